Source: an optimization exercise on an open RTL-to-GDS flow (aim: small area, a short achievable clock period and few clock cycles per item). Production flows keep margins and buffers that such runs may drop. At most, simulation tests tie the RTL to the original design; equivalence was not proved. Order is by start time. A run may have started before the one above it ended, and the first run may already hold edits. Some runs may be left out. An edit can pass the tests and still lose a function that they never use. For runs 3, 11, 12 and 14 to 17, only the layout was checked, not whether the RTL still works.

==> flow/design.v <==
module muldiv_seq #(
    parameter int XLEN = 64
) (
    input  logic            clk,
    input  logic            reset,
    input  logic            start_i,
    input  logic [3:0]      op_i,
    input  logic [XLEN-1:0] a_i,
    input  logic [XLEN-1:0] b_i,
    input  logic            flush_i,
    input  logic            ack_i,
    output logic            busy_o,
    output logic            stall_o,
    output logic            done_o,
    output logic [XLEN-1:0] result_o,
    output logic [1:0]      dbg_state_o
);
    localparam int CW = $clog2(XLEN) + 1;
    typedef enum logic [1:0] {
        S_IDLE = 2'd0,
        S_CALC = 2'd1,
        S_DONE = 2'd2
    } state_t;
    state_t state_q, state_d;
    logic [XLEN-1:0] acc_q, acc_d;
    logic [XLEN-1:0] opa_q, opa_d;
    logic [XLEN-1:0] opb_q, opb_d;
    logic [XLEN-1:0] prem_q, prem_d;
    logic [CW-1:0]   cnt_q, cnt_d;
    logic [XLEN-1:0] result_q, result_d;
    logic            mul_q, mul_d;
    logic            w_q, w_d;
    logic            rem_sel_q, rem_sel_d;
    logic            negq_q, negq_d;
    logic            negr_q, negr_d;
    function automatic logic [XLEN-1:0] sext32(input logic [31:0] v);
        sext32 = {{(XLEN-32){v[31]}}, v};
    endfunction
    logic            accept;
    logic            dec_mul, dec_w, dec_signed, dec_rem, dec_legal;
    logic [XLEN-1:0] a_ext, b_ext, a_abs, b_abs, min_neg;
    logic            a_neg, b_neg, div_zero, ovf, special;
    logic [XLEN-1:0] special_res;
    always_comb begin
        accept     = (state_q == S_IDLE) && start_i && !flush_i;
        dec_mul    = (op_i == 4'd0) || (op_i == 4'd1);
        dec_w      = (op_i == 4'd1) || (op_i == 4'd6) || (op_i == 4'd7) ||
                     (op_i == 4'd8) || (op_i == 4'd9);
        dec_signed = (op_i == 4'd2) || (op_i == 4'd4) || (op_i == 4'd6) || (op_i == 4'd8);
        dec_rem    = (op_i == 4'd4) || (op_i == 4'd5) || (op_i == 4'd8) || (op_i == 4'd9);
        dec_legal  = (op_i <= 4'd9);
        if (dec_w) begin
            a_ext = dec_signed ? sext32(a_i[31:0]) : {{(XLEN-32){1'b0}}, a_i[31:0]};
            b_ext = dec_signed ? sext32(b_i[31:0]) : {{(XLEN-32){1'b0}}, b_i[31:0]};
        end else begin
            a_ext = a_i;
            b_ext = b_i;
        end
        a_neg = dec_signed && a_ext[XLEN-1];
        b_neg = dec_signed && b_ext[XLEN-1];
        a_abs = a_neg ? -a_ext : a_ext;
        b_abs = b_neg ? -b_ext : b_ext;
        min_neg  = dec_w ? sext32(32'h8000_0000) : {1'b1, {(XLEN-1){1'b0}}};
        div_zero = !dec_mul && (b_ext == '0);
        ovf      = !dec_mul && dec_signed && (a_ext == min_neg) && (b_ext == '1);
        special  = !dec_legal || div_zero || ovf;
        if (!dec_legal) begin
            special_res = '0;
        end else if (div_zero) begin
            special_res = dec_rem ? (dec_w ? sext32(a_ext[31:0]) : a_ext) : '1;
        end else begin
            special_res = dec_rem ? '0 : a_ext;
        end
    end
    logic [XLEN:0]   shifted, diff;
    logic            qbit;
    logic [XLEN-1:0] it_acc, it_opa, it_opb, it_prem;
    logic [XLEN-1:0] q_fix, r_fix, raw_res, final_res;
    always_comb begin
        shifted = {prem_q, acc_q[XLEN-1]};
        diff    = shifted - {1'b0, opb_q};
        qbit    = !diff[XLEN];
        if (mul_q) begin
            it_acc  = acc_q + (opa_q[0] ? opb_q : '0);
            it_opb  = opb_q << 1;
            it_prem = prem_q;
        end else begin
            it_acc  = {acc_q[XLEN-2:0], qbit};
            it_opb  = opb_q;
            it_prem = qbit ? diff[XLEN-1:0] : shifted[XLEN-1:0];
        end
        it_opa = opa_q >> 1;
        q_fix     = negq_q ? -it_acc : it_acc;
        r_fix     = negr_q ? -it_prem : it_prem;
        raw_res   = mul_q ? it_acc : (rem_sel_q ? r_fix : q_fix);
        final_res = w_q ? sext32(raw_res[31:0]) : raw_res;
    end
    always_comb begin
        acc_d     = acc_q;
        opa_d     = opa_q;
        opb_d     = opb_q;
        prem_d    = prem_q;
        cnt_d     = cnt_q;
        result_d  = result_q;
        mul_d     = mul_q;
        w_d       = w_q;
        rem_sel_d = rem_sel_q;
        negq_d    = negq_q;
        negr_d    = negr_q;
        if (accept) begin
            mul_d     = dec_mul;
            w_d       = dec_w;
            rem_sel_d = dec_rem;
            negq_d    = a_neg ^ b_neg;
            negr_d    = a_neg;
            prem_d    = '0;
            cnt_d     = dec_w ? CW'(32) : CW'(XLEN);
            if (dec_mul) begin
                acc_d = '0;
                opb_d = a_ext;
                opa_d = b_ext;
            end else begin
                acc_d = dec_w ? {a_abs[31:0], {(XLEN-32){1'b0}}} : a_abs;
                opb_d = b_abs;
                opa_d = '0;
            end
            if (special) begin
                result_d = special_res;
                cnt_d    = '0;
            end
        end else if (state_q == S_CALC) begin
            if (flush_i) begin
                cnt_d = '0;
            end else begin
                acc_d  = it_acc;
                opa_d  = it_opa;
                opb_d  = it_opb;
                prem_d = it_prem;
                cnt_d  = cnt_q - CW'(1);
                if (cnt_q == CW'(1)) begin
                    result_d = final_res;
                end
            end
        end
    end
    always_ff @(posedge clk) begin
        if (!reset) begin
            state_q   <= S_IDLE;
            acc_q     <= '0;
            opa_q     <= '0;
            opb_q     <= '0;
            prem_q    <= '0;
            cnt_q     <= '0;
            result_q  <= '0;
            mul_q     <= 1'b0;
            w_q       <= 1'b0;
            rem_sel_q <= 1'b0;
            negq_q    <= 1'b0;
            negr_q    <= 1'b0;
        end else begin
            state_q   <= state_d;
            acc_q     <= acc_d;
            opa_q     <= opa_d;
            opb_q     <= opb_d;
            prem_q    <= prem_d;
            cnt_q     <= cnt_d;
            result_q  <= result_d;
            mul_q     <= mul_d;
            w_q       <= w_d;
            rem_sel_q <= rem_sel_d;
            negq_q    <= negq_d;
            negr_q    <= negr_d;
        end
    end
    always_comb begin
        state_d = state_q;
        case (state_q)
            S_IDLE: begin
                if (accept) begin
                    state_d = special ? S_DONE : S_CALC;
                end
            end
            S_CALC: begin
                if (flush_i) begin
                    state_d = S_IDLE;
                end else if (cnt_q == CW'(1)) begin
                    state_d = S_DONE;
                end
            end
            S_DONE: begin
                if (flush_i || ack_i) begin
                    state_d = S_IDLE;
                end
            end
            default: state_d = S_IDLE;
        endcase
    end
    always_comb begin
        busy_o      = (state_q != S_IDLE);
        stall_o     = accept || (state_q == S_CALC);
        done_o      = (state_q == S_DONE);
        result_o    = result_q;
        dbg_state_o = state_q;
    end
endmodule
==> flow/run.sh <==
#!/bin/bash
# synth_recipe.tcl (not shown) runs the flow's synth.tcl, then flattens the netlist and writes it again
# the make line also repeats each setting of config.mk as NAME=value (left out here)
make -C /OpenROAD-flow-scripts/flow DESIGN_CONFIG=/design/flow/config.mk WORK_HOME=/design/flow/orfs CLKGATE_MAP_FILE= SYNTH_SCRIPT=/design/flow/synth_recipe.tcl finish
==> flow/config.mk <==
export PLATFORM = sky130hd
export DESIGN_NAME = muldiv_seq
export DESIGN_NICKNAME = muldiv_seq
export VERILOG_FILES = /design/flow/design.v
export SDC_FILE = /design/flow/constraint.sdc
export NUM_CORES = 4
export LEC_CHECK = 0
export CAP_MARGIN = 20
export CORE_MARGIN = 2
export CORE_UTILIZATION = 40
export SLEW_MARGIN = 20
==> flow/constraint.sdc <==
create_clock -name core_clock -period 7.0 [get_ports {clk}]
set_input_delay 1.4000 -clock core_clock [delete_from_list [all_inputs] [get_ports {clk}]]
set_output_delay 1.4000 -clock core_clock [all_outputs]
set_load 0.01 [all_outputs]
==> flow_summary.yaml, run 1 <==
global_routing:
  grt_pass1_wl_microns: 265000
  grt_overflow: 0
  grt_max_degree: 150
  grt_use_total: 0.385
  grt_pass1_vias: 39429
  antenna_found_initial: 7
synthesis:
  yosys.area.top_type: "dfxtp_1"
  synth.distinct_cells: 110
  synth_top_area_frac: 0.187
  syn_avg_cell_area_sq_um: 6.74
  synth_area_sq_um: 35700
  async_flop_share: 0
  synthFlopType: "dfxtp_1"
  synth_edf_count: 0
  yosysMostFrequentCell: "nand2_1"
  ys_ff_latch: 334
  yosysWarnings: 1
  synthesis.nets: 5577
  synth_common_cells: "694 x nand2_1, 581 x a21oi_1, 533 x o21ai_0, 487 x nor2_1, 334 x dfxtp_1"
  ys_seq_area_frac: 0.187
  synth.area.top_cells: "dfxtp_1 19%, a21oi_1 8.1%, o21ai_0 7.5%, nand2_1 7.3%, nor2_1 5.1%"
  synthCells: 5304
timing:
  max_freq_ghz: 0.150
  setup_viol_count_final: 0
  maxSlewViolCount: 0
  period_needed_ns: 6.65
  slew_headroom: 0.232
  timing.final.crit_share: 0.950
  tns_ns: 0
  rsz0062_at_grt: "false"
  clock-skew-final_ns: 0.0386
  hold_viol: 0
  worst_pin_slew_ns: 1.15
clocking:
  clock_path_buffers: 3
  cts_buffers: 43
  holdBufCountCts: 0
  clock_latency_ns: 0.63
  clk_pin_slew_worst_paths_ns: 0.06
  cts_tree: "done"
  htree_num_levels: 2
  root_buffer: "clkbuf_16"
  cts.sinks: 334
worst_setup_path:
  crit_arrival_ns: 7.16
  crit_start: "opb_q[9]$_SDFFE_PN0P_"
  crit_type: "flop to flop"
  endpoint_kind: "flop"
  cpMaxStageDelayCell: "or4_1"
  worstPathMaxFanout: 25
  cpPeakStageDelay_ns: 0.76
  required_ns: 7.51
  rr_startpoint: "opb_q[9]$_SDFFE_PN0P_"
  crit_top_cell: "buf_4"
  cp-start-kind: "flop"
  path_cells: "inv_1 > ha_1 > a21o_1 > a21oi_1 > nor4b_2 > a2111oi_2 > buf_4 > nor4b_2 > nor2_1 > buf_4 > nor2_4 > buf_4 > o311ai_1 > buf_4 > nand4bb_1 > or4_1 > a221oi_2 > nand2_1 > o21ai_1 > buf_4 > a31oi_1 > o221a_2"
floorplan:
  start_util: 0.404
  fp-row-count: 109
  fp.dieH_microns: 303
  io_pins: 206
  die_x_microns: 303
  core_sq_um: 88500
  die_area_sq_um: 91700
place:
  place_congestion: 1.03
  port_buffers: 205
  dp_cells: 6477
  dp_hpwl_microns: 141000
flow_run:
  maxCapViolCount: 0
drt:
  drc_errors: 0
  wl_microns: 183000
  routed_via_density: 6.58
  vias: 43133
  drt_first_pass_iters: 6
  ant_nets: 0
  wire_per_inst_microns: 27.9
  drt_iter0_markers: 5802
cells_and_area:
  finalNetCount: 5630
  area_delta_synth_final_pct: 14.2
  layout-drive-gt1-share: 0.0729
  fin_cells: 6556
hold_path:
  hold_class: "flop to flop"
  min_from: "opa_q[38]$_SDFFE_PN0P_"
run_status:
  outcome: "no timing/DRC/antenna violations"
## state kept, by name (all words and copies together) (netlist names), 2 cells and up
signal / count
state_q: 2
opb_q: 64
cnt_q: 7
result_q: 64
acc_q: 64
opa_q: 64
prem_q: 64
## repair_timing
action / 4_1_cts / 5_1_grt
setup buffers: 0 / 0
setup endpoints to repair: 0 / 6
resized for setup: 0 / 3
## path summary, 6_finish.rpt
kind / depth (start not counted) / slack [ns] / endpoint
worst max-delay path: 22 / 0.35 / result_q[40]$_SDFFE_PN0P_
worst min-delay path: 2 / 0.49 / opa_q[38]$_SDFFE_PN0P_
worst max register to register: 22 / 0.35 / result_q[40]$_SDFFE_PN0P_
worst min register to register: 2 / 0.49 / opa_q[38]$_SDFFE_PN0P_
## per-stage QoR
stage                      util  worst slack, ns  instance area, sq um  hold WS [ns]
after global placement    0.443            0.343                 39200         0.472
after floorplan               -            0.470                 35700         0.454
after CTS                 0.460            0.301                 40800         0.494
after detailed placement  0.443            0.321                 39200         0.480
after global routing      0.461           0.0994                 40800         0.512
final                     0.461            0.352                 40800         0.489
## metal layers
layer | GRT usage | vias to the layer above | routed length, microns
met5 | 0 | - | 13
met3 | 0.124 | 438 | 23900
met1 | 0.527 | 20413 | 76500
met4 | 0.182 | 2 | 10100
li1 | - | 19664 | -
met2 | 0.542 | 2616 | 72700
## cell type report
cell class,count,area (sq um)
diodes,3,7.51
clock buffers,55,1200
clock inverters,21,317
fillers,9220,47700
inverters,141,537
multi-input cells,4428,27000
flip-flops and latches,334,6690
well taps,1165,1460
repair buffers,409,3630
## critical path: cells and delay by family (launching register included)
kind            cells  cell delay (ns)
simple gates        7             2.78
compound gates      8             1.71
fa+ha+maj           1             0.37
buf+inv             6             1.22
flops               1             0.45
## cell families (layout without fill, tap and decap cells)
logic type / after synthesis / in the layout / synth area share
buffers and inverters: 542 / 626 / 0.0635
xor gates and xnor gates: 282 / 282 / 0.0691
adders and majority gates: 137 / 137 / 0.0483
DFF: 334 / 334 / 0.187
and+or+nand+nor: 1928 / 1928 / 0.254
other: 0 / 3 / 0
AOI/OAI and AO/OA: 1980 / 1980 / 0.349
muxes: 101 / 101 / 0.0285
## placed cells by master (no fill, tap or decap), drive strengths merged, types with 57 or more instances in the layout
master and instances:
xor2 123, mux2i 95, ha 134, a21oi 584, o31ai 70, o21ai 542
nor4 58, nor3 109, and2 89, a31oi 105, a211oi 122, a311oi 57
nand3 110, clkdlybuf4s50 204, buf 205, dfxtp 334, xnor2 159, inv 140
nand2 695, a21o 64, nor2 487, nand4 89
Testbench counts, summed over its fixed seeds: cycles 101,792, ops 1,920.
Power of run 1 is not shown: the default activity estimate is doubtful for this run.
==> run 2, diff against run 1 <==
==> flow/design.v (replaced) <==
module muldiv_seq #(
    parameter int XLEN = 64
) (
    input  logic            clk,
    input  logic            reset,
    input  logic            start_i,
    input  logic [3:0]      op_i,
    input  logic [XLEN-1:0] a_i,
    input  logic [XLEN-1:0] b_i,
    input  logic            flush_i,
    input  logic            ack_i,
    output logic            busy_o,
    output logic            stall_o,
    output logic            done_o,
    output logic [XLEN-1:0] result_o,
    output logic [1:0]      dbg_state_o
);
    logic busy_q, done_q;
    logic ph_mul_q, ph_prep_q, ph_div_q, ph_fix_q;
    logic w_q, rem_q, sa_q, sb_q, negres_q;
    logic yp_q;
    logic [5:0]  cnt_q;
    logic [63:0] r_q;    
    logic [64:0] x_q;    
    logic [63:0] y_q;    
    function automatic logic [63:0] wsext(input logic w, input logic [63:0] v);
        wsext = w ? {{32{v[31]}}, v[31:0]} : v;
    endfunction
    function automatic logic [6:0] lzc64(input logic [63:0] v);
        logic [31:0][1:0] c1;
        logic [15:0][2:0] c2;
        logic [7:0][3:0]  c3;
        logic [3:0][4:0]  c4;
        logic [1:0][5:0]  c5;
        for (int i = 0; i < 32; i++)
            c1[i] = v[2*i+1] ? 2'd0 : (v[2*i] ? 2'd1 : 2'd2);
        for (int i = 0; i < 16; i++)
            c2[i] = c1[2*i+1][1] ? {c1[2*i][1], ~c1[2*i][1], c1[2*i][0]}
                                 : {1'b0, c1[2*i+1]};
        for (int i = 0; i < 8; i++)
            c3[i] = c2[2*i+1][2] ? {c2[2*i][2], ~c2[2*i][2], c2[2*i][1:0]}
                                 : {1'b0, c2[2*i+1]};
        for (int i = 0; i < 4; i++)
            c4[i] = c3[2*i+1][3] ? {c3[2*i][3], ~c3[2*i][3], c3[2*i][2:0]}
                                 : {1'b0, c3[2*i+1]};
        for (int i = 0; i < 2; i++)
            c5[i] = c4[2*i+1][4] ? {c4[2*i][4], ~c4[2*i][4], c4[2*i][3:0]}
                                 : {1'b0, c4[2*i+1]};
        lzc64 = c5[1][5] ? {c5[0][5], ~c5[0][5], c5[0][4:0]} : {1'b0, c5[1]};
    endfunction
    logic accept, working;
    logic d_mul, d_w, d_sgn, d_rem, d_legal, d_sx;
    logic [63:0] a_ext, b_ext;
    always_comb begin
        accept  = !busy_q && start_i && !flush_i;
        working = busy_q && !done_q;
        d_mul   = (op_i == 4'd0) || (op_i == 4'd1);
        d_w     = (op_i == 4'd1) || (op_i == 4'd6) || (op_i == 4'd7) ||
                  (op_i == 4'd8) || (op_i == 4'd9);
        d_sgn   = (op_i == 4'd2) || (op_i == 4'd4) || (op_i == 4'd6) || (op_i == 4'd8);
        d_rem   = (op_i == 4'd4) || (op_i == 4'd5) || (op_i == 4'd8) || (op_i == 4'd9);
        d_legal = (op_i <= 4'd9);
        d_sx    = d_sgn || d_mul;
        a_ext   = d_w ? {{32{d_sx & a_i[31]}}, a_i[31:0]} : a_i;
        b_ext   = d_w ? {{32{d_sx & b_i[31]}}, b_i[31:0]} : b_i;
    end
    logic bneg, bone, btwo;
    logic mul_last;
    always_comb begin
        bneg = y_q[1] & ~(y_q[0] & yp_q);
        bone = y_q[0] ^ yp_q;
        btwo = (y_q[1] & ~y_q[0] & ~yp_q) | (~y_q[1] & y_q[0] & yp_q);
        mul_last = (&y_q[63:1]) | ~(|y_q[63:1]);
    end
    logic [63:0] add_a, bsel;
    logic [65:0] add_b, sum;
    logic        add_ci;
    always_comb begin
        if (ph_fix_q)
            add_a = ~(rem_q ? r_q : y_q);
        else if (ph_prep_q)
            add_a = r_q ^ {64{sa_q}};
        else
            add_a = r_q;
        bsel = bone ? x_q[63:0] : (btwo ? {x_q[62:0], 1'b0} : 64'd0);
        if (ph_mul_q) begin
            add_b  = {2'b00, bsel ^ {64{bneg}}};
            add_ci = bneg;
        end else if (ph_div_q) begin
            add_b  = sb_q ? {x_q[64], x_q} : ~{x_q[64], x_q};
            add_ci = ~sb_q;
        end else begin
            add_b  = 66'd0;
            add_ci = ph_fix_q | (ph_prep_q & sa_q);
        end
        sum = {2'b00, add_a} + add_b + {65'd0, add_ci};
    end
    logic [6:0]  ca, cb;
    logic [7:0]  jdiff;
    logic        early, bzero;
    logic [64:0] x_al;
    always_comb begin
        ca    = lzc64(r_q ^ {64{sa_q}});
        cb    = lzc64(x_q[63:0] ^ {64{x_q[64]}});
        if (cb[6]) cb = 7'd63;
        jdiff = {2'b00, cb[5:0]} + {7'd0, sa_q} - {1'b0, ca};
        bzero = (x_q[63:0] == 64'd0);
        early = jdiff[7] | bzero;
        x_al  = x_q << jdiff[5:0];
    end
    logic        qbit, div_last;
    logic [63:0] r_div, y_div;
    always_comb begin
        qbit     = ~sum[65];
        r_div    = qbit ? sum[63:0] : r_q;
        y_div    = {y_q[62:0], qbit};
        div_last = (cnt_q == 6'd0);
    end
    always_ff @(posedge clk) begin
        if (!reset) begin
            busy_q    <= 1'b0;
            done_q    <= 1'b0;
            ph_mul_q  <= 1'b0;
            ph_prep_q <= 1'b0;
            ph_div_q  <= 1'b0;
            ph_fix_q  <= 1'b0;
        end else if (accept) begin
            busy_q    <= 1'b1;
            done_q    <= !d_legal;
            ph_mul_q  <= d_legal && d_mul;
            ph_prep_q <= d_legal && !d_mul;
            ph_div_q  <= 1'b0;
            ph_fix_q  <= 1'b0;
        end else if (working && flush_i) begin
            busy_q    <= 1'b0;
            ph_mul_q  <= 1'b0;
            ph_prep_q <= 1'b0;
            ph_div_q  <= 1'b0;
            ph_fix_q  <= 1'b0;
        end else if (done_q) begin
            if (ack_i || flush_i) begin
                busy_q <= 1'b0;
                done_q <= 1'b0;
            end
        end else begin
            if (ph_mul_q && mul_last) begin
                ph_mul_q <= 1'b0;
                done_q   <= 1'b1;
            end
            if (ph_prep_q) begin
                ph_prep_q <= 1'b0;
                ph_div_q  <= !early;
                done_q    <= early;
            end
            if (ph_div_q && div_last) begin
                ph_div_q <= 1'b0;
                ph_fix_q <= negres_q;
                done_q   <= !negres_q;
            end
            if (ph_fix_q) begin
                ph_fix_q <= 1'b0;
                done_q   <= 1'b1;
            end
        end
    end
    always_ff @(posedge clk) begin
        if (accept) begin
            w_q      <= d_w;
            rem_q    <= d_rem;
            sa_q     <= d_sgn & a_ext[63];
            sb_q     <= d_sgn & b_ext[63];
            negres_q <= d_sgn & (d_rem ? a_ext[63] : (a_ext[63] ^ b_ext[63]));
            r_q      <= (d_mul || !d_legal) ? 64'd0 : a_ext;
            x_q      <= {d_sgn & b_ext[63], b_ext};
            y_q      <= d_mul ? a_ext : 64'd0;
            yp_q     <= 1'b0;
        end else if (ph_mul_q) begin
            r_q  <= mul_last ? wsext(w_q, sum[63:0]) : sum[63:0];
            x_q  <= {x_q[62:0], 2'b00};
            y_q  <= {{2{y_q[63]}}, y_q[63:2]};
            yp_q <= y_q[1];
        end else if (ph_prep_q) begin
            r_q   <= early ? (rem_q ? wsext(w_q, r_q) : {64{bzero}}) : sum[63:0];
            x_q   <= x_al;
            cnt_q <= jdiff[5:0];
        end else if (ph_div_q) begin
            r_q   <= (div_last && !negres_q) ? wsext(w_q, rem_q ? r_div : y_div) : r_div;
            y_q   <= y_div;
            x_q   <= {x_q[64], x_q[64:1]};
            cnt_q <= cnt_q - 6'd1;
        end else if (ph_fix_q) begin
            r_q <= wsext(w_q, sum[63:0]);
        end
    end
    always_comb begin
        busy_o      = busy_q;
        done_o      = done_q;
        stall_o     = accept || working;
        result_o    = r_q;
        dbg_state_o = {done_q, working};
    end
endmodule
==> run 2 against run 1 <==
Clock skew is 0.019 ns lower. Register-to-register slack worse by 0.14 ns. Utilization is 0.83 points higher. Global-route usage is 3.2 points lower. Via count is 24% lower. First-iteration DRC count is 18% lower. Non-clock buffer count is 8 lower. Clock-buffer cell count is 24 lower. Final cell count is 26% lower. Critical path depth stayed put.
==> flow_summary.yaml, run 2 <==
run_status:
  outcome: "no timing/DRC/antenna violations"
synthesis:
  synth_common_cells: "475 x nand2_1, 390 x nor2_1, 363 x a21oi_1, 346 x o21ai_0, 316 x clkbuf_1"
  yosysWarnings: 1
  synthesis.nets: 4097
  synth_edf_count: 204
  synth.area.top_cells: "edfxtp_1 22%, a21oi_1 6.4%, nand2_1 6.3%, o21ai_0 6.1%, nor2_1 5.1%"
  async_flop_share: 0
  ys_ff_latch: 211
  ys_seq_area_frac: 0.220
  synth_top_area_frac: 0.215
  synthCells: 3880
  yosysMostFrequentCell: "nand2_1"
  syn_avg_cell_area_sq_um: 7.34
  yosys.area.top_type: "edfxtp_1"
  synth_area_sq_um: 28500
  synthFlopType: "edfxtp_1"
  synth.distinct_cells: 103
global_routing:
  grt_pass1_vias: 29300
  grt_pass1_wl_microns: 199000
  grt_use_total: 0.353
  grt_max_degree: 73
  grt_overflow: 0
  antenna_found_initial: 1
floorplan:
  fp-row-count: 97
  die_area_sq_um: 73300
  core_sq_um: 70300
  die_x_microns: 271
  fp.dieH_microns: 271
  start_util: 0.405
  io_pins: 206
cells_and_area:
  regMostFlops: "x_q"
  layout-drive-gt1-share: 0.0958
  final_util: 0.469
  layout_common_cells: "472 x nand2_1, 385 x nor2_1, 362 x a21oi_1"
  finalNetCount: 4119
  largest_reg_flops: 65
  area_delta_synth_final_pct: 15.8
  mostFrequentLayoutCell: "nand2_1"
  largestRegisters: "x_q: 65 flops, r_q: 64 flops, y_q: 64 flops"
place:
  port_buffers: 205
  place_congestion: 1.01
  dp_hpwl_microns: 98800
worst_setup_path:
  ff2ff_setup_slack_ns: 0.21
  worstReg2RegEnd: "x_q[40]$_DFFE_PN_"
  crit_type: "flop to flop"
  worstPathMaxFanout: 28
  required_ns: 7.35
  endpoint_kind: "flop"
  crit_arrival_ns: 7.14
  rr_startpoint: "r_q[56]$_DFFE_PP_"
  rr_worst_depth: 22
  cp-start-kind: "flop"
timing:
  timing.final.crit_share: 0.970
  period_needed_ns: 6.79
  setup_viol_count_final: 0
  slew_headroom: 0.148
  hold_slack_ns: 0.557
  maxSlewViolCount: 0
  clock-skew-final_ns: 0.0196
  max_freq_ghz: 0.147
  tns_ns: 0
  worst_pin_slew_ns: 1.27
  rsz0062_at_grt: "false"
  hold_viol: 0
drt:
  vias: 32640
  drc_errors: 0
  ant_nets: 0
  wl_microns: 135000
  wire_per_inst_microns: 27.7
  drt_first_pass_iters: 8
  routed_via_density: 6.71
  drt_iter0_markers: 4756
hold_path:
  hold_class: "flop to flop"
  hold_depth: 2
  min_from: "yp_q$_SDFFE_PP0P_"
  worstHoldEndpoint: "yp_q$_SDFFE_PP0P_"
flow_run:
  maxCapViolCount: 0
clocking:
  clock_latency_ns: 0.62
  clock_path_buffers: 3
  cts.sinks: 211
  htree_num_levels: 1
  clk_pin_slew_worst_paths_ns: 0.07
  holdBufCountCts: 0
  cts_tree: "done"
  root_buffer: "clkbuf_16"
  cts_buffers: 27
[run 2: cell count changes in the layout (fill, tap and decap cells not counted), sizes merged, moves of 65 or more]
| cell | previous run | this run |
|---|---|---|
| nand2 | 695 | 475 |
| and2 | 89 | 16 |
| edfxtp | 0 | 204 |
| xor2 | 123 | 34 |
| a211oi | 122 | 35 |
| a21oi | 584 | 366 |
| o21ai | 542 | 370 |
| a221oi | 29 | 99 |
| a22oi | 11 | 76 |
| dfxtp | 334 | 7 |
| nor2 | 487 | 391 |
[run 2: logic make-up after synthesis]
family | after synthesis | share of synthesized area
flip-flops | 211 | 0.220
XOR/XNOR | 201 | 0.0619
multiplexers | 187 | 0.0898
buffers and inverters | 485 | 0.0687
AND/OR/NAND/NOR | 1343 | 0.213
AO/OA/AOI/OAI | 1373 | 0.310
adder cells (fa/ha/maj) | 80 | 0.0360
[run 2: worst max path at each step]
stage                                  from           endpoint  slack (ns)  depth (start not counted)
after detailed placement     sa_q$_DFFE_PP_  x_q[48]$_DFFE_PN_        0.39                         22
after floorplan           x_q[64]$_DFFE_PP_  r_q[32]$_DFFE_PP_        0.46                         23
after global routing      x_q[64]$_DFFE_PP_  x_q[48]$_DFFE_PN_        0.02                         26
final                     r_q[56]$_DFFE_PP_  x_q[40]$_DFFE_PN_        0.21                         22
after global placement       sa_q$_DFFE_PP_  x_q[58]$_DFFE_PN_        0.49                         23
after CTS                    sa_q$_DFFE_PP_  x_q[48]$_DFFE_PN_        0.35                         22
[run 2: area by class of cell]
cell class / count / area [sq um]
Tap cell: 940 / 1180
Clock inverter: 19 / 259
Sequential cell: 211 / 6270
Fill cell: 7021 / 37300
Antenna cell: 4 / 10.0
Multi-Input combinational cell: 3184 / 20500
Timing Repair Buffer: 401 / 3790
Inverter: 77 / 292
Clock buffer: 31 / 691
[run 2: routing by layer]
metal / global-route usage / share of wire
met1: 0.489 / 0.41
met2: 0.532 / 0.43
met3: 0.0684 / 0.11
met4: 0.155 / 0.054
met5: 0 / 0
[run 2: repair_timing]
action	CTS	global route
setup buffers	0	3
endpoints found under the setup margin	0	8
gates resized for setup	0	1
[run 2: metrics by stage]
stage               instance area [sq um]  setup slack [ns]  std cells
floorplan                           28500             0.456       3880
global placement                    32000             0.487       4810
detailed placement                  32000             0.386       4810
CTS                                 32900             0.345       4860
global route                        33000            0.0154       4863
finish                              33000             0.211       4867
[run 2: critical path, cell delays in order (launching register included)]
cell and delay [ns]:
edfxtp_1 0.51, or4_1 0.58, o22ai_1 0.35, nand2_1 0.17, nor2_1 0.34, nand2_1 0.14
nor4_1 0.42, a21oi_1 0.17, ha_1 0.33, inv_1 0.06, ha_4 0.16, fa_4 1.05
buf_12 0.25, mux4_2 0.55, and2_1 0.19, a211oi_1 0.24, a21oi_1 0.09, nand2_1 0.10
a21oi_1 0.07, a311oi_1 0.43, nor3_1 0.10, a21oi_1 0.16, a21oi_1 0.08
Testbench counts for the RTL of run 2, summed over its fixed seeds: cycles 27,693, ops 1,920.
Power of run 2 is not shown: the default activity estimate is doubtful for this run.
==> run 3, diff against run 2 <==
--- a/flow/design.v
+++ b/flow/design.v
@@ -64,17 +64,20 @@
         a_ext   = d_w ? {{32{d_sx & a_i[31]}}, a_i[31:0]} : a_i;
         b_ext   = d_w ? {{32{d_sx & b_i[31]}}, b_i[31:0]} : b_i;
     end
-    logic bneg, bone, btwo;
+    logic b1neg, b1one, b1two, b2neg, b2one, b2two;
     logic mul_last;
     always_comb begin
-        bneg = y_q[1] & ~(y_q[0] & yp_q);
-        bone = y_q[0] ^ yp_q;
-        btwo = (y_q[1] & ~y_q[0] & ~yp_q) | (~y_q[1] & y_q[0] & yp_q);
-        mul_last = (&y_q[63:1]) | ~(|y_q[63:1]);
-    end
-    logic [63:0] add_a, bsel;
-    logic [65:0] add_b, sum;
-    logic        add_ci;
+        b1neg = y_q[1] & ~(y_q[0] & yp_q);
+        b1one = y_q[0] ^ yp_q;
+        b1two = (y_q[1] & ~y_q[0] & ~yp_q) | (~y_q[1] & y_q[0] & yp_q);
+        b2neg = y_q[3] & ~(y_q[2] & y_q[1]);
+        b2one = y_q[2] ^ y_q[1];
+        b2two = (y_q[3] & ~y_q[2] & ~y_q[1]) | (~y_q[3] & y_q[2] & y_q[1]);
+        mul_last = (&y_q[63:3]) | ~(|y_q[63:3]);
+    end
+    logic [63:0] add_a, sel1, sel2;
+    logic [65:0] op0, op1, op2, cs_s, cs_c, sum;
+    logic        ci0, ci1;
     always_comb begin
         if (ph_fix_q)
             add_a = ~(rem_q ? r_q : y_q);
@@ -82,18 +85,28 @@
             add_a = r_q ^ {64{sa_q}};
         else
             add_a = r_q;
-        bsel = bone ? x_q[63:0] : (btwo ? {x_q[62:0], 1'b0} : 64'd0);
+        sel1 = b1one ? x_q[63:0] : (b1two ? {x_q[62:0], 1'b0} : 64'd0);
+        sel2 = b2one ? {x_q[61:0], 2'b00} : (b2two ? {x_q[60:0], 3'b000} : 64'd0);
         if (ph_mul_q) begin
-            add_b  = {2'b00, bsel ^ {64{bneg}}};
-            add_ci = bneg;
+            op1 = {2'b00, sel1 ^ {64{b1neg}}};
+            op2 = {2'b00, sel2 ^ {64{b2neg}}};
+            ci0 = b1neg;
+            ci1 = b2neg;
         end else if (ph_div_q) begin
-            add_b  = sb_q ? {x_q[64], x_q} : ~{x_q[64], x_q};
-            add_ci = ~sb_q;
+            op1 = sb_q ? {x_q[64], x_q} : ~{x_q[64], x_q};
+            op2 = 66'd0;
+            ci0 = ~sb_q;
+            ci1 = 1'b0;
         end else begin
-            add_b  = 66'd0;
-            add_ci = ph_fix_q | (ph_prep_q & sa_q);
+            op1 = 66'd0;
+            op2 = 66'd0;
+            ci0 = ph_fix_q | (ph_prep_q & sa_q);
+            ci1 = 1'b0;
         end
-        sum = {2'b00, add_a} + add_b + {65'd0, add_ci};
+        op0  = {2'b00, add_a};
+        cs_s = op0 ^ op1 ^ op2;
+        cs_c = {((op0 & op1) | (op0 & op2) | (op1 & op2)), ci0};
+        sum  = cs_s + cs_c + {65'd0, ci1};
     end
     logic [6:0]  ca, cb;
     logic [7:0]  jdiff;
@@ -176,9 +189,9 @@
             yp_q     <= 1'b0;
         end else if (ph_mul_q) begin
             r_q  <= mul_last ? wsext(w_q, sum[63:0]) : sum[63:0];
-            x_q  <= {x_q[62:0], 2'b00};
-            y_q  <= {{2{y_q[63]}}, y_q[63:2]};
-            yp_q <= y_q[1];
+            x_q  <= {x_q[60:0], 4'b0000};
+            y_q  <= {{4{y_q[63]}}, y_q[63:4]};
+            yp_q <= y_q[3];
         end else if (ph_prep_q) begin
             r_q   <= early ? (rem_q ? wsext(w_q, r_q) : {64{bzero}}) : sum[63:0];
             x_q   <= x_al;
--- a/flow/config.mk
+++ b/flow/config.mk
@@ -8,4 +8,5 @@
 export CAP_MARGIN = 20
 export CORE_MARGIN = 2
 export CORE_UTILIZATION = 40
+export SETUP_SLACK_MARGIN = 3.0
 export SLEW_MARGIN = 20
==> run 3 against run 2 <==
Maximum frequency up 17%. Worst hold slack gained 0.053 ns. Utilization increased by 7.1 points. Die area rose by 18%. Area after synthesis increased by 18%. Via count is 20% higher. Critical endpoint is now r_q[39]$_DFFE_PP_.
==> flow_summary.yaml, run 3 <==
run_status:
  outcome: "no timing/DRC/antenna violations"
drt:
  vias: 39199
  drc_errors: 0
  wire_per_inst_microns: 28.4
  ant_nets: 0
  drt_first_pass_iters: 8
  drt_iter0_markers: 5137
  routed_via_density: 6.68
  wl_microns: 167000
synthesis:
  async_flop_share: 0
  ys_seq_area_frac: 0.187
  synthesis.nets: 4765
  synthFlopType: "edfxtp_1"
  synth.area.top_cells: "edfxtp_1 18%, a21oi_1 6.4%, mux2i_1 6.4%, nand2_1 5.1%, o21ai_0 4.5%"
  synth_area_sq_um: 33500
  ys_ff_latch: 211
  syn_avg_cell_area_sq_um: 7.49
  synth_comb_area_leader: "compound AO/OA/AOI/OAI gates"
  synth_mux_area_frac: 0.106
  synth.distinct_cells: 107
  synth_compound_area_frac: 0.296
  yosys.area.top_type: "edfxtp_1"
  yosys.area_share.simple: 0.190
  synth_edf_count: 204
  yosysMostFrequentCell: "nand2_1"
  synth_common_cells: "458 x nand2_1, 432 x a21oi_1, 400 x nor2_1, 349 x clkbuf_1, 302 x o21ai_0"
  synth_xor_area_frac: 0.0757
  synthCells: 4482
  post_synth_fa_ha_maj_area_fraction: 0.0692
  synth_top_area_frac: 0.183
  yosysWarnings: 1
cells_and_area:
  antennaDiodeCount: 0
  fin_cells: 5872
  area_delta_synth_final_pct: 34.0
  layout_common_cells: "418 x nand2_1, 365 x buf_4, 355 x nor2_1"
  largestRegisters: "x_q: 65 flops, r_q: 64 flops, y_q: 64 flops"
  mostFrequentLayoutCell: "nand2_1"
  finalNetCount: 5051
  regMostFlops: "x_q"
  fillers: 7816
  layout-drive-gt1-share: 0.259
  largest_reg_flops: 65
clocking:
  cts_tree: "done"
  clk_pin_slew_worst_paths_ns: 0.07
  cts.sinks: 211
  root_buffer: "clkbuf_16"
  clock_path_buffers: 3
  htree_num_levels: 1
  clock_latency_ns: 0.67
  holdBufCountCts: 0
  cts_buffers: 30
global_routing:
  grt_max_degree: 128
  grt_use_total: 0.355
  antenna_found_initial: 2
  grt_overflow: 0
  grt_pass1_vias: 35495
  grt_pass1_wl_microns: 233000
place:
  dp_hpwl_microns: 116000
  place_congestion: 0.997
  dp_cells: 5531
  port_buffers: 205
worst_setup_path:
  critPathBufInv: 8
  crit_type: "flop to flop"
  rr_worst_depth: 26
  endpoint_kind: "flop"
  crit_arrival_ns: 6.29
  required_ns: 7.47
  crit_top_cell: "a21oi_4"
  cpMaxStageDelayCell: "fa_1"
  crit_family: "compound AO/OA/AOI/OAI gates"
  cp-start-kind: "flop"
  cpPeakStageDelay_ns: 0.51
  cp_num_cells: 26
  worstPathMaxFanout: 14
timing:
  setup_viol_count_final: 0
  period_needed_ns: 5.81
  clock-skew-final_ns: 0.0769
  maxSlewViolCount: 0
  hold_viol: 0
  rsz0062_at_grt: "true"
  slew_headroom: 0.178
  max_freq_ghz: 0.172
  worst_pin_slew_ns: 1.23
  timing.final.crit_share: 0.830
hold_path:
  hold_class: "flop to flop"
  hold_depth: 2
floorplan:
  fp-row-count: 106
  die_area_sq_um: 86200
  io_pins: 206
  die_x_microns: 294
  core_sq_um: 83300
  fp.dieH_microns: 294
  start_util: 0.403
flow_run:
  maxCapViolCount: 0
==> run 3: what timing repair did <==
action                                  in CTS  in global routing
pin swaps                                   45                214
endpoints found under the setup margin     269                337
cloned                                      10                 23
resized for setup                          212                590
setup buffers                               96                156
==> run 3: final cells by class <==
| class | instances | area, sq um | share of cell area |
|---|---|---|---|
| clock inverters | 23 | 231 | 0.00515 |
| clock buffers | 33 | 762 | 0.0169 |
| repair inverters | 1 | 11.3 | 0.000250 |
| repair buffers | 695 | 6990 | 0.155 |
| inverters | 199 | 781 | 0.0174 |
| well taps | 1080 | 1350 | 0.0301 |
| multi-input cells | 3630 | 28600 | 0.635 |
| flip-flops and latches | 211 | 6280 | 0.140 |
==> run 3: cells by family (layout without fill, tap and decap cells) <==
| group | after synthesis | count (layout) |
|---|---|---|
| AOI/OAI and AO/OA | 1518 | 1518 |
| xor gates and xnor gates | 290 | 290 |
| adders and majority gates | 146 | 146 |
| buffers and inverters | 644 | 951 |
| DFF | 211 | 211 |
| muxes | 289 | 289 |
| and+or+nand+nor | 1384 | 1387 |
==> run 3: through the flow <==
stage	cell area (sq um)	worst slack, ns	util	hold WS, ns	TNS (ns)
2_1_floorplan	34400	1.73	-	0.545	0
3_3_place_gp	37600	-0.187	0.451	0.585	-0.931
3_5_place_dp	37600	-0.177	0.452	0.590	-0.789
4_1_cts	40500	1.23	0.487	0.602	0
5_1_grt	45000	1.10	0.540	0.631	0
6_report	45000	1.19	0.540	0.610	0
==> run 3: worst paths after layout <==
path / slack, ns / from / end
worst max-delay path: 1.19 / y_q[0]$_DFFE_PP_ / r_q[39]$_DFFE_PP_
worst min-delay path: 0.61 / negres_q$_DFFE_PP_ / ph_fix_q$_SDFFE_PP0N_
worst max register to register: 1.19 / y_q[0]$_DFFE_PP_ / r_q[39]$_DFFE_PP_
worst min register to register: 0.61 / negres_q$_DFFE_PP_ / ph_fix_q$_SDFFE_PP0N_
==> run 3: tightest hold or removal path, stage by stage (launching register included) <==
cell and delay (ns):
edfxtp_1 0.41, nand4_1 0.11, a21oi_1 0.06
==> run 3: routing by layer <==
| metal | vias to the layer above | wire (microns) | track usage |
|---|---|---|---|
| li1 | 17140 | - | - |
| met1 | 18702 | 64600 | 0.481 |
| met2 | 2735 | 72600 | 0.549 |
| met3 | 618 | 18500 | 0.0610 |
| met4 | 4 | 11000 | 0.167 |
| met5 | - | 32 | 0 |
Power of run 3 is not shown: the default activity estimate is doubtful for this run.
==> run 4, diff against run 3 <==
--- a/flow/design.v
+++ b/flow/design.v
@@ -108,18 +108,21 @@
         cs_c = {((op0 & op1) | (op0 & op2) | (op1 & op2)), ci0};
         sum  = cs_s + cs_c + {65'd0, ci1};
     end
-    logic [6:0]  ca, cb;
+    logic [6:0]  ca, cb, cbr;
     logic [7:0]  jdiff;
+    logic        swap;
+    logic [7:0]  jd_q;
     logic        early, bzero;
     logic [64:0] x_al;
     always_comb begin
-        ca    = lzc64(r_q ^ {64{sa_q}});
-        cb    = lzc64(x_q[63:0] ^ {64{x_q[64]}});
-        if (cb[6]) cb = 7'd63;
-        jdiff = {2'b00, cb[5:0]} + {7'd0, sa_q} - {1'b0, ca};
+        ca    = lzc64(a_ext ^ {64{d_sx & a_ext[63]}});
+        cbr   = lzc64(b_ext ^ {64{d_sx & b_ext[63]}});
+        cb    = cbr[6] ? 7'd63 : cbr;
+        swap  = cbr > ca;   
+        jdiff = {2'b00, cb[5:0]} + {7'd0, d_sgn & a_ext[63]} - {1'b0, ca};
         bzero = (x_q[63:0] == 64'd0);
-        early = jdiff[7] | bzero;
-        x_al  = x_q << jdiff[5:0];
+        early = jd_q[7] | bzero;
+        x_al  = x_q << jd_q[5:0];
     end
     logic        qbit, div_last;
     logic [63:0] r_div, y_div;
@@ -184,9 +187,10 @@
             sb_q     <= d_sgn & b_ext[63];
             negres_q <= d_sgn & (d_rem ? a_ext[63] : (a_ext[63] ^ b_ext[63]));
             r_q      <= (d_mul || !d_legal) ? 64'd0 : a_ext;
-            x_q      <= {d_sgn & b_ext[63], b_ext};
-            y_q      <= d_mul ? a_ext : 64'd0;
+            x_q      <= (d_mul && swap) ? {1'b0, a_ext} : {d_sgn & b_ext[63], b_ext};
+            y_q      <= d_mul ? (swap ? b_ext : a_ext) : 64'd0;
             yp_q     <= 1'b0;
+            jd_q     <= jdiff;
         end else if (ph_mul_q) begin
             r_q  <= mul_last ? wsext(w_q, sum[63:0]) : sum[63:0];
             x_q  <= {x_q[60:0], 4'b0000};
@@ -195,7 +199,7 @@
         end else if (ph_prep_q) begin
             r_q   <= early ? (rem_q ? wsext(w_q, r_q) : {64{bzero}}) : sum[63:0];
             x_q   <= x_al;
-            cnt_q <= jdiff[5:0];
+            cnt_q <= jd_q[5:0];
         end else if (ph_div_q) begin
             r_q   <= (div_last && !negres_q) ? wsext(w_q, rem_q ? r_div : y_div) : r_div;
             y_q   <= y_div;
==> run 4 against run 3 <==
Clock skew is 0.034 ns lower. Highest routed layer unchanged. Clock-buffer cell count is 8 higher. Worst hold slack worse by 0.0091 ns. Still clean on timing, DRC and antenna. Critical path depth is 3 higher. Largest cell class unchanged.
==> flow_summary.yaml, run 4 <==
drt:
  drt_iter0_markers: 7727
  wl_microns: 223000
  vias: 45626
  routed_via_density: 7.01
  wire_per_inst_microns: 34.2
  drt_first_pass_iters: 9
  drc_errors: 0
  ant_nets: 0
worst_setup_path:
  cpMaxStageDelayCell: "nor2_1"
  cp-start-kind: "input pin"
  endpoint_kind: "flop"
  critPathBufInv: 8
  crit_top_cell: "buf_12"
  cpPeakStageDelay_ns: 0.43
  crit_type: "input pin to flop"
  crit_arrival_ns: 6.37
  crit_family: "compound AO/OA/AOI/OAI gates"
  worstPathMaxFanout: 7
  required_ns: 7.29
cells_and_area:
  layout_common_cells: "531 x nand2_1, 486 x buf_4, 404 x a21oi_1"
  largest_reg_flops: 65
  layout-drive-gt1-share: 0.294
  regMostFlops: "x_q"
  largestRegisters: "x_q: 65 flops, r_q: 64 flops, y_q: 64 flops"
  area_delta_synth_final_pct: 41.1
  mostFrequentLayoutCell: "nand2_1"
  finalNetCount: 5611
floorplan:
  die_area_sq_um: 91700
  start_util: 0.404
  die_x_microns: 303
  core_sq_um: 88400
  io_pins: 206
  fp-row-count: 109
  fp.dieH_microns: 303
synthesis:
  synthesis.nets: 5156
  synthFlopType: "edfxtp_1"
  yosysMostFrequentCell: "nand2_1"
  yosysWarnings: 1
  synth_top_area_frac: 0.177
  synth_common_cells: "604 x nand2_1, 550 x a21oi_1, 375 x clkbuf_1, 334 x o21ai_0, 318 x nor2_1"
  ys_seq_area_frac: 0.181
  synth.distinct_cells: 106
  synth_edf_count: 211
  syn_avg_cell_area_sq_um: 7.34
  synth_area_sq_um: 35700
  async_flop_share: 0
  synthCells: 4865
  yosys.area.top_type: "edfxtp_1"
  synth.area.top_cells: "edfxtp_1 18%, a21oi_1 7.7%, mux2i_1 7.1%, nand2_1 6.3%, o21ai_0 4.7%"
  ys_ff_latch: 218
global_routing:
  gr-usage-met2: 0.644
  antenna_found_initial: 6
  grt_use_met3: 0.162
  grt_use_total: 0.461
  grt_pass1_wl_microns: 306000
  grt.busiest_layer: "met2"
  grt_pass1_vias: 41539
  grt_overflow: 0
  grtUsageMet1: 0.596
  grt_max_degree: 124
clocking:
  htree_num_levels: 1
  clock_latency_ns: 0.62
  cts_tree: "done"
  clock_path_buffers: 3
  cts_buffers: 29
  root_buffer: "clkbuf_16"
  holdBufCountCts: 0
  clk_pin_slew_worst_paths_ns: 0.07
  cts.sinks: 218
place:
  port_buffers: 205
  dp_slack_ns: -0.312
  dp_hpwl_microns: 156000
  place_congestion: 1.06
timing:
  period_needed_ns: 6.08
  max_freq_ghz: 0.165
  timing.final.crit_share: 0.868
  slew_headroom: 0.112
  finalWorstSetupSlack_ns: 0.923
  clock-skew-final_ns: 0.0433
  worst_pin_slew_ns: 1.33
  hold_viol: 0
  setup_viol_count_final: 0
  maxSlewViolCount: 0
  rsz0062_at_grt: "true"
hold_path:
  hold_class: "flop to flop"
flow_run:
  maxCapViolCount: 0
run_status:
  outcome: "no timing/DRC/antenna violations"
[run 4: changes by cell type after synthesis, moves of 27 or more]
cell	before	now
mux2i_1	214	254
nand2_1	458	604
a22o_1	32	59
xnor2_1	167	124
o211ai_1	68	39
o21ai_0	302	334
nor2_1	400	318
a21oi_1	432	550
o22ai_1	57	90
a221o_1	18	52
[run 4: layout make-up]
class,instances,area (sq um)
Timing Repair Buffer,902,9400
Sequential cell,218,6490
Timing Repair inverter,3,33.8
Tap cell,1165,1460
Antenna cell,2,5.00
Clock buffer,41,801
Clock inverter,13,204
Multi-Input combinational cell,3973,31200
Inverter,193,759
Fill cell,8028,38000
[run 4: metal layers]
metal | up-vias | part of all wire
met5 | - | 0.00089
met2 | 3724 | 0.39
met3 | 938 | 0.15
met1 | 21970 | 0.37
met4 | 14 | 0.087
li1 | 18980 | -
[run 4: through the flow]
| stage | hold slack [ns] | util | TNS [ns] | cell area, sq um | std cells |
|---|---|---|---|---|---|
| 2_1_floorplan | 0.513 | - | 0 | 37100 | 4865 |
| 3_3_place_gp | 0.540 | 0.466 | -0.706 | 41200 | 6105 |
| 3_5_place_dp | 0.546 | 0.466 | -1.11 | 41200 | 6105 |
| 4_1_cts | 0.601 | 0.549 | 0 | 48500 | 6435 |
| 5_1_grt | 0.639 | 0.570 | 0 | 50400 | 6508 |
| 6_report | 0.601 | 0.570 | 0 | 50400 | 6510 |
[run 4: path summary, 6_finish.rpt]
path / startpoint / endpoint / slack [ns] / cells after the start
setup / recovery: op_i[2] / x_q[60]$_DFFE_PP_ / 0.92 / 29
hold / removal: yp_q$_SDFFE_PP0P_ / yp_q$_SDFFE_PP0P_ / 0.60 / 2
setup reg to reg: y_q[1]$_DFFE_PP_ / r_q[32]$_DFFE_PP_ / 1.03 / 32
hold reg to reg: yp_q$_SDFFE_PP0P_ / yp_q$_SDFFE_PP0P_ / 0.60 / 2
[run 4: cells by family after synthesis]
logic type,after synthesis,share of synthesized area
DFF,218,0.181
and+or+nand+nor,1476,0.190
buffers and inverters,681,0.0739
AOI/OAI and AO/OA,1741,0.314
muxes,324,0.107
xor gates and xnor gates,271,0.0665
adders and majority gates,154,0.0678
[run 4: what timing repair did]
action | 4_1_cts | 5_1_grt
pin swaps | 240 | 187
endpoints found under the setup margin | 265 | 265
setup buffers | 230 | 63
gates cloned | 46 | 9
gates resized for setup | 812 | 224
[run 4: tightest hold or removal path, cell delays in order (launching register included)]
cell     delay (ns)
dfxtp_1        0.36
mux2i_1        0.14
nor2_1         0.05
Power of run 4 is not shown: the default activity estimate is doubtful for this run.
==> run 5, diff against run 4 <==
==> flow/design.v (replaced) <==
module muldiv_seq #(
    parameter int XLEN = 64
) (
    input  logic            clk,
    input  logic            reset,
    input  logic            start_i,
    input  logic [3:0]      op_i,
    input  logic [XLEN-1:0] a_i,
    input  logic [XLEN-1:0] b_i,
    input  logic            flush_i,
    input  logic            ack_i,
    output logic            busy_o,
    output logic            stall_o,
    output logic            done_o,
    output logic [XLEN-1:0] result_o,
    output logic [1:0]      dbg_state_o
);
    logic busy_q, done_q;
    logic ph_mul_q, ph_prep_q, ph_div_q, ph_fix_q;
    logic w_q, rem_q, sa_q, sb_q, negres_q;
    logic b1one_q, b1two_q, b1neg_q, b2one_q, b2two_q, b2neg_q;
    logic cx_q, asel_y_q, aselz_q, ainv_q;
    logic [5:0]  jd_q, cnt_q;
    logic [64:0] r_q;    
    logic [64:0] x_q;    
    logic [63:0] y_q;    
    function automatic logic [64:0] wsext(input logic w, input logic [64:0] v);
        wsext = w ? {{33{v[31]}}, v[31:0]} : v;
    endfunction
    function automatic logic [6:0] lzc64(input logic [63:0] v);
        logic [31:0][1:0] c1;
        logic [15:0][2:0] c2;
        logic [7:0][3:0]  c3;
        logic [3:0][4:0]  c4;
        logic [1:0][5:0]  c5;
        for (int i = 0; i < 32; i++)
            c1[i] = v[2*i+1] ? 2'd0 : (v[2*i] ? 2'd1 : 2'd2);
        for (int i = 0; i < 16; i++)
            c2[i] = c1[2*i+1][1] ? {c1[2*i][1], ~c1[2*i][1], c1[2*i][0]}
                                 : {1'b0, c1[2*i+1]};
        for (int i = 0; i < 8; i++)
            c3[i] = c2[2*i+1][2] ? {c2[2*i][2], ~c2[2*i][2], c2[2*i][1:0]}
                                 : {1'b0, c2[2*i+1]};
        for (int i = 0; i < 4; i++)
            c4[i] = c3[2*i+1][3] ? {c3[2*i][3], ~c3[2*i][3], c3[2*i][2:0]}
                                 : {1'b0, c3[2*i+1]};
        for (int i = 0; i < 2; i++)
            c5[i] = c4[2*i+1][4] ? {c4[2*i][4], ~c4[2*i][4], c4[2*i][3:0]}
                                 : {1'b0, c4[2*i+1]};
        lzc64 = c5[1][5] ? {c5[0][5], ~c5[0][5], c5[0][4:0]} : {1'b0, c5[1]};
    endfunction
    function automatic logic [2:0] booth(input logic hi, input logic lo, input logic prev);
        booth = {lo ^ prev,
                 (hi & ~lo & ~prev) | (~hi & lo & prev),
                 hi & ~(lo & prev)};
    endfunction
    logic accept, working;
    logic d_mul, d_w, d_sgn, d_rem, d_legal, d_sx;
    logic [63:0] a_ext, b_ext, ymul, xmul;
    logic [6:0]  ca, cb, cbr;
    logic [7:0]  jdiff;
    logic        swap, d_sa, d_sb, d_bzero, d_early;
    logic [2:0]  d_bt1, d_bt2;
    always_comb begin
        accept  = !busy_q && start_i && !flush_i;
        working = busy_q && !done_q;
        d_mul   = (op_i == 4'd0) || (op_i == 4'd1);
        d_w     = (op_i == 4'd1) || (op_i == 4'd6) || (op_i == 4'd7) ||
                  (op_i == 4'd8) || (op_i == 4'd9);
        d_sgn   = (op_i == 4'd2) || (op_i == 4'd4) || (op_i == 4'd6) || (op_i == 4'd8);
        d_rem   = (op_i == 4'd4) || (op_i == 4'd5) || (op_i == 4'd8) || (op_i == 4'd9);
        d_legal = (op_i <= 4'd9);
        d_sx    = d_sgn || d_mul;
        a_ext   = d_w ? {{32{d_sx & a_i[31]}}, a_i[31:0]} : a_i;
        b_ext   = d_w ? {{32{d_sx & b_i[31]}}, b_i[31:0]} : b_i;
        d_sa    = d_sgn & a_ext[63];
        d_sb    = d_sgn & b_ext[63];
        ca    = lzc64(a_ext ^ {64{d_sx & a_ext[63]}});
        cbr   = lzc64(b_ext ^ {64{d_sx & b_ext[63]}});
        cb    = cbr[6] ? 7'd63 : cbr;
        swap  = cbr > ca;
        jdiff   = {2'b00, cb[5:0]} + {7'd0, d_sa} - {1'b0, ca};
        d_bzero = (b_ext == 64'd0);
        d_early = jdiff[7] | d_bzero;
        ymul  = swap ? b_ext : a_ext;
        xmul  = swap ? a_ext : b_ext;
        d_bt1 = booth(ymul[1], ymul[0], 1'b0);
        d_bt2 = booth(ymul[3], ymul[2], ymul[1]);
    end
    logic [65:0] op_a, sel1, sel2, op1, op2, cs_s, cs_c, sum;
    logic [65:0] x66;
    always_comb begin
        x66  = {x_q[64], x_q};
        op_a = (aselz_q ? 66'd0 : (asel_y_q ? {2'b00, y_q} : {r_q[64], r_q}))
               ^ {66{ainv_q}};
        sel1 = b1one_q ? x66 : (b1two_q ? {x66[64:0], 1'b0} : 66'd0);
        sel2 = b2one_q ? {x66[63:0], 2'b00} : (b2two_q ? {x66[62:0], 3'b000} : 66'd0);
        op1  = sel1 ^ {66{b1neg_q}};
        op2  = sel2 ^ {66{b2neg_q}};
        cs_s = op_a ^ op1 ^ op2;
        cs_c = {((op_a & op1) | (op_a & op2) | (op1 & op2)), b1neg_q};
        sum  = cs_s + cs_c[65:0] + {65'd0, b2neg_q | cx_q};
    end
    logic mul_last, div_last, rneg, wfin;
    logic [2:0] n_bt1, n_bt2;
    always_comb begin
        mul_last = (&y_q[63:3]) | ~(|y_q[63:3]);
        div_last = (cnt_q == 6'd0);
        rneg     = sum[64];
        n_bt1    = booth(y_q[5], y_q[4], y_q[3]);
        n_bt2    = booth(y_q[7], y_q[6], y_q[5]);
        wfin     = w_q & (ph_fix_q | (ph_mul_q & mul_last) | (ph_div_q & rem_q & div_last));
    end
    always_ff @(posedge clk) begin
        if (!reset) begin
            busy_q    <= 1'b0;
            done_q    <= 1'b0;
            ph_mul_q  <= 1'b0;
            ph_prep_q <= 1'b0;
            ph_div_q  <= 1'b0;
            ph_fix_q  <= 1'b0;
        end else if (accept) begin
            busy_q    <= 1'b1;
            done_q    <= !d_legal;
            ph_mul_q  <= d_legal && d_mul;
            ph_prep_q <= d_legal && !d_mul && !d_early;
            ph_div_q  <= 1'b0;
            ph_fix_q  <= d_legal && !d_mul && d_early;
        end else if (working && flush_i) begin
            busy_q    <= 1'b0;
            ph_mul_q  <= 1'b0;
            ph_prep_q <= 1'b0;
            ph_div_q  <= 1'b0;
            ph_fix_q  <= 1'b0;
        end else if (done_q) begin
            if (ack_i || flush_i) begin
                busy_q <= 1'b0;
                done_q <= 1'b0;
            end
        end else begin
            if (ph_mul_q && mul_last) begin
                ph_mul_q <= 1'b0;
                done_q   <= 1'b1;
            end
            if (ph_prep_q) begin
                ph_prep_q <= 1'b0;
                ph_div_q  <= 1'b1;
            end
            if (ph_div_q && div_last) begin
                ph_div_q <= 1'b0;
                if (!rem_q || rneg || negres_q) ph_fix_q <= 1'b1;
                else done_q <= 1'b1;
            end
            if (ph_fix_q) begin
                ph_fix_q <= 1'b0;
                done_q   <= 1'b1;
            end
        end
    end
    always_ff @(posedge clk) begin
        if (accept) begin
            w_q      <= d_w;
            rem_q    <= d_rem;
            sa_q     <= d_sa;
            sb_q     <= d_sb;
            negres_q <= d_rem ? d_sa : (d_sa ^ d_sb);
            jd_q     <= d_mul ? 6'd4 : jdiff[5:0];   
            r_q      <= (d_mul || !d_legal) ? 65'd0 : {1'b0, a_ext};
            x_q      <= d_mul ? {xmul[63], xmul} : {d_sb, b_ext};
            y_q      <= d_mul ? ymul : 64'd0;
            {b1one_q, b1two_q, b1neg_q} <= d_mul ? d_bt1 : 3'b000;
            {b2one_q, b2two_q, b2neg_q} <= d_mul ? d_bt2 : 3'b000;
            cx_q     <= !d_mul && !d_early && d_sa;
            ainv_q   <= !d_mul && (d_early ? (!d_rem && d_bzero) : d_sa);
            aselz_q  <= !d_mul && d_early && !d_rem;
            asel_y_q <= 1'b0;
        end else if (working) begin
            r_q <= wsext(wfin, {sum[64] & ~ph_prep_q, sum[63:0]});
            if (ph_mul_q) begin
                x_q <= x_q << jd_q;
                y_q <= {{4{y_q[63]}}, y_q[63:4]};
                {b1one_q, b1two_q, b1neg_q} <= n_bt1;
                {b2one_q, b2two_q, b2neg_q} <= n_bt2;
            end
            if (ph_prep_q) begin
                x_q     <= x_q << jd_q;
                cnt_q   <= jd_q;
                b1one_q <= 1'b1;
                b1neg_q <= ~sb_q;
                cx_q    <= 1'b0;
                ainv_q  <= 1'b0;
            end
            if (ph_div_q) begin
                y_q <= {y_q[62:0], ~rneg};
                if (!div_last) begin
                    x_q     <= {x_q[64], x_q[64:1]};
                    cnt_q   <= cnt_q - 6'd1;
                    b1neg_q <= ~rneg ^ sb_q;
                end else begin
                    asel_y_q <= !rem_q;
                    ainv_q   <= negres_q;
                    cx_q     <= negres_q;
                    b1one_q  <= rem_q && rneg;
                    b1neg_q  <= rem_q && rneg && (negres_q ^ sb_q);
                end
            end
        end
    end
    always_comb begin
        busy_o      = busy_q;
        done_o      = done_q;
        stall_o     = accept || working;
        result_o    = r_q[63:0];
        dbg_state_o = {done_q, working};
    end
endmodule
--- a/flow/config.mk
+++ b/flow/config.mk
@@ -8,5 +8,4 @@
 export CAP_MARGIN = 20
 export CORE_MARGIN = 2
 export CORE_UTILIZATION = 40
-export SETUP_SLACK_MARGIN = 3.0
 export SLEW_MARGIN = 20
==> run 5 against run 4 <==
Still clean on timing, DRC and antenna. Synthesized cell count decreased by 16%. Wire length down 34%. Die area decreased by 7.2%. Critical endpoint is now x_q[1]$_DFFE_PP_. Largest cell class unchanged. Highest routed layer unchanged.
==> flow_summary.yaml, run 5 <==
run_status:
  outcome: "no timing/DRC/antenna violations"
timing:
  clock-skew-final_ns: 0.0188
  setup_viol_count_final: 0
  period_needed_ns: 6.72
  slew_headroom: 0.306
  timing.final.crit_share: 0.960
  hold_viol: 0
  rsz0062_at_grt: "false"
  hold_slack_ns: 0.572
  worst_pin_slew_ns: 1.04
  max_freq_ghz: 0.149
  maxSlewViolCount: 0
  finalWorstSetupSlack_ns: 0.281
synthesis:
  synth_area_sq_um: 33100
  ys_seq_area_frac: 0.203
  yosys.area_share.simple: 0.168
  synth.area.top_cells: "edfxtp_1 20%, mux2i_1 7.2%, xnor2_1 4.4%, mux4_2 4.4%, a21oi_1 4.4%"
  synthCells: 4110
  synth_comb_area_leader: "compound AO/OA/AOI/OAI gates"
  post_synth_fa_ha_maj_area_fraction: 0.0746
  syn_avg_cell_area_sq_um: 8.05
  yosysMostFrequentCell: "nand2_1"
  synth_top_area_frac: 0.199
  synth_mux_area_frac: 0.131
  synth_common_cells: "354 x nand2_1, 289 x a21oi_1, 280 x o21ai_0, 260 x clkbuf_1, 249 x nor2_1"
  synthFlopType: "edfxtp_1"
  synth.distinct_cells: 101
  yosysWarnings: 1
  ys_ff_latch: 226
  synthesis.nets: 4403
  yosys.area.top_type: "edfxtp_1"
  async_flop_share: 0
  synth_compound_area_frac: 0.268
  synth_edf_count: 219
  synth_xor_area_frac: 0.0691
floorplan:
  die_x_microns: 292
  fp-row-count: 105
  fp.dieH_microns: 292
  start_util: 0.404
  core_sq_um: 82000
  die_area_sq_um: 85000
  io_pins: 206
clocking:
  clk_pin_slew_worst_paths_ns: 0.07
  htree_num_levels: 1
  root_buffer: "clkbuf_16"
  cts_buffers: 21
  cts_tree: "done"
  clock_latency_ns: 0.53
  clock_path_buffers: 3
  cts.sinks: 226
cells_and_area:
  finalNetCount: 4468
  mostFrequentLayoutCell: "nand2_1"
  area_delta_synth_final_pct: 13.6
  layout_common_cells: "348 x nand2_1, 308 x buf_4, 287 x a21oi_1"
  layout-drive-gt1-share: 0.132
  largestRegisters: "r_q: 65 flops, x_q: 65 flops, y_q: 64 flops"
drt:
  wl_microns: 146000
  drt_iter0_markers: 5440
  drt_first_pass_iters: 9
  vias: 34645
  wire_per_inst_microns: 27.8
  drc_errors: 0
  ant_nets: 0
  routed_via_density: 6.59
flow_run:
  maxCapViolCount: 0
worst_setup_path:
  crit_family: "compound AO/OA/AOI/OAI gates"
  required_ns: 7.24
  critPathBufInv: 5
  crit_top_cell: "buf_4"
  worstPathMaxFanout: 32
  cp-start-kind: "input pin"
  path_cells: "clkdlybuf4s50_1 > nor4bb_4 > buf_4 > a211oi_1 > o211a_1 > or3_1 > o22a_1 > buf_4 > nor4b_4 > buf_4 > o311ai_0 > a221oi_1 > o41a_1 > ha_1 > nor2b_1 > o21ai_0 > a21oi_1 > a211oi_1 > nor2_1 > maj3_4 > and2_2 > buf_12 > a21oi_1 > o21ai_1"
  endpoint_kind: "flop"
  crit_arrival_ns: 6.96
  cpMaxStageDelayCell: "clkdlybuf4s50_1"
  cpPeakStageDelay_ns: 0.59
  crit_type: "input pin to flop"
global_routing:
  grt_max_degree: 85
  grt_overflow: 0
  grt_use_total: 0.329
  grt_pass1_vias: 31918
  grt_pass1_wl_microns: 213000
  antenna_found_initial: 5
place:
  place_congestion: 0.992
  port_buffers: 205
  dp_hpwl_microns: 113000
  dp_slack_ns: -0.428
hold_path:
  hold_class: "flop to flop"
-- run 5: cell count changes in the layout (fill, tap and decap cells not counted), sizes merged, moves of 55 or more --
cell / before / now
nor2: 320 / 251
nor3: 138 / 54
o211ai: 39 / 104
buf: 690 / 331
xor2: 148 / 93
a21oi: 553 / 289
nand2: 607 / 355
-- run 5: layer usage --
metal  track usage  routed length [microns]  vias up
met5             0                       13        -
met4         0.139                     7450        2
met3        0.0669                    17400      321
met2         0.509                    64200     2253
met1         0.447                    57200    16658
li1              -                        -    15411
-- run 5: cell families after synthesis --
kind of cell,after synthesis
adder cells (fa/ha/maj),157
AND/OR/NAND/NOR,1140
AO/OA/AOI/OAI,1348
flip-flops,226
multiplexers,347
XOR/XNOR,261
buffers and inverters,631
-- run 5: tightest hold or removal path: stages (launching register included) --
cell     delay (ns)
dfxtp_1        0.35
o21ai_0        0.10
nor2_1         0.09
-- run 5: timing repair --
item,in CTS,in global routing
hold buffers,0,0
gates resized for setup,0,5
endpoints found under the setup margin,0,107
setup buffers,0,0
-- run 5: worst paths after layout --
path | startpoint | to | slack (ns) | cells after the start
max reg2reg | b1one_q$_DFFE_PP_ | r_q[62]$_DFFE_PP_ | 0.58 | 19
min reg2reg | ph_fix_q$_SDFFE_PN0P_ | ph_fix_q$_SDFFE_PN0P_ | 0.57 | 2
min | ph_fix_q$_SDFFE_PN0P_ | ph_fix_q$_SDFFE_PN0P_ | 0.57 | 2
max | op_i[0] | x_q[1]$_DFFE_PP_ | 0.28 | 24
-- run 5: area by class of cell --
type,count,area [sq um]
fillers,8167,44400
multi-input cells,3253,23600
flip-flops and latches,226,6720
repair buffers,533,4750
well taps,1070,1340
clock buffers,27,548
inverters,140,531
clock inverters,9,70.1
diodes,3,7.51
-- run 5: metrics by stage --
stage                util  instance area [sq um]  instances  TNS, ns
floorplan               -                  33100       4110        0
global placement    0.450                  36900       5221   -28.97
detailed placement  0.450                  36900       5221   -31.76
CTS                 0.458                  37500       5257        0
global route        0.458                  37600       5258        0
finish              0.458                  37600       5261        0
Testbench counts for the RTL of run 5, summed over its fixed seeds: cycles 17,329, ops 1,920.
Power of run 5 is not shown: the default activity estimate is doubtful for this run.
==> run 6, diff against run 5 <==
--- a/flow/design.v
+++ b/flow/design.v
@@ -16,11 +16,11 @@
     output logic [1:0]      dbg_state_o
 );
     logic busy_q, done_q;
-    logic ph_mul_q, ph_prep_q, ph_div_q, ph_fix_q;
+    logic ph_mul_q, ph_div_q, ph_fix_q;
     logic w_q, rem_q, sa_q, sb_q, negres_q;
     logic b1one_q, b1two_q, b1neg_q, b2one_q, b2two_q, b2neg_q;
     logic cx_q, asel_y_q, aselz_q, ainv_q;
-    logic [5:0]  jd_q, cnt_q;
+    logic [5:0]  cnt_q;
     logic [64:0] r_q;    
     logic [64:0] x_q;    
     logic [63:0] y_q;    
@@ -57,6 +57,7 @@
     logic accept, working;
     logic d_mul, d_w, d_sgn, d_rem, d_legal, d_sx;
     logic [63:0] a_ext, b_ext, ymul, xmul;
+    logic [64:0] x_al;
     logic [6:0]  ca, cb, cbr;
     logic [7:0]  jdiff;
     logic        swap, d_sa, d_sb, d_bzero, d_early;
@@ -82,6 +83,7 @@
         jdiff   = {2'b00, cb[5:0]} + {7'd0, d_sa} - {1'b0, ca};
         d_bzero = (b_ext == 64'd0);
         d_early = jdiff[7] | d_bzero;
+        x_al    = {d_sb, b_ext} << jdiff[5:0];
         ymul  = swap ? b_ext : a_ext;
         xmul  = swap ? a_ext : b_ext;
         d_bt1 = booth(ymul[1], ymul[0], 1'b0);
@@ -91,8 +93,8 @@
     logic [65:0] x66;
     always_comb begin
         x66  = {x_q[64], x_q};
-        op_a = (aselz_q ? 66'd0 : (asel_y_q ? {2'b00, y_q} : {r_q[64], r_q}))
-               ^ {66{ainv_q}};
+        op_a = {{2{r_q[64] & ~aselz_q & ~asel_y_q}},
+                (aselz_q ? 64'd0 : (asel_y_q ? y_q : r_q[63:0])) ^ {64{ainv_q}}};
         sel1 = b1one_q ? x66 : (b1two_q ? {x66[64:0], 1'b0} : 66'd0);
         sel2 = b2one_q ? {x66[63:0], 2'b00} : (b2two_q ? {x66[62:0], 3'b000} : 66'd0);
         op1  = sel1 ^ {66{b1neg_q}};
@@ -116,20 +118,17 @@
             busy_q    <= 1'b0;
             done_q    <= 1'b0;
             ph_mul_q  <= 1'b0;
-            ph_prep_q <= 1'b0;
             ph_div_q  <= 1'b0;
             ph_fix_q  <= 1'b0;
         end else if (accept) begin
             busy_q    <= 1'b1;
             done_q    <= !d_legal;
             ph_mul_q  <= d_legal && d_mul;
-            ph_prep_q <= d_legal && !d_mul && !d_early;
-            ph_div_q  <= 1'b0;
+            ph_div_q  <= d_legal && !d_mul && !d_early;
             ph_fix_q  <= d_legal && !d_mul && d_early;
         end else if (working && flush_i) begin
             busy_q    <= 1'b0;
             ph_mul_q  <= 1'b0;
-            ph_prep_q <= 1'b0;
             ph_div_q  <= 1'b0;
             ph_fix_q  <= 1'b0;
         end else if (done_q) begin
@@ -141,10 +140,6 @@
             if (ph_mul_q && mul_last) begin
                 ph_mul_q <= 1'b0;
                 done_q   <= 1'b1;
-            end
-            if (ph_prep_q) begin
-                ph_prep_q <= 1'b0;
-                ph_div_q  <= 1'b1;
             end
             if (ph_div_q && div_last) begin
                 ph_div_q <= 1'b0;
@@ -164,38 +159,34 @@
             sa_q     <= d_sa;
             sb_q     <= d_sb;
             negres_q <= d_rem ? d_sa : (d_sa ^ d_sb);
-            jd_q     <= d_mul ? 6'd4 : jdiff[5:0];   
+            cnt_q    <= jdiff[5:0];
             r_q      <= (d_mul || !d_legal) ? 65'd0 : {1'b0, a_ext};
-            x_q      <= d_mul ? {xmul[63], xmul} : {d_sb, b_ext};
+            x_q      <= d_mul ? {xmul[63], xmul} : x_al;
             y_q      <= d_mul ? ymul : 64'd0;
-            {b1one_q, b1two_q, b1neg_q} <= d_mul ? d_bt1 : 3'b000;
+            {b1one_q, b1two_q, b1neg_q} <= d_mul ? d_bt1 : (d_early ? 3'b000 : {2'b10, ~d_sb});
             {b2one_q, b2two_q, b2neg_q} <= d_mul ? d_bt2 : 3'b000;
             cx_q     <= !d_mul && !d_early && d_sa;
             ainv_q   <= !d_mul && (d_early ? (!d_rem && d_bzero) : d_sa);
             aselz_q  <= !d_mul && d_early && !d_rem;
             asel_y_q <= 1'b0;
-        end else if (working) begin
-            r_q <= wsext(wfin, {sum[64] & ~ph_prep_q, sum[63:0]});
+        end else begin
+            if (ph_mul_q) y_q <= {{4{y_q[63]}}, y_q[63:4]};
+            else          y_q <= {y_q[62:0], ~rneg};
+        end
+        if (!accept && working) begin
+            r_q <= wsext(wfin, sum[64:0]);
             if (ph_mul_q) begin
-                x_q <= x_q << jd_q;
-                y_q <= {{4{y_q[63]}}, y_q[63:4]};
+                x_q <= {x_q[60:0], 4'b0000};
                 {b1one_q, b1two_q, b1neg_q} <= n_bt1;
                 {b2one_q, b2two_q, b2neg_q} <= n_bt2;
             end
-            if (ph_prep_q) begin
-                x_q     <= x_q << jd_q;
-                cnt_q   <= jd_q;
-                b1one_q <= 1'b1;
-                b1neg_q <= ~sb_q;
-                cx_q    <= 1'b0;
-                ainv_q  <= 1'b0;
-            end
             if (ph_div_q) begin
-                y_q <= {y_q[62:0], ~rneg};
                 if (!div_last) begin
                     x_q     <= {x_q[64], x_q[64:1]};
                     cnt_q   <= cnt_q - 6'd1;
                     b1neg_q <= ~rneg ^ sb_q;
+                    cx_q    <= 1'b0;
+                    ainv_q  <= 1'b0;
                 end else begin
                     asel_y_q <= !rem_q;
                     ainv_q   <= negres_q;
--- a/flow/config.mk
+++ b/flow/config.mk
@@ -8,4 +8,5 @@
 export CAP_MARGIN = 20
 export CORE_MARGIN = 2
 export CORE_UTILIZATION = 40
+export SETUP_SLACK_MARGIN = 0.3
 export SLEW_MARGIN = 20
==> run 6 against run 5 <==
Still clean. Non-clock buffer count grew 340. Register-to-register slack improved by 0.41 ns. Utilization increased by 5.1 points. Critical path depth is 5 higher. Final cell count rose by 10%. Setup slack improved by 0.063 ns. Design area increased by 6.6%. Largest cell class unchanged.
==> flow_summary.yaml, run 6 <==
cells_and_area:
  largestRegisters: "r_q: 65 flops, x_q: 65 flops, y_q: 64 flops"
  antennaDiodeCount: 0
  fillers: 7712
  fin_cells: 5785
  mostFrequentLayoutCell: "buf_4"
  area_delta_synth_final_pct: 26.8
  post-route-cell-area_sq_um: 40100
  finalNetCount: 5008
  layout_common_cells: "620 x buf_4, 384 x nand2_1, 341 x nor2_1"
  layout-drive-gt1-share: 0.205
worst_setup_path:
  cpMaxStageDelayCell: "fa_2"
  worstPathMaxFanout: 13
  crit_top_cell: "buf_4"
  rr_startpoint: "b2two_q$_DFF_P_"
  crit_type: "input pin to flop"
  crit_arrival_ns: 7.12
  cp-start-kind: "input pin"
  crit_start: "a_i[63]"
  endpoint_kind: "flop"
  cpPeakStageDelay_ns: 0.64
  required_ns: 7.47
global_routing:
  grt_pass1_wl_microns: 220000
  grt_overflow: 0
  grt_max_degree: 67
  antenna_found_initial: 1
  grt_pass1_vias: 33621
  grt_use_total: 0.353
place:
  port_buffers: 205
  place_congestion: 1.05
  place_area_sq_um: 38000
  dp_hpwl_microns: 120000
  dp_cells: 5696
timing:
  clock-skew-final_ns: 0.0168
  maxSlewViolCount: 0
  hold_viol: 0
  rsz0062_at_grt: "true"
  timing.final.crit_share: 0.951
  hold_slack_ns: 0.460
  max_freq_ghz: 0.150
  worst_pin_slew_ns: 1.12
  slew_headroom: 0.249
  period_needed_ns: 6.66
  setup_viol_count_final: 0
floorplan:
  die_area_sq_um: 81200
  fp-row-count: 103
  core_sq_um: 78600
  start_util: 0.402
  die_x_microns: 285
  fp.dieH_microns: 285
  io_pins: 206
drt:
  wl_microns: 151000
  routed_via_density: 6.35
  drt_iter0_markers: 4967
  vias: 36758
  ant_nets: 0
  drt_first_pass_iters: 7
  wire_per_inst_microns: 26.2
  drc_errors: 0
clocking:
  htree_num_levels: 1
  clock_path_buffers: 3
  clk_pin_slew_worst_paths_ns: 0.07
  cts_buffers: 27
  clock_latency_ns: 0.58
  root_buffer: "clkbuf_16"
  cts.sinks: 219
  cts_tree: "done"
synthesis:
  yosysWarnings: 1
  synth_edf_count: 72
  yosysMostFrequentCell: "nand2_1"
  synthFlopType: "dfxtp_1"
  synthCells: 4277
  synth_top_area_frac: 0.0931
  synth.distinct_cells: 104
  ys_ff_latch: 219
  yosys.area.top_type: "dfxtp_1"
  async_flop_share: 0
  synthesis.nets: 4571
  syn_avg_cell_area_sq_um: 7.39
  ys_seq_area_frac: 0.162
  synth_area_sq_um: 31600
  synth_common_cells: "391 x nand2_1, 357 x nor2_1, 343 x a21oi_1, 278 x o21ai_0, 274 x mux2i_1"
  synth.area.top_cells: "dfxtp_1 9.3%, mux2i_1 8.7%, edfxtp_1 6.8%, xnor2_1 6.7%, a21oi_1 5.4%"
run_status:
  outcome: "no timing/DRC/antenna violations"
hold_path:
  hold_class: "flop to flop"
  min_from: "cx_q$_DFF_P_"
flow_run:
  maxCapViolCount: 0
-- run 6: cell count changes after synthesis, moves of 58 or more --
cell	previous run	this run
xor2_1	93	29
edfxtp_1	219	72
xnor2_1	168	243
nor2_1	249	357
nand3_1	145	87
dfxtp_1	7	147
-- run 6: area by class of cell --
| cell class | instances | area [sq um] | area share |
|---|---|---|---|
| Clock buffer | 38 | 810 | 0.0202 |
| Timing Repair Buffer | 873 | 7600 | 0.190 |
| Multi-Input combinational cell | 3394 | 24400 | 0.608 |
| Tap cell | 1050 | 1310 | 0.0328 |
| Sequential cell | 219 | 5120 | 0.128 |
| Inverter | 199 | 756 | 0.0189 |
| Clock inverter | 12 | 100 | 0.00250 |
-- run 6: what timing repair did --
item                                    CTS  global route
gates cloned                              3             3
setup buffers                            13            20
hold buffers                              0             0
pin swaps                                33            40
resized for setup                        92           111
endpoints found under the setup margin  140            70
-- run 6: path summary, 6_finish.rpt --
check                          to  depth (start not counted)  slack (ns)
setup / recovery  x_q[33]$_DFF_P_                         29        0.34
hold / removal       cx_q$_DFF_P_                          2        0.46
setup reg to reg  b1neg_q$_DFF_P_                         17        0.99
hold reg to reg      cx_q$_DFF_P_                          2        0.46
-- run 6: worst max-delay path: cells and delay by family --
family | cells | cell delay [ns]
adders and majority gates | 3 | 0.95
muxes | 1 | 0.17
buffers and inverters | 9 | 1.47
and+or+nand+nor | 5 | 1.28
AOI/OAI and AO/OA | 11 | 1.84
-- run 6: logic make-up (layout without fill, tap and decap cells) --
kind of cell,count (synthesis),after routing,share of synthesized area
compound gates,1417,1417,0.295
simple gates,1215,1215,0.181
buf+inv,664,1122,0.0923
mux,332,332,0.116
xor+xnor,273,273,0.0759
flops,219,219,0.162
fa+ha+maj,157,157,0.0781
-- run 6: per-layer routing --
| layer | up-vias | GRT usage | share of wire | wire length, microns |
|---|---|---|---|---|
| li1 | 16572 | - | - | - |
| met1 | 17580 | 0.489 | 0.42 | 63000 |
| met2 | 2261 | 0.530 | 0.42 | 64300 |
| met3 | 345 | 0.0663 | 0.11 | 16000 |
| met4 | 0 | 0.162 | 0.054 | 8170 |
| met5 | - | 0 | 0 | 0 |
-- run 6: through the flow --
stage          setup TNS [ns]  utilization  setup slack (ns)
4_1_cts                     0        0.502             0.303
3_3_place_gp           -97.09        0.484             -1.33
3_5_place_dp          -105.24        0.484             -1.31
5_1_grt                     0        0.510             0.258
2_1_floorplan               0            -             0.312
6_report                    0        0.510             0.344
Testbench counts for the RTL of run 6, summed over its fixed seeds: cycles 16,899, ops 1,920.
Power of run 6 is not shown: the default activity estimate is doubtful for this run.
==> run 7, diff against run 6 <==
--- a/flow/config.mk
+++ b/flow/config.mk
@@ -8,5 +8,5 @@
 export CAP_MARGIN = 20
 export CORE_MARGIN = 2
 export CORE_UTILIZATION = 40
-export SETUP_SLACK_MARGIN = 0.3
+export SETUP_SLACK_MARGIN = 1.5
 export SLEW_MARGIN = 20
==> run 7 against run 6 <==
Design area grew 11%. Die area did not move. Largest cell class unchanged. Wire length rose by 6.4%. Final cell count increased by 3.1%. Synthesized cell count unchanged. Non-clock buffer count rose by 178. Highest routed layer is now met5. Clock skew rose by 0.013 ns.
==> flow_summary.yaml, run 7 <==
run_status:
  outcome: "no timing/DRC/antenna violations"
global_routing:
  grt_max_degree: 78
  antenna_found_initial: 3
  grt_overflow: 0
  grt_pass1_wl_microns: 229000
  grt_use_total: 0.369
  grt_pass1_vias: 34801
synthesis:
  yosysMostFrequentCell: "nand2_1"
  synthCells: 4277
  yosys.area.top_type: "dfxtp_1"
  synth_common_cells: "391 x nand2_1, 357 x nor2_1, 343 x a21oi_1, 278 x o21ai_0, 274 x mux2i_1"
  synth.distinct_cells: 104
  syn_avg_cell_area_sq_um: 7.39
  synthesis.nets: 4571
  synth_edf_count: 72
  ys_seq_area_frac: 0.162
  synthFlopType: "dfxtp_1"
  synth_top_area_frac: 0.0931
  yosysWarnings: 1
  synth_area_sq_um: 31600
  synth.area.top_cells: "dfxtp_1 9.3%, mux2i_1 8.7%, edfxtp_1 6.8%, xnor2_1 6.7%, a21oi_1 5.4%"
  ys_ff_latch: 219
  async_flop_share: 0
clocking:
  cts_tree: "done"
  htree_num_levels: 1
  clk_pin_slew_worst_paths_ns: 0.07
  holdBufCountCts: 0
  root_buffer: "clkbuf_16"
  clock_latency_ns: 0.57
  cts.sinks: 219
  clock_path_buffers: 3
  cts_buffers: 25
worst_setup_path:
  cp-start-kind: "input pin"
  cpPeakStageDelay_ns: 0.48
  crit_top_cell: "buf_6"
  worstPathMaxFanout: 6
  crit_arrival_ns: 7.05
  cpMaxStageDelayCell: "fa_2"
  endpoint_kind: "flop"
  crit_type: "input pin to flop"
  required_ns: 7.40
cells_and_area:
  fillers: 7416
  multi_input_area_sq_um: 26600
  seq_area_sq_um: 5120
  layout_common_cells: "686 x buf_4, 355 x nand2_1, 293 x nor2_1"
  finalNetCount: 5186
  layout-drive-gt1-share: 0.294
  mostFrequentLayoutCell: "buf_4"
  largestRegisters: "r_q: 65 flops, x_q: 65 flops, y_q: 64 flops"
  area_delta_synth_final_pct: 40.6
  post-route-cell-area_sq_um: 44400
drt:
  routed_via_density: 6.41
  wire_per_inst_microns: 27.0
  wl_microns: 161000
  vias: 38203
  ant_nets: 0
  drc_errors: 0
  drt_iter0_markers: 4666
  drt_first_pass_iters: 9
floorplan:
  fp.dieH_microns: 285
  die_area_sq_um: 81200
  start_util: 0.402
  fp-row-count: 103
  io_pins: 206
  die_x_microns: 285
  core_sq_um: 78600
timing:
  maxSlewViolCount: 0
  setup_viol_count_final: 0
  period_needed_ns: 6.65
  timing.final.crit_share: 0.950
  worst_pin_slew_ns: 1.13
  rsz0062_at_grt: "true"
  tns_ns: 0
  max_freq_ghz: 0.150
  hold_viol: 0
  clock-skew-final_ns: 0.0298
  slew_headroom: 0.245
  finalWorstSetupSlack_ns: 0.350
place:
  place_congestion: 1.09
  dp_slack_ns: -1.17
  port_buffers: 205
  dp_hpwl_microns: 123000
  place_area_sq_um: 38500
flow_run:
  maxCapViolCount: 0
hold_path:
  hold_class: "flop to flop"
-- run 7: cell counts after synthesis --
No cell type changed its count.
-- run 7: worst paths after layout --
| check | start | endpoint | slack, ns | cells past startpoint |
|---|---|---|---|---|
| min | cx_q$_DFF_P_ | cx_q$_DFF_P_ | 0.49 | 2 |
| max | op_i[1] | x_q[49]$_DFF_P_ | 0.35 | 34 |
| max reg2reg | b2one_q$_DFF_P_ | b1neg_q$_DFF_P_ | 1.49 | 16 |
| min reg2reg | cx_q$_DFF_P_ | cx_q$_DFF_P_ | 0.49 | 2 |
-- run 7: metrics by stage --
stage / utilization / cells / hold WS [ns]
finish: 0.565 / 5962 / 0.486
global route: 0.565 / 5961 / 0.502
detailed placement: 0.490 / 5747 / 0.462
floorplan: - / 4277 / 0.436
global placement: 0.490 / 5747 / 0.463
CTS: 0.528 / 5872 / 0.471
-- run 7: cell type report --
cell class	instances	area share
clock buffer	35	0.0161
timing repair buffer	1051	0.221
antenna	1	0.0000564
multi-input combinational	3396	0.599
tap	1050	0.0296
sequential	219	0.115
inverter	199	0.0170
clock inverter	11	0.00211
-- run 7: worst max-delay path: cells and delay by family --
| family | cells | cell delay [ns] |
|---|---|---|
| multiplexers | 1 | 0.18 |
| AO/OA/AOI/OAI | 12 | 1.92 |
| adder cells (fa/ha/maj) | 3 | 0.82 |
| buffers and inverters | 12 | 1.53 |
| AND/OR/NAND/NOR | 6 | 1.17 |
-- run 7: cells by family after synthesis --
family	Yosys count	synth area share
AOI/OAI and AO/OA	1417	0.295
xor gates and xnor gates	273	0.0759
adders and majority gates	157	0.0781
buffers and inverters	664	0.0923
DFF	219	0.162
muxes	332	0.116
and+or+nand+nor	1215	0.181
-- run 7: what timing repair did --
item	CTS	global route
setup buffers	67	73
gates cloned	12	16
pin swaps	110	133
gates resized for setup	340	458
endpoints found under the setup margin	169	178
-- run 7: layer usage --
| layer | vias up | global-route usage | wire length (microns) |
|---|---|---|---|
| met5 | - | 0 | 49 |
| met4 | 2 | 0.181 | 10200 |
| met3 | 490 | 0.0757 | 17900 |
| met2 | 2469 | 0.556 | 68500 |
| met1 | 18300 | 0.502 | 64700 |
| li1 | 16942 | - | - |
Power of run 7 is not shown: the default activity estimate is doubtful for this run.
==> run 8, diff against run 7 <==
--- a/flow/design.v
+++ b/flow/design.v
@@ -16,11 +16,11 @@
     output logic [1:0]      dbg_state_o
 );
     logic busy_q, done_q;
-    logic ph_mul_q, ph_div_q, ph_fix_q;
+    logic ph_mul_q, ph_prep_q, ph_div_q, ph_fix_q;
     logic w_q, rem_q, sa_q, sb_q, negres_q;
     logic b1one_q, b1two_q, b1neg_q, b2one_q, b2two_q, b2neg_q;
     logic cx_q, asel_y_q, aselz_q, ainv_q;
-    logic [5:0]  cnt_q;
+    logic [5:0]  jd_q, cnt_q;
     logic [64:0] r_q;    
     logic [64:0] x_q;    
     logic [63:0] y_q;    
@@ -57,10 +57,10 @@
     logic accept, working;
     logic d_mul, d_w, d_sgn, d_rem, d_legal, d_sx;
     logic [63:0] a_ext, b_ext, ymul, xmul;
-    logic [64:0] x_al;
     logic [6:0]  ca, cb, cbr;
     logic [7:0]  jdiff;
     logic        swap, d_sa, d_sb, d_bzero, d_early;
+    logic [7:0]  ga, gb, ta, tb;
     logic [2:0]  d_bt1, d_bt2;
     always_comb begin
         accept  = !busy_q && start_i && !flush_i;
@@ -79,12 +79,21 @@
         ca    = lzc64(a_ext ^ {64{d_sx & a_ext[63]}});
         cbr   = lzc64(b_ext ^ {64{d_sx & b_ext[63]}});
         cb    = cbr[6] ? 7'd63 : cbr;
-        swap  = cbr > ca;
+        for (int k = 0; k < 8; k++) begin
+            ga[k] = (a_ext[8*k +: 8] == {8{a_ext[63]}});
+            gb[k] = (b_ext[8*k +: 8] == {8{b_ext[63]}});
+        end
+        ta[7] = ga[7];
+        tb[7] = gb[7];
+        for (int k = 6; k >= 0; k--) begin
+            ta[k] = ta[k+1] & ga[k];
+            tb[k] = tb[k+1] & gb[k];
+        end
+        swap  = |(tb & ~ta);
         jdiff   = {2'b00, cb[5:0]} + {7'd0, d_sa} - {1'b0, ca};
         d_bzero = (b_ext == 64'd0);
         d_early = jdiff[7] | d_bzero;
-        x_al    = {d_sb, b_ext} << jdiff[5:0];
-        ymul  = swap ? b_ext : a_ext;
+        ymul  = (d_mul && swap) ? b_ext : a_ext;
         xmul  = swap ? a_ext : b_ext;
         d_bt1 = booth(ymul[1], ymul[0], 1'b0);
         d_bt2 = booth(ymul[3], ymul[2], ymul[1]);
@@ -93,8 +102,8 @@
     logic [65:0] x66;
     always_comb begin
         x66  = {x_q[64], x_q};
-        op_a = {{2{r_q[64] & ~aselz_q & ~asel_y_q}},
-                (aselz_q ? 64'd0 : (asel_y_q ? y_q : r_q[63:0])) ^ {64{ainv_q}}};
+        op_a = (aselz_q ? 66'd0 : (asel_y_q ? {2'b00, y_q} : {r_q[64], r_q}))
+               ^ {66{ainv_q}};
         sel1 = b1one_q ? x66 : (b1two_q ? {x66[64:0], 1'b0} : 66'd0);
         sel2 = b2one_q ? {x66[63:0], 2'b00} : (b2two_q ? {x66[62:0], 3'b000} : 66'd0);
         op1  = sel1 ^ {66{b1neg_q}};
@@ -118,17 +127,20 @@
             busy_q    <= 1'b0;
             done_q    <= 1'b0;
             ph_mul_q  <= 1'b0;
+            ph_prep_q <= 1'b0;
             ph_div_q  <= 1'b0;
             ph_fix_q  <= 1'b0;
         end else if (accept) begin
             busy_q    <= 1'b1;
             done_q    <= !d_legal;
             ph_mul_q  <= d_legal && d_mul;
-            ph_div_q  <= d_legal && !d_mul && !d_early;
+            ph_prep_q <= d_legal && !d_mul && !d_early;
+            ph_div_q  <= 1'b0;
             ph_fix_q  <= d_legal && !d_mul && d_early;
         end else if (working && flush_i) begin
             busy_q    <= 1'b0;
             ph_mul_q  <= 1'b0;
+            ph_prep_q <= 1'b0;
             ph_div_q  <= 1'b0;
             ph_fix_q  <= 1'b0;
         end else if (done_q) begin
@@ -140,6 +152,10 @@
             if (ph_mul_q && mul_last) begin
                 ph_mul_q <= 1'b0;
                 done_q   <= 1'b1;
+            end
+            if (ph_prep_q) begin
+                ph_prep_q <= 1'b0;
+                ph_div_q  <= 1'b1;
             end
             if (ph_div_q && div_last) begin
                 ph_div_q <= 1'b0;
@@ -159,34 +175,42 @@
             sa_q     <= d_sa;
             sb_q     <= d_sb;
             negres_q <= d_rem ? d_sa : (d_sa ^ d_sb);
-            cnt_q    <= jdiff[5:0];
-            r_q      <= (d_mul || !d_legal) ? 65'd0 : {1'b0, a_ext};
-            x_q      <= d_mul ? {xmul[63], xmul} : x_al;
-            y_q      <= d_mul ? ymul : 64'd0;
-            {b1one_q, b1two_q, b1neg_q} <= d_mul ? d_bt1 : (d_early ? 3'b000 : {2'b10, ~d_sb});
+            jd_q     <= d_mul ? 6'd4 : jdiff[5:0];   
+            r_q      <= 65'd0;
+            x_q      <= d_mul ? {xmul[63], xmul} : {d_sb, b_ext};
+            y_q      <= ymul;
+            {b1one_q, b1two_q, b1neg_q} <= d_mul ? d_bt1 : 3'b000;
             {b2one_q, b2two_q, b2neg_q} <= d_mul ? d_bt2 : 3'b000;
             cx_q     <= !d_mul && !d_early && d_sa;
             ainv_q   <= !d_mul && (d_early ? (!d_rem && d_bzero) : d_sa);
             aselz_q  <= !d_mul && d_early && !d_rem;
-            asel_y_q <= 1'b0;
+            asel_y_q <= !d_mul;
         end else begin
-            if (ph_mul_q) y_q <= {{4{y_q[63]}}, y_q[63:4]};
-            else          y_q <= {y_q[62:0], ~rneg};
+            if (ph_mul_q)       y_q <= {{4{y_q[63]}}, y_q[63:4]};
+            else if (ph_prep_q) y_q <= 64'd0;
+            else                y_q <= {y_q[62:0], ~rneg};
         end
         if (!accept && working) begin
-            r_q <= wsext(wfin, sum[64:0]);
+            r_q <= wsext(wfin, {sum[64] & ~ph_prep_q, sum[63:0]});
             if (ph_mul_q) begin
-                x_q <= {x_q[60:0], 4'b0000};
+                x_q <= x_q << jd_q;
                 {b1one_q, b1two_q, b1neg_q} <= n_bt1;
                 {b2one_q, b2two_q, b2neg_q} <= n_bt2;
+            end
+            if (ph_prep_q) begin
+                asel_y_q <= 1'b0;
+                x_q     <= x_q << jd_q;
+                cnt_q   <= jd_q;
+                b1one_q <= 1'b1;
+                b1neg_q <= ~sb_q;
+                cx_q    <= 1'b0;
+                ainv_q  <= 1'b0;
             end
             if (ph_div_q) begin
                 if (!div_last) begin
                     x_q     <= {x_q[64], x_q[64:1]};
                     cnt_q   <= cnt_q - 6'd1;
                     b1neg_q <= ~rneg ^ sb_q;
-                    cx_q    <= 1'b0;
-                    ainv_q  <= 1'b0;
                 end else begin
                     asel_y_q <= !rem_q;
                     ainv_q   <= negres_q;
--- a/flow/config.mk
+++ b/flow/config.mk
@@ -8,5 +8,5 @@
 export CAP_MARGIN = 20
 export CORE_MARGIN = 2
 export CORE_UTILIZATION = 40
-export SETUP_SLACK_MARGIN = 1.5
+export SETUP_SLACK_MARGIN = 0.3
 export SLEW_MARGIN = 20
==> run 8 against run 7 <==
Via count is 13% lower. Highest routed layer unchanged. Utilization decreased by 11 points. Global-route usage decreased by 5.0 points. Still clean. Critical path type unchanged.
==> flow_summary.yaml, run 8 <==
cells_and_area:
  area_delta_synth_final_pct: 13.1
  finalNetCount: 4475
  layout_common_cells: "412 x nand2_1, 370 x a21oi_1, 284 x nor2_1"
  layout-drive-gt1-share: 0.109
  fillers: 7990
  largestRegisters: "r_q: 65 flops, x_q: 65 flops, y_q: 64 flops"
  final_util: 0.457
  mostFrequentLayoutCell: "nand2_1"
global_routing:
  grt_pass1_wl_microns: 198000
  grt_max_degree: 95
  grt_use_total: 0.319
  grt_overflow: 0
  grt_pass1_vias: 30306
  antenna_found_initial: 5
synthesis:
  post_synth_fa_ha_maj_area_fraction: 0.0764
  yosysWarnings: 1
  synth_compound_area_frac: 0.296
  synth_comb_area_leader: "compound AO/OA/AOI/OAI gates"
  synth_edf_count: 84
  ys_ff_latch: 226
  syn_avg_cell_area_sq_um: 7.48
  synth_common_cells: "414 x nand2_1, 372 x a21oi_1, 287 x nor2_1, 273 x o21ai_0, 268 x clkbuf_1"
  synth_mux_area_frac: 0.108
  synth_area_sq_um: 31300
  synthesis.nets: 4473
  synth.area.top_cells: "dfxtp_1 9.1%, edfxtp_1 8.1%, xnor2_1 6.5%, a21oi_1 5.9%, mux2i_1 5.6%"
  ys_seq_area_frac: 0.171
  yosysMostFrequentCell: "nand2_1"
  yosys.area_share.simple: 0.176
  synthCells: 4185
  synth_top_area_frac: 0.0908
  yosys.area.top_type: "dfxtp_1"
  synthFlopType: "dfxtp_1"
  async_flop_share: 0
  synth_xor_area_frac: 0.0733
  synth.distinct_cells: 97
worst_setup_path:
  cpPeakStageDelay_ns: 0.39
  cp-start-kind: "input pin"
  critPathBufInv: 6
  endpoint_kind: "flop"
  cpMaxStageDelayCell: "clkdlybuf4s50_1"
  required_ns: 7.53
  crit_family: "compound AO/OA/AOI/OAI gates"
  worstPathMaxFanout: 16
  crit_type: "input pin to flop"
  crit_arrival_ns: 6.88
  crit_top_cell: "buf_4"
floorplan:
  fp.dieH_microns: 284
  start_util: 0.404
  die_area_sq_um: 80500
  io_pins: 206
  core_sq_um: 77500
  die_x_microns: 284
  fp-row-count: 102
timing:
  finalWorstSetupSlack_ns: 0.647
  tns_ns: 0
  maxSlewViolCount: 0
  setup_viol_count_final: 0
  hold_slack_ns: 0.590
  period_needed_ns: 6.35
  timing.final.crit_share: 0.908
  rsz0062_at_grt: "false"
  worst_pin_slew_ns: 1.28
  clock-skew-final_ns: 0.0480
  max_freq_ghz: 0.157
  slew_headroom: 0.138
  hold_viol: 0
clocking:
  cts_resized: 0
  cts_buffers: 27
  holdBufCountCts: 0
  root_buffer: "clkbuf_16"
  cts_setup_buffers: 0
  clock_path_buffers: 3
  htree_num_levels: 1
  clk_pin_slew_worst_paths_ns: 0.06
  cts.sinks: 226
  cts_tree: "done"
  clock_latency_ns: 0.62
drt:
  drt_first_pass_iters: 6
  wire_per_inst_microns: 25.5
  routed_via_density: 6.35
  wl_microns: 134000
  vias: 33345
  ant_nets: 0
  drt_iter0_markers: 3907
  drc_errors: 0
place:
  dp_slack_ns: 0.0641
  place_congestion: 1.08
  dp_hpwl_microns: 106000
  port_buffers: 205
run_status:
  outcome: "no timing/DRC/antenna violations"
flow_run:
  maxCapViolCount: 0
hold_path:
  hold_class: "flop to flop"
run 8: cell families (layout without fill, tap and decap cells):
logic type | count (synthesis) | in the layout
and+or+nand+nor | 1168 | 1168
AOI/OAI and AO/OA | 1402 | 1402
adders and majority gates | 151 | 151
buffers and inverters | 706 | 728
DFF | 226 | 226
other | 0 | 4
xor gates and xnor gates | 262 | 262
muxes | 270 | 270
run 8: final timing paths:
| check | from | end | slack, ns | cells after the start |
|---|---|---|---|---|
| max | op_i[0] | ph_fix_q$_SDFFE_PN0P_ | 0.65 | 27 |
| min | y_q[2]$_DFF_P_ | y_q[3]$_DFF_P_ | 0.59 | 2 |
| max reg2reg | b1two_q$_DFF_P_ | done_q$_SDFFE_PN0P_ | 0.71 | 20 |
| min reg2reg | y_q[2]$_DFF_P_ | y_q[3]$_DFF_P_ | 0.59 | 2 |
run 8: stage by stage:
stage               instance area [sq um]  cells
detailed placement                  34400   5198
floorplan                           31300   4185
global route                        35400   5250
CTS                                 35300   5247
global placement                    34400   5198
finish                              35400   5251
run 8: cell type report:
cell class,count,area [sq um],area share
Clock inverter,7,56.3,0.00159
Tap cell,1040,1300,0.0368
Timing Repair Buffer,450,4000,0.113
Antenna cell,4,10.0,0.000283
Sequential cell,226,5380,0.152
Clock buffer,42,845,0.0239
Inverter,229,865,0.0244
Multi-Input combinational cell,3253,22900,0.648
run 8: worst register-to-register path, cell delays in order, from the launching register on:
cell       delay (ns)
dfxtp_1          0.46
nor2b_4          0.69
buf_4            0.46
a22oi_1          0.14
xnor2_1          0.18
fa_1             0.52
inv_1            0.05
ha_1             0.39
a21oi_1          0.23
o21ai_0          0.18
a21oi_1          0.32
o21ai_0          0.20
a221oi_1         0.46
o2111ai_1        0.30
a41o_1           0.34
a21o_1           0.18
a21oi_1          0.21
xnor2_1          0.10
buf_4            0.19
o41ai_1          0.46
a32o_1           0.19
run 8: layer usage:
layer | GRT usage | share of wire | vias up
met4 | 0.112 | 0.042 | 2
met3 | 0.0587 | 0.095 | 275
met1 | 0.442 | 0.43 | 16153
met2 | 0.495 | 0.44 | 1691
met5 | 0 | 0.000097 | -
li1 | - | - | 15224
Testbench counts for the RTL of run 8, summed over its fixed seeds: cycles 17,377, ops 1,920.
Power of run 8 is not shown: the default activity estimate is doubtful for this run.
==> run 9, diff against run 8 <==
--- a/flow/config.mk
+++ b/flow/config.mk
@@ -8,5 +8,5 @@
 export CAP_MARGIN = 20
 export CORE_MARGIN = 2
 export CORE_UTILIZATION = 40
-export SETUP_SLACK_MARGIN = 0.3
+export SETUP_SLACK_MARGIN = 1.5
 export SLEW_MARGIN = 20
==> run 9 against run 8 <==
Still clean. Worst hold slack got worse by 0.014 ns. Clock-buffer cell count shrank 2. Global-route usage increased by 0.38 points. First-iteration DRC count increased by 5.6%. Flip-flop and latch count stayed put. Maximum frequency up 14%. Sequential share of layout area shrank 0.85 points. Critical path depth unchanged. Largest cell class unchanged. Highest routed layer unchanged.
==> flow_summary.yaml, run 9 <==
run_status:
  outcome: "no timing/DRC/antenna violations"
hold_path:
  min_from: "ph_fix_q$_SDFFE_PN0P_"
  hold_depth: 2
  hold_class: "flop to flop"
  worstHoldEndpoint: "ph_fix_q$_SDFFE_PN0P_"
global_routing:
  grt_use_total: 0.323
  grt_use_met3: 0.0500
  grt.busiest_layer: "met2"
  gr-usage-met2: 0.500
  grt_max_degree: 90
  grt_pass1_wl_microns: 201000
  grtUsageMet1: 0.451
  grt_pass1_vias: 30727
  grt_overflow: 0
  antenna_found_initial: 8
timing:
  clock-skew-final_ns: 0.0364
  setup_viol_count_final: 0
  tns_ns: 0
  slew_headroom: 0.151
  rsz0062_at_grt: "true"
  timing.final.crit_share: 0.793
  hold_viol: 0
  period_needed_ns: 5.55
  maxSlewViolCount: 0
  worst_pin_slew_ns: 1.26
  max_freq_ghz: 0.180
clocking:
  cts_buffers: 26
  clk_pin_slew_worst_paths_ns: 0.06
  cts_tree: "done"
  cts.sinks: 226
  clock_path_buffers: 3
  clock_latency_ns: 0.60
  htree_num_levels: 1
  root_buffer: "clkbuf_16"
flow_run:
  maxCapViolCount: 0
worst_setup_path:
  cp-start-kind: "input pin"
  required_ns: 7.47
  rr_worst_depth: 21
  worstPathMaxFanout: 6
  worstReg2RegEnd: "done_q$_SDFFE_PN0P_"
  crit_top_cell: "a21o_1"
  crit_type: "input pin to flop"
  crit_arrival_ns: 6.03
  cpMaxStageDelayCell: "o41ai_4"
  rr_startpoint: "asel_y_q$_DFF_P_"
  endpoint_kind: "flop"
  cpPeakStageDelay_ns: 0.34
  ff2ff_setup_slack_ns: 1.66
  crit_start: "op_i[3]"
cells_and_area:
  finalNetCount: 4528
  layout_common_cells: "406 x nand2_1, 347 x a21oi_1, 273 x nor2_1"
  area_delta_synth_final_pct: 19.9
  layout-drive-gt1-share: 0.160
  largestRegisters: "r_q: 65 flops, x_q: 65 flops, y_q: 64 flops"
  mostFrequentLayoutCell: "nand2_1"
  fillers: 7639
floorplan:
  core_sq_um: 77500
  die_area_sq_um: 80500
  start_util: 0.404
  fp.dieH_microns: 284
  die_x_microns: 284
  fp-row-count: 102
  io_pins: 206
drt:
  drc_errors: 0
  ant_nets: 0
  routed_via_density: 6.39
  wire_per_inst_microns: 26.0
  drt_iter0_markers: 4127
  drt_first_pass_iters: 6
  vias: 33887
  wl_microns: 138000
synthesis:
  yosysMostFrequentCell: "nand2_1"
  ys_ff_latch: 226
  synth_edf_count: 84
  ys_seq_area_frac: 0.171
  synth_comb_area_leader: "compound AO/OA/AOI/OAI gates"
  synth_mux_area_frac: 0.108
  synth_top_area_frac: 0.0908
  synthFlopType: "dfxtp_1"
  yosysWarnings: 1
  post_synth_fa_ha_maj_area_fraction: 0.0764
  synth_area_sq_um: 31300
  yosys.area.top_type: "dfxtp_1"
  async_flop_share: 0
  syn_avg_cell_area_sq_um: 7.48
  synth_compound_area_frac: 0.296
  synth_xor_area_frac: 0.0733
  yosys.area_share.simple: 0.176
  synth.area.top_cells: "dfxtp_1 9.1%, edfxtp_1 8.1%, xnor2_1 6.5%, a21oi_1 5.9%, mux2i_1 5.6%"
  synthesis.nets: 4473
  synth_common_cells: "414 x nand2_1, 372 x a21oi_1, 287 x nor2_1, 273 x o21ai_0, 268 x clkbuf_1"
  synthCells: 4185
  synth.distinct_cells: 97
place:
  dp_hpwl_microns: 106000
  port_buffers: 205
  place_congestion: 1.05
run 9: cell counts after synthesis:
Identical to the previous run, type by type.
run 9: cells by family (layout without fill, tap and decap cells):
logic type,count (synthesis),in the layout
flip-flops,226,226
buffers and inverters,706,778
AND/OR/NAND/NOR,1168,1170
adder cells (fa/ha/maj),151,151
XOR/XNOR,262,262
AO/OA/AOI/OAI,1402,1402
other,0,3
multiplexers,270,270
run 9: per-stage QoR:
step	worst slack, ns	instances	utilization	instance area (sq um)	hold WS, ns
2_1_floorplan	0.950	4185	-	31500	0.461
3_3_place_gp	0.174	5149	0.441	34200	0.537
3_5_place_dp	0.0805	5149	0.441	34200	0.554
4_1_cts	1.33	5261	0.469	36300	0.566
5_1_grt	1.26	5301	0.484	37500	0.607
6_report	1.45	5302	0.484	37500	0.577
run 9: worst max-delay path by stage:
stage	to	depth (start not counted)	slack (ns)
after floorplan	ainv_q$_DFF_P_	29	0.95
after global placement	ainv_q$_DFF_P_	27	0.17
after detailed placement	ph_fix_q$_SDFFE_PN0P_	28	0.08
after CTS	ainv_q$_DFF_P_	28	1.33
after global routing	ainv_q$_DFF_P_	26	1.26
final	ainv_q$_DFF_P_	27	1.45
run 9: final cells by class:
type	count	area, sq um	share of cell area
multi-input cells	3255	24000	0.640
flip-flops and latches	226	5380	0.143
repair buffers	502	5050	0.135
well taps	1040	1300	0.0347
inverters	229	870	0.0232
clock buffers	40	827	0.0220
clock inverters	7	51.3	0.00137
diodes	3	7.51	0.000200
run 9: critical path, delay by kind of cell:
family          cells  cell delay, ns
buf+inv             4            0.59
simple gates        5            0.76
fa+ha+maj           2            0.45
compound gates     15            2.63
xor+xnor            1            0.17
run 9: metal layers:
metal,up-vias,share of wire
met4,6,0.047
met2,1846,0.44
met1,16376,0.42
met5,-,0.00024
met3,324,0.096
li1,15335,-
run 9: what timing repair did:
item                       in CTS  in global routing
hold buffers                    0                  0
resized for setup             141                201
pin swaps                      51                 70
setup buffers                  55                 35
setup endpoints to repair     148                 44
gates cloned                   10                  3
Power of run 9 is not shown: the default activity estimate is doubtful for this run.
==> run 10, diff against run 9 <==
--- a/flow/config.mk
+++ b/flow/config.mk
@@ -8,5 +8,5 @@
 export CAP_MARGIN = 20
 export CORE_MARGIN = 2
 export CORE_UTILIZATION = 40
-export SETUP_SLACK_MARGIN = 1.5
+export SETUP_SLACK_MARGIN = 2.5
 export SLEW_MARGIN = 20
==> run 10 against run 9 <==
Register-to-register slack improved by 0.17 ns. Non-clock buffer count rose by 166. Via count rose by 4.5%. Flip-flop and latch count did not move. Largest cell class unchanged. Wire length rose by 11%. Final cell count rose by 3.5%. Critical endpoint unchanged. Die area did not move. Area after synthesis did not move.
==> flow_summary.yaml, run 10 <==
clocking:
  cts_buffers: 30
  htree_num_levels: 1
  clock_latency_ns: 0.64
  cts_tree: "done"
  holdBufCountCts: 0
  clock_path_buffers: 3
  clk_pin_slew_worst_paths_ns: 0.06
  cts.sinks: 226
  root_buffer: "clkbuf_16"
cells_and_area:
  largestRegisters: "r_q: 65 flops, x_q: 65 flops, y_q: 64 flops"
  layout_common_cells: "349 x nand2_1, 298 x a21oi_1, 297 x buf_4"
  finalNetCount: 4707
  area_delta_synth_final_pct: 34.1
  mostFrequentLayoutCell: "nand2_1"
  layout-drive-gt1-share: 0.256
synthesis:
  yosysWarnings: 1
  synthCells: 4185
  synth_comb_area_leader: "compound AO/OA/AOI/OAI gates"
  ys_ff_latch: 226
  synth_edf_count: 84
  ys_seq_area_frac: 0.171
  yosys.area.top_type: "dfxtp_1"
  synth_top_area_frac: 0.0908
  synth_area_sq_um: 31300
  synthesis.nets: 4473
  synth_common_cells: "414 x nand2_1, 372 x a21oi_1, 287 x nor2_1, 273 x o21ai_0, 268 x clkbuf_1"
  synthFlopType: "dfxtp_1"
  yosys.area_share.simple: 0.176
  synth.area.top_cells: "dfxtp_1 9.1%, edfxtp_1 8.1%, xnor2_1 6.5%, a21oi_1 5.9%, mux2i_1 5.6%"
  synth_compound_area_frac: 0.296
  yosysMostFrequentCell: "nand2_1"
  synth.distinct_cells: 97
  synth_mux_area_frac: 0.108
  async_flop_share: 0
  synth_xor_area_frac: 0.0733
  syn_avg_cell_area_sq_um: 7.48
  post_synth_fa_ha_maj_area_fraction: 0.0764
timing:
  max_freq_ghz: 0.180
  tns_ns: 0
  rsz0062_at_grt: "true"
  hold_viol: 0
  period_needed_ns: 5.55
  maxSlewViolCount: 0
  slew_headroom: 0.219
  clock-skew-final_ns: 0.0500
  setup_viol_count_final: 0
  worst_pin_slew_ns: 1.16
  timing.final.crit_share: 0.792
floorplan:
  fp-row-count: 102
  start_util: 0.404
  io_pins: 206
  fp.dieH_microns: 284
  core_sq_um: 77500
  die_x_microns: 284
  die_area_sq_um: 80500
drt:
  vias: 35401
  ant_nets: 0
  drt_first_pass_iters: 7
  drt_iter0_markers: 4788
  drc_errors: 0
  routed_via_density: 6.45
  wl_microns: 153000
  wire_per_inst_microns: 27.9
worst_setup_path:
  endpoint_kind: "flop"
  worstPathMaxFanout: 7
  worstReg2RegEnd: "y_q[0]$_DFF_P_"
  ff2ff_setup_slack_ns: 1.83
  cp-endpoint: "ainv_q$_DFF_P_"
  crit_type: "input pin to flop"
  crit_arrival_ns: 6.07
  required_ns: 7.52
  rr_worst_depth: 20
  crit_start: "op_i[3]"
  rr_startpoint: "asel_y_q$_DFF_P_"
  cp-start-kind: "input pin"
global_routing:
  grt_overflow: 0
  grt_max_degree: 144
  grt_pass1_wl_microns: 218000
  grt_use_total: 0.355
  antenna_found_initial: 10
  grt_pass1_vias: 32585
place:
  place_congestion: 1.01
  dp_hpwl_microns: 109000
  port_buffers: 205
hold_path:
  hold_class: "flop to flop"
run_status:
  outcome: "no timing/DRC/antenna violations"
flow_run:
  maxCapViolCount: 0
run 10: logic make-up (layout without fill, tap and decap cells):
group | after synthesis | after routing
and+or+nand+nor | 1168 | 1176
DFF | 226 | 226
other | 0 | 3
AOI/OAI and AO/OA | 1402 | 1402
xor gates and xnor gates | 262 | 262
muxes | 270 | 270
adders and majority gates | 151 | 151
buffers and inverters | 706 | 956
run 10: stage by stage:
step           std cells  worst slack [ns]  utilization  hold slack, ns  cell area, sq um
6_report            5486              1.45        0.542           0.581             42000
5_1_grt             5486              1.32        0.542           0.595             42000
4_1_cts             5359              1.51        0.501           0.567             38800
3_5_place_dp        5149             0.168        0.444           0.553             34400
3_3_place_gp        5149             0.140        0.444           0.559             34400
2_1_floorplan       4185             0.951            -           0.467             31900
run 10: timing repair:
| action | in CTS | in global routing |
|---|---|---|
| cloned | 25 | 21 |
| endpoints found under the setup margin | 193 | 173 |
| setup buffers | 129 | 103 |
| pin swaps | 148 | 172 |
| resized for setup | 410 | 430 |
run 10: area by class of cell:
cell class	instances	area, sq um
Inverter	229	891
Timing Repair inverter	3	38.8
Timing Repair Buffer	668	7230
Clock inverter	15	145
Tap cell	1040	1300
Fill cell	7282	35500
Multi-Input combinational cell	3261	26100
Sequential cell	226	5390
Antenna cell	3	7.51
Clock buffer	41	896
run 10: worst min path at each step:
stage,startpoint,endpoint,slack [ns],cells past startpoint
after floorplan,b1two_q$_DFF_P_,b1two_q$_DFF_P_,0.47,2
after global placement,rem_q$_DFFE_PP_,asel_y_q$_DFF_P_,0.56,1
after detailed placement,ph_fix_q$_SDFFE_PN0P_,ph_fix_q$_SDFFE_PN0P_,0.55,2
after CTS,ph_fix_q$_SDFFE_PN0P_,ph_fix_q$_SDFFE_PN0P_,0.57,2
after global routing,ph_fix_q$_SDFFE_PN0P_,ph_fix_q$_SDFFE_PN0P_,0.60,2
final,ph_fix_q$_SDFFE_PN0P_,ph_fix_q$_SDFFE_PN0P_,0.58,2
run 10: routing by layer:
metal / GRT usage / vias up / wire length, microns
li1: - / 15724 / -
met1: 0.493 / 17257 / 64000
met2: 0.537 / 2062 / 65900
met3: 0.0810 / 344 / 16500
met4: 0.124 / 14 / 6500
met5: 0 / - / 99
run 10: critical path, cell delays in order:
cell and delay (ns):
buf_12 0.09, buf_12 0.12, and4bb_1 0.22, buf_4 0.14, a211o_1 0.33, a22o_1 0.30, nor2_2 0.14, and4_1 0.21
a21oi_2 0.06, nor2_4 0.18, nand3_2 0.13, buf_6 0.15, buf_6 0.10, buf_6 0.10, buf_6 0.11, o41ai_4 0.38
ha_4 0.27, ha_4 0.24, a21o_1 0.20, a21o_1 0.18, a21oi_2 0.13, nor2b_1 0.07, o21a_1 0.18, o21a_1 0.21
nor3b_4 0.16, a211oi_2 0.17, o21ai_1 0.09
Power of run 10 is not shown: the default activity estimate is doubtful for this run.
==> run 11, diff against run 10 <==
--- a/flow/design.v
+++ b/flow/design.v
@@ -20,7 +20,8 @@
     logic w_q, rem_q, sa_q, sb_q, negres_q;
     logic b1one_q, b1two_q, b1neg_q, b2one_q, b2two_q, b2neg_q;
     logic cx_q, asel_y_q, aselz_q, ainv_q;
-    logic [5:0]  jd_q, cnt_q;
+    logic [6:0]  jd_q;
+    logic [5:0]  cnt_q, sh;
     logic [64:0] r_q;    
     logic [64:0] x_q;    
     logic [63:0] y_q;    
@@ -60,7 +61,7 @@
     logic [6:0]  ca, cb, cbr;
     logic [7:0]  jdiff;
     logic        swap, d_sa, d_sb, d_bzero, d_early;
-    logic [7:0]  ga, gb, ta, tb;
+    logic [7:0]  ga, gb, ta, tb, tas;
     logic [2:0]  d_bt1, d_bt2;
     always_comb begin
         accept  = !busy_q && start_i && !flush_i;
@@ -80,8 +81,8 @@
         cbr   = lzc64(b_ext ^ {64{d_sx & b_ext[63]}});
         cb    = cbr[6] ? 7'd63 : cbr;
         for (int k = 0; k < 8; k++) begin
-            ga[k] = (a_ext[8*k +: 8] == {8{a_ext[63]}});
-            gb[k] = (b_ext[8*k +: 8] == {8{b_ext[63]}});
+            ga[k] = (a_ext[8*k +: 8] == {8{d_sx & a_ext[63]}});
+            gb[k] = (b_ext[8*k +: 8] == {8{d_sx & b_ext[63]}});
         end
         ta[7] = ga[7];
         tb[7] = gb[7];
@@ -92,7 +93,10 @@
         swap  = |(tb & ~ta);
         jdiff   = {2'b00, cb[5:0]} + {7'd0, d_sa} - {1'b0, ca};
         d_bzero = (b_ext == 64'd0);
-        d_early = jdiff[7] | d_bzero;
+        tas[0] = ta[0] & ~d_sa;
+        for (int k = 1; k < 8; k++)
+            tas[k] = ta[k] & (~d_sa | a_ext[8*k-1]);
+        d_early = |(tas & ~tb) | d_bzero;
         ymul  = (d_mul && swap) ? b_ext : a_ext;
         xmul  = swap ? a_ext : b_ext;
         d_bt1 = booth(ymul[1], ymul[0], 1'b0);
@@ -120,6 +124,7 @@
         rneg     = sum[64];
         n_bt1    = booth(y_q[5], y_q[4], y_q[3]);
         n_bt2    = booth(y_q[7], y_q[6], y_q[5]);
+        sh       = jd_q[6] ? 6'd0 : jd_q[5:0];
         wfin     = w_q & (ph_fix_q | (ph_mul_q & mul_last) | (ph_div_q & rem_q & div_last));
     end
     always_ff @(posedge clk) begin
@@ -175,7 +180,7 @@
             sa_q     <= d_sa;
             sb_q     <= d_sb;
             negres_q <= d_rem ? d_sa : (d_sa ^ d_sb);
-            jd_q     <= d_mul ? 6'd4 : jdiff[5:0];   
+            jd_q     <= d_mul ? 7'd4 : {jdiff[7], jdiff[5:0]};   
             r_q      <= 65'd0;
             x_q      <= d_mul ? {xmul[63], xmul} : {d_sb, b_ext};
             y_q      <= ymul;
@@ -193,14 +198,14 @@
         if (!accept && working) begin
             r_q <= wsext(wfin, {sum[64] & ~ph_prep_q, sum[63:0]});
             if (ph_mul_q) begin
-                x_q <= x_q << jd_q;
+                x_q <= x_q << sh;
                 {b1one_q, b1two_q, b1neg_q} <= n_bt1;
                 {b2one_q, b2two_q, b2neg_q} <= n_bt2;
             end
             if (ph_prep_q) begin
                 asel_y_q <= 1'b0;
-                x_q     <= x_q << jd_q;
-                cnt_q   <= jd_q;
+                x_q     <= x_q << sh;
+                cnt_q   <= sh;
                 b1one_q <= 1'b1;
                 b1neg_q <= ~sb_q;
                 cx_q    <= 1'b0;
--- a/flow/config.mk
+++ b/flow/config.mk
@@ -8,5 +8,5 @@
 export CAP_MARGIN = 20
 export CORE_MARGIN = 2
 export CORE_UTILIZATION = 40
-export SETUP_SLACK_MARGIN = 2.5
+export SETUP_SLACK_MARGIN = 1.5
 export SLEW_MARGIN = 20
==> run 11 against run 10 <==
Largest cell class unchanged. Critical endpoint is now x_q[35]$_DFF_P_. Critical path depth down 11. Register-to-register slack worse by 0.19 ns. Highest routed layer is now met4. Setup slack better by 0.16 ns. Synthesized cell count down 0.81%.
==> flow_summary.yaml, run 11 <==
drt:
  wire_per_inst_microns: 26.1
  drc_errors: 0
  routed_via_density: 6.41
  vias: 33379
  wl_microns: 136000
  ant_nets: 0
  drt_first_pass_iters: 6
  drt_iter0_markers: 3946
worst_setup_path:
  cpMaxStageDelayCell: "mux2i_1"
  critPathBufInv: 5
  crit_type: "input pin to flop"
  cp-start-kind: "input pin"
  endpoint_kind: "flop"
  crit_arrival_ns: 5.87
  cpPeakStageDelay_ns: 0.48
  path_cells: "clkdlybuf4s50_1 > nor3b_4 > or3_4 > buf_12 > buf_4 > or3_4 > a2bb2o_2 > nand4_4 > buf_4 > nor4_4 > o221ai_4 > o21ai_4 > buf_6 > mux2i_1 > o21ai_1 > a22o_1"
  worstPathMaxFanout: 28
  required_ns: 7.49
  crit_family: "simple AND/OR/NAND/NOR gates"
place:
  port_buffers: 205
  place_congestion: 1.07
  dp_slack_ns: 0.0653
  dp_hpwl_microns: 104000
  dp_cells: 5046
synthesis:
  ys_seq_area_frac: 0.176
  synth_area_sq_um: 30600
  synth.distinct_cells: 102
  ys_ff_latch: 227
  syn_avg_cell_area_sq_um: 7.37
  synth.area.top_cells: "mux2i_1 10%, dfxtp_1 9.3%, edfxtp_1 8.3%, nand2_1 5.8%, xnor2_1 4.8%"
  synthCells: 4151
  synthFlopType: "dfxtp_1"
  synthesis.nets: 4438
  synth_top_area_frac: 0.101
  yosysWarnings: 1
  async_flop_share: 0
  synth_edf_count: 85
  yosysMostFrequentCell: "nand2_1"
  yosys.area.top_type: "mux2i_1"
  synth_common_cells: "475 x nand2_1, 309 x mux2i_1, 296 x nor2_1, 294 x clkbuf_1, 265 x a21oi_1"
timing:
  hold_slack_ns: 0.546
  hold_viol: 0
  maxSlewViolCount: 0
  slew_headroom: 0.312
  tns_ns: 0
  timing.final.crit_share: 0.769
  setup_viol_count_final: 0
  rsz0062_at_grt: "true"
  max_freq_ghz: 0.186
  clock-skew-final_ns: 0.0275
  worst_pin_slew_ns: 1.03
  finalWorstSetupSlack_ns: 1.62
  period_needed_ns: 5.38
clocking:
  clock_latency_ns: 0.60
  clk_pin_slew_worst_paths_ns: 0.06
  root_buffer: "clkbuf_16"
  holdBufCountCts: 0
  cts.sinks: 227
  htree_num_levels: 1
  cts_buffers: 30
  cts_tree: "done"
  clock_path_buffers: 3
floorplan:
  core_sq_um: 75800
  io_pins: 206
  die_x_microns: 281
  die_area_sq_um: 78800
  fp-row-count: 101
  start_util: 0.404
  fp.dieH_microns: 281
cells_and_area:
  fin_cells: 5204
  layout_common_cells: "469 x nand2_1, 308 x mux2i_1, 290 x nor2_1"
  area_delta_synth_final_pct: 19.4
  multi_input_area_sq_um: 23400
  largestRegisters: "r_q: 65 flops, x_q: 65 flops, y_q: 64 flops"
  seq_area_sq_um: 5410
  mostFrequentLayoutCell: "nand2_1"
  finalNetCount: 4489
  fillers: 7641
  layout-drive-gt1-share: 0.128
hold_path:
  hold_class: "flop to flop"
flow_run:
  maxCapViolCount: 0
global_routing:
  antenna_found_initial: 0
  grt_overflow: 0
  grt_max_degree: 97
  grt_pass1_wl_microns: 198000
  grt_use_total: 0.329
  grt_pass1_vias: 30494
run_status:
  outcome: "no timing/DRC/antenna violations"
run 11: cell count changes after synthesis, moves of 46 or more:
cell,delta
a2111oi_0,+46
xnor2_1,-64
xor2_1,+60
a211oi_1,+51
nand2_1,+61
mux4_2,-49
a21oi_1,-107
mux2i_1,+134
run 11: repair_timing:
item / CTS / global route
gates cloned: 4 / 5
hold endpoints to repair: 0 / 0
setup endpoints to repair: 121 / 83
resized for setup: 88 / 177
setup buffers: 43 / 50
pin swaps: 34 / 56
run 11: cell type report:
class	count	share of cell area
sequential	227	0.148
inverter	199	0.0208
clock buffer	46	0.0259
tap	978	0.0335
multi-input combinational	3255	0.641
clock inverter	9	0.00161
timing repair buffer	489	0.129
antenna	1	0.0000685
run 11: stage by stage:
stage / cell area, sq um / utilization
final: 36500 / 0.482
after global routing: 36500 / 0.482
after CTS: 35400 / 0.466
after detailed placement: 33600 / 0.443
after global placement: 33600 / 0.443
after floorplan: 30800 / -
run 11: path summary, 6_finish.rpt:
kind                         from                    end  cells after the start  slack, ns
setup / recovery          a_i[63]        x_q[35]$_DFF_P_                     16       1.62
hold / removal     y_q[1]$_DFF_P_         y_q[2]$_DFF_P_                      2       0.55
setup reg to reg  b1two_q$_DFF_P_  r_q[64]$_SDFFCE_PN0P_                     21       1.64
hold reg to reg    y_q[1]$_DFF_P_         y_q[2]$_DFF_P_                      2       0.55
run 11: logic make-up (layout without fill, tap and decap cells):
group,Yosys count,count (layout),share of synthesized area
AOI/OAI and AO/OA,1337,1337,0.296
and+or+nand+nor,1194,1196,0.179
buffers and inverters,671,743,0.0934
muxes,313,313,0.103
xor gates and xnor gates,259,259,0.0744
DFF,227,227,0.176
adders and majority gates,150,150,0.0777
other,0,1,0
run 11: routing by layer:
layer  GRT usage  vias up  share of wire
li1            -    15242              -
met1       0.437    16018           0.41
met2       0.510     1731           0.43
met3      0.0431      388          0.083
met4       0.193        0          0.073
met5           0        -              0
run 11: worst min-delay path: stages (launching register included):
cell,delay (ns)
dfxtp_1,0.34
a221oi_1,0.08
nor2_1,0.09
Power of run 11 is not shown: the default activity estimate is doubtful for this run.
==> run 12, diff against run 11 <==
--- a/flow/config.mk
+++ b/flow/config.mk
@@ -8,5 +8,5 @@
 export CAP_MARGIN = 20
 export CORE_MARGIN = 2
 export CORE_UTILIZATION = 40
-export SETUP_SLACK_MARGIN = 1.5
+export SETUP_SLACK_MARGIN = 2.5
 export SLEW_MARGIN = 20
==> run 12 against run 11 <==
Still clean. Setup slack got worse by 0.11 ns. Wire length increased by 7.8%. Clock-buffer cell count decreased by 10. Non-clock buffer count increased by 160. Die area unchanged. Area after synthesis unchanged. Critical path depth increased by 4. Critical endpoint is now jd_q[6]$_SDFFCE_PN0P_. Highest routed layer is now met5.
==> flow_summary.yaml, run 12 <==
cells_and_area:
  mostFrequentLayoutCell: "nand2_1"
  final_util: 0.543
  fillers: 7093
  finalNetCount: 4656
  layout_common_cells: "411 x nand2_1, 294 x mux2i_1, 273 x buf_4"
  area_delta_synth_final_pct: 34.4
  largestRegisters: "r_q: 65 flops, x_q: 65 flops, y_q: 64 flops"
  layout-drive-gt1-share: 0.228
floorplan:
  fp.dieH_microns: 281
  start_util: 0.404
  die_area_sq_um: 78800
  fp-row-count: 101
  core_sq_um: 75800
  die_x_microns: 281
  io_pins: 206
synthesis:
  post_synth_fa_ha_maj_area_fraction: 0.0777
  synth_mux_area_frac: 0.103
  ys_seq_area_frac: 0.176
  synth_xor_area_frac: 0.0744
  synth_area_sq_um: 30600
  synthFlopType: "dfxtp_1"
  yosysWarnings: 1
  ys_ff_latch: 227
  yosysMostFrequentCell: "nand2_1"
  yosys.area_share.simple: 0.179
  synth_compound_area_frac: 0.296
  synth_top_area_frac: 0.101
  async_flop_share: 0
  synth.distinct_cells: 102
  syn_avg_cell_area_sq_um: 7.37
  synth_edf_count: 85
  synthCells: 4151
  yosys.area.top_type: "mux2i_1"
  synthesis.nets: 4438
  synth.area.top_cells: "mux2i_1 10%, dfxtp_1 9.3%, edfxtp_1 8.3%, nand2_1 5.8%, xnor2_1 4.8%"
  synth_common_cells: "475 x nand2_1, 309 x mux2i_1, 296 x nor2_1, 294 x clkbuf_1, 265 x a21oi_1"
  synth_comb_area_leader: "compound AO/OA/AOI/OAI gates"
clocking:
  cts.sinks: 227
  htree_num_levels: 1
  clk_pin_slew_worst_paths_ns: 0.06
  cts_buffers: 26
  clock_latency_ns: 0.59
  cts_tree: "done"
  clock_path_buffers: 3
  holdBufCountCts: 0
  root_buffer: "clkbuf_16"
timing:
  worst_pin_slew_ns: 1.15
  hold_viol: 0
  clock-skew-final_ns: 0.0328
  rsz0062_at_grt: "true"
  slew_headroom: 0.232
  tns_ns: 0
  maxSlewViolCount: 0
  max_freq_ghz: 0.182
  period_needed_ns: 5.49
  setup_viol_count_final: 0
  timing.final.crit_share: 0.784
  hold_slack_ns: 0.575
worst_setup_path:
  crit_type: "input pin to flop"
  crit_top_cell: "a21o_1"
  rr_worst_depth: 23
  crit_family: "simple AND/OR/NAND/NOR gates"
  path_cells: "buf_12 > and4b_4 > buf_12 > a2111oi_4 > o21ai_2 > or3_1 > o22a_1 > or4b_4 > or3_4 > nand3b_1 > o311ai_2 > ha_1 > ha_1 > a21o_1 > a21o_1 > a21o_1 > a21oi_2 > nor2b_1 > o21a_1 > nor3_1"
  cp-start-kind: "input pin"
  rr_startpoint: "asel_y_q$_DFF_P_"
  cpPeakStageDelay_ns: 0.53
  required_ns: 7.42
  worstReg2RegEnd: "r_q[62]$_SDFFCE_PN0P_"
  endpoint_kind: "flop"
  cpMaxStageDelayCell: "or4b_4"
  ff2ff_setup_slack_ns: 1.85
  critPathBufInv: 2
  worstPathMaxFanout: 8
  crit_arrival_ns: 5.91
drt:
  ant_nets: 0
  wire_per_inst_microns: 27.3
  wl_microns: 147000
  routed_via_density: 6.48
  drc_errors: 0
  drt_first_pass_iters: 6
  drt_iter0_markers: 3930
  vias: 34810
global_routing:
  grt_pass1_vias: 31858
  grt_overflow: 0
  grt_use_total: 0.347
  antenna_found_initial: 6
  grt_max_degree: 97
  grt_pass1_wl_microns: 207000
place:
  place_congestion: 1.01
  dp_hpwl_microns: 103000
  port_buffers: 205
run_status:
  outcome: "no timing/DRC/antenna violations"
flow_run:
  maxCapViolCount: 0
hold_path:
  worstHoldEndpoint: "ph_fix_q$_SDFFE_PN0P_"
  hold_class: "flop to flop"
  hold_depth: 2
  min_from: "ph_fix_q$_SDFFE_PN0P_"
## run 12: layer usage
layer | GRT usage | up-vias | wire length [microns]
li1 | - | 15609 | -
met1 | 0.451 | 17005 | 58400
met2 | 0.554 | 1795 | 65600
met3 | 0.0555 | 391 | 12900
met4 | 0.176 | 10 | 9560
met5 | 0 | - | 58
## run 12: cell type report
class                           count  area, sq um  area share
Multi-Input combinational cell   3264        25800       0.627
Timing Repair Buffer              649         7030       0.171
Sequential cell                   227         5420       0.132
Tap cell                          978         1220      0.0297
Inverter                          199          774      0.0188
Clock buffer                       36          739      0.0180
Clock inverter                     12          130     0.00316
Timing Repair inverter              2         17.5    0.000426
Antenna cell                        1         2.50   0.0000608
## run 12: worst max path at each step
stage / cells past startpoint / startpoint / end
floorplan: 19 / op_i[1] / jd_q[6]$_SDFFCE_PN0P_
global placement: 20 / op_i[2] / jd_q[6]$_SDFFCE_PN0P_
CTS: 20 / op_i[2] / jd_q[6]$_SDFFCE_PN0P_
finish: 20 / op_i[2] / jd_q[6]$_SDFFCE_PN0P_
global route: 23 / op_i[1] / jd_q[6]$_SDFFCE_PN0P_
detailed placement: 21 / op_i[0] / jd_q[6]$_SDFFCE_PN0P_
## run 12: repair_timing
| item | in CTS | in global routing |
|---|---|---|
| endpoints found under the setup margin | 187 | 184 |
| setup buffers | 144 | 113 |
| gates resized for setup | 418 | 359 |
| pin swaps | 130 | 157 |
| gates cloned | 26 | 18 |
| endpoints found under the hold margin | 0 | 0 |
## run 12: logic make-up (layout without fill, tap and decap cells)
| family | count (synthesis) | count (layout) |
|---|---|---|
| buf+inv | 671 | 898 |
| fa+ha+maj | 150 | 150 |
| flops | 227 | 227 |
| xor+xnor | 259 | 259 |
| simple gates | 1194 | 1203 |
| compound gates | 1337 | 1339 |
| other cells | 0 | 1 |
| mux | 313 | 313 |
## run 12: tightest hold or removal path: stages (launching register included)
cell and delay [ns]:
dfxtp_1 0.32, o21ai_0 0.16, a31oi_1 0.05
## run 12: stage by stage
stage               instance area, sq um  worst slack [ns]  cells
floorplan                          31600              1.27   4151
global placement                   33900             0.217   5018
detailed placement                 33900             0.201   5018
CTS                                38400              1.66   5236
global route                       41100              1.37   5367
finish                             41100              1.51   5368
Power of run 12 is not shown: the default activity estimate is doubtful for this run.
==> run 13, diff against run 12 <==
--- a/flow/design.v
+++ b/flow/design.v
@@ -20,7 +20,9 @@
     logic w_q, rem_q, sa_q, sb_q, negres_q;
     logic b1one_q, b1two_q, b1neg_q, b2one_q, b2two_q, b2neg_q;
     logic cx_q, asel_y_q, aselz_q, ainv_q;
-    logic [6:0]  jd_q;
+    logic [6:0]  ca_q;
+    logic [5:0]  cb_q;
+    logic [7:0]  jd;
     logic [5:0]  cnt_q, sh;
     logic [64:0] r_q;    
     logic [64:0] x_q;    
@@ -59,7 +61,6 @@
     logic d_mul, d_w, d_sgn, d_rem, d_legal, d_sx;
     logic [63:0] a_ext, b_ext, ymul, xmul;
     logic [6:0]  ca, cb, cbr;
-    logic [7:0]  jdiff;
     logic        swap, d_sa, d_sb, d_bzero, d_early;
     logic [7:0]  ga, gb, ta, tb, tas;
     logic [2:0]  d_bt1, d_bt2;
@@ -91,7 +92,6 @@
             tb[k] = tb[k+1] & gb[k];
         end
         swap  = |(tb & ~ta);
-        jdiff   = {2'b00, cb[5:0]} + {7'd0, d_sa} - {1'b0, ca};
         d_bzero = (b_ext == 64'd0);
         tas[0] = ta[0] & ~d_sa;
         for (int k = 1; k < 8; k++)
@@ -124,7 +124,8 @@
         rneg     = sum[64];
         n_bt1    = booth(y_q[5], y_q[4], y_q[3]);
         n_bt2    = booth(y_q[7], y_q[6], y_q[5]);
-        sh       = jd_q[6] ? 6'd0 : jd_q[5:0];
+        jd       = {2'b00, cb_q} + {7'd0, sa_q} - {1'b0, ca_q};
+        sh       = jd[7] ? 6'd0 : jd[5:0];
         wfin     = w_q & (ph_fix_q | (ph_mul_q & mul_last) | (ph_div_q & rem_q & div_last));
     end
     always_ff @(posedge clk) begin
@@ -180,7 +181,8 @@
             sa_q     <= d_sa;
             sb_q     <= d_sb;
             negres_q <= d_rem ? d_sa : (d_sa ^ d_sb);
-            jd_q     <= d_mul ? 7'd4 : {jdiff[7], jdiff[5:0]};   
+            ca_q     <= d_mul ? 7'd0 : ca;
+            cb_q     <= d_mul ? 6'd4 : cb[5:0];
             r_q      <= 65'd0;
             x_q      <= d_mul ? {xmul[63], xmul} : {d_sb, b_ext};
             y_q      <= ymul;
--- a/flow/config.mk
+++ b/flow/config.mk
@@ -8,5 +8,5 @@
 export CAP_MARGIN = 20
 export CORE_MARGIN = 2
 export CORE_UTILIZATION = 40
-export SETUP_SLACK_MARGIN = 2.5
+export SETUP_SLACK_MARGIN = 1.5
 export SLEW_MARGIN = 20
==> run 13 against run 12 <==
Sequential share of layout area rose by 3.3 points. Final cell count down 7.1%. Clock skew fell by 0.0082 ns. Design area fell by 17%. Non-clock buffer count shrank 313. Wire length shrank 8.4%. Utilization down 9.2 points. Register-to-register slack got worse by 0.13 ns. Area after synthesis grew 0.37%.
==> flow_summary.yaml, run 13 <==
synthesis:
  yosys.area.top_type: "mux2i_1"
  synth.area.top_cells: "mux2i_1 11%, dfxtp_1 9.3%, edfxtp_1 9.0%, a21oi_1 5.0%, xnor2_1 4.7%"
  yosysWarnings: 1
  synth_common_cells: "343 x mux2i_1, 310 x a21oi_1, 296 x nand2_1, 292 x nor2_1, 259 x clkbuf_1"
  synthCells: 4019
  yosysMostFrequentCell: "mux2i_1"
  synth_edf_count: 92
  synthesis.nets: 4306
  ys_ff_latch: 234
  synthFlopType: "dfxtp_1"
  synth_top_area_frac: 0.112
  syn_avg_cell_area_sq_um: 7.64
  synth_area_sq_um: 30700
  synth.distinct_cells: 106
  ys_seq_area_frac: 0.182
  async_flop_share: 0
drt:
  wl_microns: 134000
  vias: 32059
  ant_nets: 0
  highest_layer: "met4"
  drc_errors: 0
  dr_wl_met3_microns: 12100
  wl_met2_microns: 58200
  drt_iter0_markers: 3809
  drt_first_pass_iters: 9
  drt-met1-wl_microns: 57100
  wire_per_inst_microns: 26.9
  routed_via_density: 6.43
hold_path:
  hold_class: "flop to flop"
  min_from: "ph_fix_q$_SDFFE_PN0P_"
floorplan:
  start_util: 0.405
  core_sq_um: 75900
  fp.dieH_microns: 281
  die_x_microns: 281
  io_pins: 206
  fp-row-count: 101
  die_area_sq_um: 79000
worst_setup_path:
  rr_startpoint: "b1one_q$_DFF_P_"
  cp-start-kind: "input pin"
  cpPeakStageDelay_ns: 0.55
  endpoint_kind: "flop"
  crit_type: "input pin to flop"
  path_cells: "clkdlybuf4s15_2 > buf_4 > nand2b_1 > nand2_1 > buf_4 > o211ai_1 > nand2_1 > o32ai_2 > nor4b_4 > buf_4 > a31oi_1 > o31a_4 > mux2i_1 > inv_1 > ha_1 > a22oi_1 > a21oi_1"
  critPathBufInv: 5
  cpMaxStageDelayCell: "o32ai_2"
  crit_family: "compound AO/OA/AOI/OAI gates"
  crit_start: "op_i[2]"
  required_ns: 7.47
  crit_top_cell: "buf_4"
  worstPathMaxFanout: 27
  crit_arrival_ns: 5.83
cells_and_area:
  area_delta_synth_final_pct: 11.3
  finalNetCount: 4223
  largestRegisters: "r_q: 65 flops, x_q: 65 flops, y_q: 64 flops"
  layout-drive-gt1-share: 0.0746
  fin_cells: 4988
  layout_common_cells: "343 x mux2i_1, 309 x a21oi_1, 292 x nand2_1"
  mostFrequentLayoutCell: "mux2i_1"
  fillers: 7834
timing:
  period_needed_ns: 5.36
  hold_slack_ns: 0.590
  timing.final.crit_share: 0.766
  worst_pin_slew_ns: 1.09
  rsz0062_at_grt: "false"
  tns_ns: 0
  hold_viol: 0
  clock-skew-final_ns: 0.0246
  maxSlewViolCount: 0
  setup_viol_count_final: 0
  slew_headroom: 0.264
  finalWorstSetupSlack_ns: 1.64
  max_freq_ghz: 0.186
clocking:
  htree_num_levels: 1
  cts.sinks: 234
  cts_tree: "done"
  holdBufCountCts: 0
  root_buffer: "clkbuf_16"
  clock_path_buffers: 3
  clk_pin_slew_worst_paths_ns: 0.06
  clock_latency_ns: 0.60
  cts_buffers: 27
place:
  port_buffers: 205
  dp_hpwl_microns: 104000
  place_congestion: 1.09
  dp_slack_ns: 0.384
  dp_cells: 4916
global_routing:
  grt_use_total: 0.327
  grt_pass1_vias: 29831
  antenna_found_initial: 0
  grt_max_degree: 85
  grt_pass1_wl_microns: 196000
  grt_overflow: 0
flow_run:
  maxCapViolCount: 0
run_status:
  outcome: "no timing/DRC/antenna violations"
run 13: cell count changes after synthesis, moves of 23 or more:
cell	delta
a22oi_1	+40
a21oi_1	+45
nor2b_1	+23
clkbuf_1	-35
a2111oi_0	-50
a31oi_1	-49
nand2_1	-179
mux2i_1	+34
a211oi_1	-56
run 13: final cells by class:
| class | count | area, sq um | area share |
|---|---|---|---|
| tap | 1030 | 1290 | 0.0377 |
| clock buffer | 41 | 838 | 0.0245 |
| multi-input combinational | 3124 | 22400 | 0.655 |
| timing repair buffer | 336 | 3190 | 0.0931 |
| antenna | 2 | 5.00 | 0.000146 |
| inverter | 213 | 807 | 0.0236 |
| clock inverter | 8 | 51.3 | 0.00150 |
| sequential | 234 | 5630 | 0.164 |
run 13: final timing paths:
kind                                       endpoint  slack (ns)  cells past startpoint
worst min register to register  done_q$_SDFFE_PN0P_        0.59                      2
worst max register to register  done_q$_SDFFE_PN0P_        1.72                     20
worst max-delay path                b2one_q$_DFF_P_        1.64                     17
worst min-delay path            done_q$_SDFFE_PN0P_        0.59                      2
run 13: worst reg2reg max path, delay by kind of cell (launching register included):
kind | cells | cell delay [ns]
adders and majority gates | 2 | 0.89
DFF | 1 | 0.45
and+or+nand+nor | 3 | 0.98
AOI/OAI and AO/OA | 10 | 1.95
xor gates and xnor gates | 1 | 0.19
buffers and inverters | 4 | 0.73
run 13: timing repair:
action / in CTS / in global routing
pin swaps: 3 / 2
endpoints found under the setup margin: 152 / 79
gates resized for setup: 23 / 33
setup buffers: 9 / 8
cloned: 2 / 2
run 13: kinds of logic (layout without fill, tap and decap cells):
logic type,Yosys count,count (layout),synth area share
mux,377,377,0.125
other cells,0,2,0
buf+inv,663,598,0.0951
xor+xnor,254,255,0.0730
compound gates,1288,1288,0.281
flops,234,234,0.182
fa+ha+maj,150,150,0.0775
simple gates,1053,1054,0.165
run 13: per-stage QoR:
stage / area (sq um) / utilization
CTS: 34000 / 0.447
global route: 34200 / 0.450
finish: 34200 / 0.450
global placement: 32900 / 0.433
floorplan: 30700 / -
detailed placement: 32900 / 0.433
run 13: layer usage:
metal  global-route usage  vias to the layer above
met5                    0                        -
met4                0.148                        0
met3               0.0445                      313
met2                0.503                     1718
met1                0.453                    15518
li1                     -                    14510
Testbench counts for the RTL of run 13, summed over its fixed seeds: cycles 17,527, ops 1,920.
Power of run 13 is not shown: the default activity estimate is doubtful for this run.
==> run 14, diff against run 13 <==
--- a/flow/design.v
+++ b/flow/design.v
@@ -19,7 +19,7 @@
     logic ph_mul_q, ph_prep_q, ph_div_q, ph_fix_q;
     logic w_q, rem_q, sa_q, sb_q, negres_q;
     logic b1one_q, b1two_q, b1neg_q, b2one_q, b2two_q, b2neg_q;
-    logic cx_q, asel_y_q, aselz_q, ainv_q;
+    logic cx_q, asel_y_q, ainv_q;
     logic [6:0]  ca_q;
     logic [5:0]  cb_q;
     logic [7:0]  jd;
@@ -106,7 +106,7 @@
     logic [65:0] x66;
     always_comb begin
         x66  = {x_q[64], x_q};
-        op_a = (aselz_q ? 66'd0 : (asel_y_q ? {2'b00, y_q} : {r_q[64], r_q}))
+        op_a = (asel_y_q ? {2'b00, y_q} : {r_q[64], r_q})
                ^ {66{ainv_q}};
         sel1 = b1one_q ? x66 : (b1two_q ? {x66[64:0], 1'b0} : 66'd0);
         sel2 = b2one_q ? {x66[63:0], 2'b00} : (b2two_q ? {x66[62:0], 3'b000} : 66'd0);
@@ -185,12 +185,11 @@
             cb_q     <= d_mul ? 6'd4 : cb[5:0];
             r_q      <= 65'd0;
             x_q      <= d_mul ? {xmul[63], xmul} : {d_sb, b_ext};
-            y_q      <= ymul;
+            y_q      <= (!d_mul && d_early && !d_rem) ? {64{d_bzero}} : ymul;
             {b1one_q, b1two_q, b1neg_q} <= d_mul ? d_bt1 : 3'b000;
             {b2one_q, b2two_q, b2neg_q} <= d_mul ? d_bt2 : 3'b000;
             cx_q     <= !d_mul && !d_early && d_sa;
-            ainv_q   <= !d_mul && (d_early ? (!d_rem && d_bzero) : d_sa);
-            aselz_q  <= !d_mul && d_early && !d_rem;
+            ainv_q   <= !d_mul && !d_early && d_sa;
             asel_y_q <= !d_mul;
         end else begin
             if (ph_mul_q)       y_q <= {{4{y_q[63]}}, y_q[63:4]};
--- a/flow/config.mk
+++ b/flow/config.mk
@@ -8,5 +8,5 @@
 export CAP_MARGIN = 20
 export CORE_MARGIN = 2
 export CORE_UTILIZATION = 40
-export SETUP_SLACK_MARGIN = 1.5
+export SETUP_SLACK_MARGIN = 2.5
 export SLEW_MARGIN = 20
==> run 14 against run 13 <==
Utilization increased by 8.3 points. Setup slack improved by 0.38 ns. Non-clock buffer count increased by 306. Flip-flop and latch count decreased by 1. Final cell count increased by 11%. Sequential share of layout area decreased by 2.9 points. Synthesized cell count increased by 5.5%. Wire length increased by 17%. Largest cell class unchanged.
==> flow_summary.yaml, run 14 <==
clocking:
  cts_buffers: 29
  clock_path_buffers: 3
  root_buffer: "clkbuf_16"
  clock_latency_ns: 0.62
  htree_num_levels: 1
  holdBufCountCts: 0
  clk_pin_slew_worst_paths_ns: 0.06
  cts.sinks: 233
  cts_tree: "done"
worst_setup_path:
  rr_worst_depth: 21
  critPathBufInv: 6
  endpoint_kind: "flop"
  rr_startpoint: "b2two_q$_DFF_P_"
  worstReg2RegEnd: "r_q[53]$_SDFFCE_PN0P_"
  crit_arrival_ns: 5.46
  path_cells: "buf_2 > buf_12 > and4bb_4 > o21a_1 > a211oi_4 > buf_6 > nor4_4 > o21ai_2 > or4_4 > buf_6 > nor3b_4 > o311ai_4 > buf_12 > mux2_4 > buf_4 > a211oi_2 > nor3_1"
  cpMaxStageDelayCell: "or4_4"
  cp-start-kind: "input pin"
  cpPeakStageDelay_ns: 0.58
  crit_family: "simple AND/OR/NAND/NOR gates"
  worstPathMaxFanout: 8
  required_ns: 7.48
  ff2ff_setup_slack_ns: 2.39
  crit_type: "input pin to flop"
hold_path:
  min_from: "b1two_q$_DFF_P_"
  worstHoldEndpoint: "b1two_q$_DFF_P_"
  hold_depth: 2
  hold_class: "flop to flop"
drt:
  drc_errors: 0
  routed_via_density: 6.71
  dr_wl_met3_microns: 18200
  ant_nets: 0
  drt_first_pass_iters: 7
  vias: 37098
  drt-met1-wl_microns: 59100
  wire_per_inst_microns: 28.4
  drt_iter0_markers: 5507
  highest_layer: "met5"
  wl_met2_microns: 67100
  wl_microns: 157000
cells_and_area:
  layout-drive-gt1-share: 0.220
  area_delta_synth_final_pct: 32.1
  largestRegisters: "r_q: 65 flops, x_q: 65 flops, y_q: 64 flops"
  final_util: 0.533
  layout_common_cells: "394 x nand2_1, 309 x buf_4, 244 x a21oi_1"
  finalNetCount: 4748
  mostFrequentLayoutCell: "nand2_1"
  fillers: 7161
timing:
  period_needed_ns: 4.98
  maxSlewViolCount: 0
  hold_viol: 0
  rsz0062_at_grt: "true"
  clock-skew-final_ns: 0.0203
  setup_viol_count_final: 0
  hold_slack_ns: 0.513
  slew_headroom: 0.213
  worst_pin_slew_ns: 1.18
  timing.final.crit_share: 0.712
  max_freq_ghz: 0.201
  tns_ns: 0
floorplan:
  core_sq_um: 77500
  fp.dieH_microns: 284
  io_pins: 206
  start_util: 0.404
  fp-row-count: 102
  die_x_microns: 284
  die_area_sq_um: 80400
synthesis:
  synthesis.nets: 4528
  synth_area_sq_um: 31300
  ys_ff_latch: 233
  synth.distinct_cells: 103
  synth_common_cells: "420 x nand2_1, 289 x a21oi_1, 281 x clkbuf_1, 273 x nor2_1, 271 x o21ai_0"
  synthCells: 4241
  async_flop_share: 0
  synth_top_area_frac: 0.0909
  yosys.area.top_type: "dfxtp_1"
  ys_seq_area_frac: 0.178
  syn_avg_cell_area_sq_um: 7.37
  synth.area.top_cells: "dfxtp_1 9.1%, edfxtp_1 8.7%, mux2i_1 6.5%, nand2_1 5.0%, a22oi_1 4.6%"
  synthFlopType: "dfxtp_1"
  yosysMostFrequentCell: "nand2_1"
  synth_edf_count: 91
  yosysWarnings: 1
place:
  dp_hpwl_microns: 105000
  place_congestion: 1.09
  port_buffers: 205
global_routing:
  grt_overflow: 0
  grt_pass1_vias: 32901
  antenna_found_initial: 5
  grt_pass1_wl_microns: 219000
  grt_max_degree: 91
  grt_use_total: 0.354
flow_run:
  maxCapViolCount: 0
run_status:
  outcome: "no timing/DRC/antenna violations"
-- run 14: changes by cell type after synthesis, moves of 24 or more --
| cell | change |
|---|---|
| mux2i_1 | -140 |
| nand2_1 | +124 |
| nand3_1 | +64 |
| xor2_1 | +55 |
| xnor2_1 | -52 |
| a221oi_1 | -51 |
| nor2b_1 | +50 |
| o21ai_0 | +47 |
| a211oi_1 | +35 |
| o211ai_1 | +35 |
| o21ai_1 | -35 |
| nand4_1 | +34 |
| buf_2 | +24 |
-- run 14: through the flow --
stage	instance area (sq um)	worst slack (ns)	std cells
final	41300	2.02	5526
after global routing	41300	1.96	5525
after CTS	38400	2.25	5376
after detailed placement	33900	0.413	5155
after global placement	33900	0.520	5155
after floorplan	31600	1.74	4241
-- run 14: tightest hold or removal path, delay by kind of cell, from the launching register on --
family          cells  cell delay [ns]
compound gates      2             0.13
flops               1             0.35
-- run 14: cell type report --
| type | count | area, sq um | share of cell area |
|---|---|---|---|
| Clock inverter | 14 | 108 | 0.00261 |
| Timing Repair Buffer | 642 | 6900 | 0.167 |
| Multi-Input combinational cell | 3346 | 25700 | 0.622 |
| Inverter | 209 | 798 | 0.0193 |
| Clock buffer | 40 | 893 | 0.0216 |
| Antenna cell | 2 | 5.00 | 0.000121 |
| Sequential cell | 233 | 5610 | 0.136 |
| Tap cell | 1040 | 1300 | 0.0315 |
-- run 14: what timing repair did --
item                                    4_1_cts  5_1_grt
cloned                                       32       19
gates resized for setup                     432      343
endpoints found under the setup margin      198      180
pin swaps                                   104      199
setup buffers                               135      129
-- run 14: per-layer routing --
layer | up-vias | global-route usage
met3 | 723 | 0.0779
met4 | 6 | 0.211
met2 | 2752 | 0.541
li1 | 15952 | -
met5 | - | 0.00536
met1 | 17665 | 0.455
-- run 14: kinds of logic after synthesis --
group	count (synthesis)	share of synthesized area
AOI/OAI and AO/OA	1339	0.286
xor gates and xnor gates	257	0.0722
adders and majority gates	150	0.0761
buffers and inverters	670	0.0926
DFF	233	0.178
muxes	239	0.0824
and+or+nand+nor	1353	0.213
-- run 14: worst max path at each step --
stage	start	end	slack, ns	cells after the start
2_1_floorplan	op_i[0]	b2neg_q$_DFF_P_	1.74	19
3_3_place_gp	op_i[3]	x_q[5]$_DFF_P_	0.52	14
3_5_place_dp	op_i[3]	x_q[21]$_DFF_P_	0.41	14
4_1_cts	op_i[1]	b2neg_q$_DFF_P_	2.25	16
5_1_grt	a_i[31]	x_q[55]$_DFF_P_	1.96	18
6_report	a_i[31]	y_q[2]$_DFF_P_	2.02	17
Power of run 14 is not shown: the default activity estimate is doubtful for this run.
==> run 15, diff against run 14 <==
--- a/flow/config.mk
+++ b/flow/config.mk
@@ -8,5 +8,5 @@
 export CAP_MARGIN = 20
 export CORE_MARGIN = 2
 export CORE_UTILIZATION = 40
-export SETUP_SLACK_MARGIN = 2.5
+export SETUP_SLACK_MARGIN = 3.5
 export SLEW_MARGIN = 20
==> run 15 against run 14 <==
Clock skew is 0.0036 ns higher. Final cell count increased by 1.1%. Area after synthesis unchanged. Critical path type unchanged.
==> flow_summary.yaml, run 15 <==
global_routing:
  grt_max_degree: 86
  antenna_found_initial: 8
  grt_use_total: 0.368
  grt_pass1_vias: 33424
  grt_overflow: 0
  grt_pass1_wl_microns: 226000
clocking:
  root_buffer: "clkbuf_16"
  clock_latency_ns: 0.63
  clock_path_buffers: 3
  cts_buffers: 29
  holdBufCountCts: 0
  htree_num_levels: 1
  cts.sinks: 233
  clk_pin_slew_worst_paths_ns: 0.07
  cts_tree: "done"
hold_path:
  hold_class: "flop to flop"
synthesis:
  synth.distinct_cells: 103
  synth_edf_count: 91
  yosys.area.top_type: "dfxtp_1"
  synthCells: 4241
  async_flop_share: 0
  synthFlopType: "dfxtp_1"
  ys_ff_latch: 233
  synth_area_sq_um: 31300
  synth_top_area_frac: 0.0909
  yosysWarnings: 1
  syn_avg_cell_area_sq_um: 7.37
  synth_common_cells: "420 x nand2_1, 289 x a21oi_1, 281 x clkbuf_1, 273 x nor2_1, 271 x o21ai_0"
  yosysMostFrequentCell: "nand2_1"
  synthesis.nets: 4528
  ys_seq_area_frac: 0.178
  synth.area.top_cells: "dfxtp_1 9.1%, edfxtp_1 8.7%, mux2i_1 6.5%, nand2_1 5.0%, a22oi_1 4.6%"
worst_setup_path:
  crit_arrival_ns: 5.47
  crit_type: "input pin to flop"
  worstPathMaxFanout: 8
  cp-start-kind: "input pin"
  ff2ff_setup_slack_ns: 2.35
  endpoint_kind: "flop"
  required_ns: 7.56
drt:
  drc_errors: 0
  vias: 37420
  drt_first_pass_iters: 7
  routed_via_density: 6.70
  ant_nets: 0
  wire_per_inst_microns: 28.9
  drt_iter0_markers: 5166
  wl_microns: 162000
timing:
  hold_slack_ns: 0.613
  rsz0062_at_grt: "true"
  hold_viol: 0
  setup_viol_count_final: 0
  slew_headroom: 0.202
  timing.final.crit_share: 0.702
  worst_pin_slew_ns: 1.19
  max_freq_ghz: 0.204
  maxSlewViolCount: 0
  tns_ns: 0
  clock-skew-final_ns: 0.0239
  period_needed_ns: 4.91
floorplan:
  die_x_microns: 284
  fp-row-count: 102
  die_area_sq_um: 80400
  start_util: 0.404
  core_sq_um: 77500
  fp.dieH_microns: 284
  io_pins: 206
flow_run:
  maxCapViolCount: 0
place:
  place_congestion: 1.06
  dp_hpwl_microns: 108000
  dp_cells: 5158
  port_buffers: 205
cells_and_area:
  fin_cells: 5589
  area_delta_synth_final_pct: 37.4
  mostFrequentLayoutCell: "nand2_1"
  layout-drive-gt1-share: 0.251
  largestRegisters: "r_q: 65 flops, x_q: 65 flops, y_q: 64 flops"
  finalNetCount: 4812
  layout_common_cells: "391 x nand2_1, 282 x buf_4, 241 x nor2_1"
run_status:
  outcome: "no timing/DRC/antenna violations"
run 15: changes by cell type in the layout (fill, tap and decap cells not counted), sizes merged, moves of 2 or more:
cell	before	now
and4bb	4	6
inv	210	213
clkinv	10	8
buf	423	487
a21boi	11	14
clkbuf	55	51
clkdlybuf4s50	165	174
dlymetal6s2s	20	5
bufbuf	6	8
dlygate4sd2	11	15
run 15: through the flow:
step                area (sq um)  setup slack, ns  utilization
finish                     43000             2.09        0.555
global route               43000             1.99        0.555
CTS                        40900             2.25        0.527
detailed placement         34100            0.248        0.441
global placement           34100            0.351        0.441
floorplan                  32100             1.74            -
run 15: worst paths after layout:
| path | from | end | cells after the start |
|---|---|---|---|
| max | a_i[53] | b2neg_q$_DFF_P_ | 16 |
| min | cx_q$_DFF_P_ | cx_q$_DFF_P_ | 2 |
| max reg2reg | b1two_q$_DFF_P_ | r_q[55]$_SDFFCE_PN0P_ | 23 |
| min reg2reg | cx_q$_DFF_P_ | cx_q$_DFF_P_ | 2 |
run 15: what timing repair did:
action | CTS | global route
resized for setup | 652 | 257
pin swaps | 234 | 178
setup endpoints to repair | 217 | 214
setup buffers | 234 | 85
cloned | 44 | 13
run 15: logic make-up after synthesis:
logic type	after synthesis	share of synthesized area
compound gates	1339	0.286
xor+xnor	257	0.0722
fa+ha+maj	150	0.0761
buf+inv	670	0.0926
flops	233	0.178
mux	239	0.0824
simple gates	1353	0.213
run 15: layer usage:
layer | global-route usage | vias up | share of wire
met5 | 0 | - | 0.00044
met4 | 0.208 | 12 | 0.074
met3 | 0.0845 | 722 | 0.12
met2 | 0.567 | 2688 | 0.43
met1 | 0.474 | 17896 | 0.38
li1 | - | 16102 | -
run 15: cell type report:
| class | count | area (sq um) |
|---|---|---|
| Fill cell | 7031 | 34500 |
| Clock inverter | 14 | 131 |
| Inverter | 209 | 801 |
| Timing Repair Buffer | 701 | 7840 |
| Multi-Input combinational cell | 3351 | 26400 |
| Antenna cell | 1 | 2.50 |
| Clock buffer | 40 | 892 |
| Sequential cell | 233 | 5610 |
| Tap cell | 1040 | 1300 |
run 15: worst max-delay path, cell delays in order:
cell	delay, ns
clkdlybuf4s50_1	0.49
nor2b_1	0.18
o21ai_0	0.17
nand4_1	0.23
or2_4	0.32
o22a_1	0.24
or4_4	0.63
a211oi_4	0.23
or3_4	0.18
o311ai_4	0.08
buf_6	0.18
buf_6	0.12
mux2_4	0.31
ha_4	0.16
or4_1	0.40
a31oi_1	0.16
Power of run 15 is not shown: the default activity estimate is doubtful for this run.
==> run 16, diff against run 15 <==
--- a/flow/design.v
+++ b/flow/design.v
@@ -19,7 +19,7 @@
     logic ph_mul_q, ph_prep_q, ph_div_q, ph_fix_q;
     logic w_q, rem_q, sa_q, sb_q, negres_q;
     logic b1one_q, b1two_q, b1neg_q, b2one_q, b2two_q, b2neg_q;
-    logic cx_q, asel_y_q, ainv_q;
+    logic b1y_q, b2r_q, azero_q;
     logic [6:0]  ca_q;
     logic [5:0]  cb_q;
     logic [7:0]  jd;
@@ -96,7 +96,7 @@
         tas[0] = ta[0] & ~d_sa;
         for (int k = 1; k < 8; k++)
             tas[k] = ta[k] & (~d_sa | a_ext[8*k-1]);
-        d_early = |(tas & ~tb) | d_bzero;
+        d_early = |(tas & ~tb);
         ymul  = (d_mul && swap) ? b_ext : a_ext;
         xmul  = swap ? a_ext : b_ext;
         d_bt1 = booth(ymul[1], ymul[0], 1'b0);
@@ -106,15 +106,16 @@
     logic [65:0] x66;
     always_comb begin
         x66  = {x_q[64], x_q};
-        op_a = (asel_y_q ? {2'b00, y_q} : {r_q[64], r_q})
-               ^ {66{ainv_q}};
-        sel1 = b1one_q ? x66 : (b1two_q ? {x66[64:0], 1'b0} : 66'd0);
-        sel2 = b2one_q ? {x66[63:0], 2'b00} : (b2two_q ? {x66[62:0], 3'b000} : 66'd0);
+        op_a = {r_q[64], r_q} & {66{~azero_q}};
+        sel1 = b1one_q ? x66 : (b1two_q ? {x66[64:0], 1'b0} :
+               (b1y_q ? {2'b00, y_q} : 66'd0));
+        sel2 = b2one_q ? {x66[63:0], 2'b00} : (b2two_q ? {x66[62:0], 3'b000} :
+               (b2r_q ? {r_q[64], r_q} : 66'd0));
         op1  = sel1 ^ {66{b1neg_q}};
         op2  = sel2 ^ {66{b2neg_q}};
         cs_s = op_a ^ op1 ^ op2;
         cs_c = {((op_a & op1) | (op_a & op2) | (op1 & op2)), b1neg_q};
-        sum  = cs_s + cs_c[65:0] + {65'd0, b2neg_q | cx_q};
+        sum  = cs_s + cs_c[65:0] + {65'd0, b2neg_q};
     end
     logic mul_last, div_last, rneg, wfin;
     logic [2:0] n_bt1, n_bt2;
@@ -180,17 +181,17 @@
             rem_q    <= d_rem;
             sa_q     <= d_sa;
             sb_q     <= d_sb;
-            negres_q <= d_rem ? d_sa : (d_sa ^ d_sb);
-            ca_q     <= d_mul ? 7'd0 : ca;
-            cb_q     <= d_mul ? 6'd4 : cb[5:0];
+            negres_q <= d_rem ? d_sa : (d_sa ^ d_sb) & !d_bzero;
+            ca_q     <= d_mul ? 7'd0 : (d_bzero ? {6'd0, d_sa} : ca);
+            cb_q     <= d_mul ? 6'd4 : (d_bzero ? 6'd63 : cb[5:0]);
             r_q      <= 65'd0;
             x_q      <= d_mul ? {xmul[63], xmul} : {d_sb, b_ext};
-            y_q      <= (!d_mul && d_early && !d_rem) ? {64{d_bzero}} : ymul;
-            {b1one_q, b1two_q, b1neg_q} <= d_mul ? d_bt1 : 3'b000;
+            y_q      <= ymul;
+            {b1one_q, b1two_q, b1neg_q} <= d_mul ? d_bt1 : {2'b00, !d_early && d_sa};
             {b2one_q, b2two_q, b2neg_q} <= d_mul ? d_bt2 : 3'b000;
-            cx_q     <= !d_mul && !d_early && d_sa;
-            ainv_q   <= !d_mul && !d_early && d_sa;
-            asel_y_q <= !d_mul;
+            b1y_q    <= !d_mul && !(d_early && !d_rem);
+            b2r_q    <= 1'b0;
+            azero_q  <= 1'b0;
         end else begin
             if (ph_mul_q)       y_q <= {{4{y_q[63]}}, y_q[63:4]};
             else if (ph_prep_q) y_q <= 64'd0;
@@ -204,13 +205,11 @@
                 {b2one_q, b2two_q, b2neg_q} <= n_bt2;
             end
             if (ph_prep_q) begin
-                asel_y_q <= 1'b0;
                 x_q     <= x_q << sh;
                 cnt_q   <= sh;
+                b1y_q   <= 1'b0;
                 b1one_q <= 1'b1;
                 b1neg_q <= ~sb_q;
-                cx_q    <= 1'b0;
-                ainv_q  <= 1'b0;
             end
             if (ph_div_q) begin
                 if (!div_last) begin
@@ -218,11 +217,12 @@
                     cnt_q   <= cnt_q - 6'd1;
                     b1neg_q <= ~rneg ^ sb_q;
                 end else begin
-                    asel_y_q <= !rem_q;
-                    ainv_q   <= negres_q;
-                    cx_q     <= negres_q;
+                    azero_q  <= 1'b1;
+                    b1y_q    <= !rem_q;
+                    b2r_q    <= rem_q;
+                    b2neg_q  <= rem_q && negres_q;
                     b1one_q  <= rem_q && rneg;
-                    b1neg_q  <= rem_q && rneg && (negres_q ^ sb_q);
+                    b1neg_q  <= rem_q ? (rneg && (negres_q ^ sb_q)) : negres_q;
                 end
             end
         end
--- a/flow/config.mk
+++ b/flow/config.mk
@@ -8,5 +8,5 @@
 export CAP_MARGIN = 20
 export CORE_MARGIN = 2
 export CORE_UTILIZATION = 40
-export SETUP_SLACK_MARGIN = 3.5
+export SETUP_SLACK_MARGIN = 2.5
 export SLEW_MARGIN = 20
==> run 16 against run 15 <==
Still clean. Synthesized cell count increased by 5.5%. Sequential share of layout area increased by 0.31 points. First-iteration DRC count decreased by 6.9%. Flip-flop and latch count unchanged. Final cell count increased by 2.3%. Worst hold slack improved by 0.0061 ns. Die area increased by 2.3%. Non-clock buffer count decreased by 78. Design area decreased by 2.4%. Critical path type is now flop to flop. Largest cell class unchanged. Highest routed layer unchanged.
==> flow_summary.yaml, run 16 <==
run_status:
  outcome: "no timing/DRC/antenna violations"
clocking:
  holdBufCountCts: 0
  cts_tree: "done"
  cts_buffers: 30
  clock_path_buffers: 3
  clk_pin_slew_worst_paths_ns: 0.06
  cts.sinks: 233
  htree_num_levels: 1
  clock_latency_ns: 0.61
  root_buffer: "clkbuf_16"
cells_and_area:
  largestRegisters: "r_q: 65 flops, x_q: 65 flops, y_q: 64 flops"
  fillers: 7614
  finalNetCount: 4931
  layout_common_cells: "547 x nand2_1, 325 x a21oi_1, 301 x nor2_1"
  multi_input_area_sq_um: 26900
  seq_area_sq_um: 5610
  fin_cells: 5720
  mostFrequentLayoutCell: "nand2_1"
  area_delta_synth_final_pct: 31.1
  layout-drive-gt1-share: 0.212
worst_setup_path:
  required_ns: 7.49
  path_cells: "nor2b_4 > nor2b_4 > nand2_2 > xnor2_2 > fa_1 > fa_2 > fa_2 > a211oi_2 > nor2_2 > o21ai_4 > a311oi_4 > a211oi_4 > o21bai_4 > a221oi_2 > o211ai_1 > buf_4 > o311a_1 > a2111oi_2"
  cpPeakStageDelay_ns: 0.51
  cpMaxStageDelayCell: "fa_1"
  cp-start-kind: "flop"
  rr_startpoint: "b2r_q$_DFF_P_"
  endpoint_kind: "flop"
  crit_type: "flop to flop"
  crit_start: "b2r_q$_DFF_P_"
  crit_arrival_ns: 5.51
  worstPathMaxFanout: 4
timing:
  max_freq_ghz: 0.199
  hold_viol: 0
  maxSlewViolCount: 0
  rsz0062_at_grt: "true"
  slew_headroom: 0.176
  timing.final.crit_share: 0.718
  tns_ns: 0
  finalWorstSetupSlack_ns: 1.98
  worst_pin_slew_ns: 1.24
  setup_viol_count_final: 0
  period_needed_ns: 5.02
  clock-skew-final_ns: 0.0160
hold_path:
  min_from: "y_q[0]$_DFF_P_"
  hold_class: "flop to flop"
floorplan:
  fp-row-count: 103
  io_pins: 206
  core_sq_um: 79100
  start_util: 0.405
  die_area_sq_um: 82300
  fp.dieH_microns: 287
  die_x_microns: 287
global_routing:
  grt_pass1_vias: 34242
  grt_max_degree: 125
  grt_use_total: 0.362
  antenna_found_initial: 5
  grt_pass1_wl_microns: 228000
  grt_overflow: 0
drt:
  routed_via_density: 6.60
  ant_nets: 0
  drt_first_pass_iters: 6
  drt_iter0_markers: 4810
  wire_per_inst_microns: 27.8
  drc_errors: 0
  wl_microns: 159000
  vias: 37773
place:
  port_buffers: 205
  dp_slack_ns: 0.535
  dp_cells: 5369
  place_congestion: 1.04
  dp_hpwl_microns: 113000
synthesis:
  synth_area_sq_um: 32000
  yosys.area.top_type: "dfxtp_1"
  ys_ff_latch: 233
  synth_top_area_frac: 0.0888
  yosysWarnings: 1
  synth.area.top_cells: "dfxtp_1 8.9%, edfxtp_1 8.5%, nand2_1 7.6%, a21oi_1 5.6%, o21ai_0 5.1%"
  async_flop_share: 0
  synth_common_cells: "648 x nand2_1, 355 x a21oi_1, 325 x o21ai_0, 316 x nor2_1, 305 x clkbuf_1"
  synth.distinct_cells: 105
  synthCells: 4475
  synth_edf_count: 91
  syn_avg_cell_area_sq_um: 7.15
  ys_seq_area_frac: 0.174
  synthFlopType: "dfxtp_1"
  yosysMostFrequentCell: "nand2_1"
  synthesis.nets: 4762
flow_run:
  maxCapViolCount: 0
==> run 16: cell type report <==
class	instances	share of cell area
multi-input combinational	3656	0.642
timing repair buffer	623	0.159
sequential	233	0.134
tap	1050	0.0313
clock buffer	36	0.0209
inverter	100	0.00930
clock inverter	20	0.00385
antenna	2	0.000119
==> run 16: metal layers <==
metal	wire (microns)	GRT usage	up-vias	share of wire
met5	27	0	-	0.00017
met3	15000	0.0665	552	0.094
met2	69800	0.571	2197	0.44
met1	62300	0.460	18227	0.39
met4	11800	0.214	4	0.075
li1	-	-	16793	-
==> run 16: what timing repair did <==
item,CTS,global route
cloned,22,16
resized for setup,363,464
setup buffers,162,93
setup endpoints to repair,191,177
pin swaps,113,201
==> run 16: final timing paths <==
kind	depth (start not counted)	slack (ns)	end
max	18	1.98	done_q$_SDFFE_PN0P_
min reg2reg	2	0.62	y_q[1]$_DFF_P_
max reg2reg	18	1.98	done_q$_SDFFE_PN0P_
min	2	0.62	y_q[1]$_DFF_P_
==> run 16: cell families (layout without fill, tap and decap cells) <==
group	after synthesis	in the layout	synth area share
AOI/OAI and AO/OA	1580	1581	0.332
and+or+nand+nor	1540	1547	0.223
buffers and inverters	594	779	0.0832
DFF	233	233	0.174
xor gates and xnor gates	192	192	0.0525
muxes	186	186	0.0600
adders and majority gates	150	150	0.0743
other	0	2	0
==> run 16: critical path, delay by kind of cell, from the launching register on <==
| kind | cells | cell delay (ns) |
|---|---|---|
| DFF | 1 | 0.39 |
| and+or+nand+nor | 4 | 0.60 |
| adders and majority gates | 3 | 1.31 |
| buffers and inverters | 1 | 0.19 |
| AOI/OAI and AO/OA | 9 | 2.24 |
| xor gates and xnor gates | 1 | 0.16 |
==> run 16: metrics by stage <==
| stage | utilization | cell area, sq um | hold WS [ns] |
|---|---|---|---|
| 6_report | 0.530 | 42000 | 0.619 |
| 5_1_grt | 0.530 | 42000 | 0.646 |
| 4_1_cts | 0.492 | 38900 | 0.569 |
| 3_5_place_dp | 0.436 | 34500 | 0.556 |
| 3_3_place_gp | 0.436 | 34500 | 0.560 |
| 2_1_floorplan | - | 32400 | 0.473 |
Power of run 16 is not shown: the default activity estimate is doubtful for this run.
==> run 17, diff against run 16 <==
--- a/flow/config.mk
+++ b/flow/config.mk
@@ -8,5 +8,5 @@
 export CAP_MARGIN = 20
 export CORE_MARGIN = 2
 export CORE_UTILIZATION = 40
-export SETUP_SLACK_MARGIN = 2.5
+export SETUP_SLACK_MARGIN = 3.0
 export SLEW_MARGIN = 20
==> run 17 against run 16 <==
Die area is the same. Maximum frequency rose by 0.92%. Register-to-register slack gained 0.05 ns. Global-route usage grew 1.2 points. Sequential share of layout area down 0.50 points. Setup slack better by 0.046 ns. Synthesized cell count stayed put. Clock skew rose by 0.0044 ns.
==> flow_summary.yaml, run 17 <==
run_status:
  outcome: "no timing/DRC/antenna violations"
cells_and_area:
  fillers: 7329
  largestRegisters: "r_q: 65 flops, x_q: 65 flops, y_q: 64 flops"
  seq_area_sq_um: 5610
  finalNetCount: 4996
  layout-drive-gt1-share: 0.253
  area_delta_synth_final_pct: 36.2
  layout_common_cells: "500 x nand2_1, 291 x nor2_1, 283 x buf_4"
  multi_input_area_sq_um: 27900
  mostFrequentLayoutCell: "nand2_1"
worst_setup_path:
  critPathBufInv: 11
  cpMaxStageDelayCell: "fa_1"
  endpoint_kind: "flop"
  worstPathMaxFanout: 5
  crit_type: "flop to flop"
  cpPeakStageDelay_ns: 0.56
  crit_arrival_ns: 5.29
  cp-start-kind: "flop"
  required_ns: 7.31
  crit_top_cell: "buf_6"
  crit_family: "buffers and inverters"
place:
  dp_slack_ns: 0.725
  port_buffers: 205
  dp_hpwl_microns: 111000
  place_congestion: 1.05
timing:
  hold_viol: 0
  tns_ns: 0
  slew_headroom: 0.154
  finalWorstSetupSlack_ns: 2.02
  rsz0062_at_grt: "true"
  setup_viol_count_final: 0
  clock-skew-final_ns: 0.0204
  max_freq_ghz: 0.201
  maxSlewViolCount: 0
  timing.final.crit_share: 0.711
  worst_pin_slew_ns: 1.27
  period_needed_ns: 4.98
synthesis:
  synthCells: 4475
  synth_top_area_frac: 0.0888
  yosys.area.top_type: "dfxtp_1"
  synthFlopType: "dfxtp_1"
  synth.area.top_cells: "dfxtp_1 8.9%, edfxtp_1 8.5%, nand2_1 7.6%, a21oi_1 5.6%, o21ai_0 5.1%"
  synth_common_cells: "648 x nand2_1, 355 x a21oi_1, 325 x o21ai_0, 316 x nor2_1, 305 x clkbuf_1"
  synthesis.nets: 4762
  synth_area_sq_um: 32000
  synth.distinct_cells: 105
  ys_ff_latch: 233
  syn_avg_cell_area_sq_um: 7.15
  synth_edf_count: 91
  yosysMostFrequentCell: "nand2_1"
  yosysWarnings: 1
  async_flop_share: 0
  ys_seq_area_frac: 0.174
drt:
  vias: 38662
  drt_first_pass_iters: 9
  drc_errors: 0
  wire_per_inst_microns: 28.3
  wl_microns: 164000
  drt_iter0_markers: 5042
  ant_nets: 0
  routed_via_density: 6.68
global_routing:
  grt_max_degree: 88
  grt_pass1_wl_microns: 235000
  grt_overflow: 0
  grt_pass1_vias: 35201
  antenna_found_initial: 3
  grt_use_total: 0.374
clocking:
  cts_tree: "done"
  cts.sinks: 233
  clock_latency_ns: 0.61
  holdBufCountCts: 0
  cts_buffers: 29
  htree_num_levels: 1
  clock_path_buffers: 3
  root_buffer: "clkbuf_16"
  clk_pin_slew_worst_paths_ns: 0.06
flow_run:
  maxCapViolCount: 0
hold_path:
  hold_class: "flop to flop"
floorplan:
  die_area_sq_um: 82300
  die_x_microns: 287
  start_util: 0.405
  core_sq_um: 79100
  fp-row-count: 103
  io_pins: 206
  fp.dieH_microns: 287
[run 17: cell counts after synthesis]
No cell type changed its count.
[run 17: worst paths after layout]
| kind | start | end | slack [ns] | depth (start not counted) |
|---|---|---|---|---|
| hold / removal | b2two_q$_DFF_P_ | b2two_q$_DFF_P_ | 0.56 | 2 |
| setup / recovery | b2r_q$_DFF_P_ | r_q[28]$_SDFFCE_PN0P_ | 2.02 | 28 |
| hold reg to reg | b2two_q$_DFF_P_ | b2two_q$_DFF_P_ | 0.56 | 2 |
| setup reg to reg | b2r_q$_DFF_P_ | r_q[28]$_SDFFCE_PN0P_ | 2.02 | 28 |
[run 17: logic make-up (layout without fill, tap and decap cells)]
group / Yosys count / count (layout) / share of synthesized area
XOR/XNOR: 192 / 192 / 0.0525
flip-flops: 233 / 233 / 0.174
multiplexers: 186 / 186 / 0.0600
adder cells (fa/ha/maj): 150 / 150 / 0.0743
AO/OA/AOI/OAI: 1580 / 1583 / 0.332
other: 0 / 6 / 0
AND/OR/NAND/NOR: 1540 / 1551 / 0.223
buffers and inverters: 594 / 837 / 0.0832
[run 17: final cells by class]
| cell class | instances | area share |
|---|---|---|
| Tap cell | 1050 | 0.0301 |
| Multi-Input combinational cell | 3662 | 0.639 |
| Inverter | 100 | 0.00881 |
| Sequential cell | 233 | 0.129 |
| Clock inverter | 12 | 0.00218 |
| Antenna cell | 6 | 0.000344 |
| Clock buffer | 42 | 0.0201 |
| Timing Repair Buffer | 683 | 0.170 |
[run 17: through the flow]
stage / std cells / util / hold WS (ns) / instance area (sq um)
2_1_floorplan: 4475 / - / 0.470 / 32800
3_3_place_gp: 5344 / 0.437 / 0.536 / 34600
3_5_place_dp: 5344 / 0.437 / 0.532 / 34600
4_1_cts: 5655 / 0.516 / 0.555 / 40800
5_1_grt: 5782 / 0.551 / 0.596 / 43600
6_report: 5788 / 0.551 / 0.558 / 43600
[run 17: worst reg2reg max path: cells and delay by family (launching register included)]
kind	cells	cell delay [ns]
buf+inv	11	1.26
compound gates	8	1.21
fa+ha+maj	2	0.87
simple gates	5	0.68
flops	1	0.35
xor+xnor	2	0.33
[run 17: what timing repair did]
item	in CTS	in global routing
gates cloned	47	4
pin swaps	221	272
gates resized for setup	607	403
setup buffers	210	123
setup endpoints to repair	209	200
[run 17: layer usage]
metal  routed length [microns]  GRT usage
met3                     17300     0.0856
met1                     62400      0.469
met2                     71100      0.578
met4                     13100      0.234
met5                        25          0
Power of run 17 is not shown: the default activity estimate is doubtful for this run.
==> run 18, diff against run 17 <==
==> flow/design.v: back to that of run 13 <==
--- a/flow/config.mk
+++ b/flow/config.mk
@@ -8,5 +8,5 @@
 export CAP_MARGIN = 20
 export CORE_MARGIN = 2
 export CORE_UTILIZATION = 40
-export SETUP_SLACK_MARGIN = 3.0
+export SETUP_SLACK_MARGIN = 2.5
 export SLEW_MARGIN = 20
==> run 18 against run 17 <==
Still clean. Utilization shrank 4.8 points. Die area is 4.0% lower. Register-to-register slack improved by 0.32 ns. Worst hold slack gained 0.042 ns.
==> flow_summary.yaml, run 18 <==
global_routing:
  grt_use_total: 0.332
  grt_pass1_wl_microns: 200000
  grt_pass1_vias: 30775
  antenna_found_initial: 3
  grt_max_degree: 94
  grt_overflow: 0
clocking:
  clock_path_buffers: 3
  holdBufCountCts: 0
  cts.sinks: 234
  htree_num_levels: 1
  clock_latency_ns: 0.61
  clk_pin_slew_worst_paths_ns: 0.07
  cts_buffers: 27
  root_buffer: "clkbuf_16"
  cts_tree: "done"
timing:
  hold_viol: 0
  period_needed_ns: 4.66
  worst_pin_slew_ns: 1.08
  setup_viol_count_final: 0
  timing.final.crit_share: 0.665
  slew_headroom: 0.271
  hold_slack_ns: 0.600
  tns_ns: 0
  max_freq_ghz: 0.215
  rsz0062_at_grt: "true"
  maxSlewViolCount: 0
  clock-skew-final_ns: 0.0323
synthesis:
  async_flop_share: 0
  yosysMostFrequentCell: "mux2i_1"
  synth_area_sq_um: 30700
  synthCells: 4019
  yosys.area_share.simple: 0.165
  synth.distinct_cells: 106
  synth_edf_count: 92
  yosysWarnings: 1
  synthFlopType: "dfxtp_1"
  synth.area.top_cells: "mux2i_1 11%, dfxtp_1 9.3%, edfxtp_1 9.0%, a21oi_1 5.0%, xnor2_1 4.7%"
  yosys.area.top_type: "mux2i_1"
  synth_top_area_frac: 0.112
  syn_avg_cell_area_sq_um: 7.64
  ys_ff_latch: 234
  synth_mux_area_frac: 0.125
  synthesis.nets: 4306
  synth_xor_area_frac: 0.0730
  synth_compound_area_frac: 0.281
  synth_comb_area_leader: "compound AO/OA/AOI/OAI gates"
  post_synth_fa_ha_maj_area_fraction: 0.0775
  ys_seq_area_frac: 0.182
  synth_common_cells: "343 x mux2i_1, 310 x a21oi_1, 296 x nand2_1, 292 x nor2_1, 259 x clkbuf_1"
cells_and_area:
  layout-drive-gt1-share: 0.175
  mostFrequentLayoutCell: "mux2i_1"
  fillers: 7311
  layout_common_cells: "330 x mux2i_1, 280 x nor2_1, 279 x nand2_1"
  largestRegisters: "r_q: 65 flops, x_q: 65 flops, y_q: 64 flops"
  antennaDiodeCount: 0
  post-route-cell-area_sq_um: 38200
  area_delta_synth_final_pct: 24.3
  finalNetCount: 4432
  final_util: 0.503
drt:
  routed_via_density: 6.44
  ant_nets: 0
  wire_per_inst_microns: 26.7
  dr_wl_met3_microns: 14900
  highest_layer: "met5"
  wl_microns: 139000
  drt_iter0_markers: 4303
  drt_first_pass_iters: 7
  drt-met1-wl_microns: 55100
  vias: 33442
  wl_met2_microns: 59600
  drc_errors: 0
place:
  port_buffers: 205
  place_area_sq_um: 33000
  place_congestion: 1.07
  dp_hpwl_microns: 99400
worst_setup_path:
  endpoint_kind: "flop"
  required_ns: 7.33
  crit_arrival_ns: 4.98
  worstPathMaxFanout: 5
  cp-start-kind: "flop"
  crit_type: "flop to flop"
  ff2ff_setup_slack_ns: 2.34
  crit_start: "asel_y_q$_DFF_P_"
  rr_startpoint: "asel_y_q$_DFF_P_"
run_status:
  outcome: "no timing/DRC/antenna violations"
floorplan:
  core_sq_um: 75900
  fp.dieH_microns: 281
  fp-row-count: 101
  die_area_sq_um: 79000
  die_x_microns: 281
  start_util: 0.405
  io_pins: 206
hold_path:
  min_from: "cx_q$_DFF_P_"
  hold_class: "flop to flop"
flow_run:
  maxCapViolCount: 0
==> run 18: repair_timing <==
| action | CTS | global route |
|---|---|---|
| gates resized for setup | 277 | 243 |
| pin swaps | 62 | 120 |
| setup buffers | 98 | 112 |
| gates cloned | 13 | 14 |
| endpoints found under the setup margin | 198 | 116 |
==> run 18: final cells by class <==
type                            count  area, sq um  area share
Multi-Input combinational cell   3129        23900       0.627
Sequential cell                   234         5640       0.148
Timing Repair Buffer              539         5540       0.145
Tap cell                         1030         1290      0.0338
Inverter                          213          826      0.0216
Clock buffer                       39          815      0.0213
Clock inverter                     11          119     0.00311
Timing Repair inverter              1         6.26    0.000164
==> run 18: kinds of logic (layout without fill, tap and decap cells) <==
kind of cell,Yosys count,in the layout
buffers and inverters,663,803
adders and majority gates,150,150
AOI/OAI and AO/OA,1288,1289
xor gates and xnor gates,254,254
DFF,234,234
muxes,377,377
and+or+nand+nor,1053,1059
==> run 18: metrics by stage <==
stage	worst slack, ns	instances
3_5_place_dp	0.289	4908
5_1_grt	2.23	5196
2_1_floorplan	2.07	4019
6_report	2.34	5196
4_1_cts	2.40	5069
3_3_place_gp	0.321	4908
==> run 18: final timing paths <==
| path | end | cells past startpoint |
|---|---|---|
| setup / recovery | r_q[58]$_SDFFCE_PN0P_ | 19 |
| hold / removal | cx_q$_DFF_P_ | 2 |
| setup reg to reg | r_q[58]$_SDFFCE_PN0P_ | 19 |
| hold reg to reg | cx_q$_DFF_P_ | 2 |
==> run 18: worst max-delay path: stages (launching register included) <==
cell      delay, ns
dfxtp_4        0.40
buf_12         0.13
buf_16         0.12
mux2i_4        0.23
nor2_2         0.07
xor2_2         0.16
fa_1           0.54
fa_2           0.45
a211oi_4       0.25
nor3_2         0.10
o21ai_2        0.25
o21ai_2        0.13
a21oi_4        0.29
buf_6          0.15
o211ai_1       0.13
nand3_2        0.17
o22ai_4        0.10
a211o_4        0.39
mux2_4         0.21
nand3_2        0.07
==> run 18: per-layer routing <==
layer	vias to the layer above	global-route usage
li1	14962	-
met1	16004	0.445
met2	2023	0.506
met3	447	0.0565
met4	6	0.185
met5	-	0
Testbench counts for the RTL of run 18, summed over its fixed seeds: cycles 17,527, ops 1,920.
Power of run 18 is not shown: the default activity estimate is doubtful for this run.
==> run 19, diff against run 18 <==
--- a/flow/design.v
+++ b/flow/design.v
@@ -19,7 +19,7 @@
     logic ph_mul_q, ph_prep_q, ph_div_q, ph_fix_q;
     logic w_q, rem_q, sa_q, sb_q, negres_q;
     logic b1one_q, b1two_q, b1neg_q, b2one_q, b2two_q, b2neg_q;
-    logic cx_q, asel_y_q, aselz_q, ainv_q;
+    logic cx_q, asel_y_q, ainv_q;
     logic [6:0]  ca_q;
     logic [5:0]  cb_q;
     logic [7:0]  jd;
@@ -96,7 +96,7 @@
         tas[0] = ta[0] & ~d_sa;
         for (int k = 1; k < 8; k++)
             tas[k] = ta[k] & (~d_sa | a_ext[8*k-1]);
-        d_early = |(tas & ~tb) | d_bzero;
+        d_early = |(tas & ~tb);
         ymul  = (d_mul && swap) ? b_ext : a_ext;
         xmul  = swap ? a_ext : b_ext;
         d_bt1 = booth(ymul[1], ymul[0], 1'b0);
@@ -106,7 +106,7 @@
     logic [65:0] x66;
     always_comb begin
         x66  = {x_q[64], x_q};
-        op_a = (aselz_q ? 66'd0 : (asel_y_q ? {2'b00, y_q} : {r_q[64], r_q}))
+        op_a = (asel_y_q ? {2'b00, y_q} : {r_q[64], r_q})
                ^ {66{ainv_q}};
         sel1 = b1one_q ? x66 : (b1two_q ? {x66[64:0], 1'b0} : 66'd0);
         sel2 = b2one_q ? {x66[63:0], 2'b00} : (b2two_q ? {x66[62:0], 3'b000} : 66'd0);
@@ -180,18 +180,17 @@
             rem_q    <= d_rem;
             sa_q     <= d_sa;
             sb_q     <= d_sb;
-            negres_q <= d_rem ? d_sa : (d_sa ^ d_sb);
-            ca_q     <= d_mul ? 7'd0 : ca;
-            cb_q     <= d_mul ? 6'd4 : cb[5:0];
+            negres_q <= d_rem ? d_sa : (d_sa ^ d_sb) & !d_bzero;
+            ca_q     <= d_mul ? 7'd0 : (d_bzero ? {6'd0, d_sa} : ca);
+            cb_q     <= d_mul ? 6'd4 : (d_bzero ? 6'd63 : cb[5:0]);
             r_q      <= 65'd0;
             x_q      <= d_mul ? {xmul[63], xmul} : {d_sb, b_ext};
             y_q      <= ymul;
             {b1one_q, b1two_q, b1neg_q} <= d_mul ? d_bt1 : 3'b000;
             {b2one_q, b2two_q, b2neg_q} <= d_mul ? d_bt2 : 3'b000;
             cx_q     <= !d_mul && !d_early && d_sa;
-            ainv_q   <= !d_mul && (d_early ? (!d_rem && d_bzero) : d_sa);
-            aselz_q  <= !d_mul && d_early && !d_rem;
-            asel_y_q <= !d_mul;
+            ainv_q   <= !d_mul && !d_early && d_sa;
+            asel_y_q <= !d_mul && !(d_early && !d_rem);
         end else begin
             if (ph_mul_q)       y_q <= {{4{y_q[63]}}, y_q[63:4]};
             else if (ph_prep_q) y_q <= 64'd0;
==> run 19 against run 18 <==
Utilization grew 3.0 points. Flip-flop and latch count shrank 1. Highest routed layer unchanged. Sequential share of layout area fell by 1.2 points. Synthesized cell count increased by 4.2%. Clock skew shrank 0.013 ns. Still clean. Die area grew 1.7%. Critical path depth up 1.
==> flow_summary.yaml, run 19 <==
run_status:
  outcome: "no timing/DRC/antenna violations"
synthesis:
  synth_area_sq_um: 31300
  async_flop_share: 0
  synthFlopType: "dfxtp_1"
  ys_seq_area_frac: 0.178
  yosysMostFrequentCell: "nand2_1"
  synthesis.nets: 4474
  syn_avg_cell_area_sq_um: 7.47
  synth_edf_count: 91
  synth_top_area_frac: 0.0909
  synth.area.top_cells: "dfxtp_1 9.1%, edfxtp_1 8.7%, mux2i_1 7.5%, nand2_1 4.9%, o21ai_0 4.7%"
  synthCells: 4187
  yosysWarnings: 1
  yosys.area.top_type: "dfxtp_1"
  synth.distinct_cells: 101
  ys_ff_latch: 233
  synth_common_cells: "412 x nand2_1, 292 x o21ai_0, 276 x a21oi_1, 276 x clkbuf_1, 250 x nor2_1"
timing:
  maxSlewViolCount: 0
  timing.final.crit_share: 0.699
  clock-skew-final_ns: 0.0196
  period_needed_ns: 4.89
  hold_slack_ns: 0.546
  setup_viol_count_final: 0
  hold_viol: 0
  slew_headroom: 0.232
  worst_pin_slew_ns: 1.15
  tns_ns: 0
  rsz0062_at_grt: "true"
  max_freq_ghz: 0.204
cells_and_area:
  layout_common_cells: "369 x nand2_1, 305 x buf_4, 246 x o21ai_0"
  largestRegisters: "r_q: 65 flops, x_q: 65 flops, y_q: 64 flops"
  mostFrequentLayoutCell: "nand2_1"
  layout-drive-gt1-share: 0.228
  finalNetCount: 4741
  area_delta_synth_final_pct: 32.2
  fillers: 7302
drt:
  drc_errors: 0
  ant_nets: 0
  drt_first_pass_iters: 8
  routed_via_density: 6.55
  wire_per_inst_microns: 27.7
  drt_iter0_markers: 4563
  vias: 36158
  wl_microns: 153000
worst_setup_path:
  cpPeakStageDelay_ns: 0.50
  endpoint_kind: "flop"
  cp-start-kind: "input pin"
  crit_arrival_ns: 5.40
  worstPathMaxFanout: 6
  crit_family: "simple AND/OR/NAND/NOR gates"
  crit_type: "input pin to flop"
  required_ns: 7.51
  cpMaxStageDelayCell: "or4_4"
  critPathBufInv: 8
  crit_top_cell: "buf_12"
  path_cells: "buf_16 > and4bb_4 > buf_12 > bufbuf_16 > o21ai_0 > nand4_1 > nor2_2 > a32oi_2 > or4_4 > a2111oi_4 > o22ai_4 > o21ai_4 > buf_12 > buf_12 > buf_8 > clkbuf_16 > buf_6 > mux2i_4 > o21ai_2 > o211a_1"
  ff2ff_setup_slack_ns: 2.19
clocking:
  clock_path_buffers: 3
  cts.sinks: 233
  htree_num_levels: 1
  root_buffer: "clkbuf_16"
  cts_tree: "done"
  holdBufCountCts: 0
  cts_buffers: 31
  clock_latency_ns: 0.62
  clk_pin_slew_worst_paths_ns: 0.07
floorplan:
  fp.dieH_microns: 284
  fp-row-count: 102
  die_x_microns: 284
  core_sq_um: 77500
  die_area_sq_um: 80400
  start_util: 0.403
  io_pins: 206
global_routing:
  antenna_found_initial: 3
  grt_use_total: 0.354
  grt_max_degree: 118
  grt_pass1_wl_microns: 219000
  grt_pass1_vias: 33170
  grt_overflow: 0
hold_path:
  hold_class: "flop to flop"
place:
  dp_hpwl_microns: 107000
  port_buffers: 205
  place_congestion: 1.06
flow_run:
  maxCapViolCount: 0
run 19: final timing paths:
kind                                              end       startpoint  cells after the start
worst min-delay path                   y_q[2]$_DFF_P_   y_q[1]$_DFF_P_                      2
worst max-delay path                  x_q[46]$_DFF_P_          op_i[1]                     20
worst min register to register         y_q[2]$_DFF_P_   y_q[1]$_DFF_P_                      2
worst max register to register  r_q[62]$_SDFFCE_PN0P_  b1neg_q$_DFF_P_                     20
run 19: worst reg2reg max path, cell delays in order (launching register included):
cell and delay (ns):
dfxtp_2 0.39, buf_4 0.24, xnor2_2 0.15, fa_1 0.46, inv_2 0.08, fa_2 0.22, inv_2 0.04, fa_2 0.35
a21oi_2 0.19, o21ai_2 0.09, a21o_1 0.19, a211o_4 0.38, buf_4 0.16, a21oi_2 0.26, nor4_4 0.10, a31o_4 0.28
a311oi_4 0.32, o31a_1 0.21, o21ai_0 0.11, xnor2_1 0.23, o21ai_2 0.08
run 19: per-layer routing:
layer / routed length, microns / part of all wire / vias to the layer above / track usage
met5: 108 / 0.00071 / - / 0.00655
met4: 11700 / 0.076 / 6 / 0.215
met3: 15200 / 0.10 / 584 / 0.0678
met2: 66500 / 0.43 / 2380 / 0.548
met1: 59400 / 0.39 / 17303 / 0.454
li1: - / - / 15885 / -
run 19: repair_timing:
| item | in CTS | in global routing |
|---|---|---|
| pin swaps | 154 | 151 |
| gates cloned | 28 | 12 |
| setup buffers | 194 | 92 |
| resized for setup | 424 | 318 |
| setup endpoints to repair | 198 | 181 |
run 19: final cells by class:
class | instances | area (sq um) | share of cell area
timing repair inverter | 1 | 8.76 | 0.000212
clock buffer | 42 | 963 | 0.0233
multi-input combinational | 3320 | 25200 | 0.611
sequential | 233 | 5610 | 0.136
tap | 1040 | 1300 | 0.0315
inverter | 191 | 774 | 0.0187
clock inverter | 15 | 106 | 0.00257
antenna | 5 | 12.5 | 0.000303
timing repair buffer | 676 | 7290 | 0.176
run 19: through the flow:
step / cell area, sq um / setup WS [ns] / cells / util
2_1_floorplan: 31500 / 1.82 / 4187 / -
4_1_cts: 39000 / 2.24 / 5414 / 0.504
3_3_place_gp: 34000 / 0.488 / 5134 / 0.438
3_5_place_dp: 34000 / 0.398 / 5135 / 0.439
5_1_grt: 41300 / 2.03 / 5519 / 0.533
6_report: 41300 / 2.11 / 5523 / 0.533
run 19: cell families (layout without fill, tap and decap cells):
family / Yosys count / after routing / share of synthesized area
flip-flops: 233 / 233 / 0.178
multiplexers: 296 / 296 / 0.0987
other: 0 / 5 / 0
XOR/XNOR: 257 / 257 / 0.0726
AO/OA/AOI/OAI: 1343 / 1343 / 0.286
buffers and inverters: 640 / 925 / 0.0897
AND/OR/NAND/NOR: 1268 / 1274 / 0.199
adder cells (fa/ha/maj): 150 / 150 / 0.0761
Testbench counts for the RTL of run 19, summed over its fixed seeds: cycles 17,527, ops 1,920.
Power of run 19 is not shown: the default activity estimate is doubtful for this run.
==> run 20, diff against run 19 <==
--- a/flow/config.mk
+++ b/flow/config.mk
@@ -10,3 +10,4 @@
 export CORE_UTILIZATION = 40
 export SETUP_SLACK_MARGIN = 2.5
 export SLEW_MARGIN = 20
+export TNS_END_PERCENT = 10
==> run 20 against run 19 <==
Final cell count shrank 2.3%. Via count shrank 2.0%. Global-route usage shrank 0.74 points. Sequential share of layout area grew 0.73 points. Worst hold slack lost 0.0012 ns. Still clean.
==> flow_summary.yaml, run 20 <==
run_status:
  outcome: "no timing/DRC/antenna violations"
synthesis:
  async_flop_share: 0
  synth_common_cells: "412 x nand2_1, 292 x o21ai_0, 276 x a21oi_1, 276 x clkbuf_1, 250 x nor2_1"
  yosysMostFrequentCell: "nand2_1"
  synth_mux_area_frac: 0.0987
  post_synth_fa_ha_maj_area_fraction: 0.0761
  synth_area_sq_um: 31300
  synth.distinct_cells: 101
  yosys.area_share.simple: 0.199
  yosysWarnings: 1
  yosys.area.top_type: "dfxtp_1"
  ys_seq_area_frac: 0.178
  synthCells: 4187
  synth_xor_area_frac: 0.0726
  ys_ff_latch: 233
  synth_top_area_frac: 0.0909
  synthFlopType: "dfxtp_1"
  synthesis.nets: 4474
  synth_compound_area_frac: 0.286
  syn_avg_cell_area_sq_um: 7.47
  synth_edf_count: 91
  synth_comb_area_leader: "compound AO/OA/AOI/OAI gates"
  synth.area.top_cells: "dfxtp_1 9.1%, edfxtp_1 8.7%, mux2i_1 7.5%, nand2_1 4.9%, o21ai_0 4.7%"
clocking:
  clk_pin_slew_worst_paths_ns: 0.06
  cts.sinks: 233
  htree_num_levels: 1
  root_buffer: "clkbuf_16"
  clock_path_buffers: 3
  clock_latency_ns: 0.60
  cts_tree: "done"
  holdBufCountCts: 0
  cts_buffers: 28
worst_setup_path:
  endpoint_kind: "flop"
  crit_arrival_ns: 5.33
  cp-start-kind: "flop"
  crit_type: "flop to flop"
  worstPathMaxFanout: 33
  required_ns: 7.47
timing:
  timing.final.crit_share: 0.694
  worst_pin_slew_ns: 1.34
  tns_ns: 0
  hold_viol: 0
  rsz0062_at_grt: "true"
  max_freq_ghz: 0.206
  period_needed_ns: 4.86
  clock-skew-final_ns: 0.0278
  setup_viol_count_final: 0
  slew_headroom: 0.0990
  maxSlewViolCount: 0
cells_and_area:
  area_delta_synth_final_pct: 25.6
  layout-drive-gt1-share: 0.183
  fillers: 7511
  finalNetCount: 4619
  largestRegisters: "r_q: 65 flops, x_q: 65 flops, y_q: 64 flops"
  mostFrequentLayoutCell: "nand2_1"
  layout_common_cells: "403 x nand2_1, 258 x o21ai_0, 255 x a21oi_1"
global_routing:
  grt_pass1_vias: 32355
  grt_pass1_wl_microns: 214000
  grt_max_degree: 197
  antenna_found_initial: 5
  grt_overflow: 0
  grt_use_total: 0.346
hold_path:
  hold_class: "flop to flop"
drt:
  wl_microns: 149000
  routed_via_density: 6.57
  drt_iter0_markers: 4552
  wire_per_inst_microns: 27.5
  drt_first_pass_iters: 10
  vias: 35443
  ant_nets: 0
  drc_errors: 0
place:
  dp_hpwl_microns: 106000
  port_buffers: 205
  place_congestion: 1.03
floorplan:
  fp-row-count: 102
  die_x_microns: 284
  fp.dieH_microns: 284
  die_area_sq_um: 80400
  io_pins: 206
  core_sq_um: 77500
  start_util: 0.403
flow_run:
  maxCapViolCount: 0
==> run 20: cell types whose count changed in the layout (fill, tap and decap cells not counted), moves of 11 or more <==
| cell | before | now |
|---|---|---|
| buf_4 | 305 | 249 |
| buf_6 | 72 | 23 |
| nand2_1 | 369 | 403 |
| nand2_2 | 27 | 5 |
| a21oi_1 | 234 | 255 |
| a21oi_2 | 39 | 18 |
| ha_1 | 56 | 40 |
| o21ai_4 | 20 | 5 |
| ha_4 | 12 | 25 |
| buf_12 | 43 | 31 |
| o21ai_0 | 246 | 258 |
| nand2_4 | 15 | 4 |
==> run 20: cells by family after synthesis <==
kind of cell	count (synthesis)
AO/OA/AOI/OAI	1343
XOR/XNOR	257
adder cells (fa/ha/maj)	150
buffers and inverters	640
flip-flops	233
multiplexers	296
AND/OR/NAND/NOR	1268
==> run 20: final timing paths <==
path	startpoint	slack, ns	endpoint	cells past startpoint
max reg2reg	ca_q[3]$_SDFFCE_PP0P_	2.14	x_q[40]$_DFF_P_	17
max	ca_q[3]$_SDFFCE_PP0P_	2.14	x_q[40]$_DFF_P_	17
min	ph_prep_q$_SDFFE_PN0P_	0.54	ph_prep_q$_SDFFE_PN0P_	2
min reg2reg	ph_prep_q$_SDFFE_PN0P_	0.54	ph_prep_q$_SDFFE_PN0P_	2
==> run 20: stage by stage <==
stage                     instances  cell area, sq um   util  setup WS [ns]  hold WS [ns]
after detailed placement       5124             33900  0.437          0.498         0.525
after global routing           5394             39300  0.507           2.01         0.581
final                          5395             39300  0.507           2.14         0.545
after CTS                      5317             37600  0.486           2.23         0.542
after floorplan                4187             31500      -           1.82         0.473
after global placement         5124             33900  0.437          0.553         0.527
==> run 20: layer usage <==
layer,up-vias,global-route usage,share of wire
met3,506,0.0700,0.097
met4,10,0.182,0.068
met1,17106,0.446,0.40
met2,2144,0.546,0.44
li1,15677,-,-
met5,-,0,0.00074
==> run 20: area by class of cell <==
type,instances,area (sq um),share of cell area
antenna,1,2.50,0.0000637
clock buffer,42,875,0.0223
clock inverter,10,62.6,0.00159
inverter,191,742,0.0189
multi-input combinational,3326,24700,0.629
sequential,233,5620,0.143
tap,1040,1300,0.0331
timing repair buffer,552,5960,0.152
==> run 20: critical path, stage by stage, from the launching register on <==
cell	delay [ns]
edfxtp_1	0.37
inv_1	0.08
ha_1	0.24
ha_1	0.34
nand3_1	0.13
a2bb2oi_2	0.22
a21oi_1	0.19
buf_4	0.32
and2_0	0.18
buf_4	0.40
nor2_1	0.10
o311ai_1	0.50
o22ai_1	0.42
nand2_1	0.18
o21ai_0	0.10
a211oi_1	0.48
nor4_1	0.14
a221o_1	0.30
==> run 20: timing repair <==
item | in CTS | in global routing
setup buffers | 110 | 70
resized for setup | 300 | 193
gates cloned | 31 | 7
setup endpoints to repair | 197 | 182
pin swaps | 87 | 101
Power of run 20 is not shown: the default activity estimate is doubtful for this run.
==> run 21, diff against run 20 <==
--- a/flow/design.v
+++ b/flow/design.v
@@ -63,6 +63,7 @@
     logic [6:0]  ca, cb, cbr;
     logic        swap, d_sa, d_sb, d_bzero, d_early;
     logic [7:0]  ga, gb, ta, tb, tas;
+    logic [7:0]  za, zb, ea63, eb63, ea31, eb31;
     logic [2:0]  d_bt1, d_bt2;
     always_comb begin
         accept  = !busy_q && start_i && !flush_i;
@@ -76,14 +77,25 @@
         d_sx    = d_sgn || d_mul;
         a_ext   = d_w ? {{32{d_sx & a_i[31]}}, a_i[31:0]} : a_i;
         b_ext   = d_w ? {{32{d_sx & b_i[31]}}, b_i[31:0]} : b_i;
-        d_sa    = d_sgn & a_ext[63];
-        d_sb    = d_sgn & b_ext[63];
+        d_sa    = d_sgn & (d_w ? a_i[31] : a_i[63]);
+        d_sb    = d_sgn & (d_w ? b_i[31] : b_i[63]);
         ca    = lzc64(a_ext ^ {64{d_sx & a_ext[63]}});
         cbr   = lzc64(b_ext ^ {64{d_sx & b_ext[63]}});
         cb    = cbr[6] ? 7'd63 : cbr;
         for (int k = 0; k < 8; k++) begin
-            ga[k] = (a_ext[8*k +: 8] == {8{d_sx & a_ext[63]}});
-            gb[k] = (b_ext[8*k +: 8] == {8{d_sx & b_ext[63]}});
+            za[k]   = (a_i[8*k +: 8] == 8'd0);
+            zb[k]   = (b_i[8*k +: 8] == 8'd0);
+            ea63[k] = (a_i[8*k +: 8] == {8{a_i[63]}});
+            eb63[k] = (b_i[8*k +: 8] == {8{b_i[63]}});
+            ea31[k] = (a_i[8*k +: 8] == {8{a_i[31]}});
+            eb31[k] = (b_i[8*k +: 8] == {8{b_i[31]}});
+            if (k >= 4) begin
+                ga[k] = d_w || (d_sx ? ea63[k] : za[k]);
+                gb[k] = d_w || (d_sx ? eb63[k] : zb[k]);
+            end else begin
+                ga[k] = d_sx ? (d_w ? ea31[k] : ea63[k]) : za[k];
+                gb[k] = d_sx ? (d_w ? eb31[k] : eb63[k]) : zb[k];
+            end
         end
         ta[7] = ga[7];
         tb[7] = gb[7];
@@ -92,10 +104,10 @@
             tb[k] = tb[k+1] & gb[k];
         end
         swap  = |(tb & ~ta);
-        d_bzero = (b_ext == 64'd0);
+        d_bzero = (&zb[3:0]) & (d_w | (&zb[7:4]));
         tas[0] = ta[0] & ~d_sa;
         for (int k = 1; k < 8; k++)
-            tas[k] = ta[k] & (~d_sa | a_ext[8*k-1]);
+            tas[k] = ta[k] & (~d_sa | a_i[8*k-1] | (d_w && k >= 5));
         d_early = |(tas & ~tb);
         ymul  = (d_mul && swap) ? b_ext : a_ext;
         xmul  = swap ? a_ext : b_ext;
==> run 21 against run 20 <==
Area after synthesis is 1.7% lower. Wire length is 1.5% higher. Maximum frequency is 3.4% higher. Synthesized cell count is 2.4% lower. Utilization is 2.2 points lower. Non-clock buffer count is 129 lower. Still clean on timing, DRC and antenna. Clock skew is 0.011 ns higher. Critical path depth is 1 higher. Die area is 1.6% lower. Worst hold slack better by 0.025 ns. Clock-buffer cell count is 2 lower.
==> flow_summary.yaml, run 21 <==
worst_setup_path:
  rr_startpoint: "x_q[1]$_DFF_P_"
  path_cells: "a22oi_1 > xnor2_1 > fa_1 > ha_1 > nor2b_1 > o2111ai_2 > a21boi_2 > a31oi_1 > buf_4 > a2bb2oi_4 > nor2b_4 > o41ai_4 > buf_6 > a211oi_4 > buf_4 > o21bai_2 > mux2i_1 > o211ai_1"
  crit_start: "x_q[1]$_DFF_P_"
  cpMaxStageDelayCell: "dfxtp_1"
  crit_type: "flop to flop"
  crit_top_cell: "buf_4"
  worstPathMaxFanout: 11
  endpoint_kind: "flop"
  crit_arrival_ns: 5.03
  required_ns: 7.33
  ff2ff_setup_slack_ns: 2.30
  cpPeakStageDelay_ns: 0.70
  cp-start-kind: "flop"
clocking:
  clk_pin_slew_worst_paths_ns: 0.06
  htree_num_levels: 1
  cts.sinks: 233
  clock_path_buffers: 3
  root_buffer: "clkbuf_16"
  cts_tree: "done"
  cts_buffers: 29
  clock_latency_ns: 0.63
  holdBufCountCts: 0
timing:
  max_freq_ghz: 0.213
  finalWorstSetupSlack_ns: 2.30
  tns_ns: 0
  timing.final.crit_share: 0.671
  worst_pin_slew_ns: 1.10
  rsz0062_at_grt: "true"
  period_needed_ns: 4.70
  clock-skew-final_ns: 0.0387
  hold_viol: 0
  slew_headroom: 0.261
  hold_slack_ns: 0.569
  setup_viol_count_final: 0
  maxSlewViolCount: 0
synthesis:
  synth.area.top_cells: "dfxtp_1 9.2%, edfxtp_1 8.9%, mux2i_1 7.2%, a21oi_1 5.1%, fa_1 4.4%"
  synth_area_sq_um: 30700
  ys_ff_latch: 233
  async_flop_share: 0
  synth_common_cells: "345 x nor2_1, 313 x a21oi_1, 307 x clkbuf_1, 301 x nand2_1, 228 x o21ai_0"
  yosys.area.top_type: "dfxtp_1"
  synthesis.nets: 4378
  yosysMostFrequentCell: "nor2_1"
  syn_avg_cell_area_sq_um: 7.52
  synth_edf_count: 91
  synth_top_area_frac: 0.0925
  yosysWarnings: 1
  synthFlopType: "dfxtp_1"
  synth.distinct_cells: 99
  ys_seq_area_frac: 0.181
  synthCells: 4087
global_routing:
  grt_overflow: 0
  grt_pass1_vias: 31087
  grt_use_total: 0.358
  antenna_found_initial: 4
  grt_pass1_wl_microns: 212000
  grt_max_degree: 101
cells_and_area:
  mostFrequentLayoutCell: "nor2_1"
  largestRegisters: "r_q: 65 flops, x_q: 65 flops, y_q: 64 flops"
  finalNetCount: 4367
  antennaDiodeCount: 0
  final_util: 0.485
  layout-drive-gt1-share: 0.149
  area_delta_synth_final_pct: 19.8
  layout_common_cells: "336 x nor2_1, 289 x a21oi_1, 286 x nand2_1"
hold_path:
  hold_class: "flop to flop"
  min_from: "b2two_q$_DFF_P_"
floorplan:
  fp-row-count: 101
  core_sq_um: 75900
  die_area_sq_um: 79100
  start_util: 0.405
  io_pins: 206
  die_x_microns: 281
  fp.dieH_microns: 281
drt:
  wl_microns: 151000
  drc_errors: 0
  routed_via_density: 6.68
  ant_nets: 0
  drt_iter0_markers: 5026
  vias: 34252
  wire_per_inst_microns: 29.4
  drt_first_pass_iters: 7
flow_run:
  maxCapViolCount: 0
place:
  dp_hpwl_microns: 108000
  dp_slack_ns: 0.913
  place_congestion: 1.02
  port_buffers: 205
run_status:
  outcome: "no timing/DRC/antenna violations"
run 21: cell count changes in the layout (fill, tap and decap cells not counted), sizes merged, moves of 39 or more:
cell / delta
nor2b: -68
o221ai: +48
buf: -121
a21oi: +39
o21ai: -74
nor2: +100
clkdlybuf4s50: -59
nand2: -111
nand3: -56
dlymetal6s2s: +43
run 21: per-layer routing:
layer  vias up  share of wire  GRT usage  wire, microns
met5         -        0.00029          0             43
met4         6          0.071      0.199          10800
met3       480           0.11     0.0619          16200
met2      2247           0.43      0.554          64900
met1     16475           0.39      0.472          58900
li1      15044              -          -              -
run 21: worst paths after layout:
kind | to | depth (start not counted)
hold reg to reg | b2two_q$_DFF_P_ | 2
setup / recovery | r_q[63]$_SDFFCE_PN0P_ | 18
setup reg to reg | r_q[63]$_SDFFCE_PN0P_ | 18
hold / removal | b2two_q$_DFF_P_ | 2
run 21: area by class of cell:
class	instances	area, sq um
Multi-Input combinational cell	3193	23800
Fill cell	7416	39100
Tap cell	1030	1290
Clock inverter	14	154
Timing Repair Buffer	423	4340
Sequential cell	233	5610
Inverter	196	754
Clock buffer	40	840
run 21: cells by family (layout without fill, tap and decap cells):
logic type               after synthesis  after routing  share of synthesized area
buffers and inverters                667            673                     0.0943
XOR/XNOR                             262            262                     0.0747
AO/OA/AOI/OAI                       1372           1374                      0.302
adder cells (fa/ha/maj)              154            154                     0.0791
flip-flops                           233            233                      0.181
AND/OR/NAND/NOR                     1113           1117                      0.171
multiplexers                         286            286                     0.0976
run 21: critical path, delay by kind of cell (launching register included):
kind            cells  cell delay, ns
compound gates      9            1.58
fa+ha+maj           2            0.81
xor+xnor            1            0.24
flops               1            0.70
mux                 1            0.21
simple gates        2            0.33
buf+inv             3            0.54
run 21: through the flow:
stage,area (sq um),cells
finish,36800,5129
global placement,32900,4951
detailed placement,32900,4951
floorplan,30800,4087
CTS,35500,5076
global route,36800,5129
run 21: repair_timing:
action / 4_1_cts / 5_1_grt
setup endpoints to repair: 197 / 159
gates resized for setup: 225 / 222
pin swaps: 49 / 76
setup buffers: 62 / 47
gates cloned: 9 / 6
Testbench counts for the RTL of run 21, summed over its fixed seeds: cycles 17,527, ops 1,920.
Power of run 21 is not shown: the default activity estimate is doubtful for this run.
==> run 22, diff against run 21 <==
--- a/flow/config.mk
+++ b/flow/config.mk
@@ -5,6 +5,7 @@
 export SDC_FILE = /design/flow/constraint.sdc
 export NUM_CORES = 4
 export LEC_CHECK = 0
+export ABC_AREA = 1
 export CAP_MARGIN = 20
 export CORE_MARGIN = 2
 export CORE_UTILIZATION = 40
==> run 22 against run 21 <==
Flip-flop and latch count stayed put. Setup slack better by 0.14 ns. Wire length rose by 2.1%. Worst hold slack worse by 0.097 ns. Clock skew is 0.022 ns lower. Maximum frequency increased by 3.1%. Largest cell class unchanged. Synthesized cell count increased by 23%. Utilization fell by 2.3 points. Final cell count rose by 19%. First-iteration DRC count down 11%. Sequential share of layout area up 0.41 points.
==> flow_summary.yaml, run 22 <==
timing:
  maxSlewViolCount: 0
  timing.final.crit_share: 0.651
  tns_ns: 0
  setup_viol_count_final: 0
  hold_viol: 0
  hold_slack_ns: 0.472
  clock-skew-final_ns: 0.0172
  period_needed_ns: 4.56
  worst_pin_slew_ns: 1.08
  max_freq_ghz: 0.219
  rsz0062_at_grt: "true"
  slew_headroom: 0.276
drt:
  vias: 36870
  wl_microns: 154000
  drt_first_pass_iters: 7
  wire_per_inst_microns: 25.1
  drt_iter0_markers: 4465
  ant_nets: 0
  drc_errors: 0
  routed_via_density: 6.02
cells_and_area:
  largestRegisters: "r_q: 65 flops, x_q: 65 flops, y_q: 64 flops"
  finalNetCount: 5341
  mostFrequentLayoutCell: "nand2_1"
  area_delta_synth_final_pct: 14.7
  layout-drive-gt1-share: 0.0664
  layout_common_cells: "1060 x nand2_1, 615 x inv_1, 453 x nand3_1"
hold_path:
  hold_class: "flop to flop"
worst_setup_path:
  required_ns: 7.50
  cp-start-kind: "input pin"
  crit_arrival_ns: 5.06
  worstPathMaxFanout: 20
  crit_top_cell: "nand3_1"
  cpMaxStageDelayCell: "o21ai_0"
  path_cells: "dlygate4sd2_1 > o21ai_4 > nand2_8 > buf_4 > a21oi_2 > nor2_2 > buf_12 > nand3_1 > nand2_2 > nand3_1 > nor2_1 > nor2_2 > nand3_4 > nand2_8 > buf_4 > o21ai_0 > o21ai_0 > nand3_1 > nand2_1"
  cpPeakStageDelay_ns: 0.60
  endpoint_kind: "flop"
  crit_type: "input pin to flop"
synthesis:
  synth_area_sq_um: 31200
  synth_common_cells: "1076 x nand2_1, 624 x inv_1, 464 x nand3_1, 463 x o21ai_0"
  async_flop_share: 0
  ys_ff_latch: 233
  yosys.area.top_type: "nand2_1"
  ys_seq_area_frac: 0.179
  synthCells: 5036
  synthesis.nets: 5327
  syn_avg_cell_area_sq_um: 6.19
  synthFlopType: "dfxtp_1"
  synth_edf_count: 91
  synth_top_area_frac: 0.130
  synth.distinct_cells: 67
  synth.area.top_cells: "nand2_1 13%, dfxtp_1 9.1%, edfxtp_1 8.8%, xor2_1 8.7%, inv_1 7.5%"
  yosysMostFrequentCell: "nand2_1"
  yosysWarnings: 1
run_status:
  outcome: "no timing/DRC/antenna violations"
place:
  dp_hpwl_microns: 118000
  port_buffers: 205
  place_congestion: 1.05
floorplan:
  die_area_sq_um: 80100
  start_util: 0.403
  io_pins: 206
  die_x_microns: 283
  core_sq_um: 77300
  fp.dieH_microns: 283
  fp-row-count: 102
global_routing:
  grt_overflow: 0
  grt_use_total: 0.358
  grt_pass1_vias: 33760
  grt_max_degree: 70
  antenna_found_initial: 6
  grt_pass1_wl_microns: 218000
flow_run:
  maxCapViolCount: 0
clocking:
  clk_pin_slew_worst_paths_ns: 0.07
  root_buffer: "clkbuf_16"
  holdBufCountCts: 0
  htree_num_levels: 1
  cts.sinks: 233
  cts_tree: "done"
  clock_path_buffers: 3
  clock_latency_ns: 0.62
  cts_buffers: 31
## run 22: cell types whose count changed after synthesis, moves of 117 or more
cell	before	now
xnor2_1	146	29
nand3_1	81	464
nand2_1	301	1076
xor2_1	116	310
mux2i_1	222	1
clkbuf_1	307	183
o21ai_0	228	463
inv_1	188	624
## run 22: critical path, delay by kind of cell
family	cells	cell delay [ns]
compound gates	4	1.04
buf+inv	4	1.07
simple gates	11	1.52
## run 22: logic make-up (layout without fill, tap and decap cells)
| kind of cell | after synthesis | after routing | synth area share |
|---|---|---|---|
| simple gates | 2092 | 2094 | 0.290 |
| fa+ha+maj | 154 | 154 | 0.0780 |
| flops | 233 | 233 | 0.179 |
| other cells | 0 | 7 | 0 |
| buf+inv | 986 | 1020 | 0.132 |
| mux | 1 | 1 | 0.000321 |
| xor+xnor | 339 | 339 | 0.0953 |
| compound gates | 1231 | 1233 | 0.225 |
## run 22: layout make-up
class / instances / area [sq um]
fill: 8406 / 41600
multi-input combinational: 3821 / 22000
sequential: 233 / 5590
timing repair buffer: 310 / 3350
inverter: 652 / 2520
tap: 1040 / 1300
clock buffer: 39 / 846
clock inverter: 18 / 123
antenna: 7 / 17.5
timing repair inverter: 1 / 5.00
## run 22: layer usage
layer  part of all wire  global-route usage
met1               0.40               0.485
met2               0.44               0.559
met4              0.055               0.154
met5            0.00039                   0
met3               0.11              0.0593
## run 22: timing repair
item                                    CTS  global route
resized for setup                       106            91
pin swaps                                 6            19
endpoints found under the setup margin  186           160
gates cloned                              7             9
setup buffers                            13            25
## run 22: final timing paths
| path | to | cells past startpoint | from | slack [ns] |
|---|---|---|---|---|
| min | x_q[50]$_DFF_P_ | 2 | x_q[51]$_DFF_P_ | 0.47 |
| max reg2reg | r_q[57]$_SDFFCE_PN0P_ | 17 | b2neg_q$_DFF_P_ | 2.46 |
| max | x_q[31]$_DFF_P_ | 19 | op_i[0] | 2.44 |
| min reg2reg | x_q[50]$_DFF_P_ | 2 | x_q[51]$_DFF_P_ | 0.47 |
## run 22: stage by stage
step	cell area (sq um)	util	instances	setup WS [ns]
global route	35700	0.462	6114	2.24
finish	35700	0.462	6121	2.44
global placement	33400	0.432	6003	0.935
CTS	35000	0.452	6080	2.43
floorplan	31200	-	5036	2.51
detailed placement	33400	0.432	6003	0.871
Power of run 22 is not shown: the default activity estimate is doubtful for this run.
==> run 23, diff against run 22 <==
--- a/flow/design.v
+++ b/flow/design.v
@@ -63,7 +63,6 @@
     logic [6:0]  ca, cb, cbr;
     logic        swap, d_sa, d_sb, d_bzero, d_early;
     logic [7:0]  ga, gb, ta, tb, tas;
-    logic [7:0]  za, zb, ea63, eb63, ea31, eb31;
     logic [2:0]  d_bt1, d_bt2;
     always_comb begin
         accept  = !busy_q && start_i && !flush_i;
@@ -77,25 +76,14 @@
         d_sx    = d_sgn || d_mul;
         a_ext   = d_w ? {{32{d_sx & a_i[31]}}, a_i[31:0]} : a_i;
         b_ext   = d_w ? {{32{d_sx & b_i[31]}}, b_i[31:0]} : b_i;
-        d_sa    = d_sgn & (d_w ? a_i[31] : a_i[63]);
-        d_sb    = d_sgn & (d_w ? b_i[31] : b_i[63]);
+        d_sa    = d_sgn & a_ext[63];
+        d_sb    = d_sgn & b_ext[63];
         ca    = lzc64(a_ext ^ {64{d_sx & a_ext[63]}});
         cbr   = lzc64(b_ext ^ {64{d_sx & b_ext[63]}});
         cb    = cbr[6] ? 7'd63 : cbr;
         for (int k = 0; k < 8; k++) begin
-            za[k]   = (a_i[8*k +: 8] == 8'd0);
-            zb[k]   = (b_i[8*k +: 8] == 8'd0);
-            ea63[k] = (a_i[8*k +: 8] == {8{a_i[63]}});
-            eb63[k] = (b_i[8*k +: 8] == {8{b_i[63]}});
-            ea31[k] = (a_i[8*k +: 8] == {8{a_i[31]}});
-            eb31[k] = (b_i[8*k +: 8] == {8{b_i[31]}});
-            if (k >= 4) begin
-                ga[k] = d_w || (d_sx ? ea63[k] : za[k]);
-                gb[k] = d_w || (d_sx ? eb63[k] : zb[k]);
-            end else begin
-                ga[k] = d_sx ? (d_w ? ea31[k] : ea63[k]) : za[k];
-                gb[k] = d_sx ? (d_w ? eb31[k] : eb63[k]) : zb[k];
-            end
+            ga[k] = (a_ext[8*k +: 8] == {8{d_sx & a_ext[63]}});
+            gb[k] = (b_ext[8*k +: 8] == {8{d_sx & b_ext[63]}});
         end
         ta[7] = ga[7];
         tb[7] = gb[7];
@@ -104,10 +92,10 @@
             tb[k] = tb[k+1] & gb[k];
         end
         swap  = |(tb & ~ta);
-        d_bzero = (&zb[3:0]) & (d_w | (&zb[7:4]));
+        d_bzero = (b_ext == 64'd0);
         tas[0] = ta[0] & ~d_sa;
         for (int k = 1; k < 8; k++)
-            tas[k] = ta[k] & (~d_sa | a_i[8*k-1] | (d_w && k >= 5));
+            tas[k] = ta[k] & (~d_sa | a_ext[8*k-1]);
         d_early = |(tas & ~tb);
         ymul  = (d_mul && swap) ? b_ext : a_ext;
         xmul  = swap ? a_ext : b_ext;
--- a/flow/config.mk
+++ b/flow/config.mk
@@ -11,4 +11,3 @@
 export CORE_UTILIZATION = 40
 export SETUP_SLACK_MARGIN = 2.5
 export SLEW_MARGIN = 20
-export TNS_END_PERCENT = 10
==> run 23 against run 22 <==
Flip-flop and latch count unchanged. Setup slack improved by 0.044 ns. Sequential share of layout area down 0.52 points. Wire length down 4.9%. Register-to-register slack improved by 0.03 ns. First-iteration DRC count up 1.2%. Utilization up 2.7 points. Still clean on timing, DRC and antenna. Critical path depth is 2 higher. Clock skew rose by 0.019 ns. Maximum frequency grew 0.97%.
==> flow_summary.yaml, run 23 <==
run_status:
  outcome: "no timing/DRC/antenna violations"
timing:
  tns_ns: 0
  maxSlewViolCount: 0
  rsz0062_at_grt: "true"
  timing.final.crit_share: 0.645
  slew_headroom: 0.319
  hold_viol: 0
  worst_pin_slew_ns: 1.02
  setup_viol_count_final: 0
  period_needed_ns: 4.51
  max_freq_ghz: 0.222
  clock-skew-final_ns: 0.0364
cells_and_area:
  layout_common_cells: "1174 x nand2_1, 560 x inv_1, 463 x o21ai_0"
  largestRegisters: "r_q: 65 flops, x_q: 65 flops, y_q: 64 flops"
  finalNetCount: 5301
  area_delta_synth_final_pct: 21.5
  mostFrequentLayoutCell: "nand2_1"
  layout-drive-gt1-share: 0.133
drt:
  ant_nets: 0
  drt_first_pass_iters: 6
  wire_per_inst_microns: 24.3
  wl_microns: 146000
  drt_iter0_markers: 4518
  vias: 35594
  routed_via_density: 5.92
  drc_errors: 0
hold_path:
  hold_class: "flop to flop"
global_routing:
  antenna_found_initial: 5
  grt_max_degree: 89
  grt_use_total: 0.351
  grt_pass1_vias: 32316
  grt_overflow: 0
  grt_pass1_wl_microns: 208000
synthesis:
  synth_xor_area_frac: 0.0762
  yosysMostFrequentCell: "nand2_1"
  yosys.area.top_type: "nand2_1"
  synthCells: 4906
  synth_common_cells: "1226 x nand2_1, 577 x inv_1, 510 x o21ai_0, 295 x nor2_1, 283 x a21oi_1"
  synth_edf_count: 91
  synth.distinct_cells: 69
  synth.area.top_cells: "nand2_1 15%, dfxtp_1 9.3%, edfxtp_1 8.9%, o21ai_0 8.4%, xor2_1 7.3%"
  yosys.area_share.simple: 0.272
  ys_seq_area_frac: 0.183
  synth_top_area_frac: 0.151
  synthFlopType: "dfxtp_1"
  post_synth_fa_ha_maj_area_fraction: 0.0779
  synth_area_sq_um: 30500
  synth_compound_area_frac: 0.258
  ys_ff_latch: 233
  synth_comb_area_leader: "simple AND/OR/NAND/NOR gates"
  synthesis.nets: 5193
  synth_mux_area_frac: 0.00229
  syn_avg_cell_area_sq_um: 6.22
  async_flop_share: 0
  yosysWarnings: 1
clocking:
  htree_num_levels: 1
  root_buffer: "clkbuf_16"
  clk_pin_slew_worst_paths_ns: 0.06
  clock_latency_ns: 0.64
  clock_path_buffers: 3
  cts.sinks: 233
  cts_tree: "done"
  cts_buffers: 31
place:
  place_congestion: 1.02
  dp_hpwl_microns: 110000
  port_buffers: 205
worst_setup_path:
  worstPathMaxFanout: 16
  required_ns: 7.40
  crit_arrival_ns: 4.91
  endpoint_kind: "flop"
  crit_type: "flop to flop"
  cp-start-kind: "flop"
floorplan:
  core_sq_um: 75800
  die_x_microns: 280
  fp-row-count: 101
  start_util: 0.403
  die_area_sq_um: 78600
  io_pins: 206
  fp.dieH_microns: 280
flow_run:
  maxCapViolCount: 0
-- run 23: logic make-up (layout without fill, tap and decap cells) --
group | count (synthesis) | count (layout)
and+or+nand+nor | 1982 | 1987
buffers and inverters | 947 | 1074
muxes | 7 | 7
xor gates and xnor gates | 264 | 264
other | 0 | 1
adders and majority gates | 150 | 150
AOI/OAI and AO/OA | 1323 | 1323
DFF | 233 | 233
-- run 23: final timing paths --
check	start	slack (ns)	cells past startpoint	endpoint
setup / recovery	b1one_q$_DFF_P_	2.49	21	r_q[47]$_SDFFCE_PN0P_
hold / removal	x_q[45]$_DFF_P_	0.47	2	x_q[44]$_DFF_P_
setup reg to reg	b1one_q$_DFF_P_	2.49	21	r_q[47]$_SDFFCE_PN0P_
hold reg to reg	x_q[45]$_DFF_P_	0.47	2	x_q[44]$_DFF_P_
-- run 23: routing by layer --
metal / vias to the layer above / track usage / wire length [microns]
met3: 267 / 0.0446 / 13000
li1: 16630 / - / -
met5: - / 0 / 0
met1: 16857 / 0.501 / 63100
met2: 1840 / 0.545 / 64600
met4: 0 / 0.114 / 5690
-- run 23: what timing repair did --
action	CTS	global route
setup endpoints to repair	196	155
gates resized for setup	209	274
cloned	18	15
pin swaps	33	83
hold buffers	0	0
setup buffers	53	57
-- run 23: final cells by class --
cell class                 count  area [sq um]
fill                        7950         38700
multi-input combinational   3731         22200
sequential                   233          5610
timing repair buffer         417          4640
inverter                     598          2320
tap                          978          1220
clock buffer                  44           948
clock inverter                13           114
timing repair inverter         2          16.3
antenna                        1          2.50
-- run 23: critical path: stages, from the launching register on --
cell	delay, ns
dfxtp_4	0.43
inv_8	0.08
bufbuf_16	0.30
o22ai_1	0.24
xor2_1	0.12
fa_1	0.48
inv_1	0.04
ha_2	0.36
nand2_1	0.07
inv_1	0.09
a21boi_4	0.07
o21ai_2	0.17
a21oi_2	0.12
o21bai_2	0.23
nand4_1	0.15
nand2_2	0.18
nand2_1	0.10
o211ai_1	0.23
buf_4	0.21
xor2_1	0.18
nand2_1	0.08
a21oi_1	0.33
-- run 23: metrics by stage --
stage,worst slack (ns),instance area (sq um),utilization,cells,hold slack (ns)
6_report,2.49,37100,0.489,6017,0.472
5_1_grt,2.33,37100,0.489,6016,0.515
4_1_cts,2.50,35400,0.466,5944,0.471
3_5_place_dp,0.653,32800,0.432,5816,0.461
3_3_place_gp,0.703,32800,0.432,5816,0.463
2_1_floorplan,2.50,30600,-,4906,0.441
Testbench counts for the RTL of run 23, summed over its fixed seeds: cycles 17,527, ops 1,920.
Power of run 23 is not shown: the default activity estimate is doubtful for this run.
==> run 24, diff against run 23 <==
--- a/flow/design.v
+++ b/flow/design.v
@@ -63,6 +63,7 @@
     logic [6:0]  ca, cb, cbr;
     logic        swap, d_sa, d_sb, d_bzero, d_early;
     logic [7:0]  ga, gb, ta, tb, tas;
+    logic [7:0]  za, zb, ea63, eb63, ea31, eb31;
     logic [2:0]  d_bt1, d_bt2;
     always_comb begin
         accept  = !busy_q && start_i && !flush_i;
@@ -76,14 +77,25 @@
         d_sx    = d_sgn || d_mul;
         a_ext   = d_w ? {{32{d_sx & a_i[31]}}, a_i[31:0]} : a_i;
         b_ext   = d_w ? {{32{d_sx & b_i[31]}}, b_i[31:0]} : b_i;
-        d_sa    = d_sgn & a_ext[63];
-        d_sb    = d_sgn & b_ext[63];
+        d_sa    = d_sgn & (d_w ? a_i[31] : a_i[63]);
+        d_sb    = d_sgn & (d_w ? b_i[31] : b_i[63]);
         ca    = lzc64(a_ext ^ {64{d_sx & a_ext[63]}});
         cbr   = lzc64(b_ext ^ {64{d_sx & b_ext[63]}});
         cb    = cbr[6] ? 7'd63 : cbr;
         for (int k = 0; k < 8; k++) begin
-            ga[k] = (a_ext[8*k +: 8] == {8{d_sx & a_ext[63]}});
-            gb[k] = (b_ext[8*k +: 8] == {8{d_sx & b_ext[63]}});
+            za[k]   = (a_i[8*k +: 8] == 8'd0);
+            zb[k]   = (b_i[8*k +: 8] == 8'd0);
+            ea63[k] = (a_i[8*k +: 8] == {8{a_i[63]}});
+            eb63[k] = (b_i[8*k +: 8] == {8{b_i[63]}});
+            ea31[k] = (a_i[8*k +: 8] == {8{a_i[31]}});
+            eb31[k] = (b_i[8*k +: 8] == {8{b_i[31]}});
+            if (k >= 4) begin
+                ga[k] = d_w || (d_sx ? ea63[k] : za[k]);
+                gb[k] = d_w || (d_sx ? eb63[k] : zb[k]);
+            end else begin
+                ga[k] = d_sx ? (d_w ? ea31[k] : ea63[k]) : za[k];
+                gb[k] = d_sx ? (d_w ? eb31[k] : eb63[k]) : zb[k];
+            end
         end
         ta[7] = ga[7];
         tb[7] = gb[7];
@@ -92,10 +104,10 @@
             tb[k] = tb[k+1] & gb[k];
         end
         swap  = |(tb & ~ta);
-        d_bzero = (b_ext == 64'd0);
+        d_bzero = (&zb[3:0]) & (d_w | (&zb[7:4]));
         tas[0] = ta[0] & ~d_sa;
         for (int k = 1; k < 8; k++)
-            tas[k] = ta[k] & (~d_sa | a_ext[8*k-1]);
+            tas[k] = ta[k] & (~d_sa | a_i[8*k-1] | (d_w && k >= 5));
         d_early = |(tas & ~tb);
         ymul  = (d_mul && swap) ? b_ext : a_ext;
         xmul  = swap ? a_ext : b_ext;
--- a/flow/config.mk
+++ b/flow/config.mk
@@ -9,5 +9,6 @@
 export CAP_MARGIN = 20
 export CORE_MARGIN = 2
 export CORE_UTILIZATION = 40
-export SETUP_SLACK_MARGIN = 2.5
+export SETUP_SLACK_MARGIN = 3.0
 export SLEW_MARGIN = 20
+export TNS_END_PERCENT = 10
==> run 24 against run 23 <==
Register-to-register slack better by 0.25 ns. Highest routed layer unchanged. Wire length rose by 11%. Global-route usage is 2.9 points higher. Largest cell class unchanged.
==> flow_summary.yaml, run 24 <==
run_status:
  outcome: "no timing/DRC/antenna violations"
global_routing:
  grtUsageMet1: 0.489
  grt_pass1_wl_microns: 230000
  gr-usage-met2: 0.576
  grt.busiest_layer: "met2"
  grt_use_met3: 0.0862
  grt_max_degree: 93
  antenna_found_initial: 5
  grt_overflow: 0
  grt_pass1_vias: 34861
  grt_use_total: 0.380
drt:
  routed_via_density: 6.13
  drc_errors: 0
  ant_nets: 0
  wl_microns: 162000
  drt_iter0_markers: 5778
  wire_per_inst_microns: 26.1
  vias: 38109
  drt_first_pass_iters: 8
worst_setup_path:
  cpPeakStageDelay_ns: 0.49
  crit_family: "compound AO/OA/AOI/OAI gates"
  endpoint_kind: "flop"
  ff2ff_setup_slack_ns: 2.74
  required_ns: 7.35
  path_cells: "buf_12 > buf_8 > nand2_2 > nand2_1 > xor2_1 > fa_1 > inv_1 > fa_2 > inv_2 > fa_2 > nand2_2 > nand3_2 > o21ai_2 > o21a_2 > o21ai_4 > a21o_1 > nand2_1 > nand2_2 > a21o_1 > nand4_1 > o211ai_1 > nand2_1 > nand3_2 > a21oi_2"
  cp-start-kind: "flop"
  crit_arrival_ns: 4.61
  cpMaxStageDelayCell: "fa_1"
  crit_type: "flop to flop"
  worstPathMaxFanout: 6
  critPathBufInv: 4
synthesis:
  synth_edf_count: 91
  synth_top_area_frac: 0.130
  synthesis.nets: 5327
  synthFlopType: "dfxtp_1"
  syn_avg_cell_area_sq_um: 6.19
  yosys.area.top_type: "nand2_1"
  yosysWarnings: 1
  async_flop_share: 0
  synth.distinct_cells: 67
  yosysMostFrequentCell: "nand2_1"
  ys_seq_area_frac: 0.179
  synth_area_sq_um: 31200
  synth.area.top_cells: "nand2_1 13%, dfxtp_1 9.1%, edfxtp_1 8.8%, xor2_1 8.7%, inv_1 7.5%"
  ys_ff_latch: 233
  synth_common_cells: "1076 x nand2_1, 624 x inv_1, 464 x nand3_1, 463 x o21ai_0"
  synthCells: 5036
timing:
  period_needed_ns: 4.26
  rsz0062_at_grt: "true"
  setup_viol_count_final: 0
  worst_pin_slew_ns: 1.29
  maxSlewViolCount: 0
  slew_headroom: 0.130
  clock-skew-final_ns: 0.0250
  timing.final.crit_share: 0.609
  hold_viol: 0
  max_freq_ghz: 0.235
  tns_ns: 0
cells_and_area:
  largestRegisters: "r_q: 65 flops, x_q: 65 flops, y_q: 64 flops"
  layout-drive-gt1-share: 0.130
  mostFrequentLayoutCell: "nand2_1"
  finalNetCount: 5439
  layout_common_cells: "1038 x nand2_1, 594 x inv_1, 429 x nand3_1"
  seq_area_sq_um: 5600
  multi_input_area_sq_um: 23500
  area_delta_synth_final_pct: 22.8
  fillers: 8018
clocking:
  clock_latency_ns: 0.64
  htree_num_levels: 1
  cts_tree: "done"
  cts_buffers: 30
  clock_path_buffers: 3
  holdBufCountCts: 0
  cts.sinks: 233
  root_buffer: "clkbuf_16"
  clk_pin_slew_worst_paths_ns: 0.06
floorplan:
  fp-row-count: 102
  die_area_sq_um: 80100
  io_pins: 206
  die_x_microns: 283
  start_util: 0.403
  fp.dieH_microns: 283
  core_sq_um: 77300
flow_run:
  maxCapViolCount: 0
place:
  port_buffers: 205
  place_congestion: 1.11
  dp_hpwl_microns: 119000
hold_path:
  hold_class: "flop to flop"
==> run 24: cell count changes after synthesis, sizes merged, moves of 18 or more <==
cell,delta
xnor2,+22
o21bai,-25
inv,+41
a22oi,-30
o31ai,-26
xor2,+53
nand3,+222
buf,-18
nand2,-151
o21ai,-22
o211ai,-22
nor2,+20
==> run 24: path summary, 6_finish.rpt <==
path,end,cells past startpoint,start
max,r_q[56]$_SDFFCE_PN0P_,24,asel_y_q$_DFF_P_
min,x_q[3]$_DFF_P_,2,x_q[4]$_DFF_P_
max reg2reg,r_q[56]$_SDFFCE_PN0P_,24,asel_y_q$_DFF_P_
min reg2reg,x_q[3]$_DFF_P_,2,x_q[4]$_DFF_P_
==> run 24: metrics by stage <==
stage | utilization | hold slack (ns) | setup slack (ns) | instances | area, sq um
after detailed placement | 0.433 | 0.452 | 1.01 | 6005 | 33500
final | 0.494 | 0.461 | 2.74 | 6212 | 38200
after CTS | 0.476 | 0.465 | 2.81 | 6157 | 36800
after global placement | 0.433 | 0.448 | 1.19 | 6005 | 33500
after floorplan | - | 0.434 | 2.96 | 5036 | 31400
after global routing | 0.494 | 0.491 | 2.59 | 6210 | 38200
==> run 24: tightest hold or removal path: cells and delay by family (launching register included) <==
kind	cells	cell delay, ns
DFF	1	0.32
AOI/OAI and AO/OA	1	0.06
and+or+nand+nor	1	0.05
==> run 24: final cells by class <==
type | instances | area share
clock inverter | 10 | 0.00255
inverter | 652 | 0.0681
multi-input combinational | 3838 | 0.613
timing repair inverter | 4 | 0.00118
antenna | 2 | 0.000131
timing repair buffer | 389 | 0.111
tap | 1040 | 0.0340
clock buffer | 44 | 0.0237
sequential | 233 | 0.146
==> run 24: cell families (layout without fill, tap and decap cells) <==
| logic type | Yosys count | count (layout) | share of synthesized area |
|---|---|---|---|
| AO/OA/AOI/OAI | 1231 | 1231 | 0.225 |
| XOR/XNOR | 339 | 339 | 0.0953 |
| adder cells (fa/ha/maj) | 154 | 154 | 0.0780 |
| buffers and inverters | 986 | 1099 | 0.132 |
| flip-flops | 233 | 233 | 0.179 |
| multiplexers | 1 | 1 | 0.000321 |
| other | 0 | 2 | 0 |
| AND/OR/NAND/NOR | 2092 | 2113 | 0.290 |
==> run 24: repair_timing <==
| item | in CTS | in global routing |
|---|---|---|
| cloned | 28 | 11 |
| resized for setup | 339 | 275 |
| setup buffers | 70 | 42 |
| pin swaps | 54 | 58 |
| hold endpoints to repair | 0 | 0 |
| setup endpoints to repair | 209 | 189 |
==> run 24: metal layers <==
metal,wire length [microns],share of wire
met4,12400,0.076
met5,0,0
met3,19200,0.12
met1,62200,0.38
met2,68400,0.42
Testbench counts for the RTL of run 24, summed over its fixed seeds: cycles 17,527, ops 1,920.
Power of run 24 is not shown: the default activity estimate is doubtful for this run.
==> run 25, diff against run 24 <==
--- a/flow/config.mk
+++ b/flow/config.mk
@@ -8,7 +8,7 @@
 export ABC_AREA = 1
 export CAP_MARGIN = 20
 export CORE_MARGIN = 2
-export CORE_UTILIZATION = 40
-export SETUP_SLACK_MARGIN = 3.0
+export CORE_UTILIZATION = 55
+export SETUP_SLACK_MARGIN = 2.5
 export SLEW_MARGIN = 20
 export TNS_END_PERCENT = 10
==> run 25 against run 24 <==
Still clean. Utilization is 13 points higher. Setup slack worse by 0.27 ns. Final cell count shrank 6.0%. Register-to-register slack worse by 0.24 ns. Die area decreased by 27%. Via count decreased by 0.41%. Global-route usage is 10 points higher. Critical path depth shrank 10. Critical path type is now input pin to flop.
==> flow_summary.yaml, run 25 <==
drt:
  wl_microns: 151000
  drc_errors: 0
  ant_nets: 0
  wire_per_inst_microns: 25.9
  drt_iter0_markers: 6230
  vias: 37954
  drt_first_pass_iters: 8
  routed_via_density: 6.50
synthesis:
  synth_top_area_frac: 0.130
  yosys.area.top_type: "nand2_1"
  async_flop_share: 0
  ys_ff_latch: 233
  synth.area.top_cells: "nand2_1 13%, dfxtp_1 9.1%, edfxtp_1 8.8%, xor2_1 8.7%, inv_1 7.5%"
  syn_avg_cell_area_sq_um: 6.19
  ys_seq_area_frac: 0.179
  post_synth_fa_ha_maj_area_fraction: 0.0780
  synth.distinct_cells: 67
  synthFlopType: "dfxtp_1"
  yosysMostFrequentCell: "nand2_1"
  synth_compound_area_frac: 0.225
  synth_area_sq_um: 31200
  yosysWarnings: 1
  synth_mux_area_frac: 0.000321
  synth_common_cells: "1076 x nand2_1, 624 x inv_1, 464 x nand3_1, 463 x o21ai_0"
  synthesis.nets: 5327
  yosys.area_share.simple: 0.290
  synth_edf_count: 91
  synth_xor_area_frac: 0.0953
  synthCells: 5036
  synth_comb_area_leader: "simple AND/OR/NAND/NOR gates"
worst_setup_path:
  cpPeakStageDelay_ns: 0.82
  required_ns: 7.50
  ff2ff_setup_slack_ns: 2.50
  cp-start-kind: "input pin"
  rr_startpoint: "b1one_q$_DFF_P_"
  path_cells: "clkdlybuf4s50_1 > inv_1 > nor4_1 > nand4_1 > nand2_2 > nand4_1 > nand2_2 > nand3_4 > nand2_8 > nand2_1 > o21ai_2 > ha_1 > a221oi_1 > nor2_1"
  crit_type: "input pin to flop"
  worstReg2RegEnd: "r_q[52]$_SDFFCE_PN0P_"
  endpoint_kind: "flop"
  crit_arrival_ns: 5.03
  rr_worst_depth: 17
  worstPathMaxFanout: 8
  critPathBufInv: 2
  cpMaxStageDelayCell: "clkdlybuf4s50_1"
  crit_family: "simple AND/OR/NAND/NOR gates"
timing:
  rsz0062_at_grt: "true"
  tns_ns: 0
  period_needed_ns: 4.53
  max_freq_ghz: 0.221
  clock-skew-final_ns: 0.0267
  hold_slack_ns: 0.475
  timing.final.crit_share: 0.647
  worst_pin_slew_ns: 1.18
  setup_viol_count_final: 0
  slew_headroom: 0.203
  hold_viol: 0
  maxSlewViolCount: 0
cells_and_area:
  finalNetCount: 5346
  mostFrequentLayoutCell: "nand2_1"
  post-route-cell-area_sq_um: 35300
  largestRegisters: "r_q: 65 flops, x_q: 65 flops, y_q: 64 flops"
  layout-drive-gt1-share: 0.0697
  area_delta_synth_final_pct: 13.4
  layout_common_cells: "1057 x nand2_1, 618 x inv_1, 456 x nand3_1"
hold_path:
  hold_class: "flop to flop"
  worstHoldEndpoint: "x_q[3]$_DFF_P_"
  hold_depth: 2
  min_from: "x_q[4]$_DFF_P_"
floorplan:
  io_pins: 206
  die_x_microns: 242
  die_area_sq_um: 58600
  core_sq_um: 56200
  fp.dieH_microns: 242
  start_util: 0.555
  fp-row-count: 87
place:
  dp_hpwl_microns: 115000
  place_congestion: 1.18
  port_buffers: 205
  place_area_sq_um: 33100
clocking:
  htree_num_levels: 1
  clock_path_buffers: 3
  cts.sinks: 233
  cts_tree: "done"
  clock_latency_ns: 0.63
  holdBufCountCts: 0
  cts_buffers: 30
  root_buffer: "clkbuf_16"
  clk_pin_slew_worst_paths_ns: 0.07
global_routing:
  grt_pass1_vias: 33325
  grt_use_total: 0.483
  grt_max_degree: 87
  grt_pass1_wl_microns: 215000
  grt_overflow: 0
  antenna_found_initial: 7
run_status:
  outcome: "no timing/DRC/antenna violations"
flow_run:
  maxCapViolCount: 0
==> run 25: cell types whose count changed in the layout (fill, tap and decap cells not counted), sizes merged, moves of 2 or more <==
cell           previous run  this run
o21ai                   528       530
diode                     2         5
clkinv                   18        23
nand3                   473       471
nand2                  1099      1089
buf                     174        99
inv                     640       637
dlymetal6s2s             25         8
clkinvlp                  6         3
clkbuf                   51        49
clkdlybuf4s50           171       194
bufbuf                    8         1
==> run 25: metrics by stage <==
| stage | setup WS [ns] | cells | util |
|---|---|---|---|
| floorplan | 2.51 | 5036 | - |
| global placement | 1.07 | 5725 | 0.589 |
| detailed placement | 0.944 | 5725 | 0.589 |
| CTS | 2.33 | 5794 | 0.614 |
| global route | 2.37 | 5834 | 0.629 |
| finish | 2.47 | 5839 | 0.629 |
==> run 25: how the worst max path moves through the flow <==
stage / startpoint / endpoint / slack (ns) / cells after the start
final: a_i[7] / b2one_q$_DFF_P_ / 2.47 / 14
after global routing: b1neg_q$_DFF_P_ / ph_fix_q$_SDFFE_PN0P_ / 2.37 / 27
after CTS: op_i[2] / b2one_q$_DFF_P_ / 2.33 / 19
after detailed placement: op_i[2] / y_q[63]$_DFFE_PP_ / 0.94 / 16
after global placement: op_i[1] / y_q[63]$_DFFE_PP_ / 1.07 / 16
after floorplan: b1neg_q$_DFF_P_ / r_q[58]$_SDFFCE_PN0P_ / 2.51 / 26
==> run 25: final cells by class <==
class / count / area, sq um
inverters: 652 / 2540
repair buffers: 308 / 3130
well taps: 756 / 946
diodes: 5 / 12.5
multi-input cells: 3828 / 22100
repair inverters: 2 / 15.0
clock inverters: 10 / 92.6
clock buffers: 45 / 931
fillers: 5510 / 20800
flip-flops and latches: 233 / 5590
==> run 25: metal layers <==
metal  wire [microns]  part of all wire  vias up  track usage
met1            56300              0.37    17362        0.638
met3            25300              0.17      574        0.184
met4            10800             0.071        6        0.270
met5              128           0.00085        -       0.0131
met2            58800              0.39     3114        0.670
li1                 -                 -    16898            -
==> run 25: logic make-up after synthesis <==
group	after synthesis
AND/OR/NAND/NOR	2092
AO/OA/AOI/OAI	1231
buffers and inverters	986
XOR/XNOR	339
flip-flops	233
adder cells (fa/ha/maj)	154
multiplexers	1
==> run 25: repair_timing <==
item,4_1_cts,5_1_grt
gates resized for setup,72,130
pin swaps,6,23
setup buffers,8,28
setup endpoints to repair,205,188
cloned,6,12
==> run 25: worst min-delay path: stages (launching register included) <==
cell	delay (ns)
dfxtp_1	0.33
a21oi_1	0.06
nand2_1	0.06
Power of run 25 is not shown: the default activity estimate is doubtful for this run.
==> run 26, diff against run 25 <==
--- a/flow/config.mk
+++ b/flow/config.mk
@@ -8,7 +8,7 @@
 export ABC_AREA = 1
 export CAP_MARGIN = 20
 export CORE_MARGIN = 2
-export CORE_UTILIZATION = 55
-export SETUP_SLACK_MARGIN = 2.5
+export CORE_UTILIZATION = 40
+export SETUP_SLACK_MARGIN = 3.5
 export SLEW_MARGIN = 20
 export TNS_END_PERCENT = 10
==> run 26 against run 25 <==
Clock skew down 0.0021 ns. Sequential share of layout area fell by 2.3 points. Final cell count up 9.6%. Setup slack better by 0.22 ns. Synthesized cell count did not move. Global-route usage down 6.0 points. Via count grew 3.7%. Clock-buffer cell count grew 8. Area after synthesis unchanged. First-iteration DRC count is 6.5% lower. Wire length is 21% higher. Critical endpoint is now r_q[54]$_SDFFCE_PN0P_. Highest routed layer unchanged.
==> flow_summary.yaml, run 26 <==
synthesis:
  synth_common_cells: "1076 x nand2_1, 624 x inv_1, 464 x nand3_1, 463 x o21ai_0"
  yosysMostFrequentCell: "nand2_1"
  synthesis.nets: 5327
  synth.distinct_cells: 67
  ys_ff_latch: 233
  synthFlopType: "dfxtp_1"
  syn_avg_cell_area_sq_um: 6.19
  async_flop_share: 0
  yosys.area.top_type: "nand2_1"
  synth_edf_count: 91
  ys_seq_area_frac: 0.179
  synth_top_area_frac: 0.130
  synthCells: 5036
  synth_area_sq_um: 31200
  yosysWarnings: 1
  synth.area.top_cells: "nand2_1 13%, dfxtp_1 9.1%, edfxtp_1 8.8%, xor2_1 8.7%, inv_1 7.5%"
drt:
  routed_via_density: 6.15
  drc_errors: 0
  drt_first_pass_iters: 7
  drt_iter0_markers: 5825
  wl_microns: 183000
  vias: 39344
  ant_nets: 0
  wire_per_inst_microns: 28.5
timing:
  clock-skew-final_ns: 0.0246
  slew_headroom: 0.262
  rsz0062_at_grt: "true"
  max_freq_ghz: 0.232
  tns_ns: 0
  timing.final.crit_share: 0.615
  worst_pin_slew_ns: 1.11
  period_needed_ns: 4.31
  setup_viol_count_final: 0
  maxSlewViolCount: 0
  hold_viol: 0
cells_and_area:
  area_delta_synth_final_pct: 33.2
  finalNetCount: 5623
  largestRegisters: "r_q: 65 flops, x_q: 65 flops, y_q: 64 flops"
  mostFrequentLayoutCell: "nand2_1"
  layout-drive-gt1-share: 0.195
  layout_common_cells: "1010 x nand2_1, 555 x inv_1, 413 x nand3_1"
  post-route-cell-area_sq_um: 41500
global_routing:
  antenna_found_initial: 8
  grt_use_total: 0.423
  grt_max_degree: 96
  grt_pass1_wl_microns: 251000
  grt_overflow: 0
  grt_pass1_vias: 35254
flow_run:
  maxCapViolCount: 0
worst_setup_path:
  path_cells: "buf_12 > clkinvlp_4 > o22ai_4 > xor2_2 > fa_1 > buf_4 > fa_2 > nand2_2 > nand3_2 > o21ai_4 > o21a_4 > o21ai_4 > buf_4 > a21oi_4 > o21ai_4 > nand3_2 > nand2_4 > a31o_4 > or2_2 > nand3_1 > a21oi_2"
  required_ns: 7.26
  cpMaxStageDelayCell: "fa_1"
  cpPeakStageDelay_ns: 0.47
  cp-start-kind: "flop"
  worstPathMaxFanout: 4
  crit_type: "flop to flop"
  crit_top_cell: "o21ai_4"
  crit_arrival_ns: 4.57
  endpoint_kind: "flop"
clocking:
  clock_latency_ns: 0.57
  root_buffer: "clkbuf_16"
  cts_buffers: 34
  clk_pin_slew_worst_paths_ns: 0.06
  htree_num_levels: 2
  cts.sinks: 233
  cts_tree: "done"
  clock_path_buffers: 3
floorplan:
  die_x_microns: 283
  fp-row-count: 102
  core_sq_um: 77300
  start_util: 0.403
  fp.dieH_microns: 283
  io_pins: 206
  die_area_sq_um: 80100
place:
  place_area_sq_um: 33900
  place_congestion: 1.08
  dp_hpwl_microns: 134000
  port_buffers: 205
run_status:
  outcome: "no timing/DRC/antenna violations"
hold_path:
  hold_class: "flop to flop"
-- run 26: worst paths after layout --
path                           end  slack [ns]            start  cells after the start
max          r_q[54]$_SDFFCE_PN0P_        2.69   x_q[0]$_DFF_P_                     21
min                x_q[44]$_DFF_P_        0.48  x_q[45]$_DFF_P_                      2
max reg2reg  r_q[54]$_SDFFCE_PN0P_        2.69   x_q[0]$_DFF_P_                     21
min reg2reg        x_q[44]$_DFF_P_        0.48  x_q[45]$_DFF_P_                      2
-- run 26: logic make-up (layout without fill, tap and decap cells) --
kind of cell / Yosys count / in the layout / synth area share
muxes: 1 / 1 / 0.000321
DFF: 233 / 233 / 0.179
buffers and inverters: 986 / 1295 / 0.132
xor gates and xnor gates: 339 / 339 / 0.0953
AOI/OAI and AO/OA: 1231 / 1231 / 0.225
adders and majority gates: 154 / 154 / 0.0780
other: 0 / 3 / 0
and+or+nand+nor: 2092 / 2104 / 0.290
-- run 26: worst max-delay path: cells and delay by family, from the launching register on --
kind | cells | cell delay, ns
AOI/OAI and AO/OA | 8 | 1.19
xor gates and xnor gates | 1 | 0.20
adders and majority gates | 2 | 0.83
buffers and inverters | 4 | 0.66
DFF | 1 | 0.37
and+or+nand+nor | 6 | 0.74
-- run 26: final cells by class --
| type | instances | area, sq um |
|---|---|---|
| sequential | 233 | 5610 |
| fill | 7818 | 35800 |
| multi-input combinational | 3829 | 24300 |
| timing repair buffer | 576 | 6420 |
| inverter | 652 | 2670 |
| clock inverter | 8 | 50.0 |
| tap | 1040 | 1300 |
| antenna | 3 | 7.51 |
| timing repair inverter | 6 | 60.1 |
| clock buffer | 53 | 1060 |
-- run 26: stage by stage --
step	worst slack [ns]	instances	hold WS, ns	util
after floorplan	2.97	5036	0.434	-
after global placement	1.13	6048	0.469	0.439
after detailed placement	1.18	6048	0.461	0.439
after CTS	2.84	6263	0.478	0.495
after global routing	2.61	6397	0.513	0.536
final	2.69	6400	0.475	0.537
-- run 26: per-layer routing --
layer  vias up  share of wire  GRT usage
met4         4          0.067      0.215
li1      17468              -          -
met1     18633           0.40      0.581
met3       504           0.13      0.106
met2      2735           0.41      0.610
met5         -        0.00014     0.0113
-- run 26: timing repair --
item | CTS | global route
endpoints found under the setup margin | 218 | 211
resized for setup | 454 | 497
pin swaps | 98 | 140
cloned | 19 | 26
setup buffers | 135 | 108
hold buffers | 0 | 0
Power of run 26 is not shown: the default activity estimate is doubtful for this run.
==> run 27, diff against run 26 <==
--- a/flow/config.mk
+++ b/flow/config.mk
@@ -8,7 +8,7 @@
 export ABC_AREA = 1
 export CAP_MARGIN = 20
 export CORE_MARGIN = 2
-export CORE_UTILIZATION = 40
-export SETUP_SLACK_MARGIN = 3.5
+export CORE_UTILIZATION = 55
+export SETUP_SLACK_MARGIN = 3.0
 export SLEW_MARGIN = 20
 export TNS_END_PERCENT = 10
==> run 27 against run 26 <==
Still clean. Die area shrank 27%. Setup slack lost 0.052 ns. Global-route usage grew 8.5 points. Design area shrank 8.7%. Via count grew 1.6%.
==> flow_summary.yaml, run 27 <==
timing:
  worst_pin_slew_ns: 1.29
  tns_ns: 0
  setup_viol_count_final: 0
  max_freq_ghz: 0.230
  maxSlewViolCount: 0
  rsz0062_at_grt: "true"
  clock-skew-final_ns: 0.0242
  period_needed_ns: 4.36
  finalWorstSetupSlack_ns: 2.64
  hold_viol: 0
  slew_headroom: 0.131
  timing.final.crit_share: 0.622
synthesis:
  ys_seq_area_frac: 0.179
  synth_compound_area_frac: 0.225
  post_synth_fa_ha_maj_area_fraction: 0.0780
  async_flop_share: 0
  synth.distinct_cells: 67
  synth_xor_area_frac: 0.0953
  synth_common_cells: "1076 x nand2_1, 624 x inv_1, 464 x nand3_1, 463 x o21ai_0"
  synth_area_sq_um: 31200
  yosys.area_share.simple: 0.290
  yosysWarnings: 1
  synthCells: 5036
  ys_ff_latch: 233
  yosys.area.top_type: "nand2_1"
  synthesis.nets: 5327
  syn_avg_cell_area_sq_um: 6.19
  synthFlopType: "dfxtp_1"
  synth_top_area_frac: 0.130
  synth.area.top_cells: "nand2_1 13%, dfxtp_1 9.1%, edfxtp_1 8.8%, xor2_1 8.7%, inv_1 7.5%"
  synth_comb_area_leader: "simple AND/OR/NAND/NOR gates"
  yosysMostFrequentCell: "nand2_1"
  synth_edf_count: 91
  synth_mux_area_frac: 0.000321
worst_setup_path:
  cp-start-kind: "input pin"
  critPathBufInv: 2
  cpMaxStageDelayCell: "nand4_1"
  path_cells: "clkdlybuf4s15_2 > nor2_4 > o21ai_2 > nand2_4 > nand2_2 > o21ai_4 > nand2_2 > clkinv_2 > nand2_1 > o21ai_0 > nor2_1 > a41oi_1 > o311ai_0 > nor2_2 > nand4_1 > o21ai_0 > nand2_1 > nand2_1"
  crit_arrival_ns: 4.92
  required_ns: 7.56
  cpPeakStageDelay_ns: 0.35
  worstPathMaxFanout: 10
  endpoint_kind: "flop"
  crit_family: "simple AND/OR/NAND/NOR gates"
  crit_type: "input pin to flop"
  crit_top_cell: "nand2_1"
drt:
  vias: 39964
  routed_via_density: 6.72
  ant_nets: 0
  wire_per_inst_microns: 27.0
  drt_iter0_markers: 7810
  wl_microns: 161000
  drc_errors: 0
  drt_first_pass_iters: 13
floorplan:
  die_area_sq_um: 58600
  io_pins: 206
  die_x_microns: 242
  start_util: 0.555
  core_sq_um: 56200
  fp-row-count: 87
  fp.dieH_microns: 242
cells_and_area:
  layout_common_cells: "1025 x nand2_1, 595 x inv_1, 439 x nand3_1"
  layout-drive-gt1-share: 0.135
  area_delta_synth_final_pct: 21.6
  largestRegisters: "r_q: 65 flops, x_q: 65 flops, y_q: 64 flops"
  finalNetCount: 5450
  mostFrequentLayoutCell: "nand2_1"
place:
  dp_hpwl_microns: 115000
  place_congestion: 1.12
  port_buffers: 205
  dp_slack_ns: 0.768
clocking:
  clock_latency_ns: 0.64
  clk_pin_slew_worst_paths_ns: 0.07
  cts.sinks: 233
  root_buffer: "clkbuf_16"
  cts_tree: "done"
  cts_buffers: 31
  htree_num_levels: 1
  clock_path_buffers: 3
global_routing:
  grt_max_degree: 75
  grt_pass1_vias: 34746
  antenna_found_initial: 11
  grt_use_total: 0.508
  grt_overflow: 0
  grt_pass1_wl_microns: 225000
hold_path:
  hold_class: "flop to flop"
run_status:
  outcome: "no timing/DRC/antenna violations"
flow_run:
  maxCapViolCount: 0
run 27: cell types whose count changed in the layout (fill, tap and decap cells not counted), sizes merged, moves of 3 or more:
cell	delta
clkbuf	-27
clkinv	-5
bufbuf	+3
clkdlybuf4s50	+49
dlymetal6s2s	-48
inv	+9
dlygate4sd2	+8
clkdlybuf4s15	+5
buf	-165
diode	+3
clkinvlp	-7
nand2	-4
or2	+3
run 27: layout make-up:
type                       count  area (sq um)
inverter                     652          2590
antenna                        6          15.0
clock buffer                  48           932
timing repair buffer         406          4220
timing repair inverter         3          28.8
fill                        4980         18300
clock inverter                 9          85.1
tap                          756           946
multi-input combinational   3832         23500
sequential                   233          5600
run 27: path summary, 6_finish.rpt:
path | slack, ns | from | to | cells past startpoint
min reg2reg | 0.49 | x_q[37]$_DFF_P_ | x_q[36]$_DFF_P_ | 2
max | 2.64 | op_i[2] | ainv_q$_DFF_P_ | 18
max reg2reg | 2.67 | asel_y_q$_DFF_P_ | r_q[45]$_SDFFCE_PN0P_ | 22
min | 0.49 | x_q[37]$_DFF_P_ | x_q[36]$_DFF_P_ | 2
run 27: tightest hold or removal path, delay by kind of cell, from the launching register on:
kind / cells / cell delay [ns]
flip-flops: 1 / 0.33
AND/OR/NAND/NOR: 2 / 0.12
run 27: per-stage QoR:
step | hold slack [ns] | std cells | util | instance area (sq um)
2_1_floorplan | 0.434 | 5036 | - | 31400
3_3_place_gp | 0.466 | 5719 | 0.589 | 33100
3_5_place_dp | 0.479 | 5720 | 0.589 | 33100
4_1_cts | 0.491 | 5876 | 0.645 | 36200
5_1_grt | 0.499 | 5940 | 0.674 | 37900
6_report | 0.493 | 5945 | 0.675 | 37900
run 27: cells by family after synthesis:
group           after synthesis
simple gates               2092
mux                           1
buf+inv                     986
flops                       233
compound gates             1231
fa+ha+maj                   154
xor+xnor                    339
run 27: what timing repair did:
action / 4_1_cts / 5_1_grt
resized for setup: 306 / 256
setup buffers: 74 / 57
hold buffers: 0 / 0
pin swaps: 59 / 88
setup endpoints to repair: 203 / 188
cloned: 25 / 6
run 27: routing by layer:
| layer | vias to the layer above | GRT usage | wire length (microns) |
|---|---|---|---|
| met5 | - | 0.00654 | 120 |
| met4 | 12 | 0.297 | 13900 |
| met2 | 3669 | 0.710 | 62200 |
| met3 | 862 | 0.199 | 28000 |
| met1 | 18304 | 0.659 | 56300 |
| li1 | 17117 | - | - |
Power of run 27 is not shown: the default activity estimate is doubtful for this run.
==> run 28, diff against run 27 <==
--- a/flow/config.mk
+++ b/flow/config.mk
@@ -9,6 +9,8 @@
 export CAP_MARGIN = 20
 export CORE_MARGIN = 2
 export CORE_UTILIZATION = 55
+export CTS_BUF_LIST = sky130_fd_sc_hd__clkbuf_8
+export CTS_CLUSTER_SIZE = 20
 export SETUP_SLACK_MARGIN = 3.0
 export SLEW_MARGIN = 20
 export TNS_END_PERCENT = 10
==> run 28 against run 27 <==
Still clean. First-iteration DRC count is 1.4% higher. Utilization grew 0.16 points. Register-to-register slack barely moved. Worst hold slack worse by 0.0029 ns. Via count rose by 0.16%. Clock skew rose by 0.070 ns. Design area is 0.24% higher. Largest cell class unchanged.
==> flow_summary.yaml, run 28 <==
synthesis:
  yosys.area.top_type: "nand2_1"
  yosysWarnings: 1
  synth_top_area_frac: 0.130
  ys_seq_area_frac: 0.179
  post_synth_fa_ha_maj_area_fraction: 0.0780
  yosys.area_share.simple: 0.290
  synth_area_sq_um: 31200
  synth_comb_area_leader: "simple AND/OR/NAND/NOR gates"
  synthCells: 5036
  async_flop_share: 0
  synthesis.nets: 5327
  synth.distinct_cells: 67
  synth_mux_area_frac: 0.000321
  yosysMostFrequentCell: "nand2_1"
  synth_common_cells: "1076 x nand2_1, 624 x inv_1, 464 x nand3_1, 463 x o21ai_0"
  synth_compound_area_frac: 0.225
  synthFlopType: "dfxtp_1"
  ys_ff_latch: 233
  syn_avg_cell_area_sq_um: 6.19
  synth.area.top_cells: "nand2_1 13%, dfxtp_1 9.1%, edfxtp_1 8.8%, xor2_1 8.7%, inv_1 7.5%"
  synth_xor_area_frac: 0.0953
  synth_edf_count: 91
place:
  dp_slack_ns: 0.768
  place_area_sq_um: 33100
  dp_cells: 5720
  place_congestion: 1.12
  port_buffers: 205
  dp_hpwl_microns: 115000
drt:
  drc_errors: 0
  drt_iter0_markers: 7919
  drt-met1-wl_microns: 56600
  dr_wl_met3_microns: 28500
  vias: 40029
  ant_nets: 0
  wl_microns: 163000
  wire_per_inst_microns: 27.3
  wl_met2_microns: 62900
  routed_via_density: 6.71
  drt_first_pass_iters: 12
  highest_layer: "met5"
clocking:
  cts_tree: "done"
  clk_pin_slew_worst_paths_ns: 0.07
  clock_path_buffers: 3
  cts_buffers: 46
  holdBufCountCts: 0
  clock_latency_ns: 0.74
  cts.sinks: 233
  root_buffer: "clkbuf_8"
  htree_num_levels: 2
worst_setup_path:
  cp-start-kind: "flop"
  crit_arrival_ns: 4.72
  worstReg2RegEnd: "r_q[58]$_SDFFCE_PN0P_"
  rr_worst_depth: 20
  worstPathMaxFanout: 18
  ff2ff_setup_slack_ns: 2.68
  rr_startpoint: "asel_y_q$_DFF_P_"
  crit_type: "flop to flop"
  endpoint_kind: "flop"
  required_ns: 7.40
cells_and_area:
  mostFrequentLayoutCell: "nand2_1"
  largestRegisters: "r_q: 65 flops, x_q: 65 flops, y_q: 64 flops"
  area_delta_synth_final_pct: 21.9
  fin_cells: 5968
  layout-drive-gt1-share: 0.141
  layout_common_cells: "1024 x nand2_1, 600 x inv_1, 441 x nand3_1"
  post-route-cell-area_sq_um: 38000
  finalNetCount: 5463
global_routing:
  grt_pass1_vias: 35028
  grt_max_degree: 75
  antenna_found_initial: 15
  grt_overflow: 0
  grt_use_total: 0.511
  grt_pass1_wl_microns: 226000
floorplan:
  die_area_sq_um: 58600
  die_x_microns: 242
  core_sq_um: 56200
  io_pins: 206
  fp.dieH_microns: 242
  fp-row-count: 87
  start_util: 0.555
timing:
  finalWorstSetupSlack_ns: 2.68
  max_freq_ghz: 0.232
  tns_ns: 0
  hold_viol: 0
  rsz0062_at_grt: "true"
  timing.final.crit_share: 0.617
  clock-skew-final_ns: 0.0939
  maxSlewViolCount: 0
  slew_headroom: 0.169
  period_needed_ns: 4.32
  worst_pin_slew_ns: 1.23
  setup_viol_count_final: 0
hold_path:
  hold_class: "flop to flop"
  hold_depth: 2
  worstHoldEndpoint: "x_q[62]$_DFF_P_"
  min_from: "x_q[63]$_DFF_P_"
run_status:
  outcome: "no timing/DRC/antenna violations"
flow_run:
  maxCapViolCount: 0
==> run 28: critical path: stages, from the launching register on <==
cell and delay (ns):
dfxtp_4 0.40, buf_4 0.16, buf_12 0.13, inv_12 0.14, nand2_1 0.12, o21ai_0 0.14, xor2_1 0.21, fa_1 0.44
ha_1 0.42, nand2_1 0.19, nor2_4 0.21, inv_1 0.12, nor4_4 0.31, nand3_4 0.13, nand3_4 0.11, nand2_2 0.05
o211ai_1 0.19, a21oi_2 0.10, or2_4 0.26, nand3_2 0.06, a21oi_2 0.06
==> run 28: worst max-delay path by stage <==
stage                      from                     to  slack, ns  depth (start not counted)
6_report       asel_y_q$_DFF_P_  r_q[58]$_SDFFCE_PN0P_       2.68                         20
5_1_grt         b1one_q$_DFF_P_  r_q[55]$_SDFFCE_PN0P_       2.63                         20
4_1_cts        asel_y_q$_DFF_P_  r_q[58]$_SDFFCE_PN0P_       2.88                         24
3_5_place_dp            op_i[2]        x_q[48]$_DFF_P_       0.77                         18
3_3_place_gp            op_i[1]        b1one_q$_DFF_P_       0.99                         17
2_1_floorplan  asel_y_q$_DFF_P_  r_q[34]$_SDFFCE_PN0P_       2.96                         25
==> run 28: logic make-up (layout without fill, tap and decap cells) <==
logic type,count (synthesis),in the layout
buf+inv,986,1144
mux,1,1
simple gates,2092,2103
xor+xnor,339,339
compound gates,1231,1233
other cells,0,5
flops,233,233
fa+ha+maj,154,154
==> run 28: layout make-up <==
cell class	count	area (sq um)
multi-input combinational	3830	23500
fill	4935	18200
sequential	233	5600
timing repair buffer	407	4340
inverter	652	2600
tap	756	946
clock buffer	58	798
clock inverter	25	184
timing repair inverter	2	36.3
antenna	5	12.5
==> run 28: repair_timing <==
action,in CTS,in global routing
cloned,24,6
setup buffers,79,51
gates resized for setup,286,335
pin swaps,58,84
endpoints found under the hold margin,0,0
endpoints found under the setup margin,202,195
==> run 28: metrics by stage <==
stage,hold slack [ns],util
CTS,0.479,0.647
finish,0.490,0.676
floorplan,0.434,-
global route,0.506,0.676
detailed placement,0.479,0.589
global placement,0.466,0.589
==> run 28: layer usage <==
| layer | vias to the layer above | GRT usage |
|---|---|---|
| met1 | 18199 | 0.665 |
| met4 | 20 | 0.313 |
| met5 | - | 0.0180 |
| met2 | 3700 | 0.710 |
| met3 | 936 | 0.193 |
| li1 | 17174 | - |
Power of run 28 is not shown: the default activity estimate is doubtful for this run.
==> run 29, diff against run 28 <==
--- a/flow/config.mk
+++ b/flow/config.mk
@@ -9,8 +9,6 @@
 export CAP_MARGIN = 20
 export CORE_MARGIN = 2
 export CORE_UTILIZATION = 55
-export CTS_BUF_LIST = sky130_fd_sc_hd__clkbuf_8
-export CTS_CLUSTER_SIZE = 20
-export SETUP_SLACK_MARGIN = 3.0
+export SETUP_SLACK_MARGIN = 2.75
 export SLEW_MARGIN = 20
 export TNS_END_PERCENT = 10
==> run 29 against run 28 <==
Still clean. Critical path depth shrank 2. Clock-buffer cell count shrank 13. Flip-flop and latch count is the same. Clock skew shrank 0.031 ns. Synthesized cell count is the same. Global-route usage shrank 2.5 points. Register-to-register slack is essentially flat. Non-clock buffer count shrank 50. Worst hold slack lost 0.023 ns. Sequential share of layout area grew 0.43 points. Maximum frequency shrank 0.80%. Critical path type is now input pin to flop. Critical endpoint is now b1one_q$_DFF_P_.
==> flow_summary.yaml, run 29 <==
worst_setup_path:
  cp-start-kind: "input pin"
  required_ns: 7.50
  crit_arrival_ns: 4.85
  endpoint_kind: "flop"
  worstPathMaxFanout: 7
  crit_type: "input pin to flop"
global_routing:
  antenna_found_initial: 10
  grt_use_total: 0.486
  grtUsageMet1: 0.652
  grt_max_degree: 86
  grt_pass1_vias: 34100
  grt_overflow: 0
  grt.busiest_layer: "met2"
  gr-usage-met2: 0.678
  grt_pass1_wl_microns: 217000
  grt_use_met3: 0.156
drt:
  drt_iter0_markers: 6995
  vias: 38846
  wl_microns: 153000
  drt_first_pass_iters: 9
  routed_via_density: 6.60
  ant_nets: 0
  wire_per_inst_microns: 26.1
  drc_errors: 0
clocking:
  htree_num_levels: 1
  cts.sinks: 233
  cts_tree: "done"
  clock_latency_ns: 0.63
  cts_buffers: 28
  root_buffer: "clkbuf_16"
  clock_path_buffers: 3
  holdBufCountCts: 0
  clk_pin_slew_worst_paths_ns: 0.06
cells_and_area:
  layout-drive-gt1-share: 0.112
  final_util: 0.657
  area_delta_synth_final_pct: 18.4
  mostFrequentLayoutCell: "nand2_1"
  finalNetCount: 5391
  largestRegisters: "r_q: 65 flops, x_q: 65 flops, y_q: 64 flops"
  fillers: 5230
  layout_common_cells: "1034 x nand2_1, 604 x inv_1, 443 x nand3_1"
synthesis:
  synth_comb_area_leader: "simple AND/OR/NAND/NOR gates"
  yosys.area.top_type: "nand2_1"
  synthCells: 5036
  synth.area.top_cells: "nand2_1 13%, dfxtp_1 9.1%, edfxtp_1 8.8%, xor2_1 8.7%, inv_1 7.5%"
  synth_compound_area_frac: 0.225
  synth.distinct_cells: 67
  async_flop_share: 0
  ys_seq_area_frac: 0.179
  synth_common_cells: "1076 x nand2_1, 624 x inv_1, 464 x nand3_1, 463 x o21ai_0"
  synthesis.nets: 5327
  yosysMostFrequentCell: "nand2_1"
  synthFlopType: "dfxtp_1"
  yosysWarnings: 1
  synth_edf_count: 91
  yosys.area_share.simple: 0.290
  ys_ff_latch: 233
  synth_xor_area_frac: 0.0953
  synth_mux_area_frac: 0.000321
  synth_top_area_frac: 0.130
  syn_avg_cell_area_sq_um: 6.19
  synth_area_sq_um: 31200
  post_synth_fa_ha_maj_area_fraction: 0.0780
place:
  dp_hpwl_microns: 114000
  port_buffers: 205
  place_congestion: 1.14
timing:
  max_freq_ghz: 0.230
  timing.final.crit_share: 0.622
  setup_viol_count_final: 0
  slew_headroom: 0.199
  hold_viol: 0
  worst_pin_slew_ns: 1.19
  period_needed_ns: 4.35
  rsz0062_at_grt: "true"
  tns_ns: 0
  clock-skew-final_ns: 0.0625
  maxSlewViolCount: 0
hold_path:
  hold_class: "flop to flop"
run_status:
  outcome: "no timing/DRC/antenna violations"
flow_run:
  maxCapViolCount: 0
floorplan:
  core_sq_um: 56200
  die_area_sq_um: 58600
  io_pins: 206
  start_util: 0.555
  fp-row-count: 87
  die_x_microns: 242
  fp.dieH_microns: 242
==> run 29: cell types whose count changed in the layout (fill, tap and decap cells not counted), sizes merged, moves of 2 or more <==
cell	change
buf	-49
clkdlybuf4s50	+13
clkbuf	-12
dlymetal6s2s	-11
inv	-11
clkinvlp	-8
bufbuf	-6
nand3	-3
bufinv	-2
dlygate4sd2	+2
nand2	+2
o21ai	-2
==> run 29: cell families (layout without fill, tap and decap cells) <==
group,after synthesis,in the layout
other cells,0,5
compound gates,1231,1231
simple gates,2092,2102
xor+xnor,339,339
mux,1,1
fa+ha+maj,154,154
buf+inv,986,1061
flops,233,233
==> run 29: area by class of cell <==
cell class | count | area (sq um) | area share
inverter | 652 | 2570 | 0.0698
clock inverter | 6 | 46.3 | 0.00125
multi-input combinational | 3827 | 23100 | 0.625
sequential | 233 | 5600 | 0.152
timing repair inverter | 1 | 11.3 | 0.000305
clock buffer | 45 | 846 | 0.0229
timing repair buffer | 357 | 3800 | 0.103
antenna | 5 | 12.5 | 0.000339
tap | 756 | 946 | 0.0256
==> run 29: critical path, cell delays in order <==
cell           delay, ns
dlygate4sd2_1       0.64
inv_2               0.24
ha_1                0.33
inv_1               0.05
nand2_1             0.06
nand2_1             0.07
nand2_1             0.08
a21oi_1             0.26
nand3_1             0.19
nor2_2              0.22
nor2_4              0.07
nand3_4             0.14
nand2_8             0.14
buf_12              0.17
o21ai_1             0.44
nor2_1              0.08
nand2_1             0.19
a21oi_1             0.09
==> run 29: worst paths after layout <==
kind / end / cells past startpoint / from / slack, ns
min: x_q[44]$_DFF_P_ / 2 / x_q[45]$_DFF_P_ / 0.47
min reg2reg: x_q[44]$_DFF_P_ / 2 / x_q[45]$_DFF_P_ / 0.47
max: b1one_q$_DFF_P_ / 18 / b_i[31] / 2.65
max reg2reg: r_q[50]$_SDFFCE_PN0P_ / 20 / b1one_q$_DFF_P_ / 2.67
==> run 29: timing repair <==
item | 4_1_cts | 5_1_grt
pin swaps | 32 | 59
setup buffers | 37 | 40
setup endpoints to repair | 202 | 170
gates resized for setup | 206 | 279
endpoints found under the hold margin | 0 | 0
gates cloned | 16 | 8
==> run 29: per-stage QoR <==
| step | hold WS (ns) | area (sq um) | std cells | setup WS, ns |
|---|---|---|---|---|
| 5_1_grt | 0.488 | 36900 | 5877 | 2.59 |
| 3_3_place_gp | 0.456 | 33100 | 5725 | 1.37 |
| 2_1_floorplan | 0.434 | 31200 | 5036 | 2.75 |
| 4_1_cts | 0.464 | 35300 | 5829 | 2.71 |
| 6_report | 0.467 | 36900 | 5882 | 2.65 |
| 3_5_place_dp | 0.455 | 33100 | 5725 | 1.26 |
==> run 29: per-layer routing <==
| metal | part of all wire | wire (microns) | up-vias |
|---|---|---|---|
| met2 | 0.39 | 59900 | 3343 |
| met4 | 0.080 | 12300 | 10 |
| met5 | 0.00033 | 50 | - |
| met3 | 0.16 | 25000 | 706 |
| met1 | 0.37 | 55900 | 17795 |
| li1 | - | - | 16992 |
Power of run 29 is not shown: the default activity estimate is doubtful for this run.

-- what the ideal ports hide --
No port has a modelled driver above. Below, the same layouts with a new extraction and two added sets of constraints. Step 1 assumes that a clkbuf_16 drives the clock port and a buf_2 every other input. Step 2 adds t to the input delays and takes it off the output delays; t is the mean of the earliest and latest rising clock arrival at the registers after step 1. Input paths then give back, and output paths get back, about the clock's delay inside the block. Slacks: ideal / step 1 / step 2; pairs: ideal / step 1.
run	shift t [ns]	setup WS [ns]	clock arrival spread, ns	worst slew at a driven data input, ns	pins driven straight from the clock port
run 1	0.675	0.352 / 0.352 / 0.352	0.038 / 0.039	0.08	1
run 2	0.665	0.211 / 0.211 / 0.211	0.020 / 0.019	0.06	1
run 3	0.702	1.189 / 1.189 / 1.189	0.076 / 0.077	0.06	1
run 4	0.659	0.923 / 0.949 / 0.290	0.043 / 0.044	0.14	1
run 5	0.592	0.281 / 0.327 / -0.265	0.019 / 0.018	0.07	1
run 6	0.623	0.344 / 0.373 / -0.250	0.017 / 0.017	0.06	1
run 7	0.603	0.350 / 0.364 / -0.239	0.030 / 0.030	0.09	1
run 8	0.651	0.647 / 0.679 / 0.028	0.048 / 0.048	0.11	1
run 9	0.646	1.449 / 1.466 / 0.820	0.036 / 0.036	0.12	1
run 10	0.693	1.454 / 1.464 / 0.771	0.050 / 0.050	0.12	1
run 11	0.653	1.615 / 1.640 / 0.988	0.028 / 0.028	0.06	1
run 12	0.637	1.510 / 1.466 / 0.829	0.034 / 0.033	0.16	1
run 13	0.651	1.637 / 1.667 / 1.016	0.025 / 0.025	0.06	1
run 14	0.680	2.019 / 2.020 / 1.340	0.025 / 0.025	0.21	1
run 15	0.687	2.089 / 2.007 / 1.320	0.024 / 0.024	0.17	1
run 16	0.667	1.976 / 1.976 / 1.605	0.017 / 0.017	0.06	1
run 17	0.669	2.022 / 2.022 / 1.489	0.021 / 0.020	0.15	1
run 18	0.660	2.343 / 2.343 / 1.705	0.032 / 0.032	0.19	1
run 19	0.673	2.108 / 2.026 / 1.353	0.019 / 0.020	0.19	1
run 20	0.650	2.143 / 2.123 / 1.473	0.028 / 0.028	0.15	1
run 21	0.677	2.301 / 2.301 / 1.818	0.039 / 0.039	0.05	1
run 22	0.681	2.443 / 2.462 / 1.792	0.017 / 0.018	0.06	1
run 23	0.695	2.487 / 2.487 / 1.890	0.037 / 0.037	0.07	1
run 24	0.708	2.740 / 2.740 / 2.209	0.025 / 0.025	0.06	1
run 25	0.692	2.473 / 2.496 / 1.825	0.029 / 0.029	0.05	1
run 26	0.629	2.695 / 2.695 / 2.248	0.024 / 0.025	0.05	1
run 27	0.693	2.643 / 2.663 / 1.970	0.025 / 0.024	0.06	1
run 28	0.752	2.680 / 2.680 / 2.230	0.094 / 0.094	0.06	1
run 29	0.668	2.646 / 2.626 / 2.021	0.063 / 0.064	0.05	1
Met with ideal ports but missed after step 2: setup timing in run 5, run 6 and run 7. For run 15, which loses most, drivers alone change the setup slack by -0.082 ns; drivers and shift together by -0.769 ns.
